What follows belongs to an exercise in optimizing a design on an open flow for small area, a short achievable clock period and few clock cycles; a production flow would make more cautious choices.
The RTL was checked by simulation tests, not by an equivalence proof against the original design.
Order is by start time. A run may have started before the one above it ended, and the first run may already hold edits.
Not every run is shown, and edits may drop behaviour that the tests do not exercise.

### design/flow/design.v
`default_nettype none
package mmi_pkg;
  localparam int unsigned MAX_DIM_DEF = 8;
  localparam int unsigned ELEM_W    = 16;   
  localparam int unsigned PROD_W    = 36;   
  localparam int unsigned POS_W     = 3;    
  localparam int unsigned CFG_W     = 4;    
  localparam int unsigned CFG_IDX_W = 4;    
  localparam logic [CFG_IDX_W-1:0] REG_ROWS_FIRST  = 4'd0;
  localparam logic [CFG_IDX_W-1:0] REG_COLS_FIRST  = 4'd1;
  localparam logic [CFG_IDX_W-1:0] REG_ROWS_SECOND = 4'd2;
  localparam logic [CFG_IDX_W-1:0] REG_COLS_SECOND = 4'd3;
  typedef struct packed {
    logic [POS_W-1:0] row;
    logic [POS_W-1:0] col;
    logic             first_k;     
    logic             last_k;      
    logic             last_elem;   
  } mmi_tag_t;
endpackage
`default_nettype wire
`default_nettype none
import mmi_pkg::*;
module mmi_mac (
  input  wire logic                             clk_i,
  input  wire logic                             rst_ni,
  input  wire logic                             en_i,
  input  wire logic                             valid_i,
  input  wire logic signed [mmi_pkg::ELEM_W-1:0] a_i,
  input  wire logic signed [mmi_pkg::ELEM_W-1:0] b_i,
  input  wire mmi_pkg::mmi_tag_t                tag_i,
  output logic                                  valid_o,
  output logic signed [mmi_pkg::PROD_W-1:0]     sum_o,
  output mmi_pkg::mmi_tag_t                     tag_o
);
  logic                       v_q;
  mmi_pkg::mmi_tag_t                   tag_q;
  logic signed [2*ELEM_W-1:0] prod_q;
  logic signed [PROD_W-1:0]   acc_q;
  logic signed [PROD_W-1:0]   sum_d;
  always_ff @(posedge clk_i or negedge rst_ni) begin
    if (!rst_ni) begin
      v_q <= 1'b0;
    end else if (en_i) begin
      v_q <= valid_i;
    end
  end
  always_ff @(posedge clk_i) begin
    if (en_i) begin
      tag_q  <= tag_i;
      prod_q <= a_i * b_i;
    end
    if (en_i && v_q) begin
      acc_q <= sum_d;
    end
  end
  assign sum_d = (tag_q.first_k ? PROD_W'(0) : acc_q) + PROD_W'(prod_q);
  assign valid_o = v_q;
  assign sum_o   = sum_d;
  assign tag_o   = tag_q;
endmodule
`default_nettype wire
`default_nettype none
import mmi_pkg::*;
module matrix_multiply_int #(
  parameter int unsigned MAX_DIM = mmi_pkg::MAX_DIM_DEF
) (
  input  wire logic                                clk_i,
  input  wire logic                                rst_ni,
  input  wire logic                                in_valid_i,
  output logic                                     in_ready_o,
  input  wire logic signed [mmi_pkg::ELEM_W-1:0]    in_element_i,
  output logic                                     out_valid_o,
  input  wire logic                                out_ready_i,
  output logic signed [mmi_pkg::PROD_W-1:0]         out_product_o,
  output logic [mmi_pkg::POS_W-1:0]                out_row_o,
  output logic [mmi_pkg::POS_W-1:0]                out_col_o,
  output logic                                     out_last_o,
  output logic                                     out_not_possible_o,
  input  wire logic                                cfg_valid_i,
  output logic                                     cfg_ready_o,
  input  wire logic [mmi_pkg::CFG_IDX_W-1:0]        cfg_index_i,
  input  wire logic [mmi_pkg::CFG_W-1:0]            cfg_data_i
);
  localparam int unsigned DEPTH = MAX_DIM * MAX_DIM;
  localparam int unsigned AW    = (DEPTH > 1) ? $clog2(DEPTH) : 1;    
  localparam int unsigned CW    = $clog2(DEPTH + 1);                  
  localparam int unsigned IW    = (MAX_DIM > 1) ? $clog2(MAX_DIM) : 1;  
  localparam int unsigned DW    = $clog2(MAX_DIM + 1);                
  localparam logic [1:0] ST_LOAD  = 2'd0;
  localparam logic [1:0] ST_ISSUE = 2'd1;
  localparam logic [1:0] ST_DRAIN = 2'd2;
  logic [CFG_W-1:0] rows_first_q, cols_first_q, rows_second_q, cols_second_q;
  logic             cfg_we;
  logic             cfg_hit;
  assign cfg_ready_o = 1'b1;
  assign cfg_we      = cfg_valid_i;
  always_comb begin
    unique case (cfg_index_i)
      REG_ROWS_FIRST, REG_COLS_FIRST, REG_ROWS_SECOND, REG_COLS_SECOND: cfg_hit = 1'b1;
      default: cfg_hit = 1'b0;
    endcase
  end
  always_ff @(posedge clk_i or negedge rst_ni) begin
    if (!rst_ni) begin
      rows_first_q  <= CFG_W'(1);
      cols_first_q  <= CFG_W'(1);
      rows_second_q <= CFG_W'(1);
      cols_second_q <= CFG_W'(1);
    end else if (cfg_we) begin
      unique case (cfg_index_i)
        REG_ROWS_FIRST:  rows_first_q  <= cfg_data_i;
        REG_COLS_FIRST:  cols_first_q  <= cfg_data_i;
        REG_ROWS_SECOND: rows_second_q <= cfg_data_i;
        REG_COLS_SECOND: cols_second_q <= cfg_data_i;
        default: ;   
      endcase
    end
  end
  logic [DW-1:0] dim_m, dim_n, dim_p, dim_q;
  logic [CW-1:0] size_first, size_second;
  logic          mismatch;
  assign dim_m       = (rows_first_q == CFG_W'(0))       ? DW'(1) :
                       (rows_first_q > CFG_W'(MAX_DIM)) ? DW'(MAX_DIM) : DW'(rows_first_q);
  assign dim_n       = (cols_first_q == CFG_W'(0))       ? DW'(1) :
                       (cols_first_q > CFG_W'(MAX_DIM)) ? DW'(MAX_DIM) : DW'(cols_first_q);
  assign dim_p       = (rows_second_q == CFG_W'(0))       ? DW'(1) :
                       (rows_second_q > CFG_W'(MAX_DIM)) ? DW'(MAX_DIM) : DW'(rows_second_q);
  assign dim_q       = (cols_second_q == CFG_W'(0))       ? DW'(1) :
                       (cols_second_q > CFG_W'(MAX_DIM)) ? DW'(MAX_DIM) : DW'(cols_second_q);
  assign size_first  = CW'(dim_m) * CW'(dim_n);
  assign size_second = CW'(dim_p) * CW'(dim_q);
  assign mismatch    = (dim_n != dim_p);
  logic [1:0]    state_q, state_d;
  logic [CW-1:0] load_count_q, load_count_d, load_inc;
  logic          loading_second_q, loading_second_d;
  logic [IW-1:0] ci_q, cj_q, ck_q, ci_d, cj_d, ck_d;
  logic          out_valid_q;
  logic          en;           
  logic          in_acc;
  logic          ci_end, cj_end, ck_end;
  logic          mac_v;
  mmi_pkg::mmi_tag_t      mac_tag;
  logic signed [PROD_W-1:0] mac_sum;
  logic          done_word;    
  assign en          = !(out_valid_q && !out_ready_i);
  assign in_ready_o  = (state_q == ST_LOAD) && en;
  assign in_acc      = in_valid_i && in_ready_o;
  assign load_inc    = load_count_q + CW'(1);
  assign ci_end = (DW'(ci_q) == dim_m - DW'(1));
  assign cj_end = (DW'(cj_q) == dim_q - DW'(1));
  assign ck_end = (DW'(ck_q) == dim_n - DW'(1));
  assign done_word = en && mac_v && mac_tag.last_k && mac_tag.last_elem;
  always_comb begin
    state_d          = state_q;
    load_count_d     = load_count_q;
    loading_second_d = loading_second_q;
    ci_d             = ci_q;
    cj_d             = cj_q;
    ck_d             = ck_q;
    unique case (state_q)
      ST_LOAD: begin
        if (in_acc && !mismatch) begin
          if (!loading_second_q) begin
            if (load_inc >= size_first) begin
              load_count_d     = '0;
              loading_second_d = 1'b1;
            end else begin
              load_count_d = load_inc;
            end
          end else if (load_inc >= size_second) begin
            load_count_d     = '0;
            loading_second_d = 1'b0;
            ci_d             = '0;
            cj_d             = '0;
            ck_d             = '0;
            state_d          = ST_ISSUE;
          end else begin
            load_count_d = load_inc;
          end
        end
      end
      ST_ISSUE: begin
        if (en) begin
          if (!ck_end) begin
            ck_d = ck_q + IW'(1);
          end else begin
            ck_d = '0;
            if (!cj_end) begin
              cj_d = cj_q + IW'(1);
            end else begin
              cj_d = '0;
              if (!ci_end) begin
                ci_d = ci_q + IW'(1);
              end else begin
                state_d = ST_DRAIN;
              end
            end
          end
        end
      end
      ST_DRAIN: begin
        if (done_word) begin
          state_d = ST_LOAD;
        end
      end
      default: state_d = ST_LOAD;
    endcase
    if (cfg_we && cfg_hit) begin
      load_count_d     = '0;
      loading_second_d = 1'b0;
    end
  end
  always_ff @(posedge clk_i or negedge rst_ni) begin
    if (!rst_ni) begin
      state_q          <= ST_LOAD;
      load_count_q     <= '0;
      loading_second_q <= 1'b0;
      ci_q             <= '0;
      cj_q             <= '0;
      ck_q             <= '0;
    end else begin
      state_q          <= state_d;
      load_count_q     <= load_count_d;
      loading_second_q <= loading_second_d;
      ci_q             <= ci_d;
      cj_q             <= cj_d;
      ck_q             <= ck_d;
    end
  end
  logic signed [ELEM_W-1:0] first_mem  [DEPTH];
  logic signed [ELEM_W-1:0] second_mem [DEPTH];
  logic signed [ELEM_W-1:0] a_rd_q, b_rd_q;
  logic [CW-1:0]            a_lin, b_lin;
  logic [AW-1:0]            a_addr, b_addr, w_addr;
  logic                     we_first, we_second;
  logic                     issue;
  assign we_first  = in_acc && !mismatch && !loading_second_q;
  assign we_second = in_acc && !mismatch && loading_second_q;
  assign w_addr    = AW'(load_count_q);
  assign a_lin     = CW'(ci_q) * CW'(dim_n) + CW'(ck_q);    
  assign b_lin     = CW'(ck_q) * CW'(dim_q) + CW'(cj_q);    
  assign a_addr    = AW'(a_lin);
  assign b_addr    = AW'(b_lin);
  assign issue     = (state_q == ST_ISSUE);
  always_ff @(posedge clk_i) begin
    if (we_first) begin
      first_mem[w_addr] <= in_element_i;
    end
    if (en) begin
      a_rd_q <= first_mem[a_addr];
    end
  end
  always_ff @(posedge clk_i) begin
    if (we_second) begin
      second_mem[w_addr] <= in_element_i;
    end
    if (en) begin
      b_rd_q <= second_mem[b_addr];
    end
  end
  logic     rd_v_q;
  mmi_pkg::mmi_tag_t rd_tag_q, issue_tag;
  always_comb begin
    issue_tag.row       = POS_W'(ci_q);
    issue_tag.col       = POS_W'(cj_q);
    issue_tag.first_k   = (ck_q == '0);
    issue_tag.last_k    = ck_end;
    issue_tag.last_elem = ci_end && cj_end;
  end
  always_ff @(posedge clk_i or negedge rst_ni) begin
    if (!rst_ni) begin
      rd_v_q <= 1'b0;
    end else if (en) begin
      rd_v_q <= issue;
    end
  end
  always_ff @(posedge clk_i) begin
    if (en) begin
      rd_tag_q <= issue_tag;
    end
  end
  mmi_mac u_mac (
    .clk_i   (clk_i),
    .rst_ni  (rst_ni),
    .en_i    (en),
    .valid_i (rd_v_q),
    .a_i     (a_rd_q),
    .b_i     (b_rd_q),
    .tag_i   (rd_tag_q),
    .valid_o (mac_v),
    .sum_o   (mac_sum),
    .tag_o   (mac_tag)
  );
  logic signed [PROD_W-1:0] product_q;
  logic [POS_W-1:0]         row_q, col_q;
  logic                     last_q, np_q;
  logic                     word_load, np_load;
  assign word_load = en && mac_v && mac_tag.last_k;
  assign np_load   = in_acc && mismatch;
  always_ff @(posedge clk_i or negedge rst_ni) begin
    if (!rst_ni) begin
      out_valid_q <= 1'b0;
    end else if (word_load || np_load) begin
      out_valid_q <= 1'b1;
    end else if (out_ready_i) begin
      out_valid_q <= 1'b0;
    end
  end
  always_ff @(posedge clk_i) begin
    if (word_load) begin
      product_q <= mac_sum;
      row_q     <= mac_tag.row;
      col_q     <= mac_tag.col;
      last_q    <= mac_tag.last_elem;
      np_q      <= 1'b0;
    end else if (np_load) begin
      product_q <= '0;
      row_q     <= '0;
      col_q     <= '0;
      last_q    <= 1'b0;
      np_q      <= 1'b1;
    end
  end
  assign out_valid_o        = out_valid_q;
  assign out_product_o      = product_q;
  assign out_row_o      = row_q;
  assign out_col_o      = col_q;
  assign out_last_o         = last_q;
  assign out_not_possible_o = np_q;
endmodule
`default_nettype wire
### design/flow/run.sh
#!/bin/bash
# synth_recipe.tcl (not shown) runs the flow's synth.tcl, then flattens the netlist and writes it again
# the make line also repeats each setting of config.mk as NAME=value (left out here)
make -C /OpenROAD-flow-scripts/flow DESIGN_CONFIG=/design/flow/config.mk WORK_HOME=/design/flow/orfs CLKGATE_MAP_FILE= SYNTH_SCRIPT=/design/flow/synth_recipe.tcl finish
### design/flow/config.mk
export PLATFORM = sky130hd
export DESIGN_NAME = matrix_multiply_int
export DESIGN_NICKNAME = matrix_multiply_int
export VERILOG_FILES = /design/flow/design.v
export SDC_FILE = /design/flow/constraint.sdc
export NUM_CORES = 4
export LEC_CHECK = 0
export CAP_MARGIN = 20
export CORE_MARGIN = 2
export CORE_UTILIZATION = 45
export PLACE_DENSITY = 0.6
export SLEW_MARGIN = 20
### design/flow/constraint.sdc
create_clock -name core_clock -period 7.5 [get_ports {clk_i}]
set_input_delay 1.5000 -clock core_clock [delete_from_list [all_inputs] [get_ports {clk_i}]]
set_output_delay 1.5000 -clock core_clock [all_outputs]
set_load 0.01 [all_outputs]
==> notes.md, run 1 <==
Seq/Total Area, Yosys 0.678; Post-CTS Setup Repair Bufs 0; CTS sink count 2248; share of layout cells above drive strength 1 0.220; via count about 50000; Slew headroom 0.221; worst hold endpoint u_mac.tag_q[5]$_DFFE_PN_; reg2reg setup slack 0.96 ns; Total GRT Usage 0.210; worst slack at placement 0.971 ns; Post-synth EDFFs 2209; CTS Buffer Depth 3; grt ovf 0; crit-path max FO 16; Top Ports 76; CTS tree done; cts repair resizes 0; Worst-Skew Late Latency 0.89 ns; crit share post-route 0.873; area share of the largest cell type after synthesis 0.668; drt initial violations about 4700; Max Freq ~150 MHz; Die Ht roughly 470 um; Nets 5963; port bufs 74; Final setup violation count 0; Synth async-reset ratio 0.0169; actual slew at the worst max-slew pin 1.16 ns; Data arrival, critical path 7.16 ns; FF+latch count, synth around 2200; Syn Area/Cell 19.1 sq um; total negative slack 0 ns; total core area 220000 sq um; Row Count 172; final-report max-slew violation count 0; DR WL/cell 27.2 um; starting density of the core 0.452; Die W 474 um; RSZ-0062 raised after global routing no; Crit Reg-Reg Startpoint a_rd_q[15]$_DFFE_PN_; Final min period 6.54 ns; area leader, netlist edfxtp_1; largest net degree at the start of global routing 98; first-pass GRT wire length roughly 340 mm; HP Class reg -> reg; Final ANT Viol Nets 0; ys flop type edfxtp_1; TritonRoute pass-1 iters 5; WHS Path Cells 0; CTS H-tree depth 4; CP Launch Type register; Die Area 224000 sq um; Synth Cell Area about 100000 sq um; Max stage delay on crit path a little over 0.8 ns; Yosys warnings 2; outcome finished clean; Final Skew ~0.053 ns; CP Capture Type register; kind of critical path reg -> reg; clk root buf clkbuf_16; RR Endpoint u_mac.prod_q[31]$_DFFE_PN_; Filler Cell Count 17572; area grow syn2layout 12.7%; Vias per Instance 5.69; critical path's most frequent cell fa_1; vias in the first global route 49879; cts hold-fix bufs 0; hpwl dp ~150 mm; required time worst endpoint 8.11 ns; min-delay src rd_tag_q[5]$_DFFE_PN_; Max-cap violations 0; drt total wl 233 mm; final number of hold-violating endpoints 0; clock slew at reported path FFs 0.06 ns; synth unique cells 73; clock buffer count from CTS about 220; Mapped Cells 5189; Critical Path, Cell by Cell nand2_1 > inv_1 > fa_1 > fa_1 > fa_1 > fa_1 > fa_1 > inv_1 > fa_1 > inv_1 > ha_1 > a21o_1 > a21o_1 > a21oi_1 > o21ai_0 > nand2_1 > o21ai_0 > a311oi_1 > o21bai_1 > xnor2_1; ranking of synthesized cells by area edfxtp_1 67%, mux4_2 15%, fa_1 5.6%, ha_1 2.3%, inv_1 1.4%; # DRC 0; depth of the worst register-to-register path 20; slowest stage cell, crit path fa_1; setup ws final 0.956 ns; initial antenna violation count 10; gp weighted congestion 0.820
[critical path, delay by kind of cell (launching register included)]
| family | cells | cell delay, ns |
|---|---|---|
| simple gates | 2 | 0.32 |
| flops | 1 | 0.61 |
| compound gates | 7 | 1.22 |
| fa+ha+maj | 7 | 3.80 |
| buf+inv | 3 | 0.19 |
| xor+xnor | 1 | 0.12 |
[cell usage in the layout (no fill, tap or decap), types with 5 or more instances in the layout]
cell	instances
edfxtp_1	2209
mux4_2	640
inv_1	374
fa_1	277
clkbuf_16	227
nand2_1	208
nor2_1	207
buf_4	198
and2_1	178
ha_1	175
a21oi_1	98
nor2b_1	88
xnor2_1	68
clkdlybuf4s50_1	57
clkinv_1	54
clkbuf_1	51
o21ai_0	45
a211oi_1	40
mux2i_1	39
clkinv_2	38
a21o_1	37
dfrtp_1	34
nand2b_1	30
xor2_1	30
nand3_1	29
bufinv_16	21
buf_12	21
nor3_1	18
mux2_2	16
clkinvlp_4	14
o21bai_1	11
a31oi_1	9
a22o_1	7
and3_1	6
nand3b_1	6
nand4_1	5
o21a_1	5
[logic make-up (layout without fill, tap and decap cells)]
logic type / count (synthesis) / after routing / share of synthesized area
XOR/XNOR: 105 / 105 / 0.00949
AND/OR/NAND/NOR: 800 / 800 / 0.0398
buffers and inverters: 594 / 1077 / 0.0236
AO/OA/AOI/OAI: 288 / 288 / 0.0192
flip-flops: 2248 / 2248 / 0.678
multiplexers: 695 / 695 / 0.151
other: 1 / 4 / 0.0000378
adder cells (fa/ha/maj): 458 / 458 / 0.0788
[sequential cells by signal (all words and copies together), names as in the netlist, 2 cells and up]
register,count
first_mem,1024
second_mem,1024
product_q,36
u_mac.acc_q,36
u_mac.prod_q,32
a_rd_q,16
b_rd_q,16
rd_tag_q,9
u_mac.tag_q,9
load_count_q,7
cols_first_q,4
cols_second_q,4
rows_first_q,4
rows_second_q,4
ci_q,3
cj_q,3
ck_q,3
col_q,3
row_q,3
state_q,2
[cells in the mapped netlist, drive strengths merged (11+ instances only)]
cell type and n:
clkbuf 139, fa 279, mux4 640, o21ai 47, buf 79, a21oi 100
o21bai 11, nor2 209, nand2b 32, dfrtp 34, edfxtp 2209, nor2b 88
inv 376, ha 179, mux2 16, nand2 208, nor3 18, a21o 37
mux2i 39, nand3 30, xor2 33, and2 179, a211oi 44, xnor2 72
[area by class of cell]
| type | instances | area (sq um) | area share |
|---|---|---|---|
| flip-flops and latches | 2248 | 67300 | 0.602 |
| inverters | 376 | 1410 | 0.0126 |
| well taps | 2871 | 3590 | 0.0321 |
| clock inverters | 142 | 1390 | 0.0124 |
| multi-input cells | 2347 | 29700 | 0.266 |
| diodes | 3 | 7.51 | 0.0000671 |
| clock buffers | 280 | 5900 | 0.0527 |
| repair buffers | 279 | 2500 | 0.0224 |
[routing by layer]
layer | global-route usage | part of all wire | up-vias
li1 | - | - | 20726
met1 | 0.311 | 0.44 | 26033
met2 | 0.325 | 0.46 | 1595
met3 | 0.0385 | 0.069 | 284
met4 | 0.0517 | 0.023 | 0
met5 | 0 | 0 | -
[worst max path at each step]
stage	start	endpoint	slack (ns)	depth (start not counted)
after global placement	a_rd_q[15]$_DFFE_PN_	u_mac.prod_q[31]$_DFFE_PN_	1.01	20
after global routing	a_rd_q[15]$_DFFE_PN_	u_mac.prod_q[31]$_DFFE_PN_	0.51	20
final	a_rd_q[15]$_DFFE_PN_	u_mac.prod_q[31]$_DFFE_PN_	0.96	20
after detailed placement	a_rd_q[15]$_DFFE_PN_	u_mac.prod_q[30]$_DFFE_PN_	0.97	20
after CTS	a_rd_q[15]$_DFFE_PN_	u_mac.prod_q[31]$_DFFE_PN_	0.94	20
after floorplan	out_ready_i	col_q[0]$_SDFFCE_PN0P_	1.33	5
[stage by stage]
stage	area, sq um	utilization	std cells	hold slack [ns]
floorplan	99300	-	5189	0.400
global placement	105000	0.476	8121	0.402
detailed placement	105000	0.476	8121	0.405
CTS	112000	0.509	8543	0.419
global route	112000	0.510	8544	0.425
finish	112000	0.510	8546	0.421
Testbench counts, summed over its fixed seeds: cycles 27,644.
Power of run 1 is left out: the tool's default activity adds up to more than one toggle a clock period on the data nets, which glitch-free logic cannot reach.
==> run 2: too many edits to list; what changed since run 1 <==
design/flow/design.v: 332 -> 7675 lines; modules unchanged: 0
  mmi_mac: edited, 38 -> 7371 lines, shown in part
  matrix_multiply_int: edited, 267 -> 290 lines
  code outside the modules changed too, not shown
==> module mmi_mac, changes in run 2, first 75 of 7405 lines <==
@@ -1,38 +1,7371 @@
 module mmi_mac (
-  input  wire logic                             clk_i,
-  input  wire logic                             rst_ni,
-  input  wire logic                             en_i,
-  input  wire logic                             valid_i,
-  input  wire logic signed [mmi_pkg::ELEM_W-1:0] a_i,
-  input  wire logic signed [mmi_pkg::ELEM_W-1:0] b_i,
-  input  wire mmi_pkg::mmi_tag_t                tag_i,
-  output logic                                  valid_o,
-  output logic signed [mmi_pkg::PROD_W-1:0]     sum_o,
-  output mmi_pkg::mmi_tag_t                     tag_o
+  input  wire logic        clk_i,
+  input  wire logic [63:0] a_neg_i,
+  input  wire logic [63:0] a_one_i,
+  input  wire logic [63:0] a_two_i,
+  input  wire logic [127:0] b_i,
+  output logic [34:0] x_o,
+  output logic [34:0] y_o
 );
-  logic                       v_q;
-  mmi_pkg::mmi_tag_t                   tag_q;
-  logic signed [2*ELEM_W-1:0] prod_q;
-  logic signed [PROD_W-1:0]   acc_q;
-  logic signed [PROD_W-1:0]   sum_d;
-  always_ff @(posedge clk_i or negedge rst_ni) begin
-    if (!rst_ni) begin
-      v_q <= 1'b0;
-    end else if (en_i) begin
-      v_q <= valid_i;
-    end
-  end
+  logic w1;
+  logic w2;
+  logic w3;
+  logic w4;
+  logic w5;
+  logic w6;
+  logic w7;
+  logic w8;
+  logic w9;
+  logic w10;
+  logic w11;
+  logic w12;
+  logic w13;
+  logic w14;
+  logic w15;
+  logic w16;
+  logic w17;
+  logic w18;
+  logic w19;
+  logic w20;
+  logic w21;
+  logic w22;
+  logic w23;
+  logic w24;
+  logic w25;
+  logic w26;
+  logic w27;
+  logic w28;
+  logic w29;
+  logic w30;
+  logic w31;
+  logic w32;
+  logic w33;
+  logic w34;
+  logic w35;
+  logic w36;
+  logic w37;
+  logic w38;
+  logic w39;
+  logic w40;
+  logic w41;
+  logic w42;
+  logic w43;
==> module matrix_multiply_int as of run 2 <==
module matrix_multiply_int (
  input  wire logic                clk_i,
  input  wire logic                rst_ni,
  input  wire logic                in_valid_i,
  output logic                     in_ready_o,
  input  wire logic signed [15:0]  in_element_i,
  output logic                     out_valid_o,
  input  wire logic                out_ready_i,
  output logic signed [35:0]       out_product_o,
  output logic [2:0]               out_row_o,
  output logic [2:0]               out_col_o,
  output logic                     out_last_o,
  output logic                     out_not_possible_o,
  input  wire logic                cfg_valid_i,
  output logic                     cfg_ready_o,
  input  wire logic [3:0]          cfg_index_i,
  input  wire logic [3:0]          cfg_data_i
);
  localparam int unsigned DOT_LAT = 2;             
  localparam int unsigned FIFO_N  = DOT_LAT + 2;   
  localparam int unsigned CAP     = FIFO_N + 1;    
  localparam int unsigned CNT_W   = 4;
  logic [2:0] m1_q, n1_q, p1_q, q1_q;
  logic [2:0] cfg_used;
  logic       cfg_hit;
  assign cfg_ready_o = 1'b1;
  assign cfg_hit     = cfg_valid_i && (cfg_index_i[3:2] == 2'b00);
  assign cfg_used    = (cfg_data_i == 4'd0) ? 3'd0 :
                       (cfg_data_i[3])      ? 3'd7 : 3'(cfg_data_i - 4'd1);
  always_ff @(posedge clk_i or negedge rst_ni) begin
    if (!rst_ni) begin
      m1_q <= '0;
      n1_q <= '0;
      p1_q <= '0;
      q1_q <= '0;
    end else if (cfg_hit) begin
      case (cfg_index_i[1:0])
        2'd0:    m1_q <= cfg_used;
        2'd1:    n1_q <= cfg_used;
        2'd2:    p1_q <= cfg_used;
        default: q1_q <= cfg_used;
      endcase
    end
  end
  logic mismatch;
  assign mismatch = (n1_q != p1_q);
  logic       in_rdy_q;
  logic       acc;
  logic       ld_b_q;
  logic [7:0] ld_r_q, ld_c_q;
  logic       col_last, row_last;
  assign in_ready_o = in_rdy_q;
  assign acc        = in_valid_i && in_rdy_q;
  assign col_last   = ld_b_q ? ld_c_q[q1_q] : ld_c_q[n1_q];
  assign row_last   = ld_b_q ? ld_r_q[n1_q] : ld_r_q[m1_q];
  always_ff @(posedge clk_i or negedge rst_ni) begin
    if (!rst_ni) begin
      ld_b_q <= 1'b0;
      ld_r_q <= 8'd1;
      ld_c_q <= 8'd1;
    end else if (cfg_hit) begin
      ld_b_q <= 1'b0;
      ld_r_q <= 8'd1;
      ld_c_q <= 8'd1;
    end else if (acc && !mismatch) begin
      if (col_last) begin
        ld_c_q <= 8'd1;
        if (row_last) begin
          ld_r_q <= 8'd1;
          ld_b_q <= !ld_b_q;
        end else begin
          ld_r_q <= {ld_r_q[6:0], 1'b0};
        end
      end else begin
        ld_c_q <= {ld_c_q[6:0], 1'b0};
      end
    end
  end
  typedef struct packed {
    logic        np;       
    logic        b;        
    logic        last;     
    logic [7:0]  r;
    logic [7:0]  c;
    logic [15:0] d;
  } elem_t;
  elem_t e_new, h_q, s_q;
  logic  h_v_q, s_v_q, h_go, h_ok;
  logic  s_v_d;
  assign e_new.np   = mismatch;
  assign e_new.b    = ld_b_q;
  assign e_new.last = ld_b_q && col_last && row_last;
  assign e_new.r    = ld_r_q;
  assign e_new.c    = ld_c_q;
  assign e_new.d    = in_element_i;
  assign h_go = h_v_q && h_ok;
  always_comb begin
    s_v_d = s_v_q;
    if (h_go || !h_v_q) s_v_d = s_v_q && acc;
    else if (acc)       s_v_d = 1'b1;
  end
  always_ff @(posedge clk_i or negedge rst_ni) begin
    if (!rst_ni) begin
      h_v_q    <= 1'b0;
      s_v_q    <= 1'b0;
      in_rdy_q <= 1'b0;
    end else begin
      if (h_go || !h_v_q) h_v_q <= s_v_q || acc;
      s_v_q    <= s_v_d;
      in_rdy_q <= !s_v_d;
    end
  end
  always_ff @(posedge clk_i) begin
    if (h_go || !h_v_q) begin
      h_q <= s_v_q ? s_q : e_new;
    end
    if (acc && (s_v_q || (h_v_q && !h_go))) begin
      s_q <= e_new;
    end
  end
  logic       act_q;            
  logic [7:0] oi_q, oj_q;       
  logic [7:0] a_lat_q;          
  logic [7:0] b_lat_q;          
  logic       issue, credit_ok, np_go, start;
  logic [CNT_W-1:0] cnt_q;
  assign credit_ok = (cnt_q < CNT_W'(CAP));
  assign issue     = act_q && credit_ok;
  assign start     = h_go && !h_q.np && h_q.last;
  always_comb begin
    if (h_q.np)       h_ok = !act_q && credit_ok;
    else if (!act_q)  h_ok = 1'b1;
    else if (h_q.b)   h_ok = |(h_q.c & b_lat_q);
    else              h_ok = |(h_q.r & a_lat_q);
  end
  assign np_go = h_go && h_q.np;
  always_ff @(posedge clk_i or negedge rst_ni) begin
    if (!rst_ni) begin
      act_q   <= 1'b0;
      oi_q    <= 8'd1;
      oj_q    <= 8'd1;
      a_lat_q <= '0;
      b_lat_q <= '0;
    end else if (start) begin
      act_q   <= 1'b1;
      oi_q    <= 8'd1;
      oj_q    <= 8'd1;
      a_lat_q <= '0;
      b_lat_q <= '0;
    end else if (issue) begin
      if (oj_q[0])      a_lat_q <= a_lat_q | oi_q;
      if (oi_q[m1_q])   b_lat_q <= b_lat_q | oj_q;
      if (oj_q[q1_q]) begin
        oj_q <= 8'd1;
        if (oi_q[m1_q]) begin
          oi_q  <= 8'd1;
          act_q <= 1'b0;
        end else begin
          oi_q <= {oi_q[6:0], 1'b0};
        end
      end else begin
        oj_q <= {oj_q[6:0], 1'b0};
      end
    end
  end
  logic [63:0][15:0] amem_q, bmem_q;
  logic [7:0][15:0]  arow, bcol;
  logic [7:0][15:0]  bcol_q;
  logic [63:0]       a_neg_d, a_one_d, a_two_d;
  logic [63:0]       a_neg_q, a_one_q, a_two_q;
  for (genvar e = 0; e < 64; e++) begin : g_store
    always_ff @(posedge clk_i) begin
      if (h_go && !h_q.np && !h_q.b && h_q.r[e/8] && h_q.c[e%8]) amem_q[e] <= h_q.d;
      if (h_go && !h_q.np &&  h_q.b && h_q.r[e/8] && h_q.c[e%8]) bmem_q[e] <= h_q.d;
    end
  end
  always_comb begin
    arow = '0;
    bcol = '0;
    for (int i = 0; i < 8; i++) begin
      for (int k = 0; k < 8; k++) begin
        arow[k] = arow[k] | (amem_q[i*8+k] & {16{oi_q[i]}});
        bcol[k] = bcol[k] | (bmem_q[k*8+i] & {16{oj_q[i]}});
      end
    end
  end
  for (genvar k = 0; k < 8; k++) begin : g_enc
    logic [16:0] ax;
    logic        use_k;
    assign ax    = {arow[k], 1'b0};
    assign use_k = (3'(k) <= n1_q);
    for (genvar j = 0; j < 8; j++) begin : g_dig
      assign a_neg_d[k*8+j] = use_k && ax[2*j+2];
      assign a_one_d[k*8+j] = use_k && (ax[2*j+1] ^ ax[2*j]);
      assign a_two_d[k*8+j] = use_k && ((ax[2*j+2] && !ax[2*j+1] && !ax[2*j]) ||
                                        (!ax[2*j+2] && ax[2*j+1] && ax[2*j]));
    end
  end
  always_ff @(posedge clk_i) begin
    bcol_q <= bcol;
    if (issue && oj_q[0]) begin
      a_neg_q <= a_neg_d;
      a_one_q <= a_one_d;
      a_two_q <= a_two_d;
    end
  end
  logic [34:0] dx, dy, dsum;
  logic [DOT_LAT:0] pv_q;       
  mmi_mac u_dot (
    .clk_i   (clk_i),
    .a_neg_i (a_neg_q),
    .a_one_i (a_one_q),
    .a_two_i (a_two_q),
    .b_i     (bcol_q),
    .x_o     (dx),
    .y_o     (dy)
  );
  assign dsum = dx + dy;
  always_ff @(posedge clk_i or negedge rst_ni) begin
    if (!rst_ni) pv_q <= '0;
    else         pv_q <= {pv_q[DOT_LAT-1:0], issue};
  end
  logic        push, push_np, w_v;
  logic [35:0] push_d;
  logic [FIFO_N-1:0][36:0] fifo_q;
  logic [2:0]  rd_q, wr_q;
  logic [2:0]  fcnt_q;
  logic        fifo_ne, out_free, load_out, fifo_wr, fifo_rd;
  logic [36:0] src;
  logic        out_v_q;
  logic [2:0]  or_i_q, or_j_q;
  logic        xfer;
  assign w_v     = pv_q[DOT_LAT];
  assign push    = w_v || np_go;
  assign push_np = np_go;
  assign push_d  = np_go ? 36'd0 : {dsum[34], dsum};
  assign fifo_ne  = (fcnt_q != 3'd0);
  assign out_free = !out_v_q || out_ready_i;
  assign load_out = out_free && (fifo_ne || push);
  assign fifo_rd  = out_free && fifo_ne;
  assign fifo_wr  = push && !(out_free && !fifo_ne);
  assign src      = fifo_ne ? fifo_q[rd_q] : {push_np, push_d};
  assign xfer     = out_v_q && out_ready_i;
  always_ff @(posedge clk_i) begin
    if (fifo_wr) fifo_q[wr_q] <= {push_np, push_d};
  end
  always_ff @(posedge clk_i or negedge rst_ni) begin
    if (!rst_ni) begin
      rd_q   <= '0;
      wr_q   <= '0;
      fcnt_q <= '0;
      cnt_q  <= '0;
      out_v_q <= 1'b0;
      or_i_q <= '0;
      or_j_q <= '0;
    end else begin
      if (fifo_wr) wr_q <= (wr_q == 3'(FIFO_N - 1)) ? 3'd0 : wr_q + 3'd1;
      if (fifo_rd) rd_q <= (rd_q == 3'(FIFO_N - 1)) ? 3'd0 : rd_q + 3'd1;
      fcnt_q <= fcnt_q + 3'(fifo_wr) - 3'(fifo_rd);
      cnt_q  <= cnt_q + CNT_W'(issue) + CNT_W'(np_go) - CNT_W'(xfer);
      if (out_free) out_v_q <= fifo_ne || push;
      if (load_out && !src[36]) begin
        if (or_j_q == q1_q) begin
          or_j_q <= '0;
          or_i_q <= (or_i_q == m1_q) ? 3'd0 : or_i_q + 3'd1;
        end else begin
          or_j_q <= or_j_q + 3'd1;
        end
      end
    end
  end
  logic [35:0] out_d_q;
  logic [2:0]  out_row_q, out_col_q;
  logic        out_last_q, out_np_q;
  always_ff @(posedge clk_i) begin
    if (load_out) begin
      out_d_q    <= src[35:0];
      out_np_q   <= src[36];
      out_row_q  <= src[36] ? 3'd0 : or_i_q;
      out_col_q  <= src[36] ? 3'd0 : or_j_q;
      out_last_q <= !src[36] && (or_i_q == m1_q) && (or_j_q == q1_q);
    end
  end
  assign out_valid_o        = out_v_q;
  assign out_product_o      = out_d_q;
  assign out_row_o          = out_row_q;
  assign out_col_o          = out_col_q;
  assign out_last_o         = out_last_q;
  assign out_not_possible_o = out_np_q;
endmodule
--- a/design/flow/config.mk
+++ b/design/flow/config.mk
@@ -6,7 +6,9 @@
 export NUM_CORES = 4
 export LEC_CHECK = 0
+export ABC_CLOCK_PERIOD_IN_PS = 2500
 export CAP_MARGIN = 20
 export CORE_MARGIN = 2
 export CORE_UTILIZATION = 45
 export PLACE_DENSITY = 0.6
+export SETUP_SLACK_MARGIN = 4.4
 export SLEW_MARGIN = 20
==> run 2 against run 1 <==
Against the previous run:
- core utilization grew 1.5 points
- final cell count grew 90%
- non-clock buffer count grew 537
- maximum frequency grew 68%
==> notes.md, run 2 <==
outcome finished clean; worst hold endpoint u_dot.c2_q[1]$_DFF_P_; first-pass GRT wire length 782 mm (+130%); clk root buf clkbuf_16; CTS sink count 3401 (+51%); # DRC 0 (unchanged); Largest regs amem_q: 1024 flops, bmem_q: 1024 flops, u_dot.c1_q: 553 flops; Die Ht 597 um (+26%); Final setup violation count 0 (unchanged); required time worst endpoint 8.23 ns (+0.12 ns); Slew headroom 0.201 (-0.0197); cts hold-fix bufs 0 (unchanged); CTS tree done; Vias per Instance 6.19 (+8.8%); final-report max-slew violation count 0 (unchanged); clock buffer count from CTS 362 (+62%); gp weighted congestion 1.01 (+23%); Syn Area/Cell 14.3 sq um (-25%); FF+latch count, synth 3401 (+51%); total negative slack 0 ns (unchanged); Post-synth EDFFs 2502 (+13%); area grow syn2layout 16.0%; starting density of the core 0.452 (about the same); CTS Buffer Depth 4 (+1); Synth async-reset ratio 0.0259 (+0.00897); Crit Reg-Reg Startpoint u_dot.c2_q[42]$_DFF_P_; Row Count 217 (+26%); Die Area 356000 sq um (+59%); synth unique cells 78 (+6.8%); vias in the first global route 99561 (+100%); crit share post-route 0.518 (-0.354); hpwl dp 382 mm (+160%); Synth Cell Area 158000 sq um (+59%); Yosys warnings 2 (unchanged); via count 100675 (+110%); HP Class reg -> reg; RSZ-0062 raised after global routing yes; Die W 597 um (+26%); Max Freq 257 MHz (+68%); reg2reg setup slack 3.61 ns (+2.66 ns); ys flop type edfxtp_1; DR WL/cell 34.8 um (+28%); Nets 12503 (+110%); grt ovf 0 (unchanged); most frequent cells in the layout 2502 x edfxtp_1, 1958 x a22oi_1, 1020 x fa_1, 714 x dfxtp_1, 690 x inv_1; Filler Cell Count 28480 (+62%); area leader, netlist edfxtp_1; Final ANT Viol Nets 0 (unchanged); depth of the worst register-to-register path 12 (-40%); actual slew at the worst max-slew pin 1.20 ns (+0.0365 ns); CP Capture Type register; largest net degree at the start of global routing 141 (+44%); port bufs 74 (unchanged); RR Endpoint fifo_q[71]$_DFFE_PP_; CP Launch Type register; final number of hold-violating endpoints 0 (unchanged); commonest non-fill, non-tap cell in the layout edfxtp_1; min-delay src u_dot.c1_q[13]$_DFF_P_; Mapped Cells 11076 (+110%); crit-path max FO 5 (-11); kind of critical path reg -> reg; commonest cells in the netlist 2502 x edfxtp_1, 1988 x a22oi_1, 1057 x fa_1; drt initial violations 14420 (+210%); Top Ports 76 (unchanged); share of layout cells above drive strength 1 0.168 (-0.0514); Total GRT Usage 0.311 (+0.101); TritonRoute pass-1 iters 7 (+2); Final Skew 0.122 ns (+0.0685 ns); cell with the most instances after synthesis edfxtp_1; area share of the largest cell type after synthesis 0.475 (-0.193); Max-cap violations 0 (unchanged); total core area 349000 sq um (+59%); Data arrival, critical path 4.61 ns (-2.55 ns); initial antenna violation count 36 (+26); ranking of synthesized cells by area edfxtp_1 48%, fa_1 13%, dfxtp_1 10%, a22oi_1 9.4%, xnor2_1 3.5%; Worst-Skew Late Latency 1.01 ns (+0.12 ns); Final min period 3.89 ns (-2.66 ns); clock slew at reported path FFs 0.06 ns (about the same); CTS H-tree depth 5 (+1); Seq/Total Area, Yosys 0.592 (-0.0862); WHS Path Cells 0 (unchanged); drt total wl 566 mm (+140%)
[run 2: cell count changes after synthesis, moves of 333 or more]
cell and delta:
dfxtp_1 +810, xnor2_1 +554, a22oi_1 +1988, inv_1 +333, clkbuf_1 +711, fa_1 +778, mux4_2 -595, xor2_1 +525
[run 2: worst max-delay path, cell delays in order, from the launching register on]
cell and delay, ns:
dfxtp_2 0.32, fa_1 0.55, fa_1 0.46, ha_4 0.28, and2_4 0.16, a221o_1 0.36, a21o_1 0.25, a32oi_4 0.35
and4_4 0.30, or4_4 0.17, buf_12 0.13, nand2_8 0.07, o311ai_4 0.28
[run 2: worst max-delay path by stage]
stage / cells after the start / start / slack (ns) / to
floorplan: 3 / out_ready_i / 3.15 / fifo_q[0]$_DFFE_PP_
global placement: 13 / u_dot.c2_q[10]$_DFF_P_ / 3.42 / fifo_q[107]$_DFFE_PP_
detailed placement: 11 / u_dot.c2_q[74]$_DFF_P_ / 3.36 / fifo_q[107]$_DFFE_PP_
CTS: 10 / u_dot.c2_q[112]$_DFF_P_ / 3.62 / fifo_q[32]$_DFFE_PP_
global route: 12 / u_dot.c2_q[32]$_DFF_P_ / 3.54 / fifo_q[71]$_DFFE_PP_
finish: 12 / u_dot.c2_q[42]$_DFF_P_ / 3.61 / fifo_q[71]$_DFFE_PP_
[run 2: cells by family (layout without fill, tap and decap cells)]
family / count (synthesis) / after routing / synth area share
muxes: 117 / 117 / 0.0114
other: 1 / 14 / 0.0000237
and+or+nand+nor: 1099 / 1105 / 0.0368
xor gates and xnor gates: 1181 / 1181 / 0.0654
DFF: 3401 / 3401 / 0.592
adders and majority gates: 1140 / 1140 / 0.140
buffers and inverters: 1640 / 2199 / 0.0390
AOI/OAI and AO/OA: 2497 / 2497 / 0.115
[run 2: layout make-up]
type,count,area (sq um),area share
flip-flops and latches,3401,93800,0.512
well taps,4599,5750,0.0314
clock inverters,201,2160,0.0118
clock buffers,470,9930,0.0542
inverters,711,2680,0.0146
multi-input cells,6041,60700,0.331
repair inverters,1,5.00,0.0000273
repair buffers,816,8260,0.0451
diodes,13,32.5,0.000177
[run 2: per-layer routing]
metal | share of wire | global-route usage
met5 | 0.000069 | 0
met4 | 0.066 | 0.168
met3 | 0.11 | 0.0701
met2 | 0.44 | 0.466
met1 | 0.38 | 0.423
[run 2: stage by stage]
step                cells  setup WS, ns  cell area (sq um)  hold WS (ns)  utilization
finish              16253          3.61             183000         0.336        0.525
global route        16244          3.54             183000         0.335        0.525
CTS                 16159          3.62             182000         0.336        0.520
detailed placement  15010          3.36             163000         0.319        0.467
global placement    15008          3.42             163000         0.316        0.467
floorplan           11076          3.15             159000         0.310            -
[run 2: repair_timing]
action | CTS | global route
pin swaps | 86 | 86
gates resized for setup | 683 | 185
endpoints found under the setup margin | 2601 | 2413
endpoints found under the hold margin | 0 | 0
gates cloned | 8 | 3
setup buffers | 470 | 78
Testbench counts for the RTL of run 2, summed over its fixed seeds: cycles 8,314.
Power of run 2 is left out for the same reason.
## Run 3: large edit since run 2, in outline
design/flow/design.v: 7675 -> 7537 lines; modules unchanged: 0
  mmi_mac: edited, 7371 -> 7190 lines, shown in part
  matrix_multiply_int: edited, 290 -> 333 lines
==> module mmi_mac as of run 3, first 127 of 7190 lines <==
module mmi_mac (
  input  wire logic        clk_i,
  input  wire logic [63:0] a_neg_i,
  input  wire logic [63:0] a_one_i,
  input  wire logic [63:0] a_two_i,
  input  wire logic [127:0] b_i,
  output logic [34:0] x_o,
  output logic [34:0] y_o
);
  logic w1;
  logic w2;
  logic w3;
  logic w4;
  logic w5;
  logic w6;
  logic w7;
  logic w8;
  logic w9;
  logic w10;
  logic w11;
  logic w12;
  logic w13;
  logic w14;
  logic w15;
  logic w16;
  logic w17;
  logic w18;
  logic w19;
  logic w20;
  logic w21;
  logic w22;
  logic w23;
  logic w24;
  logic w25;
  logic w26;
  logic w27;
  logic w28;
  logic w29;
  logic w30;
  logic w31;
  logic w32;
  logic w33;
  logic w34;
  logic w35;
  logic w36;
  logic w37;
  logic w38;
  logic w39;
  logic w40;
  logic w41;
  logic w42;
  logic w43;
  logic w44;
  logic w45;
  logic w46;
  logic w47;
  logic w48;
  logic w49;
  logic w50;
  logic w51;
  logic w52;
  logic w53;
  logic w54;
  logic w55;
  logic w56;
  logic w57;
  logic w58;
  logic w59;
  logic w60;
  logic w61;
  logic w62;
  logic w63;
  logic w64;
  logic w65;
  logic w66;
  logic w67;
  logic w68;
  logic w69;
  logic w70;
  logic w71;
  logic w72;
  logic w73;
  logic w74;
  logic w75;
  logic w76;
  logic w77;
  logic w78;
  logic w79;
  logic w80;
  logic w81;
  logic w82;
  logic w83;
  logic w84;
  logic w85;
  logic w86;
  logic w87;
  logic w88;
  logic w89;
  logic w90;
  logic w91;
  logic w92;
  logic w93;
  logic w94;
  logic w95;
  logic w96;
  logic w97;
  logic w98;
  logic w99;
  logic w100;
  logic w101;
  logic w102;
  logic w103;
  logic w104;
  logic w105;
  logic w106;
  logic w107;
  logic w108;
  logic w109;
  logic w110;
  logic w111;
  logic w112;
  logic w113;
  logic w114;
  logic w115;
  logic w116;
  logic w117;
  logic w118;
==> module matrix_multiply_int, changes in run 3 <==
@@ -17,8 +17,8 @@
   input  wire logic [3:0]          cfg_data_i
 );
-  localparam int unsigned DOT_LAT = 2;             
-  localparam int unsigned FIFO_N  = DOT_LAT + 2;   
-  localparam int unsigned CAP     = FIFO_N + 1;    
-  localparam int unsigned CNT_W   = 4;
+  localparam int DOT_LAT = 3;             
+  localparam int FIFO_N  = DOT_LAT + 2;   
+  localparam int CAP     = FIFO_N + 1;    
+  localparam int CNT_W   = 4;
   logic [2:0] m1_q, n1_q, p1_q, q1_q;
   logic [2:0] cfg_used;
@@ -81,4 +81,5 @@
     logic        b;        
     logic        last;     
+    logic        lrow;     
     logic [7:0]  r;
     logic [7:0]  c;
@@ -91,4 +92,5 @@
   assign e_new.b    = ld_b_q;
   assign e_new.last = ld_b_q && col_last && row_last;
+  assign e_new.lrow = ld_b_q && row_last;
   assign e_new.r    = ld_r_q;
   assign e_new.c    = ld_c_q;
@@ -120,4 +122,7 @@
   end
   logic       act_q;            
+  logic       own_q;            
+  logic [7:0] col_rdy_q;        
+  logic       commit, flush;
   logic [7:0] oi_q, oj_q;       
   logic [7:0] a_lat_q;          
@@ -125,11 +130,14 @@
   logic       issue, credit_ok, np_go, start;
   logic [CNT_W-1:0] cnt_q;
-  assign credit_ok = (cnt_q < CNT_W'(CAP));
-  assign issue     = act_q && credit_ok;
-  assign start     = h_go && !h_q.np && h_q.last;
+  assign credit_ok = own_q ? (cnt_q < CNT_W'(CAP - 1)) : (cnt_q < CNT_W'(CAP));
+  assign issue     = act_q && credit_ok && (!own_q || |(oj_q & col_rdy_q));
+  assign start     = h_go && !h_q.np && h_q.b && h_q.lrow && !own_q;
+  assign commit    = h_go && !h_q.np && h_q.b && h_q.last;
+  assign flush     = cfg_hit;
   always_comb begin
     if (h_q.np)       h_ok = !act_q && credit_ok;
+    else if (own_q)   h_ok = 1'b1;
     else if (!act_q)  h_ok = 1'b1;
-    else if (h_q.b)   h_ok = |(h_q.c & b_lat_q);
+    else if (h_q.b)   h_ok = !h_q.lrow && |(h_q.c & b_lat_q);
     else              h_ok = |(h_q.r & a_lat_q);
   end
@@ -142,4 +150,8 @@
       a_lat_q <= '0;
       b_lat_q <= '0;
+    end else if (flush) begin
+      act_q   <= 1'b0;
+      oi_q    <= 8'd1;
+      oj_q    <= 8'd1;
     end else if (start) begin
       act_q   <= 1'b1;
@@ -164,9 +176,23 @@
     end
   end
+  always_ff @(posedge clk_i or negedge rst_ni) begin
+    if (!rst_ni) begin
+      own_q     <= 1'b0;
+      col_rdy_q <= '0;
+    end else if (flush || commit) begin
+      own_q     <= 1'b0;
+      col_rdy_q <= '0;
+    end else if (start) begin
+      own_q     <= 1'b1;
+      col_rdy_q <= h_q.c;
+    end else if (h_go && !h_q.np && own_q) begin
+      col_rdy_q <= col_rdy_q | h_q.c;
+    end
+  end
   logic [63:0][15:0] amem_q, bmem_q;
   logic [7:0][15:0]  arow, bcol;
-  logic [7:0][15:0]  bcol_q;
-  logic [63:0]       a_neg_d, a_one_d, a_two_d;
-  logic [63:0]       a_neg_q, a_one_q, a_two_q;
+  logic [7:0][15:0]  arow_q;
+  logic [63:0]       b_neg_d, b_one_d, b_two_d;
+  logic [63:0]       b_neg_q, b_one_q, b_two_q;
   for (genvar e = 0; e < 64; e++) begin : g_store
     always_ff @(posedge clk_i) begin
@@ -186,21 +212,21 @@
   end
   for (genvar k = 0; k < 8; k++) begin : g_enc
-    logic [16:0] ax;
+    logic [16:0] bx;
     logic        use_k;
-    assign ax    = {arow[k], 1'b0};
+    assign bx    = {bcol[k], 1'b0};
     assign use_k = (3'(k) <= n1_q);
     for (genvar j = 0; j < 8; j++) begin : g_dig
-      assign a_neg_d[k*8+j] = use_k && ax[2*j+2];
-      assign a_one_d[k*8+j] = use_k && (ax[2*j+1] ^ ax[2*j]);
-      assign a_two_d[k*8+j] = use_k && ((ax[2*j+2] && !ax[2*j+1] && !ax[2*j]) ||
-                                        (!ax[2*j+2] && ax[2*j+1] && ax[2*j]));
+      assign b_neg_d[k*8+j] = use_k && bx[2*j+2];
+      assign b_one_d[k*8+j] = use_k && (bx[2*j+1] ^ bx[2*j]);
+      assign b_two_d[k*8+j] = use_k && ((bx[2*j+2] && !bx[2*j+1] && !bx[2*j]) ||
+                                        (!bx[2*j+2] && bx[2*j+1] && bx[2*j]));
     end
   end
   always_ff @(posedge clk_i) begin
-    bcol_q <= bcol;
+    b_neg_q <= b_neg_d;
+    b_one_q <= b_one_d;
+    b_two_q <= b_two_d;
     if (issue && oj_q[0]) begin
-      a_neg_q <= a_neg_d;
-      a_one_q <= a_one_d;
-      a_two_q <= a_two_d;
+      arow_q <= arow;
     end
   end
@@ -209,8 +235,8 @@
   mmi_mac u_dot (
     .clk_i   (clk_i),
-    .a_neg_i (a_neg_q),
-    .a_one_i (a_one_q),
-    .a_two_i (a_two_q),
-    .b_i     (bcol_q),
+    .a_neg_i (b_neg_q),
+    .a_one_i (b_one_q),
+    .a_two_i (b_two_q),
+    .b_i     (arow_q),
     .x_o     (dx),
     .y_o     (dy)
@@ -218,6 +244,7 @@
   assign dsum = dx + dy;
   always_ff @(posedge clk_i or negedge rst_ni) begin
-    if (!rst_ni) pv_q <= '0;
-    else         pv_q <= {pv_q[DOT_LAT-1:0], issue};
+    if (!rst_ni)    pv_q <= '0;
+    else if (flush) pv_q <= '0;
+    else            pv_q <= {pv_q[DOT_LAT-1:0], issue};
   end
   logic        push, push_np, w_v;
@@ -231,14 +258,21 @@
   logic [2:0]  or_i_q, or_j_q;
   logic        xfer;
+  logic [6:0]  owe_q;           
+  logic [6:0]  mq;
+  logic        owe_nz, direct, src_ok;
   assign w_v     = pv_q[DOT_LAT];
   assign push    = w_v || np_go;
   assign push_np = np_go;
   assign push_d  = np_go ? 36'd0 : {dsum[34], dsum};
+  assign mq       = 7'((4'(m1_q) + 4'd1) * (4'(q1_q) + 4'd1));
+  assign owe_nz   = (owe_q != 7'd0);
   assign fifo_ne  = (fcnt_q != 3'd0);
   assign out_free = !out_v_q || out_ready_i;
-  assign load_out = out_free && (fifo_ne || push);
-  assign fifo_rd  = out_free && fifo_ne;
-  assign fifo_wr  = push && !(out_free && !fifo_ne);
   assign src      = fifo_ne ? fifo_q[rd_q] : {push_np, push_d};
+  assign src_ok   = (fifo_ne || push) && (src[36] || owe_nz);
+  assign load_out = out_free && src_ok;
+  assign fifo_rd  = load_out && fifo_ne;
+  assign direct   = load_out && !fifo_ne;
+  assign fifo_wr  = push && !direct;
   assign xfer     = out_v_q && out_ready_i;
   always_ff @(posedge clk_i) begin
@@ -254,10 +288,19 @@
       or_i_q <= '0;
       or_j_q <= '0;
+      owe_q  <= '0;
     end else begin
-      if (fifo_wr) wr_q <= (wr_q == 3'(FIFO_N - 1)) ? 3'd0 : wr_q + 3'd1;
-      if (fifo_rd) rd_q <= (rd_q == 3'(FIFO_N - 1)) ? 3'd0 : rd_q + 3'd1;
-      fcnt_q <= fcnt_q + 3'(fifo_wr) - 3'(fifo_rd);
-      cnt_q  <= cnt_q + CNT_W'(issue) + CNT_W'(np_go) - CNT_W'(xfer);
-      if (out_free) out_v_q <= fifo_ne || push;
+      if (flush) begin
+        wr_q   <= '0;
+        rd_q   <= '0;
+        fcnt_q <= '0;
+        cnt_q  <= CNT_W'(xfer ? 1'b0 : out_v_q);
+      end else begin
+        if (fifo_wr) wr_q <= (wr_q == 3'(FIFO_N - 1)) ? 3'd0 : wr_q + 3'd1;
+        if (fifo_rd) rd_q <= (rd_q == 3'(FIFO_N - 1)) ? 3'd0 : rd_q + 3'd1;
+        fcnt_q <= fcnt_q + 3'(fifo_wr) - 3'(fifo_rd);
+        cnt_q  <= cnt_q + CNT_W'(issue) + CNT_W'(np_go) - CNT_W'(xfer);
+      end
+      if (out_free) out_v_q <= src_ok;
+      owe_q <= owe_q + (commit ? mq : 7'd0) - 7'(load_out && !src[36]);
       if (load_out && !src[36]) begin
         if (or_j_q == q1_q) begin
==> run 3 against run 2 <==
Against the previous run:
- still clean
- critical path depth is 4 higher
- final cell count is 2.5% higher
- core utilization fell by 1.1 points
- register-to-register slack got worse by 0.03 ns
- critical endpoint is now owe_q[6]$_DFF_PN0_
- largest cell class unchanged
==> notes.md, run 3 <==
Max-cap violations 0 (unchanged); CP Launch Type register; Syn Area/Cell 13.7 sq um (-3.9%); min-delay src u_dot.c2_q[2]$_DFF_P_; setup ws final 3.59 ns (-0.0263 ns); commonest non-fill, non-tap cell in the layout edfxtp_1; commonest cells in the netlist 2477 x edfxtp_1, 2009 x a22oi_1, 1047 x fa_1; kind of critical path reg -> reg; most frequent cells in the layout 2477 x edfxtp_1, 1991 x a22oi_1, 1003 x inv_1, 988 x fa_1, 790 x xor2_1; gp weighted congestion 1.07 (+6.1%); RSZ-0062 raised after global routing yes; Register Area 91800 sq um (-2.2%); clock buffer count from CTS 349 (-3.6%); Final setup violation count 0 (unchanged); Top Ports 76 (unchanged); ys flop type edfxtp_1; Largest regs amem_q: 1024 flops, bmem_q: 1024 flops, u_dot.c1_q: 366 flops; total negative slack 0 ns (unchanged); Final ANT Viol Nets 0 (unchanged); Critical Path, Cell by Cell ha_4 > xnor2_4 > nand2b_4 > fa_1 > fa_1 > fa_2 > nand2b_4 > ha_4 > inv_2 > ha_4 > inv_2 > o21bai_4 > a21o_1 > a21oi_2 > xnor2_1 > xnor2_1; Die W 598 um (+0.27%); FF+latch count, synth 3303 (-2.9%); crit-path max FO 3 (-2); ranking of synthesized cells by area edfxtp_1 47%, fa_1 13%, a22oi_1 9.5%, dfxtp_1 9.1%, xor2_1 4.4%; total core area 352000 sq um (+0.77%); vias in the first global route 103818 (+4.3%); critical path's most frequent cell ha_4; HP Class reg -> reg; drt initial violations 16339 (+13%); outcome finished clean; Post-synth EDFFs 2477 (-1.0%); Die Area 358000 sq um (+0.54%); CP Capture Type register; Finished Layout Cells 16664 (+2.5%); CTS H-tree depth 5 (unchanged); TritonRoute pass-1 iters 8 (+1); drt total wl 569 mm (+0.59%); largest net degree at the start of global routing 186 (+32%); required time worst endpoint 8.39 ns (+0.16 ns); Filler Cell Count 29169 (+2.4%); final-report max-slew violation count 0 (unchanged); starting density of the core 0.451 (-0.00102); CTS sink count 3303 (-2.9%); crit share post-route 0.522 (+0.00351); actual slew at the worst max-slew pin 1.21 ns (+0.00802 ns); Max Freq 256 MHz (-0.67%); Die Ht 598 um (+0.27%); share of layout cells above drive strength 1 0.136 (-0.0321); synth unique cells 90 (+15%); Max stage delay on crit path 0.55 ns (about the same); final core utilization 0.514 (-0.0106); Vias per Instance 6.31 (+1.8%); Worst Setup SP m1_q[0]$_DFFE_PN0P_; CTS Buffer Depth 4 (unchanged); Nets 12799 (+2.4%); clk root buf clkbuf_16; final number of hold-violating endpoints 0 (unchanged); Synth Cell Area 159000 sq um (+0.55%); area leader, netlist edfxtp_1; area of the multi-input gates 61200 sq um (+0.95%); Final min period 3.91 ns (+0.0263 ns); Slew headroom 0.196 (-0.00534); area grow syn2layout 13.9%; hpwl dp 374 mm (-2.1%); Data arrival, critical path 4.80 ns (+0.19 ns); Total GRT Usage 0.312 (+0.00105); Worst-Skew Late Latency 1.00 ns (about the same); via count 105069 (+4.4%); CTS tree done; Synth async-reset ratio 0.0318 (+0.00591); Final Skew 0.0960 ns (-0.0256 ns); first-pass GRT wire length 794 mm (+1.5%); clock slew at reported path FFs 0.06 ns (about the same); worst slack at placement 2.94 ns (-0.420 ns); DP Cell Count 15668 (+4.4%); Row Count 218 (+0.46%); grt ovf 0 (unchanged); area share of the largest cell type after synthesis 0.468 (-0.00730); port bufs 74 (unchanged); Mapped Cells 11586 (+4.6%); initial antenna violation count 50 (+39%); Seq/Total Area, Yosys 0.575 (-0.0166); cell with the most instances after synthesis edfxtp_1; Yosys warnings 2 (unchanged); slowest stage cell, crit path fa_1; # DRC 0 (unchanged); DR WL/cell 34.1 um (-1.9%); Crit Reg-Reg Startpoint m1_q[0]$_DFFE_PN0P_
[run 3: cell types whose count changed after synthesis, sizes merged, moves of 16 or more]
cell / before / now
nand2: 279 / 300
dfrtp: 84 / 101
dfxtp: 811 / 721
inv: 711 / 1015
ha: 83 / 99
nor2: 180 / 218
a221oi: 1 / 22
a21oi: 94 / 139
edfxtp: 2502 / 2477
a22oi: 1988 / 2009
xor2: 555 / 799
clkbuf: 851 / 876
xnor2: 626 / 400
[run 3: cell type report]
type,instances,share of cell area
flip-flops and latches,3303,0.507
multi-input cells,6302,0.338
clock buffers,445,0.0522
repair buffers,653,0.0384
well taps,4730,0.0327
inverters,1015,0.0211
clock inverters,190,0.00964
diodes,26,0.000359
[run 3: cell families after synthesis]
family | count (synthesis) | synth area share
flip-flops | 3303 | 0.575
XOR/XNOR | 1199 | 0.0661
adder cells (fa/ha/maj) | 1146 | 0.140
multiplexers | 134 | 0.0124
buffers and inverters | 1984 | 0.0470
other | 1 | 0.0000236
AND/OR/NAND/NOR | 1219 | 0.0404
AO/OA/AOI/OAI | 2600 | 0.119
[run 3: what timing repair did]
item	4_1_cts	5_1_grt
pin swaps	27	55
endpoints found under the setup margin	2965	1471
gates resized for setup	528	161
setup buffers	284	39
cloned	6	6
hold buffers	0	0
[run 3: worst paths after layout]
kind / to / slack [ns] / cells past startpoint
worst max-delay path: owe_q[6]$_DFF_PN0_ / 3.59 / 16
worst min-delay path: u_dot.c3_q[2]$_DFF_P_ / 0.33 / 0
worst max register to register: owe_q[6]$_DFF_PN0_ / 3.59 / 16
worst min register to register: u_dot.c3_q[2]$_DFF_P_ / 0.33 / 0
max in group asynchronous: rd_q[0]$_DFFE_PN0P_ / 5.60 / 2
min in group asynchronous: col_rdy_q[2]$_DFFE_PN0P_ / 0.55 / 1
[run 3: metrics by stage]
stage	area (sq um)	hold slack, ns
2_1_floorplan	159000	0.310
3_3_place_gp	164000	0.314
3_5_place_dp	164000	0.312
4_1_cts	180000	0.327
5_1_grt	181000	0.331
6_report	181000	0.327
[run 3: routing by layer]
layer	track usage	routed length, um	vias to the layer above	part of all wire
met3	0.118	77400	1968	0.14
met5	0.0112	861	-	0.0015
met4	0.152	34700	36	0.061
met1	0.415	217000	53369	0.38
met2	0.448	239000	7699	0.42
li1	-	-	41997	-
[run 3: critical path: cells and delay by family, from the launching register on]
family	cells	cell delay (ns)
compound gates	3	0.38
xor+xnor	3	0.47
fa+ha+maj	6	2.10
buf+inv	2	0.11
flops	1	0.44
simple gates	2	0.32
Testbench counts for the RTL of run 3, summed over its fixed seeds: cycles 8,117.
Power of run 3 is left out for the same reason.
==> run 4, diff against run 3 <==
--- a/design/flow/design.v
+++ b/design/flow/design.v
@@ -7223,5 +7223,4 @@
   localparam int FIFO_N  = DOT_LAT + 2;   
   localparam int CAP     = FIFO_N + 1;    
-  localparam int CNT_W   = 4;
   logic [2:0] m1_q, n1_q, p1_q, q1_q;
   logic [2:0] cfg_used;
@@ -7293,7 +7292,7 @@
   logic  s_v_d;
   assign e_new.np   = mismatch;
-  assign e_new.b    = ld_b_q;
-  assign e_new.last = ld_b_q && col_last && row_last;
-  assign e_new.lrow = ld_b_q && row_last;
+  assign e_new.b    = ld_b_q && !mismatch;
+  assign e_new.last = ld_b_q && !mismatch && col_last && row_last;
+  assign e_new.lrow = ld_b_q && !mismatch && row_last;
   assign e_new.r    = ld_r_q;
   assign e_new.c    = ld_c_q;
@@ -7332,9 +7331,10 @@
   logic [7:0] b_lat_q;          
   logic       issue, credit_ok, np_go, start;
-  logic [CNT_W-1:0] cnt_q;
-  assign credit_ok = own_q ? (cnt_q < CNT_W'(CAP - 1)) : (cnt_q < CNT_W'(CAP));
+  logic [CAP-1:0] cth_q, cth_d;  
+  logic       cok_q, cok_d, own_d;
+  assign credit_ok = cok_q;
   assign issue     = act_q && credit_ok && (!own_q || |(oj_q & col_rdy_q));
-  assign start     = h_go && !h_q.np && h_q.b && h_q.lrow && !own_q;
-  assign commit    = h_go && !h_q.np && h_q.b && h_q.last;
+  assign start     = h_go && h_q.lrow && !own_q;
+  assign commit    = h_go && h_q.last;
   assign flush     = cfg_hit;
   always_comb begin
@@ -7379,16 +7379,18 @@
     end
   end
+  assign own_d = (flush || commit) ? 1'b0 : (start ? 1'b1 : own_q);
   always_ff @(posedge clk_i or negedge rst_ni) begin
     if (!rst_ni) begin
       own_q     <= 1'b0;
       col_rdy_q <= '0;
-    end else if (flush || commit) begin
-      own_q     <= 1'b0;
-      col_rdy_q <= '0;
-    end else if (start) begin
-      own_q     <= 1'b1;
-      col_rdy_q <= h_q.c;
-    end else if (h_go && !h_q.np && own_q) begin
-      col_rdy_q <= col_rdy_q | h_q.c;
+    end else begin
+      own_q <= own_d;
+      if (flush || commit) begin
+        col_rdy_q <= '0;
+      end else if (start) begin
+        col_rdy_q <= h_q.c;
+      end else if (h_go && !h_q.np && own_q) begin
+        col_rdy_q <= col_rdy_q | h_q.c;
+      end
     end
   end
@@ -7451,5 +7453,5 @@
     else            pv_q <= {pv_q[DOT_LAT-1:0], issue};
   end
-  logic        push, push_np, w_v;
+  logic        push, push_np, w_v, np_v_q;
   logic [35:0] push_d;
   logic [FIFO_N-1:0][36:0] fifo_q;
@@ -7462,16 +7464,26 @@
   logic        xfer;
   logic [6:0]  owe_q;           
-  logic [6:0]  mq;
+  logic [6:0]  mq_q, owe_p, owe_pm, owe_n, owe_m;
   logic        owe_nz, direct, src_ok;
   assign w_v     = pv_q[DOT_LAT];
-  assign push    = w_v || np_go;
-  assign push_np = np_go;
-  assign push_d  = np_go ? 36'd0 : {dsum[34], dsum};
-  assign mq       = 7'((4'(m1_q) + 4'd1) * (4'(q1_q) + 4'd1));
+  assign push    = w_v || np_v_q;
+  assign push_np = np_v_q;
+  assign push_d  = np_v_q ? 36'd0 : {dsum[34], dsum};
+  assign owe_p    = owe_q + mq_q;
+  assign owe_pm   = owe_q + mq_q - 7'd1;
+  assign owe_n    = owe_q + 7'd1;
+  assign owe_m    = owe_q - 7'd1;
+  always_comb begin
+    if (flush)                        cth_d = CAP'(out_v_q && !xfer);
+    else if ((issue || np_go) && !xfer) cth_d = {cth_q[CAP-2:0], 1'b1};
+    else if (!(issue || np_go) && xfer) cth_d = {1'b0, cth_q[CAP-1:1]};
+    else                              cth_d = cth_q;
+    cok_d = own_d ? !cth_d[CAP-2] : !cth_d[CAP-1];
+  end
   assign owe_nz   = (owe_q != 7'd0);
   assign fifo_ne  = (fcnt_q != 3'd0);
   assign out_free = !out_v_q || out_ready_i;
   assign src      = fifo_ne ? fifo_q[rd_q] : {push_np, push_d};
-  assign src_ok   = (fifo_ne || push) && (src[36] || owe_nz);
+  assign src_ok   = (fifo_ne || push) && owe_nz;
   assign load_out = out_free && src_ok;
   assign fifo_rd  = load_out && fifo_ne;
@@ -7487,23 +7499,30 @@
       wr_q   <= '0;
       fcnt_q <= '0;
-      cnt_q  <= '0;
+      cth_q  <= '0;
+      np_v_q <= 1'b0;
       out_v_q <= 1'b0;
       or_i_q <= '0;
       or_j_q <= '0;
       owe_q  <= '0;
+      mq_q   <= 7'd1;
+      cok_q  <= 1'b1;
     end else begin
+      mq_q  <= 7'((4'(m1_q) + 4'd1) * (4'(q1_q) + 4'd1));
+      cok_q  <= cok_d;
+      cth_q  <= cth_d;
+      np_v_q <= np_go && !flush;
       if (flush) begin
         wr_q   <= '0;
         rd_q   <= '0;
         fcnt_q <= '0;
-        cnt_q  <= CNT_W'(xfer ? 1'b0 : out_v_q);
       end else begin
         if (fifo_wr) wr_q <= (wr_q == 3'(FIFO_N - 1)) ? 3'd0 : wr_q + 3'd1;
         if (fifo_rd) rd_q <= (rd_q == 3'(FIFO_N - 1)) ? 3'd0 : rd_q + 3'd1;
         fcnt_q <= fcnt_q + 3'(fifo_wr) - 3'(fifo_rd);
-        cnt_q  <= cnt_q + CNT_W'(issue) + CNT_W'(np_go) - CNT_W'(xfer);
       end
       if (out_free) out_v_q <= src_ok;
-      owe_q <= owe_q + (commit ? mq : 7'd0) - 7'(load_out && !src[36]);
+      if (commit)      owe_q <= load_out ? owe_pm : owe_p;
+      else if (np_v_q) owe_q <= load_out ? owe_q : owe_n;
+      else if (load_out) owe_q <= owe_m;
       if (load_out && !src[36]) begin
         if (or_j_q == q1_q) begin
@@ -7519,6 +7538,12 @@
   logic [2:0]  out_row_q, out_col_q;
   logic        out_last_q, out_np_q;
-  always_ff @(posedge clk_i) begin
-    if (load_out) begin
+  always_ff @(posedge clk_i or negedge rst_ni) begin
+    if (!rst_ni) begin
+      out_d_q    <= '0;
+      out_np_q   <= 1'b0;
+      out_row_q  <= '0;
+      out_col_q  <= '0;
+      out_last_q <= 1'b0;
+    end else if (load_out) begin
       out_d_q    <= src[35:0];
       out_np_q   <= src[36];
--- a/design/flow/config.mk
+++ b/design/flow/config.mk
@@ -10,4 +10,6 @@
 export CORE_MARGIN = 2
 export CORE_UTILIZATION = 45
+export CTS_CLUSTER_DIAMETER = 100
+export CTS_CLUSTER_SIZE = 24
 export PLACE_DENSITY = 0.6
 export SETUP_SLACK_MARGIN = 4.4
==> run 4 against run 3 <==
Against the previous run:
- register-to-register slack improved by 0.75 ns
- sequential cell count rose by 11
- final cell count fell by 1.3%
- wire length fell by 6.4%
- design area fell by 2.8%
- critical path depth fell by 9
- die area rose by 0.35%
- clock skew fell by 0.0032 ns
- critical path type unchanged
- critical endpoint is now u_dot.c1_q[175]$_DFF_P_
==> notes.md, run 4 <==
reg2reg setup slack 4.33 ns (+0.75 ns); synth unique cells 93 (+3.3%); Mapped Cells 11704 (+1.0%); Top Ports 76 (unchanged); ranking of synthesized cells by area edfxtp_1 46%, fa_1 13%, a22oi_1 9.5%, dfxtp_1 9.0%, xor2_1 4.4%; CP Launch Type register; crit share post-route 0.422 (-0.0998); Worst Setup SP arow_q[104]$_DFFE_PP_; commonest cells in the netlist 2433 x edfxtp_1, 2011 x a22oi_1, 1046 x fa_1; DR WL/cell 32.4 um (-5.2%); Final min period 3.17 ns (-0.749 ns); clk root buf clkbuf_16; Max Freq 316 MHz (+24%); Syn Area/Cell 13.6 sq um (-0.66%); gp weighted congestion 1.01 (-5.4%); Crit Reg-Reg Startpoint arow_q[104]$_DFFE_PP_; starting density of the core 0.452 (+0.000895); RSZ-0062 raised after global routing yes; CTS sink count 3314 (+0.33%); total core area 353000 sq um (+0.16%); total negative slack 0 ns (unchanged); area leader, netlist edfxtp_1; ys flop type edfxtp_1; area grow syn2layout 10.3%; Yosys warnings 2 (unchanged); required time worst endpoint 8.29 ns (-0.10 ns); most frequent cells in the layout 2433 x edfxtp_1, 2006 x a22oi_1, 1030 x fa_1, 988 x inv_1, 795 x xor2_1; largest net degree at the start of global routing 159 (-15%); Setup crit end u_dot.c1_q[175]$_DFF_P_; Nets 12771 (-0.22%); Row Count 218 (unchanged); via count 102117 (-2.8%); cell with the most instances after synthesis edfxtp_1; hpwl dp 358 mm (-4.3%); CTS H-tree depth 4 (-1); crit-path max FO 16 (+13); commonest non-fill, non-tap cell in the layout edfxtp_1; # DRC 0 (unchanged); actual slew at the worst max-slew pin 1.19 ns (-0.0139 ns); Final Skew 0.0928 ns (-0.00315 ns); drt initial violations 15260 (-6.6%); clock slew at reported path FFs 0.09 ns (+0.03 ns); outcome finished clean; area share of the largest cell type after synthesis 0.458 (-0.00993); Post-synth EDFFs 2433 (-1.8%); final core utilization 0.499 (-0.0153); Seq/Total Area, Yosys 0.574 (-0.00167); HP Class reg -> reg; TritonRoute pass-1 iters 10 (+2); Slew headroom 0.205 (+0.00927); initial antenna violation count 41 (-18%); cts hold-fix bufs 0 (unchanged); port bufs 74 (unchanged); Synth async-reset ratio 0.0483 (+0.0165); vias in the first global route 99960 (-3.7%); grt ovf 0 (unchanged); Total GRT Usage 0.292 (-0.0205); clock buffer count from CTS 172 (-51%); CTS tree done; Vias per Instance 6.21 (-1.6%); Synth Cell Area 160000 sq um (+0.35%); Final setup violation count 0 (unchanged); final-report max-slew violation count 0 (unchanged); Die W 599 um (+0.17%); Largest regs amem_q: 1024 flops, bmem_q: 1024 flops, u_dot.c1_q: 366 flops; drt total wl 533 mm (-6.4%); Worst-Skew Late Latency 0.97 ns (-0.03 ns); FF+latch count, synth 3314 (+0.33%); RR Endpoint u_dot.c1_q[175]$_DFF_P_; CP Capture Type register; Max-cap violations 0 (unchanged); share of layout cells above drive strength 1 0.116 (-0.0203); Data arrival, critical path 3.96 ns (-0.84 ns); depth of the worst register-to-register path 7 (-9); kind of critical path reg -> reg; Die Area 359000 sq um (+0.35%); Final ANT Viol Nets 0 (unchanged); Die Ht 599 um (+0.17%); final number of hold-violating endpoints 0 (unchanged); first-pass GRT wire length 753 mm (-5.1%); CTS Buffer Depth 4 (unchanged); Filler Cell Count 29897 (+2.5%)
-- run 4: changes by cell type in the layout (fill, tap and decap cells not counted), moves of 36 or more --
cell	delta
clkbuf_16	-187
fa_1	+42
buf_12	+36
o21ai_0	+57
fa_2	-43
clkinv_2	-60
clkinv_1	-63
edfxtp_1	-44
and3_1	-62
dfrtp_1	+54
and3_4	+53
nand2_1	+74
-- run 4: layer usage --
layer | global-route usage | up-vias | wire length [um]
met5 | 0 | - | 94
met4 | 0.106 | 14 | 23300
met3 | 0.0796 | 1246 | 62900
met2 | 0.441 | 6283 | 235000
met1 | 0.405 | 52711 | 211000
li1 | - | 41863 | -
-- run 4: kinds of logic after synthesis --
family | after synthesis | synth area share
AOI/OAI and AO/OA | 2650 | 0.120
xor gates and xnor gates | 1205 | 0.0662
adders and majority gates | 1141 | 0.139
buffers and inverters | 1968 | 0.0471
DFF | 3314 | 0.574
muxes | 151 | 0.0136
other | 1 | 0.0000235
and+or+nand+nor | 1274 | 0.0409
-- run 4: timing repair --
action	in CTS	in global routing
pin swaps	3	15
resized for setup	584	118
setup buffers	333	48
endpoints found under the setup margin	2863	2369
gates cloned	3	14
-- run 4: worst min path at each step --
stage / from / end / slack [ns] / cells after the start
final: u_dot.c1_q[0]$_DFF_P_ / u_dot.c2_q[0]$_DFF_P_ / 0.33 / 0
after global routing: u_dot.c2_q[8]$_DFF_P_ / u_dot.c3_q[7]$_DFF_P_ / 0.34 / 0
after CTS: u_dot.c1_q[0]$_DFF_P_ / u_dot.c2_q[0]$_DFF_P_ / 0.33 / 0
after detailed placement: u_dot.c1_q[0]$_DFF_P_ / u_dot.c2_q[0]$_DFF_P_ / 0.31 / 0
after global placement: u_dot.c2_q[4]$_DFF_P_ / u_dot.c3_q[4]$_DFF_P_ / 0.32 / 0
after floorplan: u_dot.c1_q[0]$_DFF_P_ / u_dot.c2_q[0]$_DFF_P_ / 0.31 / 0
-- run 4: layout make-up --
class                           count  area, sq um  share of cell area
Clock inverter                     36          593             0.00337
Tap cell                         4730         5920              0.0337
Multi-Input combinational cell   6436        61600               0.350
Antenna cell                        9         22.5            0.000128
Timing Repair Buffer              682         7530              0.0428
Inverter                          994         3750              0.0213
Sequential cell                  3314        91800               0.522
Timing Repair inverter              1         5.00           0.0000285
Clock buffer                      252         4670              0.0265
-- run 4: stage by stage --
stage          instance area, sq um  worst slack [ns]  hold slack, ns  cells
2_1_floorplan                160000              2.06           0.310  11704
3_5_place_dp                 164000              2.44           0.312  15759
4_1_cts                      175000              4.24           0.333  16383
5_1_grt                      176000              4.32           0.340  16447
6_report                     176000              4.33           0.334  16454
3_3_place_gp                 164000              2.36           0.317  15755
-- run 4: critical path, stage by stage, from the launching register on --
cell and delay [ns]:
edfxtp_1 0.35, buf_4 0.39, a22oi_1 0.16, xor2_1 0.20, fa_1 0.60, fa_1 0.60
inv_1 0.07, fa_1 0.68
Testbench counts for the RTL of run 4, summed over its fixed seeds: cycles 8,117.
Power of run 4 is left out for the same reason.
==> run 5, diff against run 4 <==
--- a/design/flow/config.mk
+++ b/design/flow/config.mk
@@ -9,8 +9,8 @@
 export CAP_MARGIN = 20
 export CORE_MARGIN = 2
-export CORE_UTILIZATION = 45
+export CORE_UTILIZATION = 60
 export CTS_CLUSTER_DIAMETER = 100
 export CTS_CLUSTER_SIZE = 24
-export PLACE_DENSITY = 0.6
+export PLACE_DENSITY = 0.72
 export SETUP_SLACK_MARGIN = 4.4
 export SLEW_MARGIN = 20
==> run 5 against run 4 <==
Against the previous run:
- still clean on timing, DRC and antenna
- sequential cell count unchanged
- wire length shrank 4.3%
- register-to-register slack hardly changed
- core utilization is 16 points higher
- global-route usage is 8.2 points higher
- critical path depth is 1 lower
- maximum frequency is 0.17% higher
- critical endpoint is now u_dot.c1_q[194]$_DFF_P_
==> notes.md, run 5 <==
HP Class reg -> reg; Worst-Skew Late Latency 0.94 ns (-0.03 ns); Row Count 189 (-13%); met1 WL 187 mm (-12%); CTS sink count 3314 (unchanged); cts hold-fix bufs 0 (unchanged); Nets 12719 (-0.41%); CTS Buffer Depth 3 (-1); drt initial violations 15483 (+1.5%); Max-cap violations 0 (unchanged); vias in the first global route 101023 (+1.1%); final number of hold-violating endpoints 0 (unchanged); WL met2 222 mm (-5.5%); Crit Reg-Reg Startpoint b_one_q[36]$_DFF_P_; drt total wl 510 mm (-4.3%); cell with the most instances after synthesis edfxtp_1; Slew headroom 0.235 (+0.0297); Final Skew 0.0570 ns (-0.0359 ns); area leader, netlist edfxtp_1; slowest stage cell, crit path dfxtp_2; Register Area 91800 sq um (about the same); TritonRoute pass-1 iters 9 (-1); clock slew at reported path FFs 0.09 ns (about the same); starting density of the core 0.602 (+0.150); min-delay src u_dot.c2_q[98]$_DFF_P_; Final setup violation count 0 (unchanged); Max Freq 316 MHz (+0.17%); Die W 520 um (-13%); Top Ports 76 (unchanged); DP Cell Count 14524 (-7.8%); CP Launch Type register; grt ovf 0 (unchanged); RR Endpoint u_dot.c1_q[194]$_DFF_P_; CTS H-tree depth 4 (unchanged); area grow syn2layout 8.86%; clk root buf clkbuf_16; CP Capture Type register; crit-path max FO 17 (+1); area of the multi-input gates 61500 sq um (-0.20%); largest net degree at the start of global routing 129 (-19%); share of layout cells above drive strength 1 0.115 (-0.00137); FF+latch count, synth 3314 (unchanged); top routing layer in use met5; outcome finished clean; clock buffer count from CTS 167 (-2.9%); commonest cells in the netlist 2433 x edfxtp_1, 2011 x a22oi_1, 1046 x fa_1; area share of the largest cell type after synthesis 0.458 (unchanged); Final ANT Viol Nets 0 (unchanged); Worst Setup SP b_one_q[36]$_DFF_P_; Critical Path, Cell by Cell a22oi_1 > xor2_1 > fa_1 > fa_1 > inv_1 > fa_1; Seq/Total Area, Yosys 0.574 (unchanged); kind of critical path reg -> reg; depth of the worst register-to-register path 6 (-1); critical path's most frequent cell fa_1; commonest non-fill, non-tap cell in the layout edfxtp_1; reg2reg setup slack 4.34 ns (about the same); Total GRT Usage 0.374 (+0.0819); Data arrival, critical path 3.97 ns (about the same); total core area 265000 sq um (-25%); actual slew at the worst max-slew pin 1.15 ns (-0.0446 ns); ys flop type edfxtp_1; Yosys warnings 2 (unchanged); RSZ-0062 raised after global routing yes; worst hold slack 0.332 ns (-0.00157 ns); most frequent cells in the layout 2433 x edfxtp_1, 2009 x a22oi_1, 1031 x fa_1, 986 x inv_1, 794 x xor2_1; hpwl dp 350 mm (-2.2%); crit share post-route 0.421 (-0.000735); port bufs 74 (unchanged); Max stage delay on crit path 0.76 ns (+0.08 ns); ranking of synthesized cells by area edfxtp_1 46%, fa_1 13%, a22oi_1 9.5%, dfxtp_1 9.0%, xor2_1 4.4%; Final min period 3.16 ns (-0.00551 ns); WHS Path Cells 0 (unchanged); Syn Area/Cell 13.6 sq um (unchanged); first-pass GRT wire length 725 mm (-3.7%); gp weighted congestion 1.05 (+3.9%); Largest regs amem_q: 1024 flops, bmem_q: 1024 flops, u_dot.c1_q: 366 flops; initial antenna violation count 24 (-41%); Synth async-reset ratio 0.0483 (unchanged); # DRC 0 (unchanged); total negative slack 0 ns (unchanged); Mapped Cells 11704 (unchanged); Die Area 270000 sq um (-25%); DR WL/cell 33.5 um (+3.4%); CTS tree done; met3 WL 75.9 mm (+21%); Finished Layout Cells 15222 (-7.5%); worst hold endpoint u_dot.c3_q[62]$_DFF_P_; Die Ht 520 um (-13%); via count 102478 (+0.35%); final-report max-slew violation count 0 (unchanged); Filler Cell Count 18796 (-37%); Synth Cell Area 160000 sq um (unchanged); Vias per Instance 6.73 (+8.5%); synth unique cells 93 (unchanged); Post-synth EDFFs 2433 (unchanged); required time worst endpoint 8.31 ns (+0.02 ns)
## run 5: worst max path at each step
stage | endpoint | slack, ns | depth (start not counted)
6_report | u_dot.c1_q[194]$_DFF_P_ | 4.34 | 6
5_1_grt | fifo_q[107]$_DFFE_PP_ | 4.34 | 9
4_1_cts | fifo_q[28]$_DFFE_PP_ | 4.39 | 6
3_5_place_dp | fcnt_q[2]$_DFF_PN0_ | 2.08 | 13
3_3_place_gp | fcnt_q[2]$_DFF_PN0_ | 2.06 | 13
2_1_floorplan | fifo_q[0]$_DFFE_PP_ | 2.06 | 6
## run 5: critical path: cells and delay by family (launching register included)
kind,cells,cell delay [ns]
adder cells (fa/ha/maj),3,1.83
AO/OA/AOI/OAI,1,0.18
buffers and inverters,1,0.08
XOR/XNOR,1,0.21
flip-flops,1,0.76
## run 5: cells by family after synthesis
kind of cell,after synthesis,share of synthesized area
adders and majority gates,1141,0.139
and+or+nand+nor,1274,0.0409
other,1,0.0000235
AOI/OAI and AO/OA,2650,0.120
DFF,3314,0.574
muxes,151,0.0136
buffers and inverters,1968,0.0471
xor gates and xnor gates,1205,0.0662
## run 5: layout make-up
type / count / share of cell area
tap: 3533 / 0.0255
inverter: 994 / 0.0216
clock inverter: 36 / 0.00387
antenna: 17 / 0.000245
timing repair buffer: 646 / 0.0398
clock buffer: 256 / 0.0264
sequential: 3314 / 0.529
multi-input combinational: 6426 / 0.354
## run 5: per-layer routing
metal,track usage,vias up
met2,0.546,7602
met5,0.00491,-
met1,0.510,51790
met3,0.141,1317
li1,-,41751
met4,0.146,18
## run 5: repair_timing
item / 4_1_cts / 5_1_grt
endpoints found under the hold margin: 0 / 0
cloned: 5 / 0
setup buffers: 365 / 19
gates resized for setup: 507 / 147
pin swaps: 6 / 10
endpoints found under the setup margin: 2905 / 1265
## run 5: stage by stage
stage / setup slack [ns] / cell area [sq um] / util
2_1_floorplan: 2.06 / 160000 / -
3_3_place_gp: 2.06 / 162000 / 0.613
3_5_place_dp: 2.08 / 162000 / 0.613
4_1_cts: 4.39 / 173000 / 0.653
5_1_grt: 4.34 / 174000 / 0.655
6_report: 4.34 / 174000 / 0.656
Power of run 5 is left out for the same reason.
==> run 6, diff against run 5 <==
--- a/design/flow/design.v
+++ b/design/flow/design.v
@@ -7258,11 +7258,13 @@
   always_ff @(posedge clk_i or negedge rst_ni) begin
     if (!rst_ni) begin
-      ld_b_q <= 1'b0;
-      ld_r_q <= 8'd1;
-      ld_c_q <= 8'd1;
+      ld_b_q  <= 1'b0;
+      ld_r_q  <= 8'd1;
+      ld_c_q  <= 8'd1;
+      lbank_q <= 1'b0;
     end else if (cfg_hit) begin
-      ld_b_q <= 1'b0;
-      ld_r_q <= 8'd1;
-      ld_c_q <= 8'd1;
+      ld_b_q  <= 1'b0;
+      ld_r_q  <= 8'd1;
+      ld_c_q  <= 8'd1;
+      lbank_q <= 1'b0;
     end else if (acc && !mismatch) begin
       if (col_last) begin
@@ -7271,4 +7273,5 @@
           ld_r_q <= 8'd1;
           ld_b_q <= !ld_b_q;
+          if (ld_b_q) lbank_q <= dbl && !lbank_q;
         end else begin
           ld_r_q <= {ld_r_q[6:0], 1'b0};
@@ -7284,4 +7287,5 @@
     logic        last;     
     logic        lrow;     
+    logic        bank;     
     logic [7:0]  r;
     logic [7:0]  c;
@@ -7289,4 +7293,5 @@
   } elem_t;
   elem_t e_new, h_q, s_q;
+  logic  dbl, lbank_q;
   logic  h_v_q, s_v_q, h_go, h_ok;
   logic  s_v_d;
@@ -7295,6 +7300,8 @@
   assign e_new.last = ld_b_q && !mismatch && col_last && row_last;
   assign e_new.lrow = ld_b_q && !mismatch && row_last;
-  assign e_new.r    = ld_r_q;
-  assign e_new.c    = ld_c_q;
+  assign dbl        = (n1_q <= 3'd3);
+  assign e_new.bank = lbank_q;
+  assign e_new.r    = (lbank_q && ld_b_q)  ? {ld_r_q[3:0], 4'b0} : ld_r_q;
+  assign e_new.c    = (lbank_q && !ld_b_q) ? {ld_c_q[3:0], 4'b0} : ld_c_q;
   assign e_new.d    = in_element_i;
   assign h_go = h_v_q && h_ok;
@@ -7330,4 +7337,5 @@
   logic [7:0] a_lat_q;          
   logic [7:0] b_lat_q;          
+  logic       sbank_q;          
   logic       issue, credit_ok, np_go, start;
   logic [CAP-1:0] cth_q, cth_d;  
@@ -7342,4 +7350,5 @@
     else if (own_q)   h_ok = 1'b1;
     else if (!act_q)  h_ok = 1'b1;
+    else if (h_q.bank != sbank_q) h_ok = !h_q.lrow;
     else if (h_q.b)   h_ok = !h_q.lrow && |(h_q.c & b_lat_q);
     else              h_ok = |(h_q.r & a_lat_q);
@@ -7353,4 +7362,5 @@
       a_lat_q <= '0;
       b_lat_q <= '0;
+      sbank_q <= 1'b0;
     end else if (flush) begin
       act_q   <= 1'b0;
@@ -7359,4 +7369,5 @@
     end else if (start) begin
       act_q   <= 1'b1;
+      sbank_q <= h_q.bank;
       oi_q    <= 8'd1;
       oj_q    <= 8'd1;
@@ -7420,5 +7431,5 @@
     logic        use_k;
     assign bx    = {bcol[k], 1'b0};
-    assign use_k = (3'(k) <= n1_q);
+    assign use_k = sbank_q ? (k >= 4 && 3'(k % 4) <= n1_q) : (3'(k) <= n1_q);
     for (genvar j = 0; j < 8; j++) begin : g_dig
       assign b_neg_d[k*8+j] = use_k && bx[2*j+2];
==> run 6 against run 5 <==
Against the previous run:
- global-route usage grew 3.6 points
- non-clock buffer count grew 83
- via count grew 3.9%
- sequential cell count grew 4
- synthesized cell count grew 0.44%
- largest cell class unchanged
- area after synthesis grew 0.24%
- still clean
- first-iteration DRC count grew 18%
- sequential share of layout area shrank 0.60 points
==> notes.md, run 6 <==
Seq/Total Area, Yosys 0.573 (-0.000685); CP Launch Type register; total core area 265000 sq um (about the same); min-delay src u_dot.c2_q[1]$_DFF_P_; via count 106513 (+3.9%); actual slew at the worst max-slew pin 1.12 ns (-0.0252 ns); gp weighted congestion 1.05 (-0.74%); Vias per Instance 6.93 (+3.0%); Top Ports 76 (unchanged); largest family of logic cells by synthesized area adder cells; Final min period 3.15 ns (-0.0133 ns); clock buffer count from CTS 168 (+0.60%); drt initial violations 18278 (+18%); starting density of the core 0.603 (+0.000907); synth unique cells 81 (-13%); clock slew at reported path FFs 0.09 ns (about the same); crit-path max FO 16 (-1); commonest cells in the netlist 2435 x edfxtp_1, 2004 x a22oi_1, 1046 x fa_1; CTS sink count 3318 (+0.12%); Register Area 92000 sq um (+0.18%); Largest regs amem_q: 1024 flops, bmem_q: 1024 flops, u_dot.c1_q: 366 flops; RSZ-0062 raised after global routing yes; final number of hold-violating endpoints 0 (unchanged); post-synthesis xor/xnor area fraction 0.0660 (-0.000166); most frequent cells in the layout 2435 x edfxtp_1, 1960 x a22oi_1, 985 x inv_1, 969 x fa_1, 773 x xor2_1; complex-gate fraction of the synthesized area 0.121 (+0.000926); CTS tree done; DR WL/cell 36.6 um (+9.3%); # DRC 0 (unchanged); Die Area 271000 sq um (+0.24%); hpwl dp 378 mm (+7.9%); Total GRT Usage 0.410 (+0.0361); HP Class reg -> reg; kind of critical path reg -> reg; Simple-Gate Fraction of Synth Area 0.0410 (+0.000106); worst slack at placement 2.04 ns (-0.0399 ns); Post-synth EDFFs 2435 (+0.082%); commonest non-fill, non-tap cell in the layout edfxtp_1; CTS H-tree depth 4 (unchanged); TritonRoute pass-1 iters 12 (+3); Die W 520 um (+0.12%); clk root buf clkbuf_16; crit share post-route 0.420 (-0.00177); vias in the first global route 102625 (+1.6%); Final Skew 0.0914 ns (+0.0344 ns); Worst-Skew Late Latency 0.94 ns (about the same); Filler Cell Count 18920 (+0.66%); worst hold slack 0.333 ns (+0.000734 ns); CP Capture Type register; total negative slack 0 ns (unchanged); cell with the most instances after synthesis edfxtp_1; largest net degree at the start of global routing 133 (+3.1%); Row Count 189 (unchanged); Synth Cell Area 160000 sq um (+0.24%); ys flop type edfxtp_1; final instance area 176000 sq um (+1.3%); FF+latch count, synth 3318 (+0.12%); setup ws final 4.35 ns (+0.0133 ns); share of layout cells above drive strength 1 0.131 (+0.0163); Synth async-reset ratio 0.0488 (+0.000545); Final setup violation count 0 (unchanged); Max Freq 318 MHz (+0.42%); Syn Area/Cell 13.6 sq um (-0.19%); grt ovf 0 (unchanged); final-report max-slew violation count 0 (unchanged); port bufs 74 (unchanged); drt total wl 562 mm (+10%); ranking of synthesized cells by area edfxtp_1 46%, fa_1 13%, a22oi_1 9.4%, dfxtp_1 9.0%, xor2_1 4.3%; required time worst endpoint 8.28 ns (-0.03 ns); Yosys warnings 2 (unchanged); outcome finished clean; Data arrival, critical path 3.93 ns (-0.04 ns); Max-cap violations 0 (unchanged); mux cell area share after synthesis 0.0138 (+0.000234); area grow syn2layout 10.1%; Final ANT Viol Nets 0 (unchanged); Mapped Cells 11755 (+0.44%); Crit Reg-Reg Startpoint b_two_q[39]$_DFF_P_; CTS Buffer Depth 4 (+1); Nets 12864 (+1.1%); initial antenna violation count 50 (+110%); Slew headroom 0.252 (+0.0168); area of the multi-input gates 62600 sq um (+1.9%); area leader, netlist edfxtp_1; Die Ht 520 um (+0.12%); first-pass GRT wire length 782 mm (+7.8%); Worst Setup SP b_two_q[39]$_DFF_P_; area share of the largest cell type after synthesis 0.457 (-0.000721); placed cell areas 163000 sq um (+0.48%); post-synthesis adder-cell area fraction 0.138 (-0.000254)
[run 6: through the flow]
| step | util | std cells |
|---|---|---|
| after floorplan | - | 11755 |
| after CTS | 0.658 | 15262 |
| after detailed placement | 0.616 | 14590 |
| after global placement | 0.616 | 14590 |
| final | 0.664 | 15364 |
| after global routing | 0.664 | 15338 |
[run 6: worst max-delay path, stage by stage (launching register included)]
cell and delay (ns):
dfxtp_2 0.69, a22oi_1 0.20, xor2_1 0.19, fa_1 0.45, fa_1 0.65, inv_1 0.10, fa_2 0.70
[run 6: layout make-up]
type | instances | area share
timing repair buffer | 729 | 0.0461
inverter | 1005 | 0.0215
tap | 3533 | 0.0251
clock buffer | 233 | 0.0259
multi-input combinational | 6471 | 0.356
clock inverter | 26 | 0.00210
sequential | 3318 | 0.523
antenna | 49 | 0.000697
[run 6: worst paths after layout]
| check | cells past startpoint | endpoint | slack (ns) |
|---|---|---|---|
| min | 0 | u_dot.c3_q[1]$_DFF_P_ | 0.33 |
| max reg2reg | 6 | u_dot.c1_q[215]$_DFF_P_ | 4.35 |
| min in group asynchronous | 1 | out_d_q[3]$_DFFE_PN0P_ | 0.52 |
| max in group asynchronous | 2 | oi_q[1]$_DFFE_PN0P_ | 5.76 |
| max | 6 | u_dot.c1_q[215]$_DFF_P_ | 4.35 |
| min reg2reg | 0 | u_dot.c3_q[1]$_DFF_P_ | 0.33 |
[run 6: cell families after synthesis]
family	Yosys count
compound gates	2654
xor+xnor	1204
fa+ha+maj	1142
buf+inv	1995
flops	3318
mux	155
other cells	1
simple gates	1286
[run 6: timing repair]
action                     in CTS  in global routing
pin swaps                      25                 77
gates resized for setup       589                262
cloned                         22                 15
setup endpoints to repair    2995               1891
setup buffers                 391                 38
hold buffers                    0                  0
[run 6: metal layers]
layer / global-route usage / wire length [um] / vias up / part of all wire
li1: - / - / 42200 / -
met1: 0.550 / 198000 / 53838 / 0.35
met2: 0.588 / 239000 / 8709 / 0.42
met3: 0.143 / 85500 / 1746 / 0.15
met4: 0.221 / 39500 / 20 / 0.070
met5: 0.000176 / 136 / - / 0.00024
Testbench counts for the RTL of run 6, summed over its fixed seeds: cycles 8,009.
Power of run 6 is left out for the same reason.
==> run 7, diff against run 6 <==
--- a/design/flow/design.v
+++ b/design/flow/design.v
@@ -7467,6 +7467,7 @@
   logic [35:0] push_d;
   logic [FIFO_N-1:0][36:0] fifo_q;
-  logic [2:0]  rd_q, wr_q;
-  logic [2:0]  fcnt_q;
+  logic [FIFO_N-1:0] rd_q, wr_q;    
+  logic [FIFO_N-1:0] fth_q;         
+  logic [36:0] head;
   logic        fifo_ne, out_free, load_out, fifo_wr, fifo_rd;
   logic [36:0] src;
@@ -7493,7 +7494,11 @@
   end
   assign owe_nz   = (owe_q != 7'd0);
-  assign fifo_ne  = (fcnt_q != 3'd0);
+  assign fifo_ne  = fth_q[0];
   assign out_free = !out_v_q || out_ready_i;
-  assign src      = fifo_ne ? fifo_q[rd_q] : {push_np, push_d};
+  always_comb begin
+    head = '0;
+    for (int e = 0; e < FIFO_N; e++) head = head | (fifo_q[e] & {37{rd_q[e]}});
+  end
+  assign src      = fifo_ne ? head : {push_np, push_d};
   assign src_ok   = (fifo_ne || push) && owe_nz;
   assign load_out = out_free && src_ok;
@@ -7502,12 +7507,14 @@
   assign fifo_wr  = push && !direct;
   assign xfer     = out_v_q && out_ready_i;
-  always_ff @(posedge clk_i) begin
-    if (fifo_wr) fifo_q[wr_q] <= {push_np, push_d};
+  for (genvar e = 0; e < FIFO_N; e++) begin : g_fifo
+    always_ff @(posedge clk_i) begin
+      if (fifo_wr && wr_q[e]) fifo_q[e] <= {push_np, push_d};
+    end
   end
   always_ff @(posedge clk_i or negedge rst_ni) begin
     if (!rst_ni) begin
-      rd_q   <= '0;
-      wr_q   <= '0;
-      fcnt_q <= '0;
+      rd_q   <= FIFO_N'(1);
+      wr_q   <= FIFO_N'(1);
+      fth_q  <= '0;
       cth_q  <= '0;
       np_v_q <= 1'b0;
@@ -7524,11 +7531,12 @@
       np_v_q <= np_go && !flush;
       if (flush) begin
-        wr_q   <= '0;
-        rd_q   <= '0;
-        fcnt_q <= '0;
+        wr_q   <= FIFO_N'(1);
+        rd_q   <= FIFO_N'(1);
+        fth_q  <= '0;
       end else begin
-        if (fifo_wr) wr_q <= (wr_q == 3'(FIFO_N - 1)) ? 3'd0 : wr_q + 3'd1;
-        if (fifo_rd) rd_q <= (rd_q == 3'(FIFO_N - 1)) ? 3'd0 : rd_q + 3'd1;
-        fcnt_q <= fcnt_q + 3'(fifo_wr) - 3'(fifo_rd);
+        if (fifo_wr) wr_q <= {wr_q[FIFO_N-2:0], wr_q[FIFO_N-1]};
+        if (fifo_rd) rd_q <= {rd_q[FIFO_N-2:0], rd_q[FIFO_N-1]};
+        if (fifo_wr && !fifo_rd)      fth_q <= {fth_q[FIFO_N-2:0], 1'b1};
+        else if (fifo_rd && !fifo_wr) fth_q <= {1'b0, fth_q[FIFO_N-1:1]};
       end
       if (out_free) out_v_q <= src_ok;
==> run 7 against run 6 <==
Against the previous run:
- still clean on timing, DRC and antenna
- sequential cell count unchanged
- clock skew down 0.0065 ns
- setup slack worse by 0.097 ns
- area after synthesis down 1.6%
- die area down 1.6%
- core utilization down 0.060 points
- final cell count down 2.7%
- maximum frequency down 3.0%
- design area down 1.9%
- register-to-register slack worse by 0.097 ns
- via count down 2.2%
- critical path type unchanged
- largest cell class unchanged
- highest routed layer unchanged
==> notes.md, run 7 <==
ys flop type edfxtp_1; drt total wl 546 mm (-3.0%); synth unique cells 76 (-6.2%); kind of critical path reg -> reg; outcome finished clean; grt ovf 0 (unchanged); cell with the most instances after synthesis edfxtp_1; complex-gate fraction of the synthesized area 0.117 (-0.00407); initial antenna violation count 47 (-6.0%); Data arrival, critical path 3.90 ns (-0.03 ns); share of layout cells above drive strength 1 0.116 (-0.0150); Die Ht 516 um (-0.80%); commonest non-fill, non-tap cell in the layout edfxtp_1; first-pass GRT wire length 755 mm (-3.4%); Critical Path, Cell by Cell buf_6 > a22oi_1 > and4_1 > nor3_1; Post-synth EDFFs 2430 (-0.21%); Top Ports 76 (unchanged); crit-path max FO 72 (+56); Nets 12496 (-2.9%); largest family of logic cells by synthesized area adder cells; clock slew at reported path FFs 0.10 ns (about the same); crit share post-route 0.433 (+0.0130); slowest stage cell, crit path dfstp_4; largest net degree at the start of global routing 129 (-3.0%); area grow syn2layout 9.68%; Vias per Instance 6.97 (+0.52%); CTS sink count 3318 (unchanged); Max-cap violations 0 (unchanged); DR WL/cell 36.5 um (-0.22%); Worst Setup SP oj_q[0]$_DFFE_PN1P_; Final ANT Viol Nets 0 (unchanged); Die W 516 um (-0.80%); Largest regs amem_q: 1024 flops, bmem_q: 1024 flops, u_dot.c1_q: 366 flops; post-synthesis xor/xnor area fraction 0.0674 (+0.00142); port bufs 74 (unchanged); Mapped Cells 11401 (-3.0%); area leader, netlist edfxtp_1; Total GRT Usage 0.404 (-0.00622); Final Skew 0.0849 ns (-0.00650 ns); total core area 260000 sq um (-1.9%); FF+latch count, synth 3318 (unchanged); post-synthesis adder-cell area fraction 0.140 (+0.00142); actual slew at the worst max-slew pin 1.25 ns (+0.124 ns); HP Class reg -> reg; required time worst endpoint 8.16 ns (-0.12 ns); area share of the largest cell type after synthesis 0.464 (+0.00653); Worst-Skew Late Latency 0.92 ns (-0.02 ns); vias in the first global route 100594 (-2.0%); # DRC 0 (unchanged); Max Freq 308 MHz (-3.0%); Final setup violation count 0 (unchanged); drt initial violations 19337 (+5.8%); RSZ-0062 raised after global routing yes; hpwl dp 365 mm (-3.3%); CTS tree done; Syn Area/Cell 13.8 sq um (+1.4%); final number of hold-violating endpoints 0 (unchanged); clock buffer count from CTS 164 (-2.4%); Row Count 187 (-1.1%); Max stage delay on crit path 0.89 ns (+0.19 ns); cts hold-fix bufs 0 (unchanged); starting density of the core 0.605 (+0.00149); final-report max-slew violation count 0 (unchanged); Crit Reg-Reg Startpoint oj_q[0]$_DFFE_PN1P_; via count 104128 (-2.2%); mux cell area share after synthesis 0.00830 (-0.00551); Synth Cell Area 157000 sq um (-1.6%); Simple-Gate Fraction of Synth Area 0.0390 (-0.00203); Die Area 266000 sq um (-1.6%); ranking of synthesized cells by area edfxtp_1 46%, fa_1 13%, a22oi_1 9.7%, dfxtp_1 9.2%, xor2_1 4.4%; min-delay src u_dot.c2_q[5]$_DFF_P_; clk root buf clkbuf_16; Slew headroom 0.169 (-0.0825); CP Launch Type register; commonest cells in the netlist 2430 x edfxtp_1, 2032 x a22oi_1, 1045 x fa_1; Synth async-reset ratio 0.0503 (+0.00151); Final min period 3.24 ns (+0.0974 ns); gp weighted congestion 1.07 (+2.6%); Seq/Total Area, Yosys 0.582 (+0.00924); TritonRoute pass-1 iters 10 (-2); CTS H-tree depth 4 (unchanged); CTS Buffer Depth 3 (-1); CP Capture Type register; most frequent cells in the layout 2430 x edfxtp_1, 2030 x a22oi_1, 1027 x fa_1, 974 x inv_1, 793 x xor2_1; total negative slack 0 ns (unchanged); Yosys warnings 2 (unchanged)
==> run 7: changes by cell type after synthesis, moves of 15 or more <==
cell / previous run / this run
o31ai_1: 40 / 7
a22oi_1: 2004 / 2032
nor2_1: 270 / 255
a22o_1: 106 / 34
nand3_1: 69 / 94
a222oi_1: 5 / 38
clkbuf_1: 902 / 875
inv_1: 1001 / 979
o21ai_0: 200 / 157
nand2_1: 340 / 224
mux4_2: 45 / 8
a221oi_1: 20 / 4
==> run 7: cells by family (layout without fill, tap and decap cells) <==
kind of cell | after synthesis | count (layout)
AO/OA/AOI/OAI | 2517 | 2517
XOR/XNOR | 1211 | 1211
adder cells (fa/ha/maj) | 1132 | 1132
buffers and inverters | 1940 | 1887
flip-flops | 3318 | 3318
multiplexers | 112 | 112
other | 1 | 16
AND/OR/NAND/NOR | 1170 | 1253
==> run 7: area by class of cell <==
| cell class | instances | area (sq um) |
|---|---|---|
| Tap cell | 3496 | 4370 |
| Clock inverter | 33 | 614 |
| Timing Repair inverter | 4 | 30.0 |
| Sequential cell | 3318 | 91900 |
| Antenna cell | 15 | 37.5 |
| Fill cell | 18220 | 87600 |
| Inverter | 981 | 3700 |
| Clock buffer | 229 | 4360 |
| Timing Repair Buffer | 640 | 7320 |
| Multi-Input combinational cell | 6226 | 60200 |
==> run 7: through the flow <==
stage / hold WS (ns) / area [sq um] / worst slack (ns) / std cells / utilization
floorplan: 0.310 / 157000 / 4.42 / 11401 / -
global placement: 0.312 / 160000 / 3.18 / 14194 / 0.617
detailed placement: 0.314 / 161000 / 3.01 / 14195 / 0.617
CTS: 0.336 / 171000 / 4.34 / 14828 / 0.658
global route: 0.338 / 173000 / 4.32 / 14929 / 0.663
finish: 0.334 / 173000 / 4.26 / 14942 / 0.663
==> run 7: path summary, 6_finish.rpt <==
check | to | slack [ns] | cells after the start
min in group asynchronous | out_d_q[24]$_DFFE_PN0P_ | 0.59 | 1
setup reg to reg | b_two_q[16]$_DFF_P_ | 4.26 | 4
hold / removal | u_dot.c3_q[5]$_DFF_P_ | 0.33 | 0
hold reg to reg | u_dot.c3_q[5]$_DFF_P_ | 0.33 | 0
max in group asynchronous | oi_q[6]$_DFFE_PN0P_ | 5.34 | 2
setup / recovery | b_two_q[16]$_DFF_P_ | 4.26 | 4
==> run 7: worst max-delay path, delay by kind of cell (launching register included) <==
kind                   cells  cell delay, ns
buffers and inverters      1            0.61
AOI/OAI and AO/OA          1            0.19
DFF                        1            0.89
and+or+nand+nor            2            1.24
==> run 7: what timing repair did <==
item | in CTS | in global routing
gates resized for setup | 552 | 124
setup buffers | 337 | 41
endpoints found under the setup margin | 2856 | 2072
cloned | 34 | 58
pin swaps | 14 | 27
==> run 7: per-layer routing <==
| layer | vias up | share of wire | GRT usage |
|---|---|---|---|
| met4 | 42 | 0.069 | 0.216 |
| met2 | 9328 | 0.42 | 0.575 |
| li1 | 40951 | - | - |
| met1 | 51857 | 0.34 | 0.518 |
| met5 | - | 0.0016 | 0.0124 |
| met3 | 1950 | 0.17 | 0.180 |
Testbench counts for the RTL of run 7, summed over its fixed seeds: cycles 8,009.
Power of run 7 is left out for the same reason.
==> run 8, diff against run 7 <==
--- a/design/flow/config.mk
+++ b/design/flow/config.mk
@@ -13,4 +13,4 @@
 export CTS_CLUSTER_SIZE = 24
 export PLACE_DENSITY = 0.72
-export SETUP_SLACK_MARGIN = 4.4
+export SETUP_SLACK_MARGIN = 4.5
 export SLEW_MARGIN = 20
==> run 8 against run 7 <==
Against the previous run:
- die area unchanged
- area after synthesis unchanged
- first-iteration DRC count down 1.0%
- critical path depth down 2
- clock skew down 0.037 ns
- core utilization up 0.71 points
- non-clock buffer count up 129
- global-route usage up 1.2 points
- critical path type is now reg -> out
- largest cell class unchanged
==> notes.md, run 8 <==
Largest regs amem_q: 1024 flops, bmem_q: 1024 flops, u_dot.c1_q: 366 flops; Data arrival, critical path 1.64 ns (-2.26 ns); cts hold-fix bufs 0 (unchanged); most frequent cells in the layout 2430 x edfxtp_1, 1984 x a22oi_1, 982 x fa_1, 960 x inv_1, 781 x xor2_1; vias in the first global route 101805 (+1.2%); ranking of synthesized cells by area edfxtp_1 46%, fa_1 13%, a22oi_1 9.7%, dfxtp_1 9.2%, xor2_1 4.4%; CTS tree done; Total GRT Usage 0.415 (+0.0118); area leader, netlist edfxtp_1; final instance area 174000 sq um (+1.1%); Register Area 92000 sq um (+0.11%); Worst-Skew Late Latency 0.95 ns (+0.03 ns); via count 105386 (+1.2%); crit share post-route 0.419 (-0.0140); CTS Buffer Depth 3 (unchanged); commonest non-fill, non-tap cell in the layout edfxtp_1; area share of the largest cell type after synthesis 0.464 (unchanged); Seq/Total Area, Yosys 0.582 (unchanged); cell with the most instances after synthesis edfxtp_1; Filler Cell Count 18094 (-0.69%); Syn Area/Cell 13.8 sq um (unchanged); routing usage on met2 0.584 (+0.00932); CTS sink count 3318 (unchanged); clock buffer count from CTS 162 (-1.2%); grt ovf 0 (unchanged); RSZ-0062 raised after global routing yes; placed cell areas 161000 sq um (about the same); starting density of the core 0.605 (unchanged); global routing's busiest layer met2; met1 usage 0.540 (+0.0218); ys flop type edfxtp_1; gp weighted congestion 1.06 (-1.2%); TritonRoute pass-1 iters 10 (unchanged); Die Area 266000 sq um (unchanged); HP Class reg -> reg; actual slew at the worst max-slew pin 1.38 ns (+0.131 ns); area grow syn2layout 10.9%; required time worst endpoint 6.00 ns (-2.16 ns); Synth async-reset ratio 0.0503 (unchanged); grt met3 use 0.180 (about the same); first-pass GRT wire length 773 mm (+2.4%); total negative slack 0 ns (unchanged); Row Count 187 (unchanged); Final ANT Viol Nets 0 (unchanged); initial antenna violation count 51 (+8.5%); DR WL/cell 37.2 um (+1.9%); outcome finished clean; area of the multi-input gates 60800 sq um (+1.0%); hpwl dp 371 mm (+1.5%); CTS H-tree depth 4 (unchanged); crit-path max FO 2 (-97%); Final Skew 0.0482 ns (-0.0368 ns); drt total wl 561 mm (+2.7%); Synth Cell Area 157000 sq um (unchanged); final-report max-slew violation count 0 (unchanged); # DRC 0 (unchanged); Nets 12621 (+1.0%); Max Freq 319 MHz (+3.3%); CP Launch Type register; Die W 516 um (unchanged); share of layout cells above drive strength 1 0.139 (+0.0233); Die Ht 516 um (unchanged); worst hold slack 0.333 ns (-0.00107 ns); clock slew at reported path FFs 0.09 ns (about the same); drt initial violations 19138 (-1.0%); clk root buf clkbuf_16; Max-cap violations 0 (unchanged); synth unique cells 76 (unchanged); kind of critical path reg -> out; FF+latch count, synth 3318 (unchanged); Post-synth EDFFs 2430 (unchanged); Vias per Instance 6.99 (+0.37%); Slew headroom 0.0816 (-0.0874); final number of hold-violating endpoints 0 (unchanged); total core area 260000 sq um (unchanged); Yosys warnings 2 (unchanged); Final setup violation count 0 (unchanged); Final min period 3.14 ns (-0.105 ns); CP Capture Type output pin; commonest cells in the netlist 2430 x edfxtp_1, 2032 x a22oi_1, 1045 x fa_1; port bufs 74 (unchanged); largest net degree at the start of global routing 139 (+7.8%); Mapped Cells 11401 (unchanged); Top Ports 76 (unchanged)
[run 8: area by class of cell]
class / count / area share
sequential: 3318 / 0.527
multi-input combinational: 6224 / 0.349
timing repair buffer: 769 / 0.0492
tap: 3496 / 0.0251
clock buffer: 227 / 0.0248
inverter: 981 / 0.0213
clock inverter: 27 / 0.00282
antenna: 21 / 0.000301
timing repair inverter: 4 / 0.000172
[run 8: per-stage QoR]
stage	utilization	cells	setup slack (ns)
6_report	0.670	15067	4.36
5_1_grt	0.670	15049	4.32
4_1_cts	0.662	14946	4.32
3_5_place_dp	0.618	14224	2.70
3_3_place_gp	0.617	14223	2.76
2_1_floorplan	-	11401	4.50
[run 8: worst max-delay path, stage by stage (launching register included)]
cell     delay, ns
dfrtp_2       0.44
buf_6         0.14
buf_6         0.11
[run 8: per-layer routing]
metal  routed length [um]  vias up
met3                94400     2044
met4                40300       30
li1                     -    41210
met5                  221        -
met2               235000     9415
met1               190000    52687
[run 8: final timing paths]
kind                                          from                       to  slack [ns]  depth (start not counted)
setup / recovery           out_d_q[34]$_DFFE_PN0P_        out_product_o[34]        4.36                          2
hold / removal               u_dot.c1_q[0]$_DFF_P_    u_dot.c2_q[0]$_DFF_P_        0.33                          0
setup reg to reg               b_one_q[52]$_DFF_P_  u_dot.c1_q[175]$_DFF_P_        4.43                          6
hold reg to reg              u_dot.c1_q[0]$_DFF_P_    u_dot.c2_q[0]$_DFF_P_        0.33                          0
max in group asynchronous                   rst_ni      oi_q[2]$_DFFE_PN0P_        5.76                          2
min in group asynchronous                   rst_ni  out_d_q[22]$_DFFE_PN0P_        0.43                          1
[run 8: timing repair]
item | in CTS | in global routing
setup buffers | 411 | 56
gates cloned | 57 | 43
endpoints found under the setup margin | 3021 | 2216
pin swaps | 25 | 80
hold endpoints to repair | 0 | 0
resized for setup | 740 | 269
[run 8: kinds of logic after synthesis]
family / synth area share
fa+ha+maj: 0.140
flops: 0.582
other cells: 0.0000238
simple gates: 0.0390
mux: 0.00830
xor+xnor: 0.0674
compound gates: 0.117
buf+inv: 0.0464
Power of run 8 is left out for the same reason.
## Run 9: large edit since run 8, in outline
design/flow/design.v: 7581 -> 6503 lines; modules unchanged: 1
  mmi_mac: edited, 7190 -> 6102 lines, shown in part
  mmi_fa: new, 10 lines
==> module mmi_mac as of run 9, first 127 of 6102 lines <==
module mmi_mac (
  input  wire logic        clk_i,
  input  wire logic [63:0] a_neg_i,
  input  wire logic [63:0] a_one_i,
  input  wire logic [63:0] a_two_i,
  input  wire logic [127:0] b_i,
  output logic [34:0] x_o,
  output logic [34:0] y_o
);
  logic w1;
  logic w2;
  logic w3;
  logic w4;
  logic w5;
  logic w6;
  logic w7;
  logic w8;
  logic w9;
  logic w10;
  logic w11;
  logic w12;
  logic w13;
  logic w14;
  logic w15;
  logic w16;
  logic w17;
  logic w18;
  logic w19;
  logic w20;
  logic w21;
  logic w22;
  logic w23;
  logic w24;
  logic w25;
  logic w26;
  logic w27;
  logic w28;
  logic w29;
  logic w30;
  logic w31;
  logic w32;
  logic w33;
  logic w34;
  logic w35;
  logic w36;
  logic w37;
  logic w38;
  logic w39;
  logic w40;
  logic w41;
  logic w42;
  logic w43;
  logic w44;
  logic w45;
  logic w46;
  logic w47;
  logic w48;
  logic w49;
  logic w50;
  logic w51;
  logic w52;
  logic w53;
  logic w54;
  logic w55;
  logic w56;
  logic w57;
  logic w58;
  logic w59;
  logic w60;
  logic w61;
  logic w62;
  logic w63;
  logic w64;
  logic w65;
  logic w66;
  logic w67;
  logic w68;
  logic w69;
  logic w70;
  logic w71;
  logic w72;
  logic w73;
  logic w74;
  logic w75;
  logic w76;
  logic w77;
  logic w78;
  logic w79;
  logic w80;
  logic w81;
  logic w82;
  logic w83;
  logic w84;
  logic w85;
  logic w86;
  logic w87;
  logic w88;
  logic w89;
  logic w90;
  logic w91;
  logic w92;
  logic w93;
  logic w94;
  logic w95;
  logic w96;
  logic w97;
  logic w98;
  logic w99;
  logic w100;
  logic w101;
  logic w102;
  logic w103;
  logic w104;
  logic w105;
  logic w106;
  logic w107;
  logic w108;
  logic w109;
  logic w110;
  logic w111;
  logic w112;
  logic w113;
  logic w114;
  logic w115;
  logic w116;
  logic w117;
  logic w118;
==> module mmi_fa as of run 9 <==
module mmi_fa (
  input  wire logic a_i,
  input  wire logic b_i,
  input  wire logic c_i,
  output logic      s_o,
  output logic      c_o
);
  assign s_o = a_i ^ b_i ^ c_i;
  assign c_o = (a_i & b_i) | (a_i & c_i) | (b_i & c_i);
endmodule
--- a/design/flow/config.mk
+++ b/design/flow/config.mk
@@ -13,4 +13,5 @@
 export CTS_CLUSTER_SIZE = 24
 export PLACE_DENSITY = 0.72
-export SETUP_SLACK_MARGIN = 4.5
+export SETUP_SLACK_MARGIN = 4.4
 export SLEW_MARGIN = 20
+export SYNTH_HIERARCHICAL = 1
==> run 9 against run 8 <==
Against the previous run:
- wire length is 4.0% lower
- sequential share of layout area is 1.4 points higher
- still clean
- critical path type is now reg -> reg
- die area is 0.76% higher
- sequential cell count stayed put
- area after synthesis is 0.77% higher
- clock-buffer cell count is 8 higher
- critical endpoint is now u_dot.c1_q[87]$_DFF_P_
- hold slack worse by 0.0072 ns
- highest routed layer unchanged
==> notes.md, run 9 <==
final number of hold-violating endpoints 0 (unchanged); Register Area 91800 sq um (-0.15%); Nets 11612 (-8.0%); Synth async-reset ratio 0.0503 (unchanged); # DRC 0 (unchanged); Final Skew 0.0999 ns (+0.0517 ns); commonest cells in the netlist 2430 x edfxtp_1, 1784 x a22oi_1, 1114 x xnor2_1; initial antenna violation count 54 (+5.9%); Max-cap violations 0 (unchanged); starting density of the core 0.604 (-0.000787); Final ANT Viol Nets 0 (unchanged); Slew headroom 0.233 (+0.152); Post-synth EDFFs 2430 (unchanged); area share of the largest cell type after synthesis 0.460 (-0.00352); min-delay src u_dot.c2_q[98]$_DFF_P_; share of layout cells above drive strength 1 0.135 (-0.00462); Crit Reg-Reg Startpoint b_two_q[27]$_DFF_P_; Total GRT Usage 0.394 (-0.0211); Final setup violation count 0 (unchanged); ys flop type edfxtp_1; port bufs 74 (unchanged); Die Ht 518 um (+0.38%); Top Ports 76 (unchanged); depth of the worst register-to-register path 6 (unchanged); outcome finished clean; ranking of synthesized cells by area edfxtp_1 46%, fa_1 14%, dfxtp_1 9.1%, a22oi_1 8.4%, xnor2_1 6.2%; CTS tree done; reg2reg setup slack 4.36 ns (-0.07 ns); Syn Area/Cell 15.1 sq um (+9.2%); CTS Buffer Depth 3 (unchanged); crit-path max FO 16 (+14); hpwl dp 361 mm (-2.6%); area grow syn2layout 7.10%; via count 100366 (-4.8%); commonest non-fill, non-tap cell in the layout edfxtp_1; worst hold endpoint u_dot.c3_q[62]$_DFF_P_; required time worst endpoint 8.28 ns (+2.28 ns); TritonRoute pass-1 iters 7 (-3); Worst-Skew Late Latency 0.92 ns (-0.03 ns); Mapped Cells 10521 (-7.7%); final-report max-slew violation count 0 (unchanged); drt initial violations 17513 (-8.5%); vias in the first global route 97070 (-4.7%); crit share post-route 0.418 (about the same); actual slew at the worst max-slew pin 1.15 ns (-0.227 ns); Max Freq 319 MHz (about the same); Seq/Total Area, Yosys 0.578 (-0.00442); area leader, netlist edfxtp_1; DR WL/cell 38.3 um (+3.0%); Die Area 268000 sq um (+0.76%); drt total wl 538 mm (-4.0%); kind of critical path reg -> reg; grt ovf 0 (unchanged); Filler Cell Count 18544 (+2.5%); most frequent cells in the layout 2430 x edfxtp_1, 1784 x a22oi_1, 1112 x xnor2_1, 1089 x fa_1, 638 x dfxtp_1; Synth Cell Area 159000 sq um (+0.77%); gp weighted congestion 1.05 (-0.92%); Row Count 188 (+0.53%); Yosys warnings 8 (+6); clock buffer count from CTS 163 (+0.62%); CTS sink count 3318 (unchanged); cell with the most instances after synthesis edfxtp_1; Vias per Instance 7.15 (+2.2%); Data arrival, critical path 3.91 ns (+2.27 ns); Largest regs amem_q: 1024 flops, bmem_q: 1024 flops, u_dot.c1_q: 366 flops; CTS H-tree depth 4 (unchanged); RR Endpoint u_dot.c1_q[87]$_DFF_P_; final instance area 170000 sq um (-2.6%); Final min period 3.14 ns (-0.00167 ns); largest net degree at the start of global routing 129 (-7.2%); clk root buf clkbuf_16; RSZ-0062 raised after global routing yes; placed cell areas 159000 sq um (-0.74%); total core area 263000 sq um (+0.90%); CP Capture Type register; total negative slack 0 ns (unchanged); synth unique cells 80 (+5.3%); WHS Path Cells 0 (unchanged); area of the multi-input gates 61200 sq um (+0.59%); CP Launch Type register; FF+latch count, synth 3318 (unchanged); first-pass GRT wire length 746 mm (-3.5%); Die W 518 um (+0.38%); HP Class reg -> reg; clock slew at reported path FFs 0.09 ns (about the same)
==> run 9: kinds of logic after synthesis <==
logic type | count (synthesis) | synth area share
flops | 3318 | 0.578
compound gates | 2506 | 0.123
xor+xnor | 1216 | 0.0672
simple gates | 1189 | 0.0392
fa+ha+maj | 1185 | 0.145
buf+inv | 1029 | 0.0422
mux | 75 | 0.00571
other cells | 3 | 0.0000710
==> run 9: worst max path at each step <==
| stage | startpoint | endpoint | slack [ns] | cells past startpoint |
|---|---|---|---|---|
| final | b_two_q[27]$_DFF_P_ | u_dot.c1_q[87]$_DFF_P_ | 4.36 | 6 |
| after global routing | h_q[27]$_DFFE_PN_ | amem_q[211]$_DFFE_PP_ | 4.36 | 9 |
| after CTS | u_dot.c3_q[1]$_DFF_P_ | fifo_q[16]$_DFFE_PP_ | 4.40 | 12 |
| after detailed placement | out_ready_i | fifo_q[117]$_DFFE_PP_ | 2.97 | 8 |
| after global placement | out_ready_i | fifo_q[82]$_DFFE_PP_ | 2.99 | 8 |
| after floorplan | out_ready_i | fifo_q[100]$_DFFE_PP_ | 4.38 | 7 |
==> run 9: critical path, cell delays in order, from the launching register on <==
cell	delay (ns)
dfxtp_1	0.50
buf_8	0.28
a22oi_1	0.16
xnor2_1	0.18
fa_1	0.55
fa_1	0.81
fa_1	0.49
==> run 9: final cells by class <==
class                   instances  share of cell area
clock inverters                30             0.00329
multi-input cells            6186               0.360
inverters                      83             0.00194
diodes                         30            0.000442
flip-flops and latches       3318               0.541
well taps                    3515              0.0259
repair buffers                642              0.0411
clock buffers                 235              0.0257
repair inverters                4            0.000177
==> run 9: through the flow <==
step	setup WS (ns)	utilization	hold slack, ns	cells
after detailed placement	2.97	0.607	0.312	13415
after global placement	2.99	0.607	0.317	13414
after global routing	4.36	0.647	0.344	14021
final	4.36	0.647	0.326	14043
after CTS	4.40	0.644	0.334	13983
after floorplan	4.38	-	0.310	10525
==> run 9: repair_timing <==
action,4_1_cts,5_1_grt
setup buffers,296,23
pin swaps,8,5
resized for setup,445,130
setup endpoints to repair,2889,1720
hold buffers,0,0
cloned,7,7
==> run 9: per-layer routing <==
metal	share of wire	vias to the layer above	global-route usage
li1	-	38905	-
met5	0.00080	-	0.00551
met2	0.43	8650	0.569
met4	0.065	40	0.202
met3	0.15	1826	0.151
met1	0.35	50945	0.522
==> run 9: Yosys stat by module (local to each module, per instance) <==
| module | area, sq um | cells |
|---|---|---|
| matrix_multiply_int | 102000 | 6094 |
| mmi_fa | 20.0 | 1 |
| mmi_mac | 34500 | 3339 |
Testbench counts for the RTL of run 9, summed over its fixed seeds: cycles 8,009.
Power of run 9 is left out for the same reason.
==> run 10, diff against run 9 <==
--- a/design/flow/config.mk
+++ b/design/flow/config.mk
@@ -13,5 +13,5 @@
 export CTS_CLUSTER_SIZE = 24
 export PLACE_DENSITY = 0.72
-export SETUP_SLACK_MARGIN = 4.4
+export SETUP_SLACK_MARGIN = 4.5
 export SLEW_MARGIN = 20
 export SYNTH_HIERARCHICAL = 1
==> run 10 against run 9 <==
Against the previous run:
- global-route usage is 0.64 points higher
- first-iteration DRC count rose by 4.3%
- critical path depth down 1
- final cell count grew 0.40%
- die area did not move
- sequential share of layout area decreased by 0.39 points
- highest routed layer unchanged
- area after synthesis did not move
- register-to-register slack got worse by 0.05 ns
- design area up 0.84%
- largest cell class unchanged
- non-clock buffer count shrank 5
- core utilization is 0.54 points higher
==> notes.md, run 10 <==
ranking of synthesized cells by area edfxtp_1 46%, fa_1 14%, dfxtp_1 9.1%, a22oi_1 8.4%, xnor2_1 6.2%; via count 101706 (+1.3%); FF+latch count, synth 3318 (unchanged); Die W 518 um (unchanged); CTS H-tree depth 4 (unchanged); Die Area 268000 sq um (unchanged); Critical Path, Cell by Cell buf_8 > a22oi_1 > and4_1 > or3_1 > a21oi_1; Data arrival, critical path 3.89 ns (-0.02 ns); Largest regs amem_q: 1024 flops, bmem_q: 1024 flops, u_dot.c1_q: 366 flops; drt initial violations 18264 (+4.3%); Synth async-reset ratio 0.0503 (unchanged); Filler Cell Count 18437 (-0.58%); reg2reg setup slack 4.31 ns (-0.05 ns); crit share post-route 0.425 (+0.00676); grt ovf 0 (unchanged); slowest stage cell, crit path dfrtp_4; Vias per Instance 7.21 (+0.93%); worst hold slack 0.342 ns (+0.0154 ns); Nets 11662 (+0.43%); final number of hold-violating endpoints 0 (unchanged); area grow syn2layout 8.00%; synth unique cells 80 (unchanged); commonest non-fill, non-tap cell in the layout edfxtp_1; global routing's busiest layer met2; met1 usage 0.523 (+0.00115); Max-cap violations 0 (unchanged); Max Freq 314 MHz (-1.6%); drt total wl 556 mm (+3.3%); Final ANT Viol Nets 0 (unchanged); first-pass GRT wire length 755 mm (+1.2%); Mapped Cells 10521 (unchanged); area leader, netlist edfxtp_1; hpwl dp 365 mm (+1.1%); CTS Buffer Depth 3 (unchanged); routing usage on met2 0.573 (+0.00488); CTS sink count 3318 (unchanged); initial antenna violation count 51 (-5.6%); crit-path max FO 68 (+52); CP Launch Type register; share of layout cells above drive strength 1 0.150 (+0.0156); Final min period 3.19 ns (+0.0507 ns); Syn Area/Cell 15.1 sq um (unchanged); DP Cell Count 13404 (-0.082%); CTS tree done; CP Capture Type register; Finished Layout Cells 14099 (+0.40%); total core area 263000 sq um (unchanged); vias in the first global route 98570 (+1.5%); Post-synth EDFFs 2430 (unchanged); Synth Cell Area 159000 sq um (unchanged); Max stage delay on crit path 0.86 ns (+0.05 ns); grt met3 use 0.162 (+0.0108); DR WL/cell 39.4 um (+2.9%); total negative slack 0 ns (unchanged); commonest cells in the netlist 2430 x edfxtp_1, 1784 x a22oi_1, 1114 x xnor2_1; port bufs 74 (unchanged); outcome finished clean; gp weighted congestion 1.09 (+3.9%); clk root buf clkbuf_16; final-report max-slew violation count 0 (unchanged); clock buffer count from CTS 163 (unchanged); cell with the most instances after synthesis edfxtp_1; required time worst endpoint 8.20 ns (-0.08 ns); clock slew at reported path FFs 0.10 ns (about the same); TritonRoute pass-1 iters 13 (+6); Row Count 188 (unchanged); kind of critical path reg -> reg; actual slew at the worst max-slew pin 1.16 ns (+0.00916 ns); # DRC 0 (unchanged); Top Ports 76 (unchanged); Worst-Skew Late Latency 0.92 ns (about the same); most frequent cells in the layout 2430 x edfxtp_1, 1775 x a22oi_1, 1111 x xnor2_1, 1043 x fa_1, 620 x dfxtp_1; Final Skew 0.0897 ns (-0.0102 ns); starting density of the core 0.604 (unchanged); Final setup violation count 0 (unchanged); RSZ-0062 raised after global routing yes; ys flop type edfxtp_1; largest net degree at the start of global routing 129 (unchanged); HP Class reg -> reg; area share of the largest cell type after synthesis 0.460 (unchanged); Die Ht 518 um (unchanged); Total GRT Usage 0.401 (+0.00636); Yosys warnings 8 (unchanged); Slew headroom 0.227 (-0.00611); Seq/Total Area, Yosys 0.578 (unchanged)
-- run 10: cell types whose count changed in the layout (fill, tap and decap cells not counted), sizes merged, moves of 9 or more --
| cell | change |
|---|---|
| and3 | +52 |
| buf | +23 |
| clkbuf | +9 |
| clkdlybuf4s15 | -31 |
-- run 10: logic make-up (layout without fill, tap and decap cells) --
| logic type | count (synthesis) | after routing | synth area share |
|---|---|---|---|
| DFF | 3318 | 3318 | 0.578 |
| AOI/OAI and AO/OA | 2506 | 2506 | 0.123 |
| adders and majority gates | 1185 | 1185 | 0.145 |
| buffers and inverters | 1029 | 993 | 0.0422 |
| xor gates and xnor gates | 1216 | 1216 | 0.0672 |
| other | 3 | 39 | 0.0000710 |
| muxes | 75 | 75 | 0.00571 |
| and+or+nand+nor | 1189 | 1252 | 0.0392 |
-- run 10: metal layers --
metal / vias up / wire (um)
met3: 2043 / 87400
met2: 8970 / 238000
li1: 39088 / -
met1: 51575 / 192000
met5: - / 849
met4: 30 / 37700
-- run 10: cell type report --
type,count,area [sq um],share of cell area
clock buffer,238,4380,0.0256
clock inverter,31,624,0.00365
inverter,83,337,0.00197
sequential,3318,92000,0.537
antenna,32,80.1,0.000468
timing repair inverter,4,30.0,0.000175
multi-input combinational,6241,62200,0.363
timing repair buffer,637,7220,0.0422
tap,3515,4400,0.0257
-- run 10: final timing paths --
path / startpoint / end / cells after the start
max in group asynchronous: rst_ni / oj_q[2]$_DFFE_PN0P_ / 2
setup / recovery: oj_q[5]$_DFFE_PN0P_ / b_two_q[27]$_DFF_P_ / 5
hold reg to reg: u_dot.c2_q[5]$_DFF_P_ / u_dot.c3_q[5]$_DFF_P_ / 0
min in group asynchronous: rst_ni / out_d_q[1]$_DFFE_PN0P_ / 1
hold / removal: u_dot.c2_q[5]$_DFF_P_ / u_dot.c3_q[5]$_DFF_P_ / 0
setup reg to reg: oj_q[5]$_DFFE_PN0P_ / b_two_q[27]$_DFF_P_ / 5
-- run 10: timing repair --
item / CTS / global route
gates resized for setup: 624 / 280
hold buffers: 0 / 0
pin swaps: 14 / 55
endpoints found under the setup margin: 3012 / 2479
setup buffers: 260 / 59
cloned: 13 / 61
-- run 10: critical path: cells and delay by family (launching register included) --
kind	cells	cell delay, ns
AO/OA/AOI/OAI	2	0.96
flip-flops	1	0.86
buffers and inverters	1	0.49
AND/OR/NAND/NOR	2	0.62
-- run 10: stage by stage --
stage,instance area [sq um],util,setup WS [ns]
floorplan,159000,-,4.43
global placement,159000,0.607,2.98
detailed placement,159000,0.607,2.99
CTS,169000,0.643,4.43
global route,171000,0.652,4.42
finish,171000,0.652,4.31
-- run 10: per-module statistics from Yosys, one instance, submodules excluded --
module	flip-flops and latches	cells inside
mmi_fa	0	1
mmi_mac	529	3339
matrix_multiply_int	2789	6094
Power of run 10 is left out for the same reason.
==> run 11, diff against run 10 <==
--- a/design/flow/design.v
+++ b/design/flow/design.v
@@ -6479,12 +6479,6 @@
   logic [2:0]  out_row_q, out_col_q;
   logic        out_last_q, out_np_q;
-  always_ff @(posedge clk_i or negedge rst_ni) begin
-    if (!rst_ni) begin
-      out_d_q    <= '0;
-      out_np_q   <= 1'b0;
-      out_row_q  <= '0;
-      out_col_q  <= '0;
-      out_last_q <= 1'b0;
-    end else if (load_out) begin
+  always_ff @(posedge clk_i) begin
+    if (load_out) begin
       out_d_q    <= src[35:0];
       out_np_q   <= src[36];
--- a/design/flow/config.mk
+++ b/design/flow/config.mk
@@ -13,5 +13,5 @@
 export CTS_CLUSTER_SIZE = 24
 export PLACE_DENSITY = 0.72
-export SETUP_SLACK_MARGIN = 4.5
+export SETUP_SLACK_MARGIN = 4.6
 export SLEW_MARGIN = 20
 export SYNTH_HIERARCHICAL = 1
==> run 11 against run 10 <==
Against the previous run:
- still clean
- clock-buffer cell count unchanged
- final cell count decreased by 0.57%
- sequential cell count stayed put
- wire length decreased by 1.4%
- highest routed layer unchanged
==> notes.md, run 11 <==
outcome finished clean; Final setup violation count 0 (unchanged); Mapped Cells 10419 (-0.97%); critical path's most frequent cell fa_2; Data arrival, critical path 3.88 ns (about the same); Max-cap violations 0 (unchanged); Vias per Instance 7.15 (-0.91%); Die W 518 um (about the same); required time worst endpoint 8.32 ns (+0.12 ns); depth of the worst register-to-register path 7 (+2); CTS H-tree depth 4 (unchanged); Crit Reg-Reg Startpoint arow_q[71]$_DFFE_PP_; CTS Buffer Depth 4 (+1); WHS Path Cells 0 (unchanged); Simple-Gate Fraction of Synth Area 0.0381 (-0.00108); crit-path max FO 5 (-93%); area share of the largest cell type after synthesis 0.469 (+0.00829); grt ovf 0 (unchanged); Row Count 188 (unchanged); CP Launch Type register; CTS tree done; total negative slack 0 ns (unchanged); final number of hold-violating endpoints 0 (unchanged); Seq/Total Area, Yosys 0.579 (+0.00154); complex-gate fraction of the synthesized area 0.123 (+0.000678); largest family of logic cells by synthesized area adder cells; WL met2 233 mm (-1.7%); Largest regs amem_q: 1024 flops, bmem_q: 1024 flops, u_dot.c1_q: 366 flops; CP Capture Type register; ranking of synthesized cells by area edfxtp_1 47%, fa_1 14%, dfxtp_1 9.1%, a22oi_1 8.5%, xnor2_1 6.2%; final core utilization 0.658 (+0.00594); CP top delay family adder cells; Critical Path, Cell by Cell buf_4 > clkbuf_16 > a22oi_2 > xnor2_2 > fa_2 > fa_2 > fa_2; via count 100205 (-1.5%); Max stage delay on crit path 0.68 ns (-0.18 ns); Filler Cell Count 18211 (-1.2%); top routing layer in use met5; slowest stage cell, crit path fa_2; commonest non-fill, non-tap cell in the layout edfxtp_1; min-delay src u_dot.c2_q[1]$_DFF_P_; Die Area 268000 sq um (about the same); TritonRoute pass-1 iters 10 (-3); Yosys warnings 8 (unchanged); met1 WL 192 mm (-0.21%); initial antenna violation count 29 (-43%); Top Ports 76 (unchanged); kind of critical path reg -> reg; starting density of the core 0.604 (about the same); vias in the first global route 96875 (-1.7%); clk root buf clkbuf_16; commonest cells in the netlist 2473 x edfxtp_1, 1786 x a22oi_1, 1118 x xnor2_1; worst hold endpoint u_dot.c3_q[1]$_DFF_P_; hpwl dp 359 mm (-1.5%); first-pass GRT wire length 751 mm (-0.44%); Syn Area/Cell 15.2 sq um (+0.95%); clock slew at reported path FFs 0.09 ns (about the same); synth unique cells 88 (+10%); reg2reg setup slack 4.43 ns (+0.12 ns); Max Freq 326 MHz (+4.0%); area leader, netlist edfxtp_1; port bufs 74 (unchanged); actual slew at the worst max-slew pin 1.12 ns (-0.0417 ns); Nets 11600 (-0.53%); RSZ-0062 raised after global routing yes; Total GRT Usage 0.398 (-0.00269); crit share post-route 0.409 (-0.0163); most frequent cells in the layout 2473 x edfxtp_1, 1694 x a22oi_1, 1055 x xnor2_1, 892 x fa_1, 615 x dfxtp_1; final-report max-slew violation count 0 (unchanged); Final Skew 0.125 ns (+0.0355 ns); ys flop type edfxtp_1; Post-synth EDFFs 2473 (+1.8%); FF+latch count, synth 3318 (unchanged); clock buffer count from CTS 172 (+5.5%); Slew headroom 0.255 (+0.0278); post-synthesis adder-cell area fraction 0.145 (about the same); # DRC 0 (unchanged); Synth Cell Area 158000 sq um (about the same); Final ANT Viol Nets 0 (unchanged); cts hold-fix bufs 0 (unchanged); share of layout cells above drive strength 1 0.187 (+0.0364); met3 WL 82.7 mm (-5.4%); drt initial violations 17262 (-5.5%); CP bufs+invs 2 (+1); RR Endpoint u_dot.c1_q[172]$_DFF_P_; drt total wl 548 mm (-1.4%); DR WL/cell 39.1 um (-0.79%); mux cell area share after synthesis 0.00504 (-0.000677); largest net degree at the start of global routing 129 (unchanged); Die Ht 518 um (about the same); HP Class reg -> reg; gp weighted congestion 1.01 (-7.7%); Synth async-reset ratio 0.0374 (-0.0130); area grow syn2layout 9.02%; Worst-Skew Late Latency 0.95 ns (+0.03 ns); CTS sink count 3318 (unchanged); total core area 263000 sq um (unchanged); cell with the most instances after synthesis edfxtp_1; post-synthesis xor/xnor area fraction 0.0670 (-0.000145); Final min period 3.07 ns (-0.123 ns)
run 11: per-module statistics from Yosys, one instance, submodules excluded:
| module | cell area, sq um | times used |
|---|---|---|
| matrix_multiply_int | 102000 | 1 |
| mmi_fa | 20.0 | 1088 |
| mmi_mac | 34500 | 1 |
run 11: kinds of logic after synthesis:
kind of cell	after synthesis
AOI/OAI and AO/OA	2502
DFF	3318
buffers and inverters	1007
muxes	64
and+or+nand+nor	1127
xor gates and xnor gates	1213
adders and majority gates	1185
other	3
run 11: stage by stage:
step                      setup slack, ns  hold slack [ns]  cell area (sq um)  cells
after floorplan                      4.08            0.310             159000  10423
after global placement               3.21            0.316             159000  13330
after detailed placement             3.14            0.314             159000  13331
after CTS                            4.37            0.330             169000  13878
after global routing                 4.40            0.346             173000  14002
final                                4.43            0.334             173000  14018
run 11: worst max-delay path by stage:
stage | from | endpoint | depth (start not counted)
after floorplan | oj_q[0]$_DFFE_PN1P_ | arow_q[0]$_DFFE_PP_ | 5
after global placement | out_ready_i | owe_q[6]$_DFFE_PN0P_ | 9
after detailed placement | out_ready_i | wr_q[0]$_DFFE_PN1P_ | 7
after CTS | u_dot.c3_q[1]$_DFF_P_ | out_d_q[34]$_DFFE_PP_ | 11
after global routing | u_dot.c3_q[1]$_DFF_P_ | fifo_q[146]$_DFFE_PP_ | 11
final | arow_q[71]$_DFFE_PP_ | u_dot.c1_q[172]$_DFF_P_ | 7
run 11: cell type report:
cell class / count / area (sq um) / area share
timing repair buffer: 705 / 7890 / 0.0457
tap: 3515 / 4400 / 0.0255
clock inverter: 24 / 335 / 0.00194
multi-input combinational: 6117 / 62900 / 0.364
inverter: 72 / 275 / 0.00159
clock buffer: 238 / 4660 / 0.0270
antenna: 29 / 72.6 / 0.000420
sequential: 3318 / 92200 / 0.534
run 11: routing by layer:
layer,vias up,GRT usage
li1,38872,-
met1,51085,0.535
met2,8501,0.568
met3,1723,0.140
met4,24,0.221
met5,-,0.00231
run 11: what timing repair did:
item / in CTS / in global routing
pin swaps: 84 / 350
setup buffers: 272 / 90
endpoints found under the setup margin: 3134 / 2578
gates resized for setup: 784 / 483
gates cloned: 13 / 20
Testbench counts for the RTL of run 11, summed over its fixed seeds: cycles 8,009.
Power of run 11 is left out for the same reason.
==> run 12, diff against run 11 <==
--- a/design/flow/config.mk
+++ b/design/flow/config.mk
@@ -13,5 +13,5 @@
 export CTS_CLUSTER_SIZE = 24
 export PLACE_DENSITY = 0.72
-export SETUP_SLACK_MARGIN = 4.6
+export SETUP_SLACK_MARGIN = 4.7
 export SLEW_MARGIN = 20
 export SYNTH_HIERARCHICAL = 1
==> run 12 against run 11 <==
Against the previous run:
- area after synthesis is the same
- design area grew 2.8%
- synthesized cell count stayed put
- clock-buffer cell count fell by 16
- core utilization grew 1.9 points
- maximum frequency increased by 0.49%
- via count increased by 2.6%
- die area is the same
- sequential cell count is the same
- final cell count rose by 1.5%
- clock skew is 0.031 ns lower
- critical path type unchanged
==> notes.md, run 12 <==
outcome finished clean; Total GRT Usage 0.399 (+0.000831); Filler Cell Count 17612 (-3.3%); CP Capture Type register; drt total wl 572 mm (+4.3%); Row Count 188 (unchanged); final-report max-slew violation count 0 (unchanged); Slew headroom 0.284 (+0.0292); ys flop type edfxtp_1; reg2reg setup slack 4.45 ns (about the same); final number of hold-violating endpoints 0 (unchanged); initial antenna violation count 50 (+72%); cell with the most instances after synthesis edfxtp_1; Die Ht 518 um (unchanged); worst hold slack 0.330 ns (-0.00422 ns); Largest regs amem_q: 1024 flops, bmem_q: 1024 flops, u_dot.c1_q: 366 flops; area of the multi-input gates 64900 sq um (+3.1%); Max-cap violations 0 (unchanged); Yosys warnings 8 (unchanged); actual slew at the worst max-slew pin 1.07 ns (-0.0439 ns); crit-path max FO 7 (+2); Post-synth EDFFs 2473 (unchanged); vias in the first global route 97678 (+0.83%); Crit Reg-Reg Startpoint arow_q[80]$_DFFE_PP_; worst hold endpoint u_dot.c3_q[1]$_DFF_P_; kind of critical path reg -> reg; commonest cells in the netlist 2473 x edfxtp_1, 1786 x a22oi_1, 1118 x xnor2_1; CTS tree done; commonest non-fill, non-tap cell in the layout edfxtp_1; Top Ports 76 (unchanged); port bufs 74 (unchanged); FF+latch count, synth 3318 (unchanged); Mapped Cells 10419 (unchanged); Vias per Instance 7.23 (+1.1%); depth of the worst register-to-register path 7 (unchanged); drt initial violations 17534 (+1.6%); Nets 11836 (+2.0%); CTS H-tree depth 4 (unchanged); Final ANT Viol Nets 0 (unchanged); ranking of synthesized cells by area edfxtp_1 47%, fa_1 14%, dfxtp_1 9.1%, a22oi_1 8.5%, xnor2_1 6.2%; gp weighted congestion 1.05 (+4.6%); share of layout cells above drive strength 1 0.236 (+0.0492); Die Area 268000 sq um (unchanged); Max Freq 328 MHz (+0.49%); min-delay src u_dot.c2_q[1]$_DFF_P_; Synth Cell Area 158000 sq um (unchanged); RSZ-0062 raised after global routing yes; DR WL/cell 40.2 um (+2.7%); cts hold-fix bufs 0 (unchanged); Final setup violation count 0 (unchanged); largest net degree at the start of global routing 101 (-22%); TritonRoute pass-1 iters 9 (-1); Worst-Skew Late Latency 0.95 ns (about the same); starting density of the core 0.604 (unchanged); WHS Path Cells 0 (unchanged); hpwl dp 358 mm (-0.43%); area leader, netlist edfxtp_1; clock slew at reported path FFs 0.10 ns (about the same); grt ovf 0 (unchanged); # DRC 0 (unchanged); Synth async-reset ratio 0.0374 (unchanged); RR Endpoint u_dot.c1_q[22]$_DFF_P_; Syn Area/Cell 15.2 sq um (unchanged); first-pass GRT wire length 753 mm (+0.27%); CTS sink count 3318 (unchanged); area grow syn2layout 12.1%; crit share post-route 0.407 (-0.00199); Data arrival, critical path 3.79 ns (-0.09 ns); CP Launch Type register; Final min period 3.05 ns (-0.0149 ns); Final Skew 0.0942 ns (-0.0311 ns); required time worst endpoint 8.24 ns (-0.08 ns); Register Area 92300 sq um (about the same); HP Class reg -> reg; CTS Buffer Depth 4 (unchanged); clk root buf clkbuf_16; via count 102806 (+2.6%); Seq/Total Area, Yosys 0.579 (unchanged); synth unique cells 88 (unchanged); total core area 263000 sq um (unchanged); clock buffer count from CTS 172 (unchanged); most frequent cells in the layout 2473 x edfxtp_1, 1587 x a22oi_1, 1020 x xnor2_1, 738 x fa_1, 609 x dfxtp_1; Die W 518 um (unchanged); total negative slack 0 ns (unchanged); area share of the largest cell type after synthesis 0.469 (unchanged)
[run 12: timing repair]
action | CTS | global route
gates resized for setup | 1178 | 628
pin swaps | 366 | 484
gates cloned | 14 | 101
setup endpoints to repair | 3169 | 2787
hold endpoints to repair | 0 | 0
setup buffers | 378 | 155
[run 12: area by class of cell]
cell class / count / area share
antenna: 16 / 0.000225
clock buffer: 222 / 0.0255
clock inverter: 25 / 0.00182
inverter: 72 / 0.00162
multi-input combinational: 6171 / 0.365
sequential: 3318 / 0.519
tap: 3515 / 0.0248
timing repair buffer: 887 / 0.0615
[run 12: metrics by stage]
| step | cells | utilization | worst slack (ns) | area (sq um) |
|---|---|---|---|---|
| after floorplan | 10423 | - | 4.08 | 159000 |
| after CTS | 13954 | 0.655 | 4.38 | 172000 |
| after global placement | 13313 | 0.607 | 3.10 | 159000 |
| after detailed placement | 13315 | 0.607 | 3.08 | 159000 |
| final | 14226 | 0.677 | 4.45 | 178000 |
| after global routing | 14213 | 0.677 | 4.40 | 178000 |
[run 12: critical path, cell delays in order, from the launching register on]
cell,delay (ns)
edfxtp_1,0.43
buf_6,0.15
buf_12,0.15
a22oi_2,0.21
xnor2_2,0.15
fa_2,0.51
fa_2,0.78
fa_2,0.48
[run 12: how the worst max path moves through the flow]
stage,depth (start not counted),startpoint,slack (ns),to
finish,7,arow_q[80]$_DFFE_PP_,4.45,u_dot.c1_q[22]$_DFF_P_
global placement,7,out_ready_i,3.10,wr_q[0]$_DFFE_PN1P_
detailed placement,7,out_ready_i,3.08,wr_q[0]$_DFFE_PN1P_
global route,12,u_dot.c3_q[1]$_DFF_P_,4.40,out_d_q[20]$_DFFE_PP_
CTS,11,u_dot.c3_q[0]$_DFF_P_,4.38,out_d_q[34]$_DFFE_PP_
floorplan,5,oj_q[0]$_DFFE_PN1P_,4.08,arow_q[0]$_DFFE_PP_
[run 12: per-module statistics from Yosys, one instance, submodules excluded]
module	copies in the design	cell area, sq um	flops+latches
matrix_multiply_int	1	102000	2789
mmi_fa	1088	20.0	0
mmi_mac	1	34500	529
[run 12: per-layer routing]
layer  vias to the layer above  share of wire  track usage
met3                      1951           0.16        0.140
li1                      39421              -            -
met2                      9160           0.43        0.574
met1                     52248           0.34        0.532
met5                         -        0.00044      0.00142
met4                        26          0.077        0.220
[run 12: kinds of logic (layout without fill, tap and decap cells)]
logic type | count (synthesis) | count (layout) | synth area share
buf+inv | 1007 | 1206 | 0.0418
other cells | 3 | 23 | 0.0000711
flops | 3318 | 3318 | 0.579
compound gates | 2502 | 2502 | 0.123
fa+ha+maj | 1185 | 1185 | 0.145
xor+xnor | 1213 | 1213 | 0.0670
mux | 64 | 64 | 0.00504
simple gates | 1127 | 1200 | 0.0381
Power of run 12 is left out for the same reason.

==> re-timing with driven ports <==
The results above use ideal ports. As a check the final layouts listed here were re-extracted and re-timed, cells and wires unchanged. Step 1: set_driving_cell puts a clkbuf_16 on clk_i and a buf_2 on each other input, an assumption about the parent block. Step 2 also shifts input and output timing later by t, the mid clock arrival at the registers, as if the neighbouring blocks saw the same clock. Three values: ideal ports, drivers, drivers and shift; two values: the first two.
run	shift t [ns]	slack for setup (ns)	slew at the worst register clock pin (ns)	pins driven straight from the clock port
run 1	0.951	0.956 / 0.956 / 0.956	0.07 / 0.07	1
run 2	1.043	3.613 / 3.613 / 3.563	0.07 / 0.07	1
run 3	1.054	3.586 / 3.586 / 3.210	0.07 / 0.07	1
run 4	1.037	4.335 / 4.335 / 3.335	0.11 / 0.11	1
run 5	1.000	4.340 / 4.340 / 3.575	0.10 / 0.10	1
run 6	1.000	4.354 / 4.334 / 3.491	0.11 / 0.11	1
run 7	0.990	4.256 / 4.256 / 3.548	0.11 / 0.11	1
run 8	1.016	4.361 / 4.275 / 3.628	0.11 / 0.11	1
run 9	0.962	4.362 / 4.338 / 3.680	0.11 / 0.11	1
run 10	0.979	4.312 / 4.312 / 3.657	0.11 / 0.11	1
run 11	0.981	4.434 / 4.388 / 3.824	0.11 / 0.11	1
run 12	1.002	4.449 / 4.393 / 3.879	0.11 / 0.11	1
After both steps setup and hold are still met in every run listed. For run 4, which loses most, drivers alone change the setup slack by 0.000 ns; drivers and shift together by -1.000 ns.
